From an optimization exercise on the open Yosys and OpenROAD flow, aimed at small area, a short achievable clock period and few clock cycles; shortcuts taken in it are not production practice. At most, simulation tests tie the RTL to the original design; equivalence was not proved. Runs are listed by start time; runs that overlapped did not see each other's results, and the first one shown may already differ from the original design. Not every run is shown, and edits may drop behaviour that the tests do not exercise. For runs 3 and 5, only the layout was checked, not whether the RTL still works. Power figures rest on the tool's default switching activity, not on a simulated workload.

**config.mk**
```make
export PLATFORM = sky130hd
export DESIGN_NAME = cidr_first_match_filter_core
export DESIGN_NICKNAME = cidr_first_match_filter_core
export VERILOG_FILES = /design/flow/design.v
export SDC_FILE = /design/flow/constraint.sdc
export NUM_CORES = 4
export LEC_CHECK = 0
export CAP_MARGIN = 20
export CORE_MARGIN = 2
export CORE_UTILIZATION = 40
export SLEW_MARGIN = 20
```
**constraint.sdc**
```tcl
create_clock -name core_clock -period 4.0 [get_ports {clock}]
set_input_delay 0.8000 -clock core_clock [delete_from_list [all_inputs] [get_ports {clock}]]
set_output_delay 0.8000 -clock core_clock [all_outputs]
set_load 0.01 [all_outputs]
```
**design.v**
```verilog
package cfm_pkg;
   localparam int ADDR_W = 32;
   localparam int IDX_W = 4;
   localparam int PREFIX_W = 6;
   localparam int RULE_SLOTS_DEF = 16;
   localparam int REACHABLE_SLOTS = 2 ** IDX_W;
   localparam int BEAT_W = 2 * ADDR_W + 2 * IDX_W + PREFIX_W + 6;
   localparam logic [ADDR_W-1:0] MASK_ALL = '1;
   localparam logic [PREFIX_W-1:0] PREFIX_FULL = PREFIX_W'(ADDR_W);
   localparam logic OP_WRITE = 1'b0;
   localparam logic OP_CHECK = 1'b1;
   typedef struct packed {
      logic                valid;
      logic                op;
      logic [ADDR_W-1:0]   address;
      logic [IDX_W-1:0]    rule_index;
      logic [ADDR_W-1:0]   rule_network;
      logic [PREFIX_W-1:0] rule_prefix;
      logic                rule_action;
      logic                rule_enable;
      logic                hit;
      logic                allow;
      logic [IDX_W-1:0]    hit_index;
   } beat_type;
   function automatic logic [ADDR_W-1:0] prefix_mask(input logic [PREFIX_W-1:0] len);
      logic [ADDR_W-1:0] mask;
      if (len >= PREFIX_FULL) begin
         mask = MASK_ALL;
      end else begin
         mask = ~(MASK_ALL >> len);
      end
      prefix_mask = mask;
   endfunction
endpackage
module cfm_cell #(
   parameter int INDEX = 0
) (
   input  logic              clock,
   input  logic              reset,
   input  logic              advance,
   input  cfm_pkg::beat_type beat_in,
   output cfm_pkg::beat_type beat_out
);
   cfm_pkg::beat_type beat_ff, beat_next_in;
   logic [cfm_pkg::ADDR_W-1:0] net_ff, net_in;
   logic [cfm_pkg::ADDR_W-1:0] mask_ff, mask_in;
   logic action_ff, action_in;
   logic rule_valid_ff, rule_valid_in;
   logic slot_sel;
   logic rule_match;
   logic [cfm_pkg::ADDR_W-1:0] new_mask;
   always_comb begin
      slot_sel = (INDEX < cfm_pkg::REACHABLE_SLOTS) &&
                 (beat_in.rule_index == cfm_pkg::IDX_W'(INDEX));
      new_mask = cfm_pkg::prefix_mask(beat_in.rule_prefix);
      rule_match = rule_valid_ff && ((beat_in.address & mask_ff) == net_ff);
      net_in = net_ff;
      mask_in = mask_ff;
      action_in = action_ff;
      rule_valid_in = rule_valid_ff;
      beat_next_in = beat_in;
      if (advance && beat_in.valid) begin
         if (beat_in.op == cfm_pkg::OP_WRITE) begin
            if (slot_sel) begin
               rule_valid_in = beat_in.rule_enable;
               if (beat_in.rule_enable) begin
                  net_in = beat_in.rule_network & new_mask;
                  mask_in = new_mask;
                  action_in = beat_in.rule_action;
               end
            end
         end else if (!beat_in.hit && rule_match) begin
            beat_next_in.hit = 1'b1;
            beat_next_in.allow = action_ff;
            beat_next_in.hit_index = cfm_pkg::IDX_W'(INDEX);
         end
      end
   end
   always_ff @(posedge clock) begin
      net_ff <= net_in;
      mask_ff <= mask_in;
      action_ff <= action_in;
      if (reset) begin
         rule_valid_ff <= 1'b0;
         beat_ff.valid <= 1'b0;
      end else begin
         rule_valid_ff <= rule_valid_in;
         if (advance) begin
            beat_ff <= beat_next_in;
         end
      end
   end
   assign beat_out = beat_ff;
endmodule
module cidr_first_match_filter_core #(
   parameter int RULE_SLOTS = cfm_pkg::RULE_SLOTS_DEF
) (
   input  logic                         clock,
   input  logic                         reset,
   input  logic                         req_valid,
   output logic                         req_ready,
   input  logic                         req_op,
   input  logic [cfm_pkg::ADDR_W-1:0]   req_address,
   input  logic [cfm_pkg::IDX_W-1:0]    req_rule_index,
   input  logic [cfm_pkg::ADDR_W-1:0]   req_rule_network,
   input  logic [cfm_pkg::PREFIX_W-1:0] req_rule_prefix,
   input  logic                         req_rule_action,
   input  logic                         req_rule_enable,
   output logic                         rsp_valid,
   input  logic                         rsp_ready,
   output logic                         rsp_allow,
   output logic                         rsp_hit,
   output logic [cfm_pkg::IDX_W-1:0]    rsp_hit_index
);
   cfm_pkg::beat_type chain_head, chain_tail;
   logic [RULE_SLOTS:0][cfm_pkg::BEAT_W-1:0] chain;
   logic advance;
   logic rsp_valid_ff, rsp_valid_in;
   logic rsp_allow_ff, rsp_allow_in;
   logic rsp_hit_ff, rsp_hit_in;
   logic [cfm_pkg::IDX_W-1:0] rsp_index_ff, rsp_index_in;
   logic last_check;
   assign advance = !rsp_valid_ff || rsp_ready;
   assign req_ready = advance;
   always_comb begin
      chain_head.valid = req_valid;
      chain_head.op = req_op;
      chain_head.address = req_address;
      chain_head.rule_index = req_rule_index;
      chain_head.rule_network = req_rule_network;
      chain_head.rule_prefix = req_rule_prefix;
      chain_head.rule_action = req_rule_action;
      chain_head.rule_enable = req_rule_enable;
      chain_head.hit = 1'b0;
      chain_head.allow = 1'b0;
      chain_head.hit_index = '0;
   end
   assign chain[0] = chain_head;
   assign chain_tail = chain[RULE_SLOTS];
   for (genvar k = 0; k < RULE_SLOTS; k++) begin : g_cell
      cfm_cell #(
         .INDEX (k)
      ) u_cell (
         .clock    (clock),
         .reset    (reset),
         .advance  (advance),
         .beat_in  (chain[k]),
         .beat_out (chain[k+1])
      );
   end
   always_comb begin
      last_check = chain_tail.valid && (chain_tail.op == cfm_pkg::OP_CHECK);
      rsp_valid_in = rsp_valid_ff;
      rsp_allow_in = rsp_allow_ff;
      rsp_hit_in = rsp_hit_ff;
      rsp_index_in = rsp_index_ff;
      if (advance) begin
         rsp_valid_in = last_check;
         rsp_allow_in = chain_tail.allow;
         rsp_hit_in = chain_tail.hit;
         rsp_index_in = chain_tail.hit_index;
      end
   end
   always_ff @(posedge clock) begin
      rsp_allow_ff <= rsp_allow_in;
      rsp_hit_ff <= rsp_hit_in;
      rsp_index_ff <= rsp_index_in;
      if (reset) begin
         rsp_valid_ff <= 1'b0;
      end else begin
         rsp_valid_ff <= rsp_valid_in;
      end
   end
   assign rsp_valid = rsp_valid_ff;
   assign rsp_allow = rsp_allow_ff;
   assign rsp_hit = rsp_hit_ff;
   assign rsp_hit_index = rsp_index_ff;
endmodule
```
**run.sh**
```bash
#!/bin/bash
# synth_recipe.tcl (not shown) runs the flow's synth.tcl, then flattens the netlist and writes it again
# the make line also repeats each setting of config.mk as NAME=value (left out here)
make -C /OpenROAD-flow-scripts/flow DESIGN_CONFIG=/design/flow/config.mk WORK_HOME=/design/flow/orfs CLKGATE_MAP_FILE= SYNTH_SCRIPT=/design/flow/synth_recipe.tcl finish
```
==> results.txt, run 1 <==
status -> complete, no violations
# IOs -> 89
CP Max Fanout -> 14
Worst path max stage delay -> 0.54 ns
Finish-stage setup viols -> 0
CTS root buffer -> clkbuf_16
Post-CTS Resized -> 0
Crit Path Class -> input pin to primary output
WL final -> 210,000 um
top_reg_cell synth -> edfxtp_1
Fin. Hold Viols -> 0
max frequency -> 279 MHz
Mapped Area -> 0.0869 mm^2
Final Util -> 46.0%
layout cell share with drive strength beyond 1 -> 8.89%
Synth cell types -> 60
H-tree lvl count -> 4
clock transition at the registers of the reported paths -> 0.06 ns
port buffer count -> 88
Synth-to-Final Area Change -> 14.7%
CTS tree -> built
Overflow after GRT -> 0
All-Layer GR Usage -> 18.7%
cell row count -> 171
CTS buffer count -> 222
Max-slew headroom -> 36.7%
top cells by area, synth -> edfxtp_1 (79%), and2_1 (3.6%), nand2_1 (3.0%)
vias -> 45,400
Starting Density -> 40.1%
CP arrival -> 2.79 ns
Die Span X -> 470 um
worst slew pin tran -> 0.941 ns
Syn Area/Cell -> 16.2 um^2
Setup TNS -> 0 ns
Post-route DRC -> 0
Avg WL per Cell -> 24.2 um
RSZ-0062 raised after global routing -> false
cts hold-fix bufs -> 0
Max Cap Violations -> 0
cells after synthesis -> 5,354
RePlAce Congestion -> 0.857
Crit path top cell by count -> clkdlybuf4s50_1
Hold Crit Class -> input pin to flop
Max Transition Viols Final -> 0
drt via density -> 5.22
post-layout min period -> 3.59 ns
Detail Route Antenna Nets -> 0
antenna violations before repair -> 5
Die Span Y -> 470 um
drt pass-1 iters -> 5
Post-synth top cells -> edfxtp_1 (2,283), nand2_1 (697), and2_1 (501)
number of synthesized flops with an enable pin -> 2,283
CP Launch Type -> input pin
PD cells -> 513 mW/mm^2
slowest CP cell -> nor2b_4
die area -> 0.221 mm^2
clk latency of the worst-skew pair -> 0.85 ns
Setup crit end kind -> primary output
Async SR Flop Fraction -> 0%
Seq/Total Area, Yosys -> 79.7%
number of global-route vias before repair -> 43,600
top-count cell post-synth -> edfxtp_1
# clock sinks -> 2,316
first-pass GRT wire length -> 302,000 um
crit path cell chain -> clkdlybuf4s50_1 > nor2b_4 > inv_2 > buf_4 > clkdlybuf4s50_1
Yosys top cell area share -> 78.9%
largest net degree at the start of global routing -> 118
HPWL after DPL -> 156,000 um
Fin Clk Skew -> 0.0492 ns
Worst EP required -> 3.20 ns
P_leak -> 33.5 nW
YS warnings -> 17
VDD IR-drop max -> 0.000353 V
Hold WS -> 0.392 ns
Syn Nets -> 5,435
post-synth top area cell -> edfxtp_1
initial DRC count -> 5,594
postcts setup bufs -> 0
Final nets -> 5,732
final cycle utilization of the critical path -> 89.6%
Yosys reg bits -> 2,316
clock buffer depth -> 3
core footprint -> 0.217 mm^2
-- per-stage QoR --
stage	worst slack [ns]	cell area, um^2	power (mW)	std cells
final	0.414	99700	51.1	8695
after detailed placement	0.394	92300	30.4	8281
after global routing	0.375	99700	52.7	8694
after CTS	0.378	99700	51.6	8694
after floorplan	-15.77	86900	29.6	5354
after global placement	0.441	92300	30.4	8281
-- cell type report --
class / instances / area (um^2)
Antenna cell: 1 / 2.50
Clock buffer: 269 / 5840
Clock inverter: 144 / 1560
Fill cell: 18600 / 117000
Inverter: 94 / 353
Multi-Input combinational cell: 2839 / 17000
Sequential cell: 2316 / 69200
Tap cell: 2854 / 3570
Timing Repair Buffer: 178 / 2110
-- layout by cell type, fill, tap and decap left out, drive strengths merged, types with 78 or more instances in the layout --
cell,synthesis,final
inv,94,104
nand4,78,78
clkinv,0,97
a21o,98,98
nor2,153,153
nand3,81,81
nand2,697,697
and2,501,501
edfxtp,2283,2283
clkbuf,105,269
clkdlybuf4s50,0,87
xor2,256,256
buf,0,91
a21oi,152,152
-- registers in the layout, indices dropped and copies added, names as in the netlist --
| register | flops |
|---|---|
| g_cell.u_cell.action_ff | 16 |
| g_cell.u_cell.beat_ff | 1253 |
| g_cell.u_cell.mask_ff | 512 |
| g_cell.u_cell.net_ff | 512 |
| g_cell.u_cell.rule_valid_ff | 16 |
| rsp_allow_ff | 1 |
| rsp_hit_ff | 1 |
| rsp_index_ff | 4 |
| rsp_valid_ff | 1 |
-- final timing paths --
path / from / endpoint / slack (ns) / depth (start not counted)
setup / recovery: rsp_ready / req_ready / 0.41 / 5
hold / removal: reset / g_cell[13].u_cell.beat_ff[29]$_DFFE_PP_ / 0.39 / 2
setup reg to reg: g_cell[8].u_cell.beat_ff[65]$_DFFE_PP_ / g_cell[9].u_cell.beat_ff[4]$_DFFE_PP_ / 0.91 / 8
hold reg to reg: g_cell[14].u_cell.beat_ff[7]$_DFFE_PP_ / g_cell[15].u_cell.action_ff$_DFFE_PP_ / 0.40 / 0
-- worst max-delay path, delay by kind of cell --
kind | cells | cell delay (ns)
buffers and inverters | 4 | 1.40
AND/OR/NAND/NOR | 1 | 0.54
-- cells by family (layout without fill, tap and decap cells) --
family | Yosys count | in the layout | share of synthesized area, %
compound gates | 560 | 560 | 4.42
simple gates | 1936 | 1936 | 11.5
other cells | 0 | 1 | 0
mux | 23 | 23 | 0.295
xor+xnor | 320 | 320 | 3.23
buf+inv | 199 | 685 | 0.860
flops | 2316 | 2316 | 79.7
-- routing by layer --
layer	wire (um)	part of all wire [%]	track usage, %	up-vias
li1	-	-	-	20500
met1	88500	42	25.8	23000
met2	103000	49	31.1	1600
met3	14600	6.9	3.14	297
met4	4450	2.1	4.45	2
met5	13	0.0062	0	-
-- power breakdown --
group	switching [mW]	internal, mW	total, mW
clock network	8.92	12.3	21.2
registers	0.847	27.6	28.4
logic	0.925	0.575	1.50
total	10.7	40.5	51.1
Testbench counts, summed over its fixed seeds: cycles 12,264.
==> inputs of run 2 (changes only) <==
==> design.v (replaced) <==
package cfm_pkg;
   localparam int ADDR_W = 32;
   localparam int IDX_W = 4;
   localparam int PREFIX_W = 6;
   localparam int RULE_SLOTS_DEF = 16;
   localparam int RES_W = IDX_W + 2;    
   localparam logic [ADDR_W-1:0] MASK_ALL = '1;
   localparam logic [PREFIX_W-1:0] PREFIX_FULL = PREFIX_W'(ADDR_W);
   localparam logic OP_WRITE = 1'b0;
   localparam logic OP_CHECK = 1'b1;
   function automatic logic [ADDR_W-1:0] prefix_mask(input logic [PREFIX_W-1:0] len);
      logic [ADDR_W-1:0] mask;
      if (len >= PREFIX_FULL) begin
         mask = MASK_ALL;
      end else begin
         mask = ~(MASK_ALL >> len);
      end
      prefix_mask = mask;
   endfunction
endpackage
module cfm_cell #(
   parameter int INDEX = 0
) (
   input  logic                         clock,
   input  logic                         clear,       
   input  logic                         wr_valid,    
   input  logic [cfm_pkg::IDX_W-1:0]    wr_index,
   input  logic [cfm_pkg::ADDR_W-1:0]   wr_network,
   input  logic [cfm_pkg::PREFIX_W-1:0] wr_prefix,
   input  logic                         wr_action,
   input  logic                         wr_enable,
   input  logic [cfm_pkg::ADDR_W-1:0]   address,
   output logic                         match,       
   output logic                         action
);
   logic [cfm_pkg::ADDR_W-1:0] net_ff;
   logic [cfm_pkg::PREFIX_W-1:0] len_ff;
   logic action_ff;
   logic valid_ff;
   logic sel;
   assign sel = wr_valid && (wr_index == cfm_pkg::IDX_W'(INDEX));
   always_ff @(posedge clock) begin
      if (sel && wr_enable) begin
         net_ff <= wr_network;
         len_ff <= wr_prefix;
         action_ff <= wr_action;
      end
      if (clear) begin
         valid_ff <= 1'b0;
      end else if (sel) begin
         valid_ff <= wr_enable;
      end
   end
   assign match = valid_ff &&
                  (((address ^ net_ff) & cfm_pkg::prefix_mask(len_ff)) == '0);
   assign action = action_ff;
endmodule
module cidr_first_match_filter_core #(
   parameter int RULE_SLOTS = cfm_pkg::RULE_SLOTS_DEF
) (
   input  logic                         clock,
   input  logic                         reset,
   input  logic                         req_valid,
   output logic                         req_ready,
   input  logic                         req_op,
   input  logic [cfm_pkg::ADDR_W-1:0]   req_address,
   input  logic [cfm_pkg::IDX_W-1:0]    req_rule_index,
   input  logic [cfm_pkg::ADDR_W-1:0]   req_rule_network,
   input  logic [cfm_pkg::PREFIX_W-1:0] req_rule_prefix,
   input  logic                         req_rule_action,
   input  logic                         req_rule_enable,
   output logic                         rsp_valid,
   input  logic                         rsp_ready,
   output logic                         rsp_allow,
   output logic                         rsp_hit,
   output logic [cfm_pkg::IDX_W-1:0]    rsp_hit_index
);
   localparam int QD = 4;                
   localparam int QP = 2;                 
   localparam int RES_W = cfm_pkg::RES_W;
   logic ready_ff;
   logic reset_ff;
   logic s0_check, s0_write;
   logic [cfm_pkg::ADDR_W-1:0]   s0_address;
   logic [cfm_pkg::IDX_W-1:0]    s0_index;
   logic [cfm_pkg::ADDR_W-1:0]   s0_network;
   logic [cfm_pkg::PREFIX_W-1:0] s0_prefix;
   logic                         s0_action;
   logic                         s0_enable;
   always_ff @(posedge clock) begin
      reset_ff <= reset;
      s0_check <= !reset && req_valid && ready_ff && (req_op == cfm_pkg::OP_CHECK);
      s0_write <= !reset && req_valid && ready_ff && (req_op == cfm_pkg::OP_WRITE);
      s0_address <= req_address;
      s0_index <= req_rule_index;
      s0_network <= req_rule_network;
      s0_prefix <= req_rule_prefix;
      s0_action <= req_rule_action;
      s0_enable <= req_rule_enable;
   end
   logic [RULE_SLOTS-1:0] match, action;
   for (genvar k = 0; k < RULE_SLOTS; k++) begin : g_cell
      cfm_cell #(
         .INDEX (k)
      ) u_cell (
         .clock      (clock),
         .clear      (reset_ff),
         .wr_valid   (s0_write),
         .wr_index   (s0_index),
         .wr_network (s0_network),
         .wr_prefix  (s0_prefix),
         .wr_action  (s0_action),
         .wr_enable  (s0_enable),
         .address    (s0_address),
         .match      (match[k]),
         .action     (action[k])
      );
   end
   logic s1_check;
   logic [RULE_SLOTS-1:0] s1_match;
   always_ff @(posedge clock) begin
      s1_check <= !reset && s0_check;
      s1_match <= match;
   end
   logic [RES_W-1:0] verdict;
   always_comb begin
      verdict = '0;
      for (int k = RULE_SLOTS - 1; k >= 0; k--) begin
         if (s1_match[k]) begin
            verdict = {action[k], 1'b1, cfm_pkg::IDX_W'(k)};
         end
      end
   end
   logic [RES_W-1:0] q_data [QD];
   logic [QP-1:0] q_wp, q_rp, q_rp_next;
   logic [QP:0] q_cnt;
   logic h_valid;
   logic [RES_W-1:0] h_data;
   logic pop;
   logic [QP+1:0] in_flight;
   assign pop = h_valid && rsp_ready;
   assign q_rp_next = q_rp + QP'(1);
   assign in_flight = (QP+2)'(s0_check) + (QP+2)'(s1_check) + (QP+2)'(q_cnt) +
                      (QP+2)'(ready_ff);
   always_ff @(posedge clock) begin
      if (s1_check) begin
         q_data[q_wp] <= verdict;
      end
      if (!h_valid) begin
         h_data <= verdict;
      end else if (pop) begin
         if (q_cnt >= (QP+1)'(2)) begin
            h_data <= q_data[q_rp_next];
         end else begin
            h_data <= verdict;
         end
      end
      if (reset) begin
         q_wp <= '0;
         q_rp <= '0;
         q_cnt <= '0;
         h_valid <= 1'b0;
         ready_ff <= 1'b1;
      end else begin
         if (s1_check) begin
            q_wp <= q_wp + QP'(1);
         end
         if (pop) begin
            q_rp <= q_rp_next;
         end
         q_cnt <= q_cnt + (QP+1)'(s1_check) - (QP+1)'(pop);
         if (!h_valid || (pop && q_cnt < (QP+1)'(2))) begin
            h_valid <= s1_check;
         end
         if (pop) begin
            ready_ff <= in_flight <= (QP+2)'(QD);
         end else begin
            ready_ff <= in_flight < (QP+2)'(QD);
         end
      end
   end
   assign req_ready = ready_ff;
   assign rsp_valid = h_valid;
   assign {rsp_allow, rsp_hit, rsp_hit_index} = h_data;
endmodule
==> results.txt, run 2 <==
Worst EP required -> 4.47 ns (+1.27 ns)
Reg2Reg Depth -> 6 (-2)
VDD IR-drop max -> 0.000304 V (-14%)
Avg WL per Cell -> 30.2 um (+25%)
# IOs -> 89 (unchanged)
post-synth top area cell -> edfxtp_1
core footprint -> 0.0851 mm^2 (-61%)
cell row count -> 107 (-37%)
postcts setup bufs -> 0 (unchanged)
post-layout min period -> 2.89 ns (-0.691 ns)
All-Layer GR Usage -> 27.2% (+8.5 points)
register area -> 0.0221 mm^2 (-68%)
Overflow after GRT -> 0 (unchanged)
number of synthesized flops with an enable pin -> 654 (-71%)
layout cell share with drive strength beyond 1 -> 9.47% (+0.58 points)
cells after synthesis -> 2,696 (-50%)
# clock sinks -> 775 (-67%)
WL final -> 122,000 um (-42%)
Fin Clk Skew -> 0.0257 ns (-0.0235 ns)
Setup TNS -> 0 ns (unchanged)
Yosys reg bits -> 775 (-67%)
clock transition at the registers of the reported paths -> 0.06 ns (about the same)
Worst R2R End -> s1_match[3]$_DFF_P_
Finish-stage setup viols -> 0 (unchanged)
CTS buffer count -> 88 (-60%)
Inst Count DP -> 3,864 (-53%)
area of the multi-input gates -> 0.0115 mm^2 (-33%)
Largest register FFs -> 512 (-59%)
P_leak -> 13.1 nW (-61%)
Setup crit end kind -> flop
RSZ-0062 raised after global routing -> false
Starting Density -> 40.4% (+0.24 points)
max frequency -> 345 MHz (+24%)
commonest non-fill, non-tap cell in the layout -> edfxtp_1
Biggest register -> g_cell.u_cell.net_ff
final cycle utilization of the critical path -> 72.4% (-17 points)
r2r startpoint -> s0_address[22]$_DFF_P_
CP arrival -> 3.36 ns (+0.57 ns)
top_reg_cell synth -> edfxtp_1
vias -> 23,600 (-48%)
CTS tree -> built
Seq/Total Area, Yosys -> 64.2% (-15 points)
HPWL after DPL -> 75,200 um (-52%)
initial DRC count -> 3,332 (-40%)
top-count cell post-synth -> edfxtp_1
Die Span X -> 297 um (-37%)
RePlAce Congestion -> 0.948 (+11%)
Yosys top cell area share -> 57.1% (-22 points)
PD cells -> 460 mW/mm^2 (-10%)
Largest regs -> g_cell.u_cell.net_ff x512, g_cell.u_cell.len_ff x96
port buffer count -> 88 (unchanged)
overall power -> 18.3 mW (-64%)
cts hold-fix bufs -> 0 (unchanged)
CTS root buffer -> clkbuf_16
CP Max Fanout -> 11 (-3)
Hold WS -> 0.502 ns (+0.111 ns)
clk latency of the worst-skew pair -> 0.65 ns (-0.20 ns)
final std cells w/o fill -> 4,029 (-54%)
clock buffer depth -> 3 (unchanged)
Detail Route Antenna Nets -> 0 (unchanged)
commonest non-fill, non-tap cells in the layout -> edfxtp_1 (654), xnor2_1 (305), xor2_1 (211)
Max Transition Viols Final -> 0 (unchanged)
first-pass GRT wire length -> 171,000 um (-43%)
Final nets -> 2,903 (-49%)
worst slew pin tran -> 1.15 ns (+0.210 ns)
YS warnings -> 17 (unchanged)
drt pass-1 iters -> 8 (+3)
Max-slew headroom -> 23.2% (-14 points)
crit path to -> s1_match[3]$_DFF_P_
Post-route DRC -> 0 (unchanged)
die area -> 0.0883 mm^2 (-60%)
CP startpoint -> s0_address[22]$_DFF_P_
Post-CTS Resized -> 0 (unchanged)
Synth-to-Final Area Change -> 15.5%
Synth cell types -> 75 (+25%)
top cells by area, synth -> edfxtp_1 (57%), xnor2_1 (7.8%), dfxtp_1 (7.0%)
Die Span Y -> 297 um (-37%)
H-tree lvl count -> 3 (-1)
number of global-route vias before repair -> 22,800 (-48%)
Fill cells -> 7,598 (-59%)
status -> complete, no violations
Crit Path Class -> flop to flop
drt via density -> 5.85 (+12%)
antenna violations before repair -> 15 (+10)
Max Cap Violations -> 0 (unchanged)
Async SR Flop Fraction -> 0% (unchanged)
Syn Nets -> 2,789 (-49%)
largest net degree at the start of global routing -> 40 (-66%)
CP Launch Type -> flop
Mapped Area -> 0.0344 mm^2 (-60%)
Syn Area/Cell -> 12.8 um^2 (-21%)
Hold Crit Class -> flop to flop
Post-synth top cells -> edfxtp_1 (654), xnor2_1 (305), xor2_1 (211)
Fin. Hold Viols -> 0 (unchanged)
r2r setup slk -> 1.11 ns (+0.20 ns)
run 2: changes by cell type after synthesis, sizes merged, moves of 49 or more:
cell,previous run,this run
o21ai,52,185
and3b,49,0
and2,501,11
nand3,81,31
xnor2,64,305
buf,0,66
a31oi,0,51
and3,74,9
edfxtp,2283,654
dfxtp,33,121
a21o,98,19
nand2,697,147
nand4,78,18
run 2: cell type report:
cell class | instances | share of cell area (%)
clock inverters | 44 | 1.29
flip-flops and latches | 775 | 55.6
repair buffers | 176 | 4.01
diodes | 1 | 0.00630
well taps | 1144 | 3.60
multi-input cells | 1721 | 28.8
inverters | 48 | 0.454
clock buffers | 120 | 6.19
run 2: per-layer routing:
metal	vias up	part of all wire (%)	track usage, %
li1	10200	-	-
met1	11800	40	36.3
met2	1364	46	43.2
met3	276	9.0	5.16
met4	4	4.8	12.2
met5	-	0.022	0
run 2: through the flow:
step / cell area (um^2) / util, % / setup slack, ns
floorplan: 34400 / - / 1.83
finish: 39700 / 46.6 / 1.11
CTS: 39700 / 46.6 / 1.20
detailed placement: 36700 / 43.2 / 1.17
global placement: 36700 / 43.1 / 1.06
global route: 39700 / 46.6 / 1.07
run 2: power breakdown:
part           internal (mW)  leakage (nW)  switching, mW  total, mW
Sequential              8.81          6.93          0.200       9.01
Clock                   5.02          1.45           3.29       8.31
Combinational          0.351          4.71          0.616      0.967
Total                   14.2          13.1           4.11       18.3
run 2: worst min path at each step:
stage / start / to / cells past startpoint
floorplan: g_cell[13].u_cell.valid_ff$_SDFFE_PP0P_ / s1_match[13]$_DFF_P_ / 2
global placement: g_cell[6].u_cell.valid_ff$_SDFFE_PP0P_ / g_cell[6].u_cell.valid_ff$_SDFFE_PP0P_ / 2
detailed placement: g_cell[6].u_cell.valid_ff$_SDFFE_PP0P_ / g_cell[6].u_cell.valid_ff$_SDFFE_PP0P_ / 2
CTS: g_cell[4].u_cell.valid_ff$_SDFFE_PP0P_ / g_cell[4].u_cell.valid_ff$_SDFFE_PP0P_ / 2
global route: s0_check$_DFF_P_ / s1_check$_DFF_P_ / 1
finish: s0_check$_DFF_P_ / s1_check$_DFF_P_ / 1
run 2: logic make-up after synthesis:
kind of cell	count (synthesis)	synth area share [%]
adder cells (fa/ha/maj)	21	0.764
flip-flops	775	64.2
buffers and inverters	200	2.50
multiplexers	11	0.553
XOR/XNOR	516	13.1
AO/OA/AOI/OAI	646	11.6
AND/OR/NAND/NOR	527	7.30
run 2: worst max-delay path: stages (launching register included):
cell and delay, ns:
dfxtp_1 0.79, buf_4 0.51, xnor2_1 0.19, nand2_1 0.11, nor4b_1 0.33, a31oi_1 0.21, nor4_1 0.57
Testbench counts for the RTL of run 2, summed over its fixed seeds: cycles 12,152.
==> inputs of run 3 (changes only) <==
--- a/design.v
+++ b/design.v
@@ -25,24 +25,22 @@
    input  logic                         clear,       
    input  logic                         wr_valid,    
    input  logic [cfm_pkg::IDX_W-1:0]    wr_index,
-   input  logic [cfm_pkg::ADDR_W-1:0]   wr_network,
-   input  logic [cfm_pkg::PREFIX_W-1:0] wr_prefix,
+   input  logic [cfm_pkg::ADDR_W:0]     wr_code,
    input  logic                         wr_action,
    input  logic                         wr_enable,
    input  logic [cfm_pkg::ADDR_W-1:0]   address,
    output logic                         match,       
    output logic                         action
 );
-   logic [cfm_pkg::ADDR_W-1:0] net_ff;
-   logic [cfm_pkg::PREFIX_W-1:0] len_ff;
+   logic [cfm_pkg::ADDR_W:0] code_ff;
    logic action_ff;
    logic valid_ff;
    logic sel;
+   logic [cfm_pkg::ADDR_W-1:0] cmp_mask;
    assign sel = wr_valid && (wr_index == cfm_pkg::IDX_W'(INDEX));
    always_ff @(posedge clock) begin
       if (sel && wr_enable) begin
-         net_ff <= wr_network;
-         len_ff <= wr_prefix;
+         code_ff <= wr_code;
          action_ff <= wr_action;
       end
       if (clear) begin
@@ -51,8 +49,14 @@
          valid_ff <= wr_enable;
       end
    end
+   always_comb begin
+      cmp_mask[0] = code_ff[0];
+      for (int i = 1; i < cfm_pkg::ADDR_W; i++) begin
+         cmp_mask[i] = cmp_mask[i-1] | code_ff[i];
+      end
+   end
    assign match = valid_ff &&
-                  (((address ^ net_ff) & cfm_pkg::prefix_mask(len_ff)) == '0);
+                  (((address ^ code_ff[cfm_pkg::ADDR_W:1]) & cmp_mask) == '0);
    assign action = action_ff;
 endmodule
 module cidr_first_match_filter_core #(
@@ -99,6 +103,11 @@
       s0_enable <= req_rule_enable;
    end
    logic [RULE_SLOTS-1:0] match, action;
+   logic [cfm_pkg::ADDR_W-1:0] wr_mask, wr_marker;
+   logic [cfm_pkg::ADDR_W:0] wr_code;
+   assign wr_mask = cfm_pkg::prefix_mask(s0_prefix);
+   assign wr_marker = ~wr_mask & {1'b1, wr_mask[cfm_pkg::ADDR_W-1:1]};
+   assign wr_code = {(s0_network & wr_mask) | wr_marker, s0_prefix >= cfm_pkg::PREFIX_FULL};
    for (genvar k = 0; k < RULE_SLOTS; k++) begin : g_cell
       cfm_cell #(
          .INDEX (k)
@@ -107,8 +116,7 @@
          .clear      (reset_ff),
          .wr_valid   (s0_write),
          .wr_index   (s0_index),
-         .wr_network (s0_network),
-         .wr_prefix  (s0_prefix),
+         .wr_code    (wr_code),
          .wr_action  (s0_action),
          .wr_enable  (s0_enable),
          .address    (s0_address),
--- a/config.mk
+++ b/config.mk
@@ -8,4 +8,5 @@
 export CAP_MARGIN = 20
 export CORE_MARGIN = 2
 export CORE_UTILIZATION = 40
+export SETUP_SLACK_MARGIN = 2.3
 export SLEW_MARGIN = 20
==> results.txt, run 3 <==
status -> complete, no violations
crit path cell chain -> xor2_1 > a222oi_1 > nand4b_1 > a2111oi_4 > nand4_1 > nor4_4 > buf_4 > o311a_1
Worst R2R End -> s1_match[0]$_DFF_P_
Async SR Flop Fraction -> 0% (unchanged)
Finish-stage setup viols -> 0 (unchanged)
Worst path max stage delay -> 0.85 ns (+0.06 ns)
post-layout min period -> 3.07 ns (+0.173 ns)
PD cells -> 399 mW/mm^2 (-13%)
CTS tree -> built
worst slew pin tran -> 0.952 ns (-0.199 ns)
clock transition at the registers of the reported paths -> 0.06 ns (about the same)
hold worst-path end -> g_cell[0].u_cell.valid_ff$_SDFFE_PP0P_
# clock sinks -> 695 (-10%)
CP Max Fanout -> 2 (-9)
Post-route DRC -> 0 (unchanged)
max frequency -> 326 MHz (-5.6%)
slowest CP cell -> a222oi_1
Crit Path Class -> flop to flop
post-synth top area cell -> edfxtp_1
Overflow after GRT -> 0 (unchanged)
number of synthesized flops with an enable pin -> 574 (-12%)
r2r setup slk -> 0.93 ns (-0.17 ns)
first-pass GRT wire length -> 159,000 um (-6.7%)
Die Span X -> 289 um (-2.9%)
Seq/Total Area, Yosys -> 60.6% (-3.5 points)
Yosys top cell area share -> 53.2% (-4.0 points)
top-count cell post-synth -> edfxtp_1
VDD IR-drop max -> 0.000357 V (+18%)
post-route setup slack -> 0.933 ns (-0.173 ns)
top cells by area, synth -> edfxtp_1 (53%), xor2_1 (8.3%), dfxtp_1 (7.5%)
Fin. Hold Viols -> 0 (unchanged)
Starting Density -> 40.3% (-0.064 points)
YS warnings -> 17 (unchanged)
CTS buffer count -> 79 (-10%)
Final nets -> 3,145 (+8.3%)
drt pass-1 iters -> 8 (unchanged)
Synth-to-Final Area Change -> 27.9%
clock buffer depth -> 3 (unchanged)
core footprint -> 0.0804 mm^2 (-5.6%)
CP Launch Type -> flop
Fill cells -> 6,677 (-12%)
hold wc startpoint -> g_cell[0].u_cell.valid_ff$_SDFFE_PP0P_
met2 usage -> 46.9% (+3.7 points)
P_leak -> 13.7 nW (+4.6%)
cell row count -> 104 (-2.8%)
largest net degree at the start of global routing -> 27 (-33%)
clk latency of the worst-skew pair -> 0.63 ns (-0.02 ns)
r2r startpoint -> g_cell[0].u_cell.code_ff[22]$_DFFE_PP_
Avg WL per Cell -> 26.8 um (-11%)
Die Span Y -> 289 um (-2.9%)
CP arrival -> 3.63 ns (+0.27 ns)
cells after synthesis -> 2,719 (+0.85%)
final std cells w/o fill -> 4,177 (+3.7%)
Largest regs -> g_cell.u_cell.code_ff x528, s0_address x32, s0_network x32
Syn Nets -> 2,812 (+0.82%)
top_reg_cell synth -> edfxtp_1
port buffer count -> 88 (unchanged)
layout cell share with drive strength beyond 1 -> 23.5% (+14 points)
RSZ-0062 raised after global routing -> true
CTS root buffer -> clkbuf_16
Max-slew headroom -> 36.5% (+13 points)
pre-CTS setup slack -> 0.370 ns (-0.800 ns)
vias -> 24,600 (+4.2%)
H-tree lvl count -> 3 (unchanged)
Post-synth top cells -> edfxtp_1 (574), xor2_1 (306), nor2_1 (181)
Final Util -> 51.5% (+4.9 points)
die area -> 0.0833 mm^2 (-5.6%)
Largest register FFs -> 528 (+3.1%)
WL final -> 112,000 um (-7.9%)
Yosys reg bits -> 695 (-10%)
commonest non-fill, non-tap cell in the layout -> edfxtp_1
Mapped Area -> 0.0324 mm^2 (-5.7%)
drt via density -> 5.88 (+0.50%)
Setup TNS -> 0 ns (unchanged)
All-Layer GR Usage -> 26.5% (-0.69 points)
overall power -> 16.5 mW (-9.5%)
hold path depth -> 2 (+1)
final cycle utilization of the critical path -> 76.7% (+4.3 points)
Worst EP required -> 4.56 ns (+0.09 ns)
antenna violations before repair -> 2 (-13)
Reg2Reg Depth -> 8 (+2)
GR peak layer -> met2
# IOs -> 89 (unchanged)
Detail Route Antenna Nets -> 0 (unchanged)
Hold Crit Class -> flop to flop
Inst Count DP -> 3,856 (-0.21%)
Syn Area/Cell -> 11.9 um^2 (-6.5%)
met1 Track Usage GR -> 31.3% (-5.0 points)
Ant. Diodes -> 0 (-1)
initial DRC count -> 2,097 (-37%)
number of global-route vias before repair -> 24,900 (+9.3%)
Max Transition Viols Final -> 0 (unchanged)
RePlAce Congestion -> 0.954 (+0.71%)
Max Cap Violations -> 0 (unchanged)
Synth cell types -> 81 (+8.0%)
Biggest register -> g_cell.u_cell.code_ff
Setup crit end kind -> flop
commonest non-fill, non-tap cells in the layout -> edfxtp_1 (574), xor2_1 (305), nor2_1 (166)
Fin Clk Skew -> 0.0249 ns (-0.000744 ns)
met3 Use GR -> 3.70% (-1.5 points)
HPWL after DPL -> 72,800 um (-3.2%)
run 3: cell families after synthesis:
kind of cell / synth area share [%]
muxes: 0.691
DFF: 60.6
AOI/OAI and AO/OA: 11.6
and+or+nand+nor: 12.6
buffers and inverters: 1.86
xor gates and xnor gates: 12.0
adders and majority gates: 0.533
run 3: area by class of cell:
| class | instances | area [um^2] | share of cell area (%) |
|---|---|---|---|
| repair buffers | 321 | 3280 | 7.91 |
| clock buffers | 106 | 2260 | 5.46 |
| flip-flops and latches | 695 | 19700 | 47.6 |
| multi-input cells | 1866 | 14000 | 33.8 |
| repair inverters | 16 | 120 | 0.290 |
| clock inverters | 40 | 370 | 0.893 |
| well taps | 1060 | 1330 | 3.20 |
| inverters | 73 | 343 | 0.827 |
run 3: how the worst max path moves through the flow:
stage	from	to	slack (ns)	depth (start not counted)
2_1_floorplan	g_cell[7].u_cell.code_ff[8]$_DFFE_PP_	s1_match[7]$_DFF_P_	1.22	9
3_3_place_gp	s0_address[21]$_DFF_P_	s1_match[0]$_DFF_P_	0.35	8
3_5_place_dp	s0_address[21]$_DFF_P_	s1_match[0]$_DFF_P_	0.37	8
4_1_cts	g_cell[0].u_cell.code_ff[22]$_DFFE_PP_	s1_match[0]$_DFF_P_	0.89	8
5_1_grt	g_cell[2].u_cell.code_ff[1]$_DFFE_PP_	s1_match[2]$_DFF_P_	0.88	10
6_report	g_cell[0].u_cell.code_ff[22]$_DFFE_PP_	s1_match[0]$_DFF_P_	0.93	8
run 3: stage by stage:
step                cell area, um^2  hold slack, ns
global route                  41500           0.511
global placement              35500           0.478
finish                        41500           0.494
detailed placement            35600           0.481
CTS                           40700           0.491
floorplan                     33100           0.449
run 3: critical path: cells and delay by family (launching register included):
family,cells,cell delay [ns]
xor gates and xnor gates,1,0.20
DFF,1,0.40
AOI/OAI and AO/OA,3,1.27
buffers and inverters,1,0.18
and+or+nand+nor,3,0.96
run 3: repair_timing:
action | in CTS | in global routing
pin swaps | 90 | 59
hold buffers | 0 | 0
setup buffers | 127 | 27
cloned | 19 | 2
resized for setup | 274 | 110
setup endpoints to repair | 1097 | 728
run 3: report_power, final:
| part | internal [mW] | total (mW) | switching, mW | leakage [nW] |
|---|---|---|---|---|
| registers | 7.92 | 8.03 | 0.111 | 6.26 |
| logic | 0.430 | 1.17 | 0.741 | 6.13 |
| clock network | 4.37 | 7.34 | 2.97 | 1.30 |
run 3: routing by layer:
| layer | part of all wire, % | up-vias | wire length [um] |
|---|---|---|---|
| li1 | - | 10900 | - |
| met1 | 38 | 12400 | 42800 |
| met3 | 5.9 | 299 | 6570 |
| met2 | 50 | 982 | 56100 |
| met5 | 0 | - | 0 |
| met4 | 5.9 | 0 | 6600 |
==> inputs of run 4 (changes only) <==
==> design.v: back to that of run 2 <==
--- a/config.mk
+++ b/config.mk
@@ -7,6 +7,6 @@
 export LEC_CHECK = 0
 export CAP_MARGIN = 20
 export CORE_MARGIN = 2
-export CORE_UTILIZATION = 40
-export SETUP_SLACK_MARGIN = 2.3
+export CORE_UTILIZATION = 55
+export SETUP_SLACK_MARGIN = 1.8
 export SLEW_MARGIN = 20
==> results.txt, run 4 <==
final cycle utilization of the critical path -> 55.1% (-22 points)
r2r startpoint -> g_cell[4].u_cell.len_ff[5]$_DFFE_PP_
# clock sinks -> 775 (+12%)
CTS buffer count -> 80 (+1.3%)
Crit path top cell by count -> nor4_1
max frequency -> 454 MHz (+39%)
Largest register FFs -> 512 (-3.0%)
YS warnings -> 17 (unchanged)
post-layout min period -> 2.20 ns (-0.862 ns)
Largest regs -> g_cell.u_cell.net_ff x512, g_cell.u_cell.len_ff x96
top cells by area, synth -> edfxtp_1 (57%), xnor2_1 (7.8%), dfxtp_1 (7.0%)
cts hold-fix bufs -> 0 (unchanged)
PD cells -> 438 mW/mm^2 (+9.7%)
layout cell share with drive strength beyond 1 -> 14.5% (-9.0 points)
number of global-route vias before repair -> 22,500 (-9.7%)
Mapped Area -> 0.0344 mm^2 (+6.0%)
met3 Use GR -> 8.51% (+4.8 points)
Fin. Hold Viols -> 0 (unchanged)
drt via density -> 6.46 (+9.9%)
Yosys top cell area share -> 57.1% (+4.0 points)
post-synthesis compound-gate area fraction -> 11.6% (-0.055 points)
clock buffer depth -> 3 (unchanged)
cell area after placement -> 0.0363 mm^2 (+2.0%)
Finish-stage setup viols -> 0 (unchanged)
Post-route DRC -> 0 (unchanged)
Setup TNS -> 0 ns (unchanged)
Setup crit end kind -> flop
port buffer count -> 88 (unchanged)
cells after synthesis -> 2,696 (-0.85%)
clock transition at the registers of the reported paths -> 0.06 ns (about the same)
Starting Density -> 55.7% (+15 points)
antenna violations before repair -> 14 (+12)
Final nets -> 2,994 (-4.8%)
RSZ-0062 raised after global routing -> true
Avg WL per Cell -> 31.5 um (+17%)
GR peak layer -> met2
HPWL after DPL -> 70,900 um (-2.5%)
post-synthesis mux area share -> 0.553% (-0.14 points)
Post-synth top cells -> edfxtp_1 (654), xnor2_1 (305), xor2_1 (211)
hold wc startpoint -> s0_check$_DFF_P_
H-tree lvl count -> 3 (unchanged)
initial DRC count -> 3,731 (+78%)
Die Span Y -> 254 um (-12%)
area share of and/or/nand/nor cells after synthesis -> 7.30% (-5.3 points)
Worst EP required -> 4.51 ns (-0.05 ns)
number of synthesized flops with an enable pin -> 654 (+14%)
die area -> 0.0645 mm^2 (-23%)
Inst Count DP -> 3,545 (-8.1%)
CP arrival -> 2.72 ns (-0.91 ns)
top_reg_cell synth -> edfxtp_1
largest family of logic cells by synthesized area -> XOR/XNOR gates
Biggest register -> g_cell.u_cell.net_ff
Overflow after GRT -> 0 (unchanged)
cell row count -> 91 (-13%)
VDD IR-drop max -> 0.000578 V (+62%)
commonest non-fill, non-tap cells in the layout -> edfxtp_1 (654), xnor2_1 (303), xor2_1 (211)
vias -> 24,600 (+0.15%)
met1 Track Usage GR -> 51.1% (+20 points)
top-count cell post-synth -> edfxtp_1
CP Launch Type -> flop
Adder-Cell Fraction of Synth Area -> 0.764% (+0.23 points)
CTS root buffer -> clkbuf_16
Yosys reg bits -> 775 (+12%)
Max Transition Viols Final -> 0 (unchanged)
final std cells w/o fill -> 3,808 (-8.8%)
Synth cell types -> 75 (-7.4%)
commonest non-fill, non-tap cell in the layout -> edfxtp_1
Fin Clk Skew -> 0.0164 ns (-0.00849 ns)
post-synth top area cell -> edfxtp_1
Detail Route Antenna Nets -> 0 (unchanged)
Syn Nets -> 2,789 (-0.82%)
drt pass-1 iters -> 6 (-2)
Crit Path Class -> flop to flop
worst slew pin tran -> 1.19 ns (+0.236 ns)
Reg2Reg Depth -> 6 (-2)
Worst path max stage delay -> 0.52 ns (-0.33 ns)
RePlAce Congestion -> 0.983 (+3.0%)
Final Util -> 65.0% (+13 points)
met2 usage -> 55.2% (+8.3 points)
Synth-to-Final Area Change -> 16.8%
r2r setup slk -> 1.80 ns (+0.86 ns)
Die Span X -> 254 um (-12%)
WL final -> 120,000 um (+7.0%)
CP startpoint -> g_cell[4].u_cell.len_ff[5]$_DFFE_PP_
Hold WS -> 0.493 ns (-0.000597 ns)
hold worst-path end -> s1_check$_DFF_P_
crit path cell chain -> or2_2 > nor3_1 > a221oi_1 > nor4_1 > a31oi_1 > nor4_1
Seq/Total Area, Yosys -> 64.2% (+3.5 points)
hold path depth -> 1 (-1)
core footprint -> 0.0617 mm^2 (-23%)
status -> complete, no violations
CTS tree -> built
Syn Area/Cell -> 12.8 um^2 (+7.0%)
post-synthesis xor/xnor area fraction -> 13.1% (+1.1 points)
CP Max Fanout -> 8 (+6)
Worst R2R End -> s1_match[4]$_DFF_P_
slowest CP cell -> edfxtp_1
Hold Crit Class -> flop to flop
largest net degree at the start of global routing -> 40 (+48%)
Async SR Flop Fraction -> 0% (unchanged)
post-route cell area -> 0.0401 mm^2 (-3.2%)
clk latency of the worst-skew pair -> 0.63 ns (about the same)
# IOs -> 89 (unchanged)
first-pass GRT wire length -> 164,000 um (+3.1%)
All-Layer GR Usage -> 36.8% (+10 points)
Max Cap Violations -> 0 (unchanged)
Max-slew headroom -> 20.7% (-16 points)
P_leak -> 13.5 nW (-1.5%)
run 4: critical path: cells and delay by family (launching register included):
| family | cells | cell delay [ns] |
|---|---|---|
| AO/OA/AOI/OAI | 2 | 0.28 |
| flip-flops | 1 | 0.52 |
| AND/OR/NAND/NOR | 4 | 1.27 |
run 4: layout make-up:
type / count / area [um^2]
sequential: 775 / 22100
fill: 4724 / 21600
multi-input combinational: 1721 / 11600
timing repair buffer: 272 / 2420
clock buffer: 120 / 2410
tap: 837 / 1050
clock inverter: 28 / 251
inverter: 48 / 195
timing repair inverter: 3 / 17.5
antenna: 4 / 10.0
run 4: stage by stage:
stage	setup slack (ns)	power, mW
after floorplan	1.83	9.52
after global routing	1.70	17.9
after detailed placement	1.17	10.1
final	1.80	17.6
after global placement	1.09	10.1
after CTS	1.57	17.6
run 4: cells by family after synthesis:
group	count (synthesis)
flops	775
compound gates	646
simple gates	527
xor+xnor	516
buf+inv	200
fa+ha+maj	21
mux	11
run 4: worst max-delay path by stage:
stage                                endpoint  slack, ns  cells after the start
after global placement    q_cnt[2]$_SDFF_PP0_       1.09                     10
after global routing      s1_match[0]$_DFF_P_       1.70                      6
after floorplan           ready_ff$_SDFF_PP1_       1.83                      7
after CTS                 s1_match[6]$_DFF_P_       1.57                      6
after detailed placement  q_cnt[2]$_SDFF_PP0_       1.17                     10
final                     s1_match[4]$_DFF_P_       1.80                      6
run 4: power breakdown:
group          leakage [nW]  total, mW  switching, mW  internal (mW)
Combinational          5.23      0.944          0.579          0.365
Clock                  1.32       7.57           3.15           4.42
Sequential             6.94       9.06          0.254           8.80
run 4: metal layers:
metal	wire length, um	up-vias	part of all wire, %
met5	13	-	0.011
met4	5930	2	4.9
met3	14000	340	12
met2	52700	1788	44
met1	47400	12100	39
li1	-	10400	-
run 4: timing repair:
| action | CTS | global route |
|---|---|---|
| resized for setup | 37 | 73 |
| setup endpoints to repair | 127 | 79 |
| setup buffers | 9 | 99 |
| gates cloned | 0 | 3 |
| pin swaps | 2 | 3 |
Testbench counts for the RTL of run 4, summed over its fixed seeds: cycles 12,152.
==> inputs of run 5 (changes only) <==
--- a/design.v
+++ b/design.v
@@ -25,24 +25,21 @@
    input  logic                         clear,       
    input  logic                         wr_valid,    
    input  logic [cfm_pkg::IDX_W-1:0]    wr_index,
-   input  logic [cfm_pkg::ADDR_W-1:0]   wr_network,
-   input  logic [cfm_pkg::PREFIX_W-1:0] wr_prefix,
+   input  logic [cfm_pkg::ADDR_W:0]     wr_code,
    input  logic                         wr_action,
    input  logic                         wr_enable,
    input  logic [cfm_pkg::ADDR_W-1:0]   address,
    output logic                         match,       
    output logic                         action
 );
-   logic [cfm_pkg::ADDR_W-1:0] net_ff;
-   logic [cfm_pkg::PREFIX_W-1:0] len_ff;
+   logic [cfm_pkg::ADDR_W:0] code_ff;
    logic action_ff;
    logic valid_ff;
    logic sel;
    assign sel = wr_valid && (wr_index == cfm_pkg::IDX_W'(INDEX));
    always_ff @(posedge clock) begin
       if (sel && wr_enable) begin
-         net_ff <= wr_network;
-         len_ff <= wr_prefix;
+         code_ff <= wr_code;
          action_ff <= wr_action;
       end
       if (clear) begin
@@ -51,8 +48,33 @@
          valid_ff <= wr_enable;
       end
    end
-   assign match = valid_ff &&
-                  (((address ^ net_ff) & cfm_pkg::prefix_mask(len_ff)) == '0);
+   localparam int BLK = 4;
+   localparam int NBLK = cfm_pkg::ADDR_W / BLK;
+   logic [cfm_pkg::ADDR_W-1:0] diff;
+   logic [NBLK-1:0] blk_marker, blk_diff, blk_miss;
+   logic [NBLK-1:0] below;
+   assign diff = address ^ code_ff[cfm_pkg::ADDR_W:1];
+   always_comb begin
+      for (int b = 0; b < NBLK; b++) begin
+         blk_marker[b] = |code_ff[b*BLK +: BLK];
+         blk_diff[b] = |diff[b*BLK +: BLK];
+      end
+      for (int b = 0; b < NBLK; b++) begin
+         below[b] = 1'b0;
+         for (int c = 0; c < b; c++) begin
+            below[b] = below[b] | blk_marker[c];
+         end
+      end
+      for (int b = 0; b < NBLK; b++) begin
+         blk_miss[b] = below[b] & blk_diff[b];
+         for (int i = 0; i < BLK; i++) begin
+            for (int j = 0; j <= i; j++) begin
+               blk_miss[b] = blk_miss[b] | (diff[b*BLK + i] & code_ff[b*BLK + j]);
+            end
+         end
+      end
+   end
+   assign match = valid_ff && !(|blk_miss);
    assign action = action_ff;
 endmodule
 module cidr_first_match_filter_core #(
@@ -99,6 +121,11 @@
       s0_enable <= req_rule_enable;
    end
    logic [RULE_SLOTS-1:0] match, action;
+   logic [cfm_pkg::ADDR_W-1:0] wr_mask, wr_marker;
+   logic [cfm_pkg::ADDR_W:0] wr_code;
+   assign wr_mask = cfm_pkg::prefix_mask(s0_prefix);
+   assign wr_marker = ~wr_mask & {1'b1, wr_mask[cfm_pkg::ADDR_W-1:1]};
+   assign wr_code = {(s0_network & wr_mask) | wr_marker, s0_prefix >= cfm_pkg::PREFIX_FULL};
    for (genvar k = 0; k < RULE_SLOTS; k++) begin : g_cell
       cfm_cell #(
          .INDEX (k)
@@ -107,8 +134,7 @@
          .clear      (reset_ff),
          .wr_valid   (s0_write),
          .wr_index   (s0_index),
-         .wr_network (s0_network),
-         .wr_prefix  (s0_prefix),
+         .wr_code    (wr_code),
          .wr_action  (s0_action),
          .wr_enable  (s0_enable),
          .address    (s0_address),
==> results.txt, run 5 <==
max frequency -> 368 MHz (-19%)
Yosys reg bits -> 695 (-10%)
clock transition at the registers of the reported paths -> 0.06 ns (about the same)
PD cells -> 409 mW/mm^2 (-6.6%)
CP arrival -> 3.21 ns (+0.49 ns)
HPWL after DPL -> 79,800 um (+12%)
number of global-route vias before repair -> 24,700 (+10%)
initial DRC count -> 3,207 (-14%)
clk latency of the worst-skew pair -> 0.63 ns (about the same)
Syn Nets -> 2,783 (-0.22%)
Yosys top cell area share -> 52.5% (-4.6 points)
crit path cell chain -> buf_4 > xor2_1 > a2bb2oi_1 > nand4_1 > a2111oi_0 > o2111ai_1 > nor4_1
CP Launch Type -> flop
Hold Crit Class -> flop to flop
Reg2Reg Depth -> 7 (+1)
Post-synth top cells -> edfxtp_1 (574), xor2_1 (389), nor2_1 (180)
number of synthesized flops with an enable pin -> 574 (-12%)
clock buffer depth -> 3 (unchanged)
worst slew pin tran -> 0.942 ns (-0.246 ns)
cell row count -> 89 (-2.2%)
Mapped Area -> 0.0328 mm^2 (-4.5%)
Hold WS -> 0.485 ns (-0.00836 ns)
WL final -> 125,000 um (+3.9%)
Setup crit end kind -> flop
Seq/Total Area, Yosys -> 59.9% (-4.3 points)
Fin. Hold Viols -> 0 (unchanged)
top_reg_cell synth -> edfxtp_1
CTS root buffer -> clkbuf_16
post-layout min period -> 2.72 ns (+0.515 ns)
# IOs -> 89 (unchanged)
first-pass GRT wire length -> 173,000 um (+5.5%)
largest net degree at the start of global routing -> 35 (-13%)
All-Layer GR Usage -> 40.3% (+3.5 points)
core footprint -> 0.0590 mm^2 (-4.4%)
cts hold-fix bufs -> 0 (unchanged)
layout cell share with drive strength beyond 1 -> 18.7% (+4.2 points)
Inst Count DP -> 3,564 (+0.54%)
Post-route DRC -> 0 (unchanged)
Starting Density -> 55.6% (-0.072 points)
# clock sinks -> 695 (-10%)
cells after synthesis -> 2,690 (-0.22%)
Biggest register -> g_cell.u_cell.code_ff
P_leak -> 13.9 nW (+2.7%)
top-count cell post-synth -> edfxtp_1
Die Span X -> 248 um (-2.2%)
CTS tree -> built
area of the multi-input gates -> 0.0137 mm^2 (+17%)
Max Cap Violations -> 0 (unchanged)
drt pass-1 iters -> 6 (unchanged)
die area -> 0.0617 mm^2 (-4.4%)
VDD IR-drop max -> 0.000491 V (-15%)
hold path depth -> 1 (unchanged)
Crit Path Class -> flop to flop
RSZ-0062 raised after global routing -> true
final std cells w/o fill -> 3,853 (+1.2%)
port buffer count -> 88 (unchanged)
H-tree lvl count -> 3 (unchanged)
Fill cells -> 4,237 (-10%)
CP Buf/Inv Count -> 1 (+1)
Worst path max stage delay -> 0.75 ns (+0.23 ns)
antenna violations before repair -> 7 (-7)
status -> complete, no violations
vias -> 25,900 (+5.3%)
Crit. path cell count -> 7 (+1)
top cells by area, synth -> edfxtp_1 (52%), xor2_1 (10%), dfxtp_1 (7.4%)
Finish-stage setup viols -> 0 (unchanged)
crit-path leading delay family -> compound AO/OA/AOI/OAI gates
Overflow after GRT -> 0 (unchanged)
Fin Clk Skew -> 0.0278 ns (+0.0113 ns)
Final nets -> 3,111 (+3.9%)
Synth cell types -> 79 (+5.3%)
Syn Area/Cell -> 12.2 um^2 (-4.3%)
slowest CP cell -> dfxtp_2
RePlAce Congestion -> 1.03 (+4.7%)
Synth-to-Final Area Change -> 22.4%
register area -> 0.0198 mm^2 (-11%)
YS warnings -> 17 (unchanged)
Async SR Flop Fraction -> 0% (unchanged)
final cycle utilization of the critical path -> 68.0% (+13 points)
CP Max Fanout -> 9 (+1)
commonest non-fill, non-tap cells in the layout -> edfxtp_1 (574), xor2_1 (384), buf_4 (206)
Worst EP required -> 4.49 ns (-0.02 ns)
commonest non-fill, non-tap cell in the layout -> edfxtp_1
drt via density -> 6.72 (+4.1%)
Max Transition Viols Final -> 0 (unchanged)
Max-slew headroom -> 36.7% (+16 points)
Largest regs -> g_cell.u_cell.code_ff x528, s0_address x32, s0_network x32
Setup TNS -> 0 ns (unchanged)
Detail Route Antenna Nets -> 0 (unchanged)
Die Span Y -> 248 um (-2.2%)
CTS buffer count -> 74 (-7.5%)
post-synth top area cell -> edfxtp_1
Avg WL per Cell -> 32.4 um (+2.7%)
Largest register FFs -> 528 (+3.1%)
==> run 5: metal layers <==
layer | track usage [%] | wire length [um] | share of wire (%) | vias to the layer above
met4 | 21.0 | 7450 | 6.0 | 0
met3 | 9.93 | 15100 | 12 | 374
li1 | - | - | - | 10900
met2 | 61.3 | 55200 | 44 | 1804
met5 | 0 | 0 | 0 | -
met1 | 53.7 | 46900 | 38 | 12800
==> run 5: area by class of cell <==
class                      instances  share of cell area [%]
tap                              773                    2.41
clock buffer                     103                    5.27
antenna                            2                  0.0125
multi-input combinational       1840                    34.0
sequential                       695                    49.2
inverter                          73                   0.701
timing repair buffer             334                    7.65
clock inverter                    33                   0.778
==> run 5: where the power goes <==
part | switching (mW) | internal (mW) | leakage, nW
clock | 2.90 | 4.04 | 1.18
combinational | 0.936 | 0.492 | 6.42
sequential | 0.157 | 7.92 | 6.26
==> run 5: kinds of logic after synthesis <==
group / share of synthesized area (%)
and+or+nand+nor: 12.2
DFF: 59.9
AOI/OAI and AO/OA: 11.4
xor gates and xnor gates: 13.6
buffers and inverters: 1.78
muxes: 0.613
adders and majority gates: 0.526
==> run 5: timing repair <==
action                                  CTS  global route
endpoints found under the setup margin  363            64
resized for setup                       175            66
pin swaps                                51            34
setup buffers                           122            29
==> run 5: final timing paths <==
check | endpoint | startpoint | slack (ns)
max | s1_match[13]$_DFF_P_ | s0_address[25]$_DFF_P_ | 1.28
min | s1_check$_DFF_P_ | s0_check$_DFF_P_ | 0.48
max reg2reg | s1_match[13]$_DFF_P_ | s0_address[25]$_DFF_P_ | 1.28
min reg2reg | s1_check$_DFF_P_ | s0_check$_DFF_P_ | 0.48
==> run 5: metrics by stage <==
stage | power [mW] | worst slack, ns | cell area (um^2) | utilization (%)
6_report | 16.4 | 1.28 | 40200 | 68.1
5_1_grt | 16.8 | 1.19 | 40200 | 68.1
4_1_cts | 16.4 | 1.24 | 39600 | 67.1
3_5_place_dp | 9.45 | 1.07 | 35300 | 59.9
3_3_place_gp | 9.43 | 1.11 | 35300 | 59.9
2_1_floorplan | 8.72 | 1.37 | 33000 | -
==> inputs of run 6 (changes only) <==
==> design.v (replaced) <==
package cfm_pkg;
   localparam int ADDR_W = 32;
   localparam int IDX_W = 4;
   localparam int PREFIX_W = 6;
   localparam int RULE_SLOTS_DEF = 16;
   localparam int RES_W = IDX_W + 2;    
   localparam logic [ADDR_W-1:0] MASK_ALL = '1;
   localparam logic [PREFIX_W-1:0] PREFIX_FULL = PREFIX_W'(ADDR_W);
   localparam logic OP_WRITE = 1'b0;
   localparam logic OP_CHECK = 1'b1;
   function automatic logic [ADDR_W-1:0] prefix_mask(input logic [PREFIX_W-1:0] len);
      logic [ADDR_W-1:0] mask;
      if (len >= PREFIX_FULL) begin
         mask = MASK_ALL;
      end else begin
         mask = ~(MASK_ALL >> len);
      end
      prefix_mask = mask;
   endfunction
endpackage
module cfm_cell #(
   parameter int INDEX = 0
) (
   input  logic                         clock,
   input  logic                         reset,       
   input  logic                         wr_go,       
   input  logic                         wr_hit,      
   input  logic [cfm_pkg::ADDR_W-1:0]   wr_network,
   input  logic [cfm_pkg::PREFIX_W-1:0] wr_prefix,
   input  logic                         wr_action,
   input  logic                         wr_enable,
   input  logic [cfm_pkg::ADDR_W-1:0]   address,
   output logic                         match,       
   output logic                         action
);
   logic [cfm_pkg::ADDR_W-1:0] net_ff;
   logic [cfm_pkg::PREFIX_W-1:0] len_ff, len_code;
   logic action_ff;
   logic valid;
   logic sel;
   assign sel = wr_go && wr_hit;
   always_comb begin
      if (!wr_enable) begin
         len_code = '1;
      end else if (wr_prefix[cfm_pkg::PREFIX_W-1]) begin
         len_code = cfm_pkg::PREFIX_FULL;
      end else begin
         len_code = wr_prefix;
      end
   end
   always_ff @(posedge clock) begin
      if (sel && wr_enable) begin
         net_ff <= wr_network;
         action_ff <= wr_action;
      end
      if (sel || reset) begin
         len_ff <= len_code | {cfm_pkg::PREFIX_W{reset}};
      end
   end
   assign valid = !(len_ff[5] && len_ff[0]);
   localparam int NBLK = cfm_pkg::ADDR_W / 4;
   logic [cfm_pkg::ADDR_W-1:0] diff;
   logic [NBLK-1:0] blk_full, blk_part, blk_miss;
   logic part1, part2, part3;
   assign diff = address ^ net_ff;
   assign part1 = len_ff[1] | len_ff[0];
   assign part2 = len_ff[1];
   assign part3 = len_ff[1] & len_ff[0];
   always_comb begin
      for (int b = 0; b < NBLK; b++) begin
         blk_full[b] = len_ff[5] || (len_ff[4:2] > 3'(b));
         blk_part[b] = !len_ff[5] && (len_ff[4:2] == 3'(b));
         blk_miss[b] = (blk_full[b] && (|diff[31-4*b -: 4])) ||
                       (blk_part[b] && ((diff[31-4*b] && part1) ||
                                        (diff[30-4*b] && part2) ||
                                        (diff[29-4*b] && part3)));
      end
   end
   assign match = valid && !(|blk_miss);
   assign action = action_ff;
endmodule
module cidr_first_match_filter_core #(
   parameter int RULE_SLOTS = cfm_pkg::RULE_SLOTS_DEF
) (
   input  logic                         clock,
   input  logic                         reset,
   input  logic                         req_valid,
   output logic                         req_ready,
   input  logic                         req_op,
   input  logic [cfm_pkg::ADDR_W-1:0]   req_address,
   input  logic [cfm_pkg::IDX_W-1:0]    req_rule_index,
   input  logic [cfm_pkg::ADDR_W-1:0]   req_rule_network,
   input  logic [cfm_pkg::PREFIX_W-1:0] req_rule_prefix,
   input  logic                         req_rule_action,
   input  logic                         req_rule_enable,
   output logic                         rsp_valid,
   input  logic                         rsp_ready,
   output logic                         rsp_allow,
   output logic                         rsp_hit,
   output logic [cfm_pkg::IDX_W-1:0]    rsp_hit_index
);
   localparam int RES_W = cfm_pkg::RES_W;
   logic advance;
   logic accept_check;
   logic h_valid;
   logic [RES_W-1:0] h_data;
   assign advance = !h_valid || rsp_ready;
   assign accept_check = !reset && req_valid && advance && (req_op == cfm_pkg::OP_CHECK);
   logic [RULE_SLOTS-1:0] match, action, write_hit;
   always_comb begin
      for (int k = 0; k < RULE_SLOTS; k++) begin
         write_hit[k] = req_valid && (req_op == cfm_pkg::OP_WRITE) &&
                        (req_rule_index == cfm_pkg::IDX_W'(k));
      end
   end
   for (genvar k = 0; k < RULE_SLOTS; k++) begin : g_cell
      cfm_cell #(
         .INDEX (k)
      ) u_cell (
         .clock      (clock),
         .reset      (reset),
         .wr_go      (advance),
         .wr_hit     (write_hit[k]),
         .wr_network (req_rule_network),
         .wr_prefix  (req_rule_prefix),
         .wr_action  (req_rule_action),
         .wr_enable  (req_rule_enable),
         .address    (req_address),
         .match      (match[k]),
         .action     (action[k])
      );
   end
   logic s1_check;
   logic [RULE_SLOTS-1:0] s1_match;
   always_ff @(posedge clock) begin
      if (advance) begin
         s1_match <= match;
      end
      if (reset) begin
         s1_check <= 1'b0;
      end else if (advance) begin
         s1_check <= accept_check;
      end
   end
   logic [RES_W-1:0] verdict;
   always_comb begin
      verdict = '0;
      for (int k = RULE_SLOTS - 1; k >= 0; k--) begin
         if (s1_match[k]) begin
            verdict = {action[k], 1'b1, cfm_pkg::IDX_W'(k)};
         end
      end
   end
   always_ff @(posedge clock) begin
      if (advance) begin
         h_data <= verdict;
      end
      if (reset) begin
         h_valid <= 1'b0;
      end else if (advance) begin
         h_valid <= s1_check;
      end
   end
   assign req_ready = advance;
   assign rsp_valid = h_valid;
   assign {rsp_allow, rsp_hit, rsp_hit_index} = h_data;
endmodule
--- a/config.mk
+++ b/config.mk
@@ -8,5 +8,7 @@
 export CAP_MARGIN = 20
 export CORE_MARGIN = 2
 export CORE_UTILIZATION = 55
-export SETUP_SLACK_MARGIN = 1.8
+export CTS_CLUSTER_DIAMETER = 60
+export CTS_CLUSTER_SIZE = 25
+export SETUP_SLACK_MARGIN = 2.0
 export SLEW_MARGIN = 20
==> results.txt, run 6 <==
Inst Count DP -> 3,178 (-11%)
port buffer count -> 88 (unchanged)
Yosys top cell area share -> 63.6% (+11 points)
Fin. Hold Viols -> 0 (unchanged)
All-Layer GR Usage -> 38.7% (-1.6 points)
commonest non-fill, non-tap cell in the layout -> edfxtp_1
Ant. Diodes -> 0 (-2)
drt via density -> 6.45 (-4.1%)
CTS root buffer -> clkbuf_16
vias -> 22,500 (-13%)
layout cell share with drive strength beyond 1 -> 27.3% (+8.6 points)
first-pass GRT wire length -> 153,000 um (-12%)
Hold WS -> 0.460 ns (-0.0250 ns)
RePlAce Congestion -> 0.996 (-3.3%)
top_reg_cell synth -> edfxtp_1
Starting Density -> 55.5% (-0.18 points)
post-synth top area cell -> edfxtp_1
# IOs -> 89 (unchanged)
top-count cell post-synth -> edfxtp_1
post-route cell area -> 0.0392 mm^2 (-2.4%)
Max-slew headroom -> 21.0% (-16 points)
Max Transition Viols Final -> 0 (unchanged)
Syn Nets -> 2,457 (-12%)
cell area after placement -> 0.0330 mm^2 (-6.6%)
Hold Crit Class -> flop to flop
Crit Path Class -> flop to flop
Die Span X -> 239 um (-3.6%)
Biggest register -> g_cell.u_cell.net_ff
Detail Route Antenna Nets -> 0 (unchanged)
number of global-route vias before repair -> 20,000 (-19%)
Die Span Y -> 239 um (-3.6%)
Synth cell types -> 77 (-2.5%)
initial DRC count -> 3,263 (+1.7%)
drt pass-1 iters -> 6 (unchanged)
Finish-stage setup viols -> 0 (unchanged)
YS warnings -> 17 (unchanged)
Setup TNS -> 0 ns (unchanged)
CTS tree -> built
met2 WL -> 46,200 um (-16%)
WL final -> 112,000 um (-10%)
Post-synth top cells -> edfxtp_1 (646), xor2_1 (285), xnor2_1 (227)
area of the multi-input gates -> 0.0127 mm^2 (-6.8%)
Avg WL per Cell -> 32.1 um (-0.69%)
antenna violations before repair -> 3 (-4)
commonest non-fill, non-tap cells in the layout -> edfxtp_1 (646), xor2_1 (243), buf_4 (219)
top cells by area, synth -> edfxtp_1 (64%), xor2_1 (8.2%), xnor2_1 (6.5%)
status -> complete, no violations
Fill cells -> 3,682 (-13%)
VDD IR-drop max -> 0.000488 V (-0.46%)
Fin Clk Skew -> 0.0191 ns (-0.00867 ns)
hold path depth -> 2 (+1)
clk latency of the worst-skew pair -> 0.63 ns (about the same)
number of synthesized flops with an enable pin -> 646 (+13%)
cells after synthesis -> 2,376 (-12%)
register area -> 0.0194 mm^2 (-1.6%)
Overflow after GRT -> 0 (unchanged)
largest net degree at the start of global routing -> 34 (-2.9%)
CP Launch Type -> flop
post-layout min period -> 2.34 ns (-0.383 ns)
CP startpoint -> g_cell[7].u_cell.len_ff[1]$_DFFE_PP_
Largest regs -> g_cell.u_cell.net_ff x512, g_cell.u_cell.len_ff x96
Syn Area/Cell -> 12.8 um^2 (+5.1%)
CP Max Fanout -> 5 (-4)
RSZ-0062 raised after global routing -> true
Yosys reg bits -> 648 (-6.8%)
Post-route DRC -> 0 (unchanged)
CP arrival -> 2.79 ns (-0.42 ns)
Worst R2R End -> s1_match[7]$_DFFE_PN_
HPWL after DPL -> 73,100 um (-8.3%)
max frequency -> 428 MHz (+16%)
# clock sinks -> 648 (-6.8%)
Met1 Wirelength -> 45,400 um (-3.2%)
Reg2Reg Depth -> 5 (-2)
Setup crit end kind -> flop
Mapped Area -> 0.0305 mm^2 (-7.1%)
Synth-to-Final Area Change -> 28.7%
CTS buffer count -> 45 (-39%)
Highest Signal Layer -> met5
crit path to -> s1_match[7]$_DFFE_PN_
core footprint -> 0.0550 mm^2 (-6.8%)
worst slew pin tran -> 1.18 ns (+0.239 ns)
final cycle utilization of the critical path -> 58.4% (-9.6 points)
Seq/Total Area, Yosys -> 63.7% (+3.9 points)
Worst EP required -> 4.45 ns (-0.04 ns)
P_leak -> 13.5 nW (-2.9%)
Final Util -> 71.4% (+3.3 points)
H-tree lvl count -> 2 (-1)
Met3 Routed Length -> 16,800 um (+11%)
cell row count -> 86 (-3.4%)
clock buffer depth -> 3 (unchanged)
Final nets -> 2,787 (-10%)
Async SR Flop Fraction -> 0% (unchanged)
r2r startpoint -> g_cell[7].u_cell.len_ff[1]$_DFFE_PP_
Largest register FFs -> 512 (-3.0%)
die area -> 0.0573 mm^2 (-7.0%)
clock transition at the registers of the reported paths -> 0.09 ns (+0.03 ns)
final std cells w/o fill -> 3,490 (-9.4%)
PD cells -> 387 mW/mm^2 (-5.3%)
Max Cap Violations -> 0 (unchanged)
r2r setup slk -> 1.66 ns (+0.38 ns)
==> run 6: critical path, cell delays in order (launching register included) <==
cell and delay, ns:
edfxtp_1 0.63, inv_1 0.37, o22ai_1 0.15, a21oi_1 0.56, o311ai_2 0.17, a211oi_2 0.28
==> run 6: routing by layer <==
metal | global-route usage, % | vias up
li1 | - | 9477
met1 | 58.6 | 11100
met2 | 52.9 | 1702
met3 | 13.0 | 195
met4 | 10.9 | 2
met5 | 0 | -
==> run 6: stage by stage <==
step           worst slack, ns  power [mW]
4_1_cts                   1.74        14.9
5_1_grt                   1.62        15.5
3_3_place_gp             0.280        9.49
6_report                  1.66        15.2
3_5_place_dp             0.213        9.50
2_1_floorplan             1.33        8.80
==> run 6: final cells by class <==
type                            instances  area share [%]
Clock buffer                           48            3.01
Clock inverter                         35            1.13
Inverter                               55           0.561
Multi-Input combinational cell       1552            32.5
Sequential cell                       648            49.5
Tap cell                              748            2.39
Timing Repair Buffer                  404            10.9
==> run 6: where the power goes <==
part / switching [mW] / total (mW) / internal (mW) / leakage [nW]
sequential: 0.230 / 7.83 / 7.60 / 5.99
combinational: 1.31 / 2.14 / 0.837 / 6.67
clock: 2.76 / 5.22 / 2.46 / 0.797
==> run 6: kinds of logic (layout without fill, tap and decap cells) <==
kind of cell / Yosys count / count (layout) / share of synthesized area (%)
flip-flops: 648 / 648 / 63.7
AND/OR/NAND/NOR: 551 / 551 / 8.82
buffers and inverters: 176 / 542 / 2.29
AO/OA/AOI/OAI: 481 / 481 / 10.2
multiplexers: 7 / 7 / 0.230
adder cells (fa/ha/maj): 1 / 1 / 0.0328
XOR/XNOR: 512 / 512 / 14.7
==> run 6: repair_timing <==
action / CTS / global route
gates cloned: 11 / 1
setup buffers: 153 / 64
gates resized for setup: 494 / 190
setup endpoints to repair: 684 / 244
hold buffers: 0 / 0
pin swaps: 100 / 90
==> run 6: how the worst min path moves through the flow <==
stage                            endpoint                  start
floorplan           s1_check$_SDFFE_PP0N_  s1_check$_SDFFE_PP0N_
global placement    s1_check$_SDFFE_PP0N_  s1_check$_SDFFE_PP0N_
detailed placement  s1_check$_SDFFE_PP0N_  s1_check$_SDFFE_PP0N_
CTS                 s1_check$_SDFFE_PP0N_  s1_check$_SDFFE_PP0N_
global route        s1_check$_SDFFE_PP0N_  s1_check$_SDFFE_PP0N_
finish              s1_check$_SDFFE_PP0N_  s1_check$_SDFFE_PP0N_
Testbench counts for the RTL of run 6, summed over its fixed seeds: cycles 12,144.
==> inputs of run 7 (changes only) <==
--- a/design.v
+++ b/design.v
@@ -99,13 +99,11 @@
    output logic                         rsp_hit,
    output logic [cfm_pkg::IDX_W-1:0]    rsp_hit_index
 );
+   localparam int QD = 3;                
    localparam int RES_W = cfm_pkg::RES_W;
-   logic advance;
+   logic ready_ff;
    logic accept_check;
-   logic h_valid;
-   logic [RES_W-1:0] h_data;
-   assign advance = !h_valid || rsp_ready;
-   assign accept_check = !reset && req_valid && advance && (req_op == cfm_pkg::OP_CHECK);
+   assign accept_check = !reset && req_valid && ready_ff && (req_op == cfm_pkg::OP_CHECK);
    logic [RULE_SLOTS-1:0] match, action, write_hit;
    always_comb begin
       for (int k = 0; k < RULE_SLOTS; k++) begin
@@ -119,7 +117,7 @@
       ) u_cell (
          .clock      (clock),
          .reset      (reset),
-         .wr_go      (advance),
+         .wr_go      (ready_ff),
          .wr_hit     (write_hit[k]),
          .wr_network (req_rule_network),
          .wr_prefix  (req_rule_prefix),
@@ -133,14 +131,8 @@
    logic s1_check;
    logic [RULE_SLOTS-1:0] s1_match;
    always_ff @(posedge clock) begin
-      if (advance) begin
-         s1_match <= match;
-      end
-      if (reset) begin
-         s1_check <= 1'b0;
-      end else if (advance) begin
-         s1_check <= accept_check;
-      end
+      s1_check <= accept_check;
+      s1_match <= match;
    end
    logic [RES_W-1:0] verdict;
    always_comb begin
@@ -151,17 +143,61 @@
          end
       end
    end
+   logic [RES_W-1:0] q_data [QD];
+   logic [1:0] q_wp, q_rp, q_wp_next, q_rp_next;
+   logic [QD-1:0] q_fill;
+   logic h_valid;
+   logic [RES_W-1:0] h_data;
+   logic pop;
+   logic room_pop, room_hold;     
+   assign pop = h_valid && rsp_ready;
+   assign q_wp_next = (q_wp == 2'(QD - 1)) ? 2'd0 : q_wp + 2'd1;
+   assign q_rp_next = (q_rp == 2'(QD - 1)) ? 2'd0 : q_rp + 2'd1;
+   always_comb begin
+      case ({s1_check, ready_ff})
+         2'b00: begin room_pop = 1'b1; room_hold = !q_fill[2]; end
+         2'b11: begin room_pop = !q_fill[1]; room_hold = !q_fill[0]; end
+         default: begin room_pop = !q_fill[2]; room_hold = !q_fill[1]; end
+      endcase
+   end
    always_ff @(posedge clock) begin
-      if (advance) begin
+      if (s1_check) begin
+         q_data[q_wp] <= verdict;
+      end
+      if (!h_valid) begin
          h_data <= verdict;
+      end else if (pop) begin
+         if (q_fill[1]) begin
+            h_data <= q_data[q_rp_next];
+         end else begin
+            h_data <= verdict;
+         end
       end
       if (reset) begin
+         q_wp <= '0;
+         q_rp <= '0;
+         q_fill <= '0;
          h_valid <= 1'b0;
-      end else if (advance) begin
-         h_valid <= s1_check;
-      end
-   end
-   assign req_ready = advance;
+         ready_ff <= 1'b1;
+      end else begin
+         if (s1_check) begin
+            q_wp <= q_wp_next;
+         end
+         if (pop) begin
+            q_rp <= q_rp_next;
+         end
+         if (s1_check && !pop) begin
+            q_fill <= {q_fill[QD-2:0], 1'b1};
+         end else if (pop && !s1_check) begin
+            q_fill <= {1'b0, q_fill[QD-1:1]};
+         end
+         if (!h_valid || (pop && !q_fill[1])) begin
+            h_valid <= s1_check;
+         end
+         ready_ff <= pop ? room_pop : room_hold;
+      end
+   end
+   assign req_ready = ready_ff;
    assign rsp_valid = h_valid;
    assign {rsp_allow, rsp_hit, rsp_hit_index} = h_data;
 endmodule
==> flow/run.sh (new file) <==
#!/bin/bash
# The standard layout (standard.sh, ORFS synthesis to finish) with extra
# don't-use cells from flow/dont_use.mk added to the design config. Each ORFS
# step writes its own full log under orfs/logs/; make's own output goes to
# flow_make.log in the work folder.
set -euo pipefail
cat flow/dont_use.mk >> config.mk
bash standard.sh > flow_make.log 2>&1
==> flow/dont_use.mk (new file) <==
# Slow OR/AND/MUX gates kept out of synthesis and repair: the deep reductions of
# the prefix match map onto NAND/NOR trees instead.
export DONT_USE_CELLS =  sky130_fd_sc_hd__or4_1 sky130_fd_sc_hd__or4_2 sky130_fd_sc_hd__or4_4 sky130_fd_sc_hd__or4b_1 sky130_fd_sc_hd__or4b_2 sky130_fd_sc_hd__or4b_4 sky130_fd_sc_hd__or4bb_1 sky130_fd_sc_hd__or4bb_2 sky130_fd_sc_hd__or4bb_4 sky130_fd_sc_hd__or3_1 sky130_fd_sc_hd__or3_2 sky130_fd_sc_hd__or3_4 sky130_fd_sc_hd__or3b_1 sky130_fd_sc_hd__or3b_2 sky130_fd_sc_hd__or3b_4 sky130_fd_sc_hd__or2_0 sky130_fd_sc_hd__or2_1 sky130_fd_sc_hd__or2_2 sky130_fd_sc_hd__or2_4 sky130_fd_sc_hd__or2b_1 sky130_fd_sc_hd__or2b_2 sky130_fd_sc_hd__or2b_4 sky130_fd_sc_hd__and4_1 sky130_fd_sc_hd__and4_2 sky130_fd_sc_hd__and4_4 sky130_fd_sc_hd__and4b_1 sky130_fd_sc_hd__and4b_2 sky130_fd_sc_hd__and4b_4 sky130_fd_sc_hd__and4bb_1 sky130_fd_sc_hd__and4bb_2 sky130_fd_sc_hd__and4bb_4 sky130_fd_sc_hd__a2111oi_0 sky130_fd_sc_hd__o2111ai_1 sky130_fd_sc_hd__a2111o_1 sky130_fd_sc_hd__o2111a_1 sky130_fd_sc_hd__o311ai_0 sky130_fd_sc_hd__a311oi_1 sky130_fd_sc_hd__o41ai_1 sky130_fd_sc_hd__a41oi_1 sky130_fd_sc_hd__mux4_1 sky130_fd_sc_hd__mux4_2 sky130_fd_sc_hd__mux4_4 sky130_fd_sc_hd__mux2i_1 sky130_fd_sc_hd__mux2i_2 sky130_fd_sc_hd__mux2i_4 sky130_fd_sc_hd__a2111o_2 sky130_fd_sc_hd__a2111o_4 sky130_fd_sc_hd__o2111a_2 sky130_fd_sc_hd__o2111a_4
==> standard.sh (new file) <==
#!/bin/bash
# synth_recipe.tcl (not shown) runs the flow's synth.tcl, then flattens the netlist and writes it again
# the make line also repeats each setting of config.mk as NAME=value (left out here)
make -C /OpenROAD-flow-scripts/flow DESIGN_CONFIG=/design/flow/config.mk WORK_HOME=/design/flow/orfs CLKGATE_MAP_FILE= SYNTH_SCRIPT=/design/flow/synth_recipe.tcl "${@:-finish}"
--- a/config.mk
+++ b/config.mk
@@ -10,5 +10,8 @@
 export CORE_UTILIZATION = 55
 export CTS_CLUSTER_DIAMETER = 60
 export CTS_CLUSTER_SIZE = 25
-export SETUP_SLACK_MARGIN = 2.0
+export SETUP_SLACK_MARGIN = 2.05
 export SLEW_MARGIN = 20
+# Slow OR/AND/MUX gates kept out of synthesis and repair: the deep reductions of
+# the prefix match map onto NAND/NOR trees instead.
+export DONT_USE_CELLS =  sky130_fd_sc_hd__or4_1 sky130_fd_sc_hd__or4_2 sky130_fd_sc_hd__or4_4 sky130_fd_sc_hd__or4b_1 sky130_fd_sc_hd__or4b_2 sky130_fd_sc_hd__or4b_4 sky130_fd_sc_hd__or4bb_1 sky130_fd_sc_hd__or4bb_2 sky130_fd_sc_hd__or4bb_4 sky130_fd_sc_hd__or3_1 sky130_fd_sc_hd__or3_2 sky130_fd_sc_hd__or3_4 sky130_fd_sc_hd__or3b_1 sky130_fd_sc_hd__or3b_2 sky130_fd_sc_hd__or3b_4 sky130_fd_sc_hd__or2_0 sky130_fd_sc_hd__or2_1 sky130_fd_sc_hd__or2_2 sky130_fd_sc_hd__or2_4 sky130_fd_sc_hd__or2b_1 sky130_fd_sc_hd__or2b_2 sky130_fd_sc_hd__or2b_4 sky130_fd_sc_hd__and4_1 sky130_fd_sc_hd__and4_2 sky130_fd_sc_hd__and4_4 sky130_fd_sc_hd__and4b_1 sky130_fd_sc_hd__and4b_2 sky130_fd_sc_hd__and4b_4 sky130_fd_sc_hd__and4bb_1 sky130_fd_sc_hd__and4bb_2 sky130_fd_sc_hd__and4bb_4 sky130_fd_sc_hd__a2111oi_0 sky130_fd_sc_hd__o2111ai_1 sky130_fd_sc_hd__a2111o_1 sky130_fd_sc_hd__o2111a_1 sky130_fd_sc_hd__o311ai_0 sky130_fd_sc_hd__a311oi_1 sky130_fd_sc_hd__o41ai_1 sky130_fd_sc_hd__a41oi_1 sky130_fd_sc_hd__mux4_1 sky130_fd_sc_hd__mux4_2 sky130_fd_sc_hd__mux4_4 sky130_fd_sc_hd__mux2i_1 sky130_fd_sc_hd__mux2i_2 sky130_fd_sc_hd__mux2i_4 sky130_fd_sc_hd__a2111o_2 sky130_fd_sc_hd__a2111o_4 sky130_fd_sc_hd__o2111a_2 sky130_fd_sc_hd__o2111a_4
removed: run.sh
==> results.txt, run 7 <==
status -> finished with violations
SO Viols -> antenna rules
WL final -> 119,000 um (+5.8%)
Fill cells -> 4,018 (+9.1%)
top cells by area, synth -> edfxtp_1 (61%), xor2_1 (8.5%), xnor2_1 (5.7%)
top_reg_cell synth -> edfxtp_1
CP arrival -> 2.63 ns (-0.16 ns)
number of global-route vias before repair -> 21,600 (+7.8%)
cells after synthesis -> 2,501 (+5.3%)
Post-route DRC -> 0 (unchanged)
commonest non-fill, non-tap cells in the layout -> edfxtp_1 (648), xor2_1 (285), buf_4 (179)
layout cell share with drive strength beyond 1 -> 23.8% (-3.5 points)
Biggest register -> g_cell.u_cell.net_ff
Synth cell types -> 70 (-9.1%)
Largest regs -> g_cell.u_cell.net_ff x512, g_cell.u_cell.len_ff x96, q_data x18
Yosys top cell area share -> 61.2% (-2.4 points)
Async SR Flop Fraction -> 0% (unchanged)
clock transition at the registers of the reported paths -> 0.10 ns (about the same)
Largest register FFs -> 512 (unchanged)
PD cells -> 379 mW/mm^2 (-2.0%)
initial DRC count -> 3,451 (+5.8%)
YS warnings -> 17 (unchanged)
core footprint -> 0.0574 mm^2 (+4.3%)
RSZ-0062 raised after global routing -> true
Detail Route Antenna Nets -> 1 (+1)
Max Transition Viols Final -> 0 (unchanged)
All-Layer GR Usage -> 38.9% (+0.15 points)
Hold WS -> 0.509 ns (+0.0490 ns)
largest net degree at the start of global routing -> 34 (unchanged)
final cycle utilization of the critical path -> 52.6% (-5.8 points)
post-route cell area -> 0.0398 mm^2 (+1.5%)
Die Span Y -> 244 um (+2.1%)
post-synth top area cell -> edfxtp_1
drt via density -> 6.55 (+1.5%)
RePlAce Congestion -> 0.988 (-0.77%)
CTS tree -> built
drt pass-1 iters -> 8 (+2)
r2r setup slk -> 1.90 ns (+0.23 ns)
Crit Path Class -> flop to flop
Synth-to-Final Area Change -> 25.3%
overall power -> 15.1 mW (-0.60%)
CTS root buffer -> clkbuf_16
commonest non-fill, non-tap cell in the layout -> edfxtp_1
P_leak -> 13.6 nW (+1.2%)
clock buffer depth -> 3 (unchanged)
Yosys reg bits -> 674 (+4.0%)
Seq/Total Area, Yosys -> 62.9% (-0.88 points)
first-pass GRT wire length -> 161,000 um (+5.5%)
Max-slew headroom -> 18.3% (-2.8 points)
Finish-stage setup viols -> 0 (unchanged)
Syn Area/Cell -> 12.7 um^2 (-0.99%)
# clock sinks -> 674 (+4.0%)
port buffer count -> 88 (unchanged)
Setup crit end kind -> flop
Final nets -> 2,874 (+3.1%)
die area -> 0.0597 mm^2 (+4.1%)
CP Launch Type -> flop
vias -> 23,600 (+4.6%)
CP Max Fanout -> 7 (+2)
Overflow after GRT -> 0 (unchanged)
Fin Clk Skew -> 0.0337 ns (+0.0146 ns)
post-layout min period -> 2.10 ns (-0.233 ns)
max frequency -> 475 MHz (+11%)
Hold Crit Class -> input pin to flop
number of synthesized flops with an enable pin -> 648 (+0.31%)
clk latency of the worst-skew pair -> 0.64 ns (about the same)
Mapped Area -> 0.0318 mm^2 (+4.2%)
CTS buffer count -> 47 (+4.4%)
Fin. Hold Viols -> 0 (unchanged)
Avg WL per Cell -> 33.0 um (+2.6%)
H-tree lvl count -> 2 (unchanged)
antenna violations before repair -> 5 (+2)
cell row count -> 88 (+2.3%)
worst slew pin tran -> 1.22 ns (+0.0412 ns)
# IOs -> 89 (unchanged)
Post-synth top cells -> edfxtp_1 (648), xor2_1 (308), xnor2_1 (206)
Setup TNS -> 0 ns (unchanged)
HPWL after DPL -> 73,800 um (+0.90%)
Worst EP required -> 4.53 ns (+0.08 ns)
Syn Nets -> 2,585 (+5.2%)
VDD IR-drop max -> 0.000521 V (+6.6%)
Starting Density -> 55.4% (-0.061 points)
Max Cap Violations -> 0 (unchanged)
top-count cell post-synth -> edfxtp_1
Die Span X -> 244 um (+2.1%)
cell area after placement -> 0.0341 mm^2 (+3.4%)
==> run 7: cell count changes after synthesis, sizes merged, moves of 13 or more <==
cell    change
buf        +37
clkbuf     -34
nand2      -25
dfxtp      +24
xor2       +23
xnor2      -21
nor2       +19
o211ai     +19
a211oi     +18
nor4       +17
nand4      +15
o22ai      -15
inv        +13
o21ai      +13
==> run 7: power by group <==
part | switching, mW | internal, mW | leakage [nW]
Combinational | 1.09 | 0.677 | 6.79
Sequential | 0.139 | 7.81 | 6.01
Clock | 2.92 | 2.46 | 0.817
Total | 4.16 | 10.9 | 13.6
==> run 7: layer usage <==
| layer | vias up | track usage, % | routed length [um] |
|---|---|---|---|
| met5 | - | 0 | 11 |
| met4 | 2 | 16.6 | 5830 |
| met3 | 276 | 10.7 | 16300 |
| met2 | 1753 | 54.6 | 49700 |
| met1 | 11700 | 56.7 | 46800 |
| li1 | 9870 | - | - |
==> run 7: timing repair <==
action                                  in CTS  in global routing
setup buffers                              122                 37
gates resized for setup                    410                202
cloned                                      15                  5
endpoints found under the setup margin     681                568
hold buffers                                 0                  0
pin swaps                                   80                 98
==> run 7: metrics by stage <==
step	setup slack, ns	utilization (%)	std cells
6_report	1.90	69.4	3598
4_1_cts	1.88	67.0	3549
2_1_floorplan	1.25	-	2501
3_3_place_gp	0.492	59.5	3326
3_5_place_dp	0.402	59.5	3326
5_1_grt	1.81	69.4	3592
==> run 7: path summary, 6_finish.rpt <==
kind	cells past startpoint	endpoint	from
setup / recovery	6	s1_match[5]$_DFF_P_	g_cell[5].u_cell.len_ff[0]$_DFFE_PP_
hold reg to reg	2	q_fill[0]$_SDFFE_PP0P_	q_fill[0]$_SDFFE_PP0P_
setup reg to reg	6	s1_match[5]$_DFF_P_	g_cell[5].u_cell.len_ff[0]$_DFFE_PP_
hold / removal	2	s1_check$_DFF_P_	req_op
==> run 7: critical path: stages, from the launching register on <==
cell       delay [ns]
edfxtp_1         0.60
inv_1            0.26
nor2_1           0.08
o21a_1           0.16
o32a_1           0.16
a311o_1          0.38
a2111oi_2        0.36
==> run 7: cell type report <==
class                      count  area, um^2  area share (%)
clock buffer                  51        1230            3.10
tap                          765         957            2.40
antenna                        6        15.0          0.0377
timing repair buffer         364        4030            10.1
inverter                      69         282           0.707
clock inverter                35         449            1.13
sequential                   674       20000            50.2
multi-input combinational   1634       12800            32.3
==> run 7: cell families after synthesis <==
logic type                 Yosys count  share of synthesized area [%]
muxes                                1                         0.0354
and+or+nand+nor                    597                           9.46
AOI/OAI and AO/OA                  518                           10.6
DFF                                674                           62.9
buffers and inverters              193                           2.68
xor gates and xnor gates           514                           14.2
adders and majority gates            4                          0.150
Testbench counts for the RTL of run 7, summed over its fixed seeds: cycles 12,144.
==> inputs of run 8 (changes only) <==
--- a/design.v
+++ b/design.v
@@ -150,7 +150,7 @@
    logic [RES_W-1:0] h_data;
    logic pop;
    logic room_pop, room_hold;     
-   assign pop = h_valid && rsp_ready;
+   assign pop = q_fill[0] && rsp_ready;
    assign q_wp_next = (q_wp == 2'(QD - 1)) ? 2'd0 : q_wp + 2'd1;
    assign q_rp_next = (q_rp == 2'(QD - 1)) ? 2'd0 : q_rp + 2'd1;
    always_comb begin
@@ -164,7 +164,7 @@
       if (s1_check) begin
          q_data[q_wp] <= verdict;
       end
-      if (!h_valid) begin
+      if (!q_fill[0]) begin
          h_data <= verdict;
       end else if (pop) begin
          if (q_fill[1]) begin
@@ -191,7 +191,7 @@
          end else if (pop && !s1_check) begin
             q_fill <= {1'b0, q_fill[QD-1:1]};
          end
-         if (!h_valid || (pop && !q_fill[1])) begin
+         if (!q_fill[0] || (pop && !q_fill[1])) begin
             h_valid <= s1_check;
          end
          ready_ff <= pop ? room_pop : room_hold;
==> results.txt, run 8 <==
CP Buf/Inv Count -> 3 (+2)
CTS tree -> built
Crit path top cell by count -> buf_12
# clock sinks -> 674 (unchanged)
Mapped Area -> 0.0318 mm^2 (+0.22%)
antenna violations before repair -> 13 (+8)
CP arrival -> 2.55 ns (-0.08 ns)
vias -> 23,500 (-0.44%)
first-pass GRT wire length -> 165,000 um (+2.3%)
Seq/Total Area, Yosys -> 62.7% (-0.14 points)
cells after synthesis -> 2,497 (-0.16%)
number of synthesized flops with an enable pin -> 648 (unchanged)
RePlAce Congestion -> 0.970 (-1.8%)
H-tree lvl count -> 2 (unchanged)
Crit Path Class -> input pin to flop
CTS root buffer -> clkbuf_16
port buffer count -> 88 (unchanged)
die area -> 0.0598 mm^2 (+0.22%)
top-count cell post-synth -> edfxtp_1
clk latency of the worst-skew pair -> 0.63 ns (about the same)
Max Transition Viols Final -> 0 (unchanged)
Biggest register -> g_cell.u_cell.net_ff
CP Launch Type -> input pin
Fin Clk Skew -> 0.0280 ns (-0.00566 ns)
area of the multi-input gates -> 0.0123 mm^2 (-4.1%)
CTS buffer count -> 48 (+2.1%)
cell row count -> 88 (unchanged)
Synth-to-Final Area Change -> 22.1%
Fin. Hold Viols -> 0 (unchanged)
Fill cells -> 4,204 (+4.6%)
Syn Area/Cell -> 12.8 um^2 (+0.38%)
worst slew pin tran -> 1.33 ns (+0.104 ns)
max frequency -> 494 MHz (+3.9%)
layout cell share with drive strength beyond 1 -> 20.9% (-2.9 points)
All-Layer GR Usage -> 40.1% (+1.2 points)
Avg WL per Cell -> 34.2 um (+3.7%)
Setup crit end kind -> flop
CP Max Fanout -> 7 (unchanged)
Yosys reg bits -> 674 (unchanged)
clock transition at the registers of the reported paths -> 0.09 ns (about the same)
P_leak -> 13.4 nW (-1.8%)
Largest regs -> g_cell.u_cell.net_ff x512, g_cell.u_cell.len_ff x96, q_data x18
Max Cap Violations -> 0 (unchanged)
pre-CTS setup slack -> 0.601 ns (+0.199 ns)
Finish-stage setup viols -> 0 (unchanged)
clock buffer depth -> 3 (unchanged)
Post-synth top cells -> edfxtp_1 (648), xor2_1 (320), xnor2_1 (195)
HPWL after DPL -> 68,900 um (-6.7%)
Worst path max stage delay -> 0.33 ns (-0.27 ns)
post-synth top area cell -> edfxtp_1
drt pass-1 iters -> 7 (-1)
number of global-route vias before repair -> 21,700 (+0.42%)
register area -> 0.0200 mm^2 (about the same)
Max-slew headroom -> 11.3% (-6.9 points)
largest net degree at the start of global routing -> 34 (unchanged)
Worst EP required -> 4.53 ns (about the same)
Final nets -> 2,830 (-1.5%)
Die Span Y -> 245 um (+0.11%)
WL final -> 121,000 um (+2.4%)
Yosys top cell area share -> 61.1% (-0.13 points)
Overflow after GRT -> 0 (unchanged)
commonest non-fill, non-tap cell in the layout -> edfxtp_1
Die Span X -> 245 um (+0.11%)
# IOs -> 89 (unchanged)
Detail Route Antenna Nets -> 0 (-1)
r2r setup slk -> 2.06 ns (+0.16 ns)
post-route setup slack -> 1.98 ns (+0.0792 ns)
Largest register FFs -> 512 (unchanged)
YS warnings -> 17 (unchanged)
status -> complete, no violations
final cycle utilization of the critical path -> 50.6% (-2.0 points)
core footprint -> 0.0575 mm^2 (+0.19%)
Async SR Flop Fraction -> 0% (unchanged)
PD cells -> 386 mW/mm^2 (+1.8%)
top_reg_cell synth -> edfxtp_1
top cells by area, synth -> edfxtp_1 (61%), xor2_1 (8.8%), xnor2_1 (5.4%)
Post-route DRC -> 0 (unchanged)
Syn Nets -> 2,581 (-0.15%)
drt via density -> 6.60 (+0.82%)
post-layout min period -> 2.02 ns (-0.0792 ns)
Starting Density -> 55.4% (about the same)
Setup TNS -> 0 ns (unchanged)
slowest CP cell -> a211o_1
VDD IR-drop max -> 0.000430 V (-17%)
initial DRC count -> 3,575 (+3.6%)
crit-path leading delay family -> buffers and inverters
Synth cell types -> 72 (+2.9%)
RSZ-0062 raised after global routing -> true
crit path cell chain -> clkbuf_4 > buf_12 > buf_12 > xnor2_1 > o21ai_0 > a211o_1 > nand4_1 > nand4b_1 > nor4_1
Hold Crit Class -> input pin to flop
commonest non-fill, non-tap cells in the layout -> edfxtp_1 (648), xor2_1 (301), xnor2_1 (146)
run 8: final timing paths:
path	from	end	cells past startpoint
worst max-delay path	req_address[21]	s1_match[3]$_DFF_P_	9
worst min-delay path	req_op	s1_check$_DFF_P_	2
worst max register to register	ready_ff$_SDFF_PP1_	g_cell[3].u_cell.net_ff[4]$_DFFE_PP_	9
worst min register to register	h_valid$_SDFFE_PP0P_	h_valid$_SDFFE_PP0P_	2
run 8: report_power, final:
part / total [mW] / switching [mW] / internal (mW)
logic: 1.72 / 1.12 / 0.606
clock network: 5.38 / 2.82 / 2.56
registers: 7.92 / 0.119 / 7.80
run 8: routing by layer:
| layer | track usage, % | share of wire, % | wire length (um) |
|---|---|---|---|
| met5 | 0 | 0 | 0 |
| met4 | 20.7 | 6.6 | 7970 |
| met3 | 8.18 | 13 | 15300 |
| met2 | 61.7 | 45 | 54200 |
| met1 | 54.3 | 36 | 44100 |
run 8: area by class of cell:
class	count	share of cell area [%]
Tap cell	765	2.46
Inverter	75	0.724
Timing Repair Buffer	322	9.36
Multi-Input combinational cell	1625	31.7
Clock buffer	54	3.23
Antenna cell	4	0.0257
Clock inverter	34	1.12
Sequential cell	674	51.4
run 8: timing repair:
action,4_1_cts,5_1_grt
gates cloned,15,4
pin swaps,26,59
setup buffers,85,29
hold endpoints to repair,0,0
setup endpoints to repair,718,310
gates resized for setup,297,189
hold buffers,0,0
run 8: cell families (layout without fill, tap and decap cells):
group | count (synthesis) | in the layout | synth area share, %
fa+ha+maj | 4 | 4 | 0.149
flops | 674 | 674 | 62.7
xor+xnor | 516 | 516 | 14.2
other cells | 0 | 4 | 0
compound gates | 534 | 534 | 11.0
simple gates | 564 | 564 | 8.90
mux | 7 | 7 | 0.248
buf+inv | 198 | 485 | 2.80
run 8: worst reg2reg max path: stages, from the launching register on:
cell       delay [ns]
dfxtp_4          0.37
buf_6            0.11
nand3b_1         0.09
buf_6            0.14
nor3_4           0.22
nand2_4          0.12
buf_6            0.17
nor2_4           0.11
buf_12           0.15
clkbuf_16        0.17
run 8: metrics by stage:
| stage | area (um^2) | power, mW | hold WS [ns] | utilization [%] | instances |
|---|---|---|---|---|---|
| final | 38900 | 15.0 | 0.476 | 67.7 | 3553 |
| after global routing | 38900 | 15.3 | 0.491 | 67.6 | 3549 |
| after CTS | 37800 | 14.9 | 0.534 | 65.8 | 3516 |
| after detailed placement | 34200 | 9.46 | 0.527 | 59.5 | 3328 |
| after global placement | 34200 | 9.45 | 0.510 | 59.4 | 3326 |
| after floorplan | 32000 | 8.73 | 0.482 | - | 2497 |
Testbench counts for the RTL of run 8, summed over its fixed seeds: cycles 12,144.
==> inputs of run 9 (changes only) <==
==> design.v: back to that of run 6 <==
==> flow/dont_use.mk (replaced) <==
# Slow OR/AND gates kept out of synthesis and repair: the deep reductions of the
# prefix match map onto NAND/NOR trees instead.
export DONT_USE_CELLS =  sky130_fd_sc_hd__or4_1 sky130_fd_sc_hd__or4_2 sky130_fd_sc_hd__or4_4 sky130_fd_sc_hd__or4b_1 sky130_fd_sc_hd__or4b_2 sky130_fd_sc_hd__or4b_4 sky130_fd_sc_hd__or4bb_1 sky130_fd_sc_hd__or4bb_2 sky130_fd_sc_hd__or4bb_4 sky130_fd_sc_hd__or3_1 sky130_fd_sc_hd__or3_2 sky130_fd_sc_hd__or3_4 sky130_fd_sc_hd__or3b_1 sky130_fd_sc_hd__or3b_2 sky130_fd_sc_hd__or3b_4 sky130_fd_sc_hd__or2_0 sky130_fd_sc_hd__or2_1 sky130_fd_sc_hd__or2_2 sky130_fd_sc_hd__or2_4 sky130_fd_sc_hd__or2b_1 sky130_fd_sc_hd__or2b_2 sky130_fd_sc_hd__or2b_4 sky130_fd_sc_hd__and4_1 sky130_fd_sc_hd__and4_2 sky130_fd_sc_hd__and4_4 sky130_fd_sc_hd__and4b_1 sky130_fd_sc_hd__and4b_2 sky130_fd_sc_hd__and4b_4 sky130_fd_sc_hd__and4bb_1 sky130_fd_sc_hd__and4bb_2 sky130_fd_sc_hd__and4bb_4 sky130_fd_sc_hd__a2111oi_0 sky130_fd_sc_hd__o2111ai_1 sky130_fd_sc_hd__a2111o_1 sky130_fd_sc_hd__o2111a_1 sky130_fd_sc_hd__o311ai_0 sky130_fd_sc_hd__a311oi_1 sky130_fd_sc_hd__o41ai_1 sky130_fd_sc_hd__a41oi_1
==> config.mk (replaced) <==
export PLATFORM = sky130hd
export DESIGN_NAME = cidr_first_match_filter_core
export DESIGN_NICKNAME = cidr_first_match_filter_core
export VERILOG_FILES = /design/flow/design.v
export SDC_FILE = /design/flow/constraint.sdc
export NUM_CORES = 4
export LEC_CHECK = 0
export CAP_MARGIN = 20
export CORE_MARGIN = 2
export CORE_UTILIZATION = 55
export CTS_CLUSTER_DIAMETER = 60
export CTS_CLUSTER_SIZE = 25
export SETUP_SLACK_MARGIN = 1.7
export SLEW_MARGIN = 20
# Slow OR/AND gates kept out of synthesis and repair: the deep reductions of the
# prefix match map onto NAND/NOR trees instead.
export DONT_USE_CELLS =  sky130_fd_sc_hd__or4_1 sky130_fd_sc_hd__or4_2 sky130_fd_sc_hd__or4_4 sky130_fd_sc_hd__or4b_1 sky130_fd_sc_hd__or4b_2 sky130_fd_sc_hd__or4b_4 sky130_fd_sc_hd__or4bb_1 sky130_fd_sc_hd__or4bb_2 sky130_fd_sc_hd__or4bb_4 sky130_fd_sc_hd__or3_1 sky130_fd_sc_hd__or3_2 sky130_fd_sc_hd__or3_4 sky130_fd_sc_hd__or3b_1 sky130_fd_sc_hd__or3b_2 sky130_fd_sc_hd__or3b_4 sky130_fd_sc_hd__or2_0 sky130_fd_sc_hd__or2_1 sky130_fd_sc_hd__or2_2 sky130_fd_sc_hd__or2_4 sky130_fd_sc_hd__or2b_1 sky130_fd_sc_hd__or2b_2 sky130_fd_sc_hd__or2b_4 sky130_fd_sc_hd__and4_1 sky130_fd_sc_hd__and4_2 sky130_fd_sc_hd__and4_4 sky130_fd_sc_hd__and4b_1 sky130_fd_sc_hd__and4b_2 sky130_fd_sc_hd__and4b_4 sky130_fd_sc_hd__and4bb_1 sky130_fd_sc_hd__and4bb_2 sky130_fd_sc_hd__and4bb_4 sky130_fd_sc_hd__a2111oi_0 sky130_fd_sc_hd__o2111ai_1 sky130_fd_sc_hd__a2111o_1 sky130_fd_sc_hd__o2111a_1 sky130_fd_sc_hd__o311ai_0 sky130_fd_sc_hd__a311oi_1 sky130_fd_sc_hd__o41ai_1 sky130_fd_sc_hd__a41oi_1
==> results.txt, run 9 <==
status -> complete, no violations
HPWL after DPL -> 69,200 um (+0.44%)
Mapped Area -> 0.0309 mm^2 (-3.0%)
Setup TNS -> 0 ns (unchanged)
All-Layer GR Usage -> 39.3% (-0.76 points)
hold worst-path end -> s1_check$_SDFFE_PP0N_
area of the multi-input gates -> 0.0111 mm^2 (-9.7%)
# clock sinks -> 648 (-3.9%)
port buffer count -> 88 (unchanged)
crit-path leading delay family -> compound AO/OA/AOI/OAI gates
Largest register FFs -> 512 (unchanged)
Crit Path Class -> input pin to flop
Worst R2R End -> s1_match[1]$_DFFE_PN_
Yosys reg bits -> 648 (-3.9%)
CTS tree -> built
Crit path top cell by count -> a21oi_1
worst slew pin tran -> 1.35 ns (+0.0244 ns)
Setup crit end kind -> flop
Max Cap Violations -> 0 (unchanged)
CTS root buffer -> clkbuf_16
Finish-stage setup viols -> 0 (unchanged)
Syn Area/Cell -> 12.9 um^2 (+1.3%)
Post-route DRC -> 0 (unchanged)
top cells by area, synth -> edfxtp_1 (63%), xor2_1 (7.3%), xnor2_1 (7.1%)
Fin. Hold Viols -> 0 (unchanged)
Hold WS -> 0.454 ns (-0.0226 ns)
final cycle utilization of the critical path -> 59.0% (+8.4 points)
Post-synth top cells -> edfxtp_1 (646), xor2_1 (259), xnor2_1 (252)
Die Span Y -> 241 um (-1.5%)
Worst path max stage delay -> 0.56 ns (+0.23 ns)
P_leak -> 12.6 nW (-6.0%)
Overflow after GRT -> 0 (unchanged)
cell area after placement -> 0.0333 mm^2 (-2.7%)
drt pass-1 iters -> 7 (unchanged)
Final Util -> 66.3% (-1.3 points)
commonest non-fill, non-tap cells in the layout -> edfxtp_1 (646), xor2_1 (258), xnor2_1 (227)
cts hold-fix bufs -> 0 (unchanged)
Hold Crit Class -> flop to flop
largest net degree at the start of global routing -> 34 (unchanged)
Fill cells -> 4,169 (-0.83%)
core footprint -> 0.0553 mm^2 (-3.8%)
PD cells -> 412 mW/mm^2 (+6.6%)
RSZ-0062 raised after global routing -> false
post-layout min period -> 2.36 ns (+0.337 ns)
r2r setup slk -> 1.70 ns (-0.36 ns)
Largest regs -> g_cell.u_cell.net_ff x512, g_cell.u_cell.len_ff x96
WL final -> 116,000 um (-4.4%)
Synth-to-Final Area Change -> 18.8%
H-tree lvl count -> 2 (unchanged)
Yosys top cell area share -> 62.8% (+1.7 points)
RePlAce Congestion -> 0.989 (+1.9%)
clock transition at the registers of the reported paths -> 0.09 ns (about the same)
Seq/Total Area, Yosys -> 62.9% (+0.21 points)
overall power -> 15.1 mW (+0.52%)
hold path depth -> 2 (unchanged)
top-count cell post-synth -> edfxtp_1
Final nets -> 2,701 (-4.6%)
register area -> 0.0194 mm^2 (-2.7%)
cell row count -> 86 (-2.3%)
Fin Clk Skew -> 0.0260 ns (-0.00201 ns)
antenna violations before repair -> 17 (+4)
post-synth top area cell -> edfxtp_1
post-route cell area -> 0.0367 mm^2 (-5.7%)
CP Buf/Inv Count -> 2 (-1)
number of synthesized flops with an enable pin -> 646 (-0.31%)
number of global-route vias before repair -> 20,300 (-6.5%)
Reg2Reg Depth -> 5 (-4)
Max Transition Viols Final -> 0 (unchanged)
Synth cell types -> 75 (+4.2%)
Avg WL per Cell -> 34.1 um (-0.31%)
die area -> 0.0581 mm^2 (-3.0%)
crit path cell chain -> clkdlybuf4s15_2 > buf_6 > xor2_1 > a21oi_1 > o21ai_0 > a21oi_1 > o22ai_1 > nor3_1
hold wc startpoint -> s1_check$_SDFFE_PP0N_
CP arrival -> 2.73 ns (+0.18 ns)
Max-slew headroom -> 9.68% (-1.6 points)
VDD IR-drop max -> 0.000417 V (-3.1%)
first-pass GRT wire length -> 154,000 um (-6.3%)
clock buffer depth -> 3 (unchanged)
CP Launch Type -> input pin
Worst EP required -> 4.37 ns (-0.16 ns)
# IOs -> 89 (unchanged)
YS warnings -> 17 (unchanged)
commonest non-fill, non-tap cell in the layout -> edfxtp_1
cells after synthesis -> 2,389 (-4.3%)
CTS buffer count -> 47 (-2.1%)
Biggest register -> g_cell.u_cell.net_ff
layout cell share with drive strength beyond 1 -> 16.6% (-4.3 points)
Starting Density -> 55.8% (+0.42 points)
top_reg_cell synth -> edfxtp_1
initial DRC count -> 3,877 (+8.4%)
r2r startpoint -> g_cell[1].u_cell.len_ff[1]$_DFFE_PP_
Async SR Flop Fraction -> 0% (unchanged)
slowest CP cell -> o21ai_0
Syn Nets -> 2,470 (-4.3%)
drt via density -> 6.60 (about the same)
Detail Route Antenna Nets -> 0 (unchanged)
Die Span X -> 241 um (-1.5%)
vias -> 22,500 (-4.1%)
CP Max Fanout -> 9 (+2)
clk latency of the worst-skew pair -> 0.64 ns (about the same)
max frequency -> 423 MHz (-14%)
## run 9: cell count changes after synthesis, sizes merged, moves of 14 or more
| cell | previous run | this run |
|---|---|---|
| a211oi | 40 | 26 |
| dfxtp | 26 | 2 |
| xnor2 | 195 | 254 |
| nand2 | 135 | 160 |
| o221ai | 20 | 4 |
| xor2 | 321 | 259 |
| a21oi | 147 | 129 |
| inv | 75 | 54 |
## run 9: worst reg2reg max path: stages, from the launching register on
cell and delay, ns:
edfxtp_1 0.70, inv_1 0.31, o21ai_0 0.63, a21oi_1 0.15, o22ai_1 0.19, nor3_1 0.07
## run 9: final cells by class
| class | count | share of cell area [%] |
|---|---|---|
| antenna | 3 | 0.0205 |
| clock buffer | 50 | 3.35 |
| clock inverter | 37 | 1.42 |
| inverter | 54 | 0.563 |
| multi-input combinational | 1566 | 30.3 |
| sequential | 648 | 53.0 |
| tap | 748 | 2.55 |
| timing repair buffer | 303 | 8.76 |
## run 9: where the power goes
| group | total (mW) | leakage [nW] | internal, mW | switching [mW] |
|---|---|---|---|---|
| Combinational | 1.83 | 5.75 | 0.673 | 1.16 |
| Clock | 5.44 | 0.842 | 2.59 | 2.86 |
| Sequential | 7.83 | 5.99 | 7.60 | 0.230 |
## run 9: repair_timing
item | in CTS | in global routing
hold endpoints to repair | 0 | 0
setup buffers | 57 | 33
gates resized for setup | 137 | 92
setup endpoints to repair | 171 | 330
pin swaps | 9 | 25
cloned | 6 | 5
## run 9: metal layers
metal / global-route usage, % / part of all wire [%] / vias to the layer above
li1: - / - / 9370
met1: 56.3 / 37 / 11100
met2: 56.8 / 43 / 1706
met3: 8.27 / 14 / 324
met4: 20.5 / 5.9 / 0
met5: 0 / 0 / -
## run 9: cell families after synthesis
family	after synthesis	share of synthesized area, %
muxes	5	0.162
xor gates and xnor gates	513	14.6
AOI/OAI and AO/OA	485	10.2
adders and majority gates	1	0.0324
buffers and inverters	175	3.02
DFF	648	62.9
and+or+nand+nor	562	8.99
## run 9: worst max path at each step
stage | depth (start not counted) | endpoint | slack, ns | from
floorplan | 4 | g_cell[10].u_cell.action_ff$_DFFE_PP_ | 1.44 | rsp_ready
global placement | 8 | s1_match[10]$_DFFE_PN_ | 0.38 | req_address[19]
detailed placement | 8 | s1_match[10]$_DFFE_PN_ | 0.32 | req_address[19]
CTS | 4 | req_ready | 1.66 | rsp_ready
global route | 9 | s1_match[5]$_DFFE_PN_ | 1.62 | req_address[25]
finish | 8 | s1_match[1]$_DFFE_PN_ | 1.64 | req_address[25]
## run 9: metrics by stage
step	cells	worst slack (ns)
2_1_floorplan	2389	1.44
3_3_place_gp	3218	0.377
3_5_place_dp	3218	0.321
4_1_cts	3368	1.66
5_1_grt	3406	1.62
6_report	3409	1.64
Testbench counts for the RTL of run 9, summed over its fixed seeds: cycles 12,144.
==> inputs of run 10 (changes only) <==
==> design.v: back to that of run 8 <==
==> flow/dont_use.mk (replaced) <==
# Slow OR/AND/MUX gates kept out of synthesis and repair: the deep reductions of
# the prefix match map onto NAND/NOR trees instead.
export DONT_USE_CELLS =  sky130_fd_sc_hd__or4_1 sky130_fd_sc_hd__or4_2 sky130_fd_sc_hd__or4_4 sky130_fd_sc_hd__or4b_1 sky130_fd_sc_hd__or4b_2 sky130_fd_sc_hd__or4b_4 sky130_fd_sc_hd__or4bb_1 sky130_fd_sc_hd__or4bb_2 sky130_fd_sc_hd__or4bb_4 sky130_fd_sc_hd__or3_1 sky130_fd_sc_hd__or3_2 sky130_fd_sc_hd__or3_4 sky130_fd_sc_hd__or3b_1 sky130_fd_sc_hd__or3b_2 sky130_fd_sc_hd__or3b_4 sky130_fd_sc_hd__or2_0 sky130_fd_sc_hd__or2_1 sky130_fd_sc_hd__or2_2 sky130_fd_sc_hd__or2_4 sky130_fd_sc_hd__or2b_1 sky130_fd_sc_hd__or2b_2 sky130_fd_sc_hd__or2b_4 sky130_fd_sc_hd__and4_1 sky130_fd_sc_hd__and4_2 sky130_fd_sc_hd__and4_4 sky130_fd_sc_hd__and4b_1 sky130_fd_sc_hd__and4b_2 sky130_fd_sc_hd__and4b_4 sky130_fd_sc_hd__and4bb_1 sky130_fd_sc_hd__and4bb_2 sky130_fd_sc_hd__and4bb_4 sky130_fd_sc_hd__a2111oi_0 sky130_fd_sc_hd__o2111ai_1 sky130_fd_sc_hd__a2111o_1 sky130_fd_sc_hd__o2111a_1 sky130_fd_sc_hd__o311ai_0 sky130_fd_sc_hd__a311oi_1 sky130_fd_sc_hd__o41ai_1 sky130_fd_sc_hd__a41oi_1 sky130_fd_sc_hd__mux4_1 sky130_fd_sc_hd__mux4_2 sky130_fd_sc_hd__mux4_4 sky130_fd_sc_hd__mux2i_1 sky130_fd_sc_hd__mux2i_2 sky130_fd_sc_hd__mux2i_4 sky130_fd_sc_hd__a2111o_2 sky130_fd_sc_hd__a2111o_4 sky130_fd_sc_hd__o2111a_2 sky130_fd_sc_hd__o2111a_4
==> config.mk (replaced) <==
export PLATFORM = sky130hd
export DESIGN_NAME = cidr_first_match_filter_core
export DESIGN_NICKNAME = cidr_first_match_filter_core
export VERILOG_FILES = /design/flow/design.v
export SDC_FILE = /design/flow/constraint.sdc
export NUM_CORES = 4
export LEC_CHECK = 0
export CAP_MARGIN = 10
export CORE_MARGIN = 2
export CORE_UTILIZATION = 55
export CTS_CLUSTER_DIAMETER = 60
export CTS_CLUSTER_SIZE = 25
export SETUP_SLACK_MARGIN = 2.2
export SLEW_MARGIN = 10
# Slow OR/AND/MUX gates kept out of synthesis and repair: the deep reductions of
# the prefix match map onto NAND/NOR trees instead.
export DONT_USE_CELLS =  sky130_fd_sc_hd__or4_1 sky130_fd_sc_hd__or4_2 sky130_fd_sc_hd__or4_4 sky130_fd_sc_hd__or4b_1 sky130_fd_sc_hd__or4b_2 sky130_fd_sc_hd__or4b_4 sky130_fd_sc_hd__or4bb_1 sky130_fd_sc_hd__or4bb_2 sky130_fd_sc_hd__or4bb_4 sky130_fd_sc_hd__or3_1 sky130_fd_sc_hd__or3_2 sky130_fd_sc_hd__or3_4 sky130_fd_sc_hd__or3b_1 sky130_fd_sc_hd__or3b_2 sky130_fd_sc_hd__or3b_4 sky130_fd_sc_hd__or2_0 sky130_fd_sc_hd__or2_1 sky130_fd_sc_hd__or2_2 sky130_fd_sc_hd__or2_4 sky130_fd_sc_hd__or2b_1 sky130_fd_sc_hd__or2b_2 sky130_fd_sc_hd__or2b_4 sky130_fd_sc_hd__and4_1 sky130_fd_sc_hd__and4_2 sky130_fd_sc_hd__and4_4 sky130_fd_sc_hd__and4b_1 sky130_fd_sc_hd__and4b_2 sky130_fd_sc_hd__and4b_4 sky130_fd_sc_hd__and4bb_1 sky130_fd_sc_hd__and4bb_2 sky130_fd_sc_hd__and4bb_4 sky130_fd_sc_hd__a2111oi_0 sky130_fd_sc_hd__o2111ai_1 sky130_fd_sc_hd__a2111o_1 sky130_fd_sc_hd__o2111a_1 sky130_fd_sc_hd__o311ai_0 sky130_fd_sc_hd__a311oi_1 sky130_fd_sc_hd__o41ai_1 sky130_fd_sc_hd__a41oi_1 sky130_fd_sc_hd__mux4_1 sky130_fd_sc_hd__mux4_2 sky130_fd_sc_hd__mux4_4 sky130_fd_sc_hd__mux2i_1 sky130_fd_sc_hd__mux2i_2 sky130_fd_sc_hd__mux2i_4 sky130_fd_sc_hd__a2111o_2 sky130_fd_sc_hd__a2111o_4 sky130_fd_sc_hd__o2111a_2 sky130_fd_sc_hd__o2111a_4
==> results.txt, run 10 <==
die area -> 0.0598 mm^2 (+3.1%)
antenna violations before repair -> 9 (-8)
Highest Signal Layer -> met4
commonest non-fill, non-tap cells in the layout -> edfxtp_1 (648), xor2_1 (279), buf_4 (185)
Fin. Hold Viols -> 0 (unchanged)
Post-route DRC -> 0 (unchanged)
Async SR Flop Fraction -> 0% (unchanged)
Largest register FFs -> 512 (unchanged)
Biggest register -> g_cell.u_cell.net_ff
Met1 Wirelength -> 46,500 um (+7.0%)
top cells by area, synth -> edfxtp_1 (61%), xor2_1 (8.8%), xnor2_1 (5.4%)
clock buffer depth -> 3 (unchanged)
PD cells -> 363 mW/mm^2 (-12%)
Setup TNS -> 0 ns (unchanged)
Max Transition Viols Final -> 0 (unchanged)
Detail Route Antenna Nets -> 0 (unchanged)
post-synth top area cell -> edfxtp_1
Crit Path Class -> flop to primary output
Max-slew headroom -> 8.73% (-0.96 points)
vias -> 25,100 (+11%)
Syn Nets -> 2,581 (+4.5%)
largest net degree at the start of global routing -> 34 (unchanged)
layout cell share with drive strength beyond 1 -> 28.0% (+11 points)
Die Span Y -> 245 um (+1.5%)
Mapped Area -> 0.0318 mm^2 (+3.1%)
Seq/Total Area, Yosys -> 62.7% (-0.21 points)
top-count cell post-synth -> edfxtp_1
number of synthesized flops with an enable pin -> 648 (+0.31%)
RSZ-0062 raised after global routing -> true
post-route cell area -> 0.0425 mm^2 (+16%)
Adder-Cell Fraction of Synth Area -> 0.149% (+0.12 points)
Post-synth top cells -> edfxtp_1 (648), xor2_1 (320), xnor2_1 (195)
Yosys reg bits -> 674 (+4.0%)
clock transition at the registers of the reported paths -> 0.08 ns (about the same)
Setup crit end kind -> primary output
CTS buffer count -> 48 (+2.1%)
post-route setup slack -> 1.95 ns (+0.309 ns)
number of global-route vias before repair -> 22,500 (+11%)
cell row count -> 88 (+2.3%)
Met3 Routed Length -> 17,100 um (+7.6%)
Hold Crit Class -> input pin to flop
worst slew pin tran -> 1.37 ns (+0.0186 ns)
cts hold-fix bufs -> 0 (unchanged)
H-tree lvl count -> 2 (unchanged)
clk latency of the worst-skew pair -> 0.65 ns (about the same)
r2r setup slk -> 1.97 ns (+0.27 ns)
Starting Density -> 55.4% (-0.42 points)
post-synthesis xor/xnor area fraction -> 14.2% (-0.38 points)
Avg WL per Cell -> 35.8 um (+5.2%)
first-pass GRT wire length -> 172,000 um (+12%)
Synth-to-Final Area Change -> 33.6%
HPWL after DPL -> 68,300 um (-1.2%)
Largest regs -> g_cell.u_cell.net_ff x512, g_cell.u_cell.len_ff x96, q_data x18
pre-CTS setup slack -> 0.622 ns (+0.301 ns)
post-synthesis mux area share -> 0.247% (+0.085 points)
CTS tree -> built
cell area after placement -> 0.0341 mm^2 (+2.7%)
CP Launch Type -> flop
Final nets -> 2,991 (+11%)
post-synthesis compound-gate area fraction -> 11.0% (+0.71 points)
drt via density -> 6.74 (+2.2%)
WL final -> 133,000 um (+15%)
top_reg_cell synth -> edfxtp_1
max frequency -> 487 MHz (+15%)
initial DRC count -> 3,978 (+2.6%)
final cycle utilization of the critical path -> 51.3% (-7.7 points)
Yosys top cell area share -> 61.1% (-1.7 points)
port buffer count -> 88 (unchanged)
commonest non-fill, non-tap cell in the layout -> edfxtp_1
Overflow after GRT -> 0 (unchanged)
core footprint -> 0.0575 mm^2 (+3.9%)
# clock sinks -> 674 (+4.0%)
All-Layer GR Usage -> 42.1% (+2.7 points)
Die Span X -> 245 um (+1.5%)
Worst EP required -> 3.20 ns (-1.17 ns)
post-layout min period -> 2.05 ns (-0.309 ns)
YS warnings -> 17 (unchanged)
cells after synthesis -> 2,497 (+4.5%)
CP arrival -> 1.25 ns (-1.48 ns)
Fin Clk Skew -> 0.0293 ns (+0.00326 ns)
Max Cap Violations -> 0 (unchanged)
VDD IR-drop max -> 0.000394 V (-5.5%)
RePlAce Congestion -> 0.970 (-1.9%)
P_leak -> 14.9 nW (+18%)
status -> complete, no violations
met2 WL -> 58,400 um (+17%)
drt pass-1 iters -> 6 (-1)
# IOs -> 89 (unchanged)
area share of and/or/nand/nor cells after synthesis -> 8.90% (-0.092 points)
CP Max Fanout -> 2 (-7)
CTS root buffer -> clkbuf_16
Fill cells -> 3,635 (-13%)
Synth cell types -> 72 (-4.0%)
Finish-stage setup viols -> 0 (unchanged)
Syn Area/Cell -> 12.8 um^2 (-1.3%)
largest family of logic cells by synthesized area -> XOR/XNOR gates
[run 10: changes by cell type after synthesis, sizes merged, moves of 11 or more]
cell    before  now
a21oi      129  147
a211oi      26   40
nor4        59   70
xnor2      254  195
nand2      160  135
xor2       259  321
nor2b        8   19
inv         54   75
o221ai       4   20
dfxtp        2   26
[run 10: metrics by stage]
stage | hold slack, ns | cells | utilization, % | total power [mW]
after floorplan | 0.482 | 2497 | - | 8.73
after global placement | 0.510 | 3326 | 59.4 | 9.45
after detailed placement | 0.526 | 3326 | 59.4 | 9.45
after CTS | 0.448 | 3602 | 68.7 | 15.2
after global routing | 0.474 | 3712 | 74.0 | 15.7
final | 0.466 | 3718 | 74.0 | 15.5
[run 10: report_power, final]
group | total, mW | internal, mW | switching, mW | leakage [nW]
clock network | 5.57 | 2.67 | 2.90 | 0.852
registers | 7.91 | 7.80 | 0.112 | 6.04
logic | 1.97 | 0.745 | 1.23 | 8.00
total | 15.5 | 11.2 | 4.24 | 14.9
[run 10: routing by layer]
layer / track usage (%) / up-vias
li1: - / 10100
met1: 56.6 / 12400
met2: 64.3 / 2029
met3: 7.95 / 524
met4: 24.5 / 0
met5: 0 / -
[run 10: path summary, 6_finish.rpt]
path / start / end / cells after the start
setup / recovery: ready_ff$_SDFF_PP1_ / req_ready / 2
hold / removal: req_op / s1_check$_DFF_P_ / 2
setup reg to reg: ready_ff$_SDFF_PP1_ / g_cell[7].u_cell.net_ff[14]$_DFFE_PP_ / 11
hold reg to reg: h_valid$_SDFFE_PP0P_ / h_valid$_SDFFE_PP0P_ / 2
[run 10: worst max-delay path, cell delays in order (launching register included)]
cell and delay, ns:
dfxtp_4 0.35, buf_4 0.15, buf_6 0.11
[run 10: cell type report]
type | instances | area (um^2) | area share, %
antenna | 6 | 15.0 | 0.0353
clock buffer | 54 | 1260 | 2.97
clock inverter | 36 | 492 | 1.16
inverter | 75 | 282 | 0.662
multi-input combinational | 1625 | 13100 | 30.8
sequential | 674 | 20000 | 47.0
tap | 765 | 957 | 2.25
timing repair buffer | 483 | 6440 | 15.1
[run 10: cells by family (layout without fill, tap and decap cells)]
group	Yosys count	count (layout)
AO/OA/AOI/OAI	534	534
XOR/XNOR	516	516
adder cells (fa/ha/maj)	4	4
buffers and inverters	198	648
flip-flops	674	674
multiplexers	7	7
other	0	6
AND/OR/NAND/NOR	564	564
[run 10: repair_timing]
| action | CTS | global route |
|---|---|---|
| setup endpoints to repair | 769 | 656 |
| gates resized for setup | 479 | 298 |
| gates cloned | 37 | 30 |
| pin swaps | 53 | 131 |
| setup buffers | 149 | 80 |
Testbench counts for the RTL of run 10, summed over its fixed seeds: cycles 12,144.
==> inputs of run 11 (changes only) <==
==> flow/dont_use.mk (replaced) <==
# Slow non-inverting gates (OR, AND, AND-OR, OR-AND) and MUX4 kept out of
# synthesis and repair: the prefix match maps onto inverting NAND/NOR/AOI/OAI
# trees instead.
export DONT_USE_CELLS = sky130_fd_sc_hd__or4_1 sky130_fd_sc_hd__or4_2 sky130_fd_sc_hd__or4_4 sky130_fd_sc_hd__or4b_1 sky130_fd_sc_hd__or4b_2 sky130_fd_sc_hd__or4b_4 sky130_fd_sc_hd__or4bb_1 sky130_fd_sc_hd__or4bb_2 sky130_fd_sc_hd__or4bb_4 sky130_fd_sc_hd__or3_1 sky130_fd_sc_hd__or3_2 sky130_fd_sc_hd__or3_4 sky130_fd_sc_hd__or3b_1 sky130_fd_sc_hd__or3b_2 sky130_fd_sc_hd__or3b_4 sky130_fd_sc_hd__or2_0 sky130_fd_sc_hd__or2_1 sky130_fd_sc_hd__or2_2 sky130_fd_sc_hd__or2_4 sky130_fd_sc_hd__or2b_1 sky130_fd_sc_hd__or2b_2 sky130_fd_sc_hd__or2b_4 sky130_fd_sc_hd__and4_1 sky130_fd_sc_hd__and4_2 sky130_fd_sc_hd__and4_4 sky130_fd_sc_hd__and4b_1 sky130_fd_sc_hd__and4b_2 sky130_fd_sc_hd__and4b_4 sky130_fd_sc_hd__and4bb_1 sky130_fd_sc_hd__and4bb_2 sky130_fd_sc_hd__and4bb_4 sky130_fd_sc_hd__a2111oi_0 sky130_fd_sc_hd__o2111ai_1 sky130_fd_sc_hd__a2111o_1 sky130_fd_sc_hd__o2111a_1 sky130_fd_sc_hd__o311ai_0 sky130_fd_sc_hd__a311oi_1 sky130_fd_sc_hd__o41ai_1 sky130_fd_sc_hd__a41oi_1 sky130_fd_sc_hd__mux4_1 sky130_fd_sc_hd__mux4_2 sky130_fd_sc_hd__mux4_4 sky130_fd_sc_hd__mux2i_1 sky130_fd_sc_hd__mux2i_2 sky130_fd_sc_hd__mux2i_4 sky130_fd_sc_hd__a2111o_2 sky130_fd_sc_hd__a2111o_4 sky130_fd_sc_hd__o2111a_2 sky130_fd_sc_hd__o2111a_4 sky130_fd_sc_hd__a211o_1 sky130_fd_sc_hd__a211o_2 sky130_fd_sc_hd__a211o_4 sky130_fd_sc_hd__a21bo_1 sky130_fd_sc_hd__a21bo_2 sky130_fd_sc_hd__a21bo_4 sky130_fd_sc_hd__a21o_1 sky130_fd_sc_hd__a21o_2 sky130_fd_sc_hd__a21o_4 sky130_fd_sc_hd__a221o_1 sky130_fd_sc_hd__a221o_2 sky130_fd_sc_hd__a221o_4 sky130_fd_sc_hd__a22o_1 sky130_fd_sc_hd__a22o_2 sky130_fd_sc_hd__a22o_4 sky130_fd_sc_hd__a2bb2o_1 sky130_fd_sc_hd__a2bb2o_2 sky130_fd_sc_hd__a2bb2o_4 sky130_fd_sc_hd__a311o_1 sky130_fd_sc_hd__a311o_2 sky130_fd_sc_hd__a311o_4 sky130_fd_sc_hd__a31o_1 sky130_fd_sc_hd__a31o_2 sky130_fd_sc_hd__a31o_4 sky130_fd_sc_hd__a32o_1 sky130_fd_sc_hd__a32o_2 sky130_fd_sc_hd__a32o_4 sky130_fd_sc_hd__a41o_1 sky130_fd_sc_hd__a41o_2 sky130_fd_sc_hd__a41o_4 sky130_fd_sc_hd__and2_0 sky130_fd_sc_hd__and2_1 sky130_fd_sc_hd__and2_2 sky130_fd_sc_hd__and2_4 sky130_fd_sc_hd__and2b_1 sky130_fd_sc_hd__and2b_2 sky130_fd_sc_hd__and2b_4 sky130_fd_sc_hd__and3_1 sky130_fd_sc_hd__and3_2 sky130_fd_sc_hd__and3_4 sky130_fd_sc_hd__and3b_1 sky130_fd_sc_hd__and3b_2 sky130_fd_sc_hd__and3b_4 sky130_fd_sc_hd__o211a_1 sky130_fd_sc_hd__o211a_2 sky130_fd_sc_hd__o211a_4 sky130_fd_sc_hd__o21a_1 sky130_fd_sc_hd__o21a_2 sky130_fd_sc_hd__o21a_4 sky130_fd_sc_hd__o21ba_1 sky130_fd_sc_hd__o21ba_2 sky130_fd_sc_hd__o21ba_4 sky130_fd_sc_hd__o221a_1 sky130_fd_sc_hd__o221a_2 sky130_fd_sc_hd__o221a_4 sky130_fd_sc_hd__o22a_1 sky130_fd_sc_hd__o22a_2 sky130_fd_sc_hd__o22a_4 sky130_fd_sc_hd__o2bb2a_1 sky130_fd_sc_hd__o2bb2a_2 sky130_fd_sc_hd__o2bb2a_4 sky130_fd_sc_hd__o311a_1 sky130_fd_sc_hd__o311a_2 sky130_fd_sc_hd__o311a_4 sky130_fd_sc_hd__o31a_1 sky130_fd_sc_hd__o31a_2 sky130_fd_sc_hd__o31a_4 sky130_fd_sc_hd__o32a_1 sky130_fd_sc_hd__o32a_2 sky130_fd_sc_hd__o32a_4 sky130_fd_sc_hd__o41a_1 sky130_fd_sc_hd__o41a_2 sky130_fd_sc_hd__o41a_4
==> config.mk (replaced) <==
export PLATFORM = sky130hd
export DESIGN_NAME = cidr_first_match_filter_core
export DESIGN_NICKNAME = cidr_first_match_filter_core
export VERILOG_FILES = /design/flow/design.v
export SDC_FILE = /design/flow/constraint.sdc
export NUM_CORES = 4
export LEC_CHECK = 0
export CAP_MARGIN = 20
export CORE_MARGIN = 2
export CORE_UTILIZATION = 55
export CTS_CLUSTER_DIAMETER = 60
export CTS_CLUSTER_SIZE = 25
export SETUP_SLACK_MARGIN = 2.3
export SLEW_MARGIN = 20
export TNS_END_PERCENT = 0
# Slow non-inverting gates (OR, AND, AND-OR, OR-AND) and MUX4 kept out of
# synthesis and repair: the prefix match maps onto inverting NAND/NOR/AOI/OAI
# trees instead.
export DONT_USE_CELLS = sky130_fd_sc_hd__or4_1 sky130_fd_sc_hd__or4_2 sky130_fd_sc_hd__or4_4 sky130_fd_sc_hd__or4b_1 sky130_fd_sc_hd__or4b_2 sky130_fd_sc_hd__or4b_4 sky130_fd_sc_hd__or4bb_1 sky130_fd_sc_hd__or4bb_2 sky130_fd_sc_hd__or4bb_4 sky130_fd_sc_hd__or3_1 sky130_fd_sc_hd__or3_2 sky130_fd_sc_hd__or3_4 sky130_fd_sc_hd__or3b_1 sky130_fd_sc_hd__or3b_2 sky130_fd_sc_hd__or3b_4 sky130_fd_sc_hd__or2_0 sky130_fd_sc_hd__or2_1 sky130_fd_sc_hd__or2_2 sky130_fd_sc_hd__or2_4 sky130_fd_sc_hd__or2b_1 sky130_fd_sc_hd__or2b_2 sky130_fd_sc_hd__or2b_4 sky130_fd_sc_hd__and4_1 sky130_fd_sc_hd__and4_2 sky130_fd_sc_hd__and4_4 sky130_fd_sc_hd__and4b_1 sky130_fd_sc_hd__and4b_2 sky130_fd_sc_hd__and4b_4 sky130_fd_sc_hd__and4bb_1 sky130_fd_sc_hd__and4bb_2 sky130_fd_sc_hd__and4bb_4 sky130_fd_sc_hd__a2111oi_0 sky130_fd_sc_hd__o2111ai_1 sky130_fd_sc_hd__a2111o_1 sky130_fd_sc_hd__o2111a_1 sky130_fd_sc_hd__o311ai_0 sky130_fd_sc_hd__a311oi_1 sky130_fd_sc_hd__o41ai_1 sky130_fd_sc_hd__a41oi_1 sky130_fd_sc_hd__mux4_1 sky130_fd_sc_hd__mux4_2 sky130_fd_sc_hd__mux4_4 sky130_fd_sc_hd__mux2i_1 sky130_fd_sc_hd__mux2i_2 sky130_fd_sc_hd__mux2i_4 sky130_fd_sc_hd__a2111o_2 sky130_fd_sc_hd__a2111o_4 sky130_fd_sc_hd__o2111a_2 sky130_fd_sc_hd__o2111a_4 sky130_fd_sc_hd__a211o_1 sky130_fd_sc_hd__a211o_2 sky130_fd_sc_hd__a211o_4 sky130_fd_sc_hd__a21bo_1 sky130_fd_sc_hd__a21bo_2 sky130_fd_sc_hd__a21bo_4 sky130_fd_sc_hd__a21o_1 sky130_fd_sc_hd__a21o_2 sky130_fd_sc_hd__a21o_4 sky130_fd_sc_hd__a221o_1 sky130_fd_sc_hd__a221o_2 sky130_fd_sc_hd__a221o_4 sky130_fd_sc_hd__a22o_1 sky130_fd_sc_hd__a22o_2 sky130_fd_sc_hd__a22o_4 sky130_fd_sc_hd__a2bb2o_1 sky130_fd_sc_hd__a2bb2o_2 sky130_fd_sc_hd__a2bb2o_4 sky130_fd_sc_hd__a311o_1 sky130_fd_sc_hd__a311o_2 sky130_fd_sc_hd__a311o_4 sky130_fd_sc_hd__a31o_1 sky130_fd_sc_hd__a31o_2 sky130_fd_sc_hd__a31o_4 sky130_fd_sc_hd__a32o_1 sky130_fd_sc_hd__a32o_2 sky130_fd_sc_hd__a32o_4 sky130_fd_sc_hd__a41o_1 sky130_fd_sc_hd__a41o_2 sky130_fd_sc_hd__a41o_4 sky130_fd_sc_hd__and2_0 sky130_fd_sc_hd__and2_1 sky130_fd_sc_hd__and2_2 sky130_fd_sc_hd__and2_4 sky130_fd_sc_hd__and2b_1 sky130_fd_sc_hd__and2b_2 sky130_fd_sc_hd__and2b_4 sky130_fd_sc_hd__and3_1 sky130_fd_sc_hd__and3_2 sky130_fd_sc_hd__and3_4 sky130_fd_sc_hd__and3b_1 sky130_fd_sc_hd__and3b_2 sky130_fd_sc_hd__and3b_4 sky130_fd_sc_hd__o211a_1 sky130_fd_sc_hd__o211a_2 sky130_fd_sc_hd__o211a_4 sky130_fd_sc_hd__o21a_1 sky130_fd_sc_hd__o21a_2 sky130_fd_sc_hd__o21a_4 sky130_fd_sc_hd__o21ba_1 sky130_fd_sc_hd__o21ba_2 sky130_fd_sc_hd__o21ba_4 sky130_fd_sc_hd__o221a_1 sky130_fd_sc_hd__o221a_2 sky130_fd_sc_hd__o221a_4 sky130_fd_sc_hd__o22a_1 sky130_fd_sc_hd__o22a_2 sky130_fd_sc_hd__o22a_4 sky130_fd_sc_hd__o2bb2a_1 sky130_fd_sc_hd__o2bb2a_2 sky130_fd_sc_hd__o2bb2a_4 sky130_fd_sc_hd__o311a_1 sky130_fd_sc_hd__o311a_2 sky130_fd_sc_hd__o311a_4 sky130_fd_sc_hd__o31a_1 sky130_fd_sc_hd__o31a_2 sky130_fd_sc_hd__o31a_4 sky130_fd_sc_hd__o32a_1 sky130_fd_sc_hd__o32a_2 sky130_fd_sc_hd__o32a_4 sky130_fd_sc_hd__o41a_1 sky130_fd_sc_hd__o41a_2 sky130_fd_sc_hd__o41a_4
==> results.txt, run 11 <==
cell row count -> 88 (unchanged)
largest net degree at the start of global routing -> 34 (unchanged)
Synth-to-Final Area Change -> 18.7%
top_reg_cell synth -> edfxtp_1
Largest regs -> g_cell.u_cell.net_ff x512, g_cell.u_cell.len_ff x96, q_data x18
CTS tree -> built
Die Span Y -> 245 um (about the same)
Detail Route Antenna Nets -> 0 (unchanged)
cell area after placement -> 0.0344 mm^2 (+0.69%)
P_leak -> 12.7 nW (-15%)
met1 Track Usage GR -> 54.6% (-2.1 points)
r2r setup slk -> 1.94 ns (-0.03 ns)
Syn Area/Cell -> 12.6 um^2 (-1.4%)
Setup TNS -> 0 ns (unchanged)
hold path depth -> 2 (unchanged)
post-route setup slack -> 1.84 ns (-0.104 ns)
post-synth top area cell -> edfxtp_1
Crit Path Class -> input pin to flop
CP Buf/Inv Count -> 1 (-1)
Max Transition Viols Final -> 0 (unchanged)
Async SR Flop Fraction -> 0% (unchanged)
initial DRC count -> 3,187 (-20%)
Max-slew headroom -> 15.5% (+6.8 points)
Syn Nets -> 2,618 (+1.4%)
vias -> 22,900 (-8.6%)
Hold Crit Class -> flop to flop
Finish-stage setup viols -> 0 (unchanged)
Largest register FFs -> 512 (unchanged)
worst slew pin tran -> 1.26 ns (-0.106 ns)
Yosys reg bits -> 674 (unchanged)
Worst path max stage delay -> 0.46 ns (+0.11 ns)
antenna violations before repair -> 3 (-6)
CP Max Fanout -> 3 (+1)
Hold WS -> 0.509 ns (+0.0430 ns)
hold worst-path end -> h_valid$_SDFFE_PP0P_
YS warnings -> 17 (unchanged)
Fin. Hold Viols -> 0 (unchanged)
Mapped Area -> 0.0319 mm^2 (about the same)
Seq/Total Area, Yosys -> 62.7% (about the same)
# clock sinks -> 674 (unchanged)
drt pass-1 iters -> 5 (-1)
hold wc startpoint -> h_valid$_SDFFE_PP0P_
clk latency of the worst-skew pair -> 0.62 ns (-0.03 ns)
All-Layer GR Usage -> 38.0% (-4.1 points)
CTS root buffer -> clkbuf_16
drt via density -> 6.43 (-4.7%)
H-tree lvl count -> 2 (unchanged)
CP Launch Type -> input pin
commonest non-fill, non-tap cells in the layout -> edfxtp_1 (648), xor2_1 (355), buf_4 (163)
r2r startpoint -> g_cell[11].u_cell.len_ff[2]$_DFFE_PP_
pre-CTS setup slack -> 0.435 ns (-0.187 ns)
GR peak layer -> met1
Yosys top cell area share -> 61.1% (about the same)
met2 usage -> 54.2% (-10 points)
HPWL after DPL -> 76,300 um (+12%)
first-pass GRT wire length -> 158,000 um (-8.4%)
die area -> 0.0599 mm^2 (about the same)
Fin Clk Skew -> 0.0190 ns (-0.0103 ns)
Synth cell types -> 53 (-26%)
met3 Use GR -> 12.0% (+4.1 points)
Fill cells -> 4,370 (+20%)
cells after synthesis -> 2,534 (+1.5%)
top cells by area, synth -> edfxtp_1 (61%), xor2_1 (10%), xnor2_1 (3.9%)
core footprint -> 0.0575 mm^2 (unchanged)
Biggest register -> g_cell.u_cell.net_ff
number of global-route vias before repair -> 21,200 (-5.7%)
VDD IR-drop max -> 0.000505 V (+28%)
Die Span X -> 245 um (about the same)
crit-path leading delay family -> simple AND/OR/NAND/NOR gates
post-route cell area -> 0.0378 mm^2 (-11%)
Post-synth top cells -> edfxtp_1 (648), xor2_1 (368), nor2_1 (169)
Final Util -> 65.8% (-8.2 points)
RSZ-0062 raised after global routing -> true
max frequency -> 464 MHz (-4.8%)
WL final -> 114,000 um (-14%)
layout cell share with drive strength beyond 1 -> 17.3% (-11 points)
final cycle utilization of the critical path -> 53.9% (+2.6 points)
top-count cell post-synth -> edfxtp_1
Reg2Reg Depth -> 5 (-6)
final std cells w/o fill -> 3,566 (-4.1%)
overall power -> 14.7 mW (-4.7%)
Inst Count DP -> 3,396 (+2.1%)
slowest CP cell -> nor4_2
port buffer count -> 88 (unchanged)
Final nets -> 2,846 (-4.8%)
number of synthesized flops with an enable pin -> 648 (unchanged)
CTS buffer count -> 48 (unchanged)
clock transition at the registers of the reported paths -> 0.08 ns (about the same)
RePlAce Congestion -> 1.03 (+6.2%)
Worst EP required -> 4.49 ns (+1.29 ns)
# IOs -> 89 (unchanged)
CP arrival -> 2.64 ns (+1.39 ns)
PD cells -> 390 mW/mm^2 (+7.2%)
Setup crit end kind -> flop
Starting Density -> 55.4% (about the same)
Max Cap Violations -> 0 (unchanged)
post-layout min period -> 2.16 ns (+0.104 ns)
Worst R2R End -> s1_match[11]$_DFF_P_
crit path cell chain -> clkdlybuf4s15_2 > xor2_1 > nor4_2 > nand3_2 > a2111oi_4 > a21oi_1 > nor4_1
Post-route DRC -> 0 (unchanged)
clock buffer depth -> 3 (unchanged)
status -> complete, no violations
Overflow after GRT -> 0 (unchanged)
cts hold-fix bufs -> 0 (unchanged)
Avg WL per Cell -> 32.0 um (-11%)
commonest non-fill, non-tap cell in the layout -> edfxtp_1
## run 11: power by group
| part | switching (mW) | leakage (nW) | total [mW] | internal, mW |
|---|---|---|---|---|
| clock network | 2.73 | 0.765 | 5.22 | 2.49 |
| registers | 0.130 | 6.04 | 7.93 | 7.80 |
| logic | 1.02 | 5.91 | 1.57 | 0.550 |
| total | 3.88 | 12.7 | 14.7 | 10.8 |
## run 11: area by class of cell
type	instances	area [um^2]	area share, %
multi-input combinational	1654	11900	31.4
clock buffer	53	1240	3.28
tap	765	957	2.53
timing repair buffer	308	3080	8.15
sequential	674	20000	52.9
antenna	1	2.50	0.00662
inverter	76	285	0.755
clock inverter	35	380	1.01
## run 11: repair_timing
| item | 4_1_cts | 5_1_grt |
|---|---|---|
| endpoints found under the setup margin | 783 | 767 |
| gates resized for setup | 341 | 61 |
| setup buffers | 59 | 15 |
| pin swaps | 54 | 24 |
| hold endpoints to repair | 0 | 0 |
| cloned | 7 | 0 |
## run 11: kinds of logic (layout without fill, tap and decap cells)
group	count (synthesis)	in the layout	synth area share, %
multiplexers	4	4	0.141
buffers and inverters	206	472	2.91
AO/OA/AOI/OAI	505	505	9.84
AND/OR/NAND/NOR	628	628	10.1
flip-flops	674	674	62.7
adder cells (fa/ha/maj)	4	4	0.149
other	0	1	0
XOR/XNOR	513	513	14.2
## run 11: layer usage
| layer | up-vias | wire length, um | part of all wire [%] |
|---|---|---|---|
| li1 | 9821 | - | - |
| met1 | 11400 | 45600 | 40 |
| met2 | 1519 | 48000 | 42 |
| met3 | 230 | 15200 | 13 |
| met4 | 4 | 5050 | 4.4 |
| met5 | - | 51 | 0.045 |
## run 11: worst max path at each step
stage / from / depth (start not counted) / end / slack [ns]
global route: req_address[13] / 7 / s1_match[10]$_DFF_P_ / 1.85
global placement: req_address[11] / 8 / s1_match[3]$_DFF_P_ / 0.52
finish: req_address[7] / 7 / s1_match[10]$_DFF_P_ / 1.84
floorplan: req_valid / 4 / g_cell[0].u_cell.action_ff$_DFFE_PP_ / 1.49
CTS: h_data[5]$_DFFE_PP_ / 1 / rsp_allow / 2.02
detailed placement: req_address[11] / 8 / s1_match[3]$_DFF_P_ / 0.43
## run 11: worst register-to-register path, stage by stage (launching register included)
cell	delay, ns
edfxtp_1	0.66
a211oi_4	0.56
o22ai_1	0.18
nor2_2	0.33
nand4_1	0.14
a21oi_1	0.13
==> inputs of run 12 (changes only) <==
--- a/config.mk
+++ b/config.mk
@@ -7,7 +7,7 @@
 export LEC_CHECK = 0
 export CAP_MARGIN = 20
 export CORE_MARGIN = 2
-export CORE_UTILIZATION = 55
+export CORE_UTILIZATION = 62
 export CTS_CLUSTER_DIAMETER = 60
 export CTS_CLUSTER_SIZE = 25
 export SETUP_SLACK_MARGIN = 2.3
==> results.txt, run 12 <==
commonest non-fill, non-tap cell in the layout -> edfxtp_1
Worst EP required -> 4.28 ns (-0.21 ns)
final cycle utilization of the critical path -> 52.6% (-1.3 points)
initial DRC count -> 3,492 (+9.6%)
All-Layer GR Usage -> 44.0% (+6.0 points)
worst slew pin tran -> 1.39 ns (+0.126 ns)
Biggest register -> g_cell.u_cell.net_ff
Max Cap Violations -> 0 (unchanged)
Detail Route Antenna Nets -> 0 (unchanged)
final std cells w/o fill -> 3,514 (-1.5%)
area of the multi-input gates -> 0.0121 mm^2 (+2.0%)
# clock sinks -> 674 (unchanged)
Synth cell types -> 53 (unchanged)
RePlAce Congestion -> 1.02 (-0.91%)
CTS root buffer -> clkbuf_16
clock transition at the registers of the reported paths -> 0.08 ns (about the same)
clk latency of the worst-skew pair -> 0.64 ns (+0.02 ns)
PD cells -> 387 mW/mm^2 (-0.58%)
cts hold-fix bufs -> 0 (unchanged)
first-pass GRT wire length -> 161,000 um (+2.2%)
number of global-route vias before repair -> 22,200 (+4.7%)
crit path cell chain -> clkdlybuf4s50_1 > o21ai_4
Die Span X -> 231 um (-5.7%)
Mapped Area -> 0.0319 mm^2 (unchanged)
Overflow after GRT -> 0 (unchanged)
vias -> 24,000 (+4.9%)
CP Launch Type -> input pin
Max-slew headroom -> 7.07% (-8.4 points)
commonest non-fill, non-tap cells in the layout -> edfxtp_1 (648), xor2_1 (349), buf_4 (180)
cell row count -> 83 (-5.7%)
Starting Density -> 62.3% (+6.9 points)
Post-synth top cells -> edfxtp_1 (648), xor2_1 (368), nor2_1 (169)
status -> complete, no violations
number of synthesized flops with an enable pin -> 648 (unchanged)
port buffer count -> 88 (unchanged)
Die Span Y -> 231 um (-5.7%)
Yosys reg bits -> 674 (unchanged)
Fin Clk Skew -> 0.0393 ns (+0.0203 ns)
core footprint -> 0.0511 mm^2 (-11%)
CP Max Fanout -> 16 (+13)
Crit Path Class -> input pin to flop
Async SR Flop Fraction -> 0% (unchanged)
Finish-stage setup viols -> 0 (unchanged)
Max Transition Viols Final -> 0 (unchanged)
Inst Count DP -> 3,296 (-2.9%)
top_reg_cell synth -> edfxtp_1
Fill cells -> 3,292 (-25%)
clock buffer depth -> 3 (unchanged)
Fin. Hold Viols -> 0 (unchanged)
Largest regs -> g_cell.u_cell.net_ff x512, g_cell.u_cell.len_ff x96, q_data x18
Setup TNS -> 0 ns (unchanged)
met2 WL -> 48,200 um (+0.23%)
Hold Crit Class -> flop to flop
Syn Nets -> 2,618 (unchanged)
# IOs -> 89 (unchanged)
H-tree lvl count -> 2 (unchanged)
slowest CP cell -> o21ai_4
Seq/Total Area, Yosys -> 62.7% (unchanged)
top cells by area, synth -> edfxtp_1 (61%), xor2_1 (10%), xnor2_1 (3.9%)
Hold WS -> 0.514 ns (+0.00484 ns)
Setup crit end kind -> flop
cells after synthesis -> 2,534 (unchanged)
drt via density -> 6.84 (+6.5%)
die area -> 0.0532 mm^2 (-11%)
P_leak -> 13.1 nW (+2.8%)
drt pass-1 iters -> 8 (+3)
CP arrival -> 2.38 ns (-0.26 ns)
post-layout min period -> 2.10 ns (-0.0531 ns)
VDD IR-drop max -> 0.000527 V (+4.3%)
Met1 Wirelength -> 41,600 um (-8.7%)
RSZ-0062 raised after global routing -> true
Yosys top cell area share -> 61.1% (unchanged)
WL final -> 117,000 um (+3.1%)
Largest register FFs -> 512 (unchanged)
CTS tree -> built
Final nets -> 2,876 (+1.1%)
layout cell share with drive strength beyond 1 -> 19.2% (+1.9 points)
Syn Area/Cell -> 12.6 um^2 (unchanged)
register area -> 0.0200 mm^2 (unchanged)
HPWL after DPL -> 71,400 um (-6.3%)
crit-path leading delay family -> compound AO/OA/AOI/OAI gates
antenna violations before repair -> 5 (+2)
max frequency -> 475 MHz (+2.5%)
top-count cell post-synth -> edfxtp_1
Worst path max stage delay -> 0.94 ns (+0.48 ns)
CTS buffer count -> 46 (-4.2%)
Highest Signal Layer -> met5
Synth-to-Final Area Change -> 21.0%
post-synth top area cell -> edfxtp_1
YS warnings -> 17 (unchanged)
CP Buf/Inv Count -> 1 (unchanged)
Post-route DRC -> 0 (unchanged)
Avg WL per Cell -> 33.4 um (+4.6%)
Met3 Routed Length -> 19,300 um (+27%)
largest net degree at the start of global routing -> 34 (unchanged)
[run 12: cell types whose count changed in the layout (fill, tap and decap cells not counted), moves of 9 or more]
cell,before,now
buf_6,18,4
buf_12,28,51
nor4_2,19,30
buf_4,163,180
nor4_1,56,44
xnor2_2,7,16
[run 12: cells by family after synthesis]
logic type | count (synthesis) | synth area share [%]
AOI/OAI and AO/OA | 505 | 9.84
muxes | 4 | 0.141
DFF | 674 | 62.7
xor gates and xnor gates | 513 | 14.2
buffers and inverters | 206 | 2.91
adders and majority gates | 4 | 0.149
and+or+nand+nor | 628 | 10.1
[run 12: repair_timing]
| action | 4_1_cts | 5_1_grt |
|---|---|---|
| gates cloned | 13 | 1 |
| setup buffers | 81 | 33 |
| pin swaps | 39 | 44 |
| setup endpoints to repair | 814 | 830 |
| resized for setup | 318 | 111 |
[run 12: final timing paths]
kind	start	end	slack [ns]	depth (start not counted)
min	q_wp[1]$_SDFFE_PP0P_	q_wp[1]$_SDFFE_PP0P_	0.51	2
max reg2reg	s1_match[8]$_DFF_P_	q_data[1][5]$_DFFE_PP_	1.99	6
max	req_rule_prefix[5]	g_cell[13].u_cell.len_ff[4]$_DFFE_PP_	1.90	2
min reg2reg	q_wp[1]$_SDFFE_PP0P_	q_wp[1]$_SDFFE_PP0P_	0.51	2
[run 12: tightest hold or removal path, cell delays in order (launching register included)]
cell and delay, ns:
dfxtp_1 0.33, nand2_1 0.07, a21oi_1 0.06
[run 12: cell type report]
cell class              count  area share [%]
flip-flops and latches    674            51.8
multi-input cells        1654            31.4
repair buffers            340            9.45
clock buffers              51            3.09
well taps                 680            2.21
clock inverters            34            1.20
inverters                  76           0.760
diodes                      5          0.0325
[run 12: where the power goes]
part	switching, mW	internal, mW	leakage [nW]
combinational	1.09	0.600	6.23
sequential	0.129	7.80	6.04
clock	2.78	2.52	0.806
[run 12: routing by layer]
metal,vias to the layer above,GRT usage (%)
met1,11500,59.4
met3,476,16.1
met5,-,0
li1,9898,-
met4,2,25.8
met2,2125,61.2
[run 12: per-stage QoR]
stage	instance area [um^2]	util (%)	power (mW)	setup WS, ns
5_1_grt	38500	75.4	15.2	1.91
4_1_cts	37900	74.2	14.8	1.96
6_report	38500	75.4	14.9	1.90
3_5_place_dp	34200	66.9	9.41	0.364
2_1_floorplan	32000	-	8.72	1.49
3_3_place_gp	34200	67.0	9.39	0.388
==> inputs of run 13 (changes only) <==
--- a/config.mk
+++ b/config.mk
@@ -7,12 +7,11 @@
 export LEC_CHECK = 0
 export CAP_MARGIN = 20
 export CORE_MARGIN = 2
-export CORE_UTILIZATION = 62
+export CORE_UTILIZATION = 55
 export CTS_CLUSTER_DIAMETER = 60
 export CTS_CLUSTER_SIZE = 25
-export SETUP_SLACK_MARGIN = 2.3
+export SETUP_SLACK_MARGIN = 2.05
 export SLEW_MARGIN = 20
-export TNS_END_PERCENT = 0
 # Slow non-inverting gates (OR, AND, AND-OR, OR-AND) and MUX4 kept out of
 # synthesis and repair: the prefix match maps onto inverting NAND/NOR/AOI/OAI
 # trees instead.
==> results.txt, run 13 <==
status -> complete, no violations
Worst EP required -> 4.54 ns (+0.26 ns)
PD cells -> 380 mW/mm^2 (-1.9%)
drt pass-1 iters -> 5 (-3)
final std cells w/o fill -> 3,626 (+3.2%)
final cycle utilization of the critical path -> 53.4% (+0.79 points)
met2 usage -> 53.2% (-8.0 points)
VDD IR-drop max -> 0.000410 V (-22%)
cells after synthesis -> 2,534 (unchanged)
Largest register FFs -> 512 (unchanged)
port buffer count -> 88 (unchanged)
post-layout min period -> 2.14 ns (+0.0317 ns)
met3 Use GR -> 12.0% (-4.1 points)
hold path depth -> 2 (unchanged)
Overflow after GRT -> 0 (unchanged)
H-tree lvl count -> 2 (unchanged)
top cells by area, synth -> edfxtp_1 (61%), xor2_1 (10%), xnor2_1 (3.9%)
Max Cap Violations -> 0 (unchanged)
Die Span Y -> 245 um (+6.1%)
Syn Area/Cell -> 12.6 um^2 (unchanged)
Sequential Power Share -> 52.9% (-0.2 points)
clk latency of the worst-skew pair -> 0.63 ns (about the same)
Starting Density -> 55.4% (-6.9 points)
top-count cell post-synth -> edfxtp_1
Syn Nets -> 2,618 (unchanged)
CTS tree -> built
CTS buffer count -> 48 (+4.3%)
hold worst-path end -> h_valid$_SDFFE_PP0P_
Clk network pwr share -> 35.8% (+0.3 points)
met1 Track Usage GR -> 55.3% (-4.2 points)
WL final -> 114,000 um (-2.7%)
All-Layer GR Usage -> 37.7% (-6.3 points)
Internal -> 11.0 mW (+0.23%)
commonest non-fill, non-tap cells in the layout -> edfxtp_1 (648), xor2_1 (322), buf_4 (176)
r2r startpoint -> g_cell[10].u_cell.net_ff[7]$_DFFE_PP_
antenna violations before repair -> 2 (-3)
Seq/Total Area, Yosys -> 62.7% (unchanged)
Max Transition Viols Final -> 0 (unchanged)
Detail Route Antenna Nets -> 0 (unchanged)
Yosys top cell area share -> 61.1% (unchanged)
Synth cell types -> 53 (unchanged)
GR peak layer -> met1
number of global-route vias before repair -> 21,400 (-3.9%)
Reg2Reg Depth -> 7 (+1)
Fin Clk Skew -> 0.0181 ns (-0.0212 ns)
commonest non-fill, non-tap cell in the layout -> edfxtp_1
Logic pwr share -> 11.3% (about the same)
Inst Count DP -> 3,375 (+2.4%)
Setup TNS -> 0 ns (unchanged)
cell area after placement -> 0.0342 mm^2 (about the same)
first-pass GRT wire length -> 158,000 um (-2.2%)
Avg WL per Cell -> 31.5 um (-5.7%)
cell row count -> 88 (+6.0%)
post-synth top area cell -> edfxtp_1
largest net degree at the start of global routing -> 34 (unchanged)
Mapped Area -> 0.0319 mm^2 (unchanged)
RePlAce Congestion -> 1.05 (+2.7%)
die area -> 0.0599 mm^2 (+13%)
core footprint -> 0.0575 mm^2 (+12%)
Post-route DRC -> 0 (unchanged)
Fin. Hold Viols -> 0 (unchanged)
Worst R2R End -> s1_match[10]$_DFF_P_
Biggest register -> g_cell.u_cell.net_ff
Yosys reg bits -> 674 (unchanged)
CTS root buffer -> clkbuf_16
# IOs -> 89 (unchanged)
Net Sw Power -> 4.04 mW (+1.1%)
Final Util -> 68.7% (-6.8 points)
Setup crit end kind -> flop
clock buffer depth -> 3 (unchanged)
Die Span X -> 245 um (+6.1%)
worst slew pin tran -> 1.25 ns (-0.139 ns)
Hold Crit Class -> flop to flop
P_leak -> 13.3 nW (+1.5%)
post-route cell area -> 0.0395 mm^2 (+2.4%)
Max-slew headroom -> 16.4% (+9.3 points)
Finish-stage setup viols -> 0 (unchanged)
Fill cells -> 4,195 (+27%)
Largest regs -> g_cell.u_cell.net_ff x512, g_cell.u_cell.len_ff x96, q_data x18
Async SR Flop Fraction -> 0% (unchanged)
layout cell share with drive strength beyond 1 -> 23.2% (+4.0 points)
max frequency -> 468 MHz (-1.5%)
initial DRC count -> 3,837 (+9.9%)
clock transition at the registers of the reported paths -> 0.09 ns (about the same)
Final nets -> 2,898 (+0.76%)
CP Launch Type -> input pin
YS warnings -> 17 (unchanged)
HPWL after DPL -> 74,000 um (+3.7%)
top_reg_cell synth -> edfxtp_1
hold wc startpoint -> h_valid$_SDFFE_PP0P_
# clock sinks -> 674 (unchanged)
Switching Fraction -> 27.0% (+0.17 points)
Post-synth top cells -> edfxtp_1 (648), xor2_1 (368), nor2_1 (169)
area of the multi-input gates -> 0.0128 mm^2 (+5.6%)
Crit Path Class -> input pin to flop
RSZ-0062 raised after global routing -> true
vias -> 23,600 (-2.0%)
drt via density -> 6.50 (-5.1%)
r2r setup slk -> 1.89 ns (-0.10 ns)
CP Max Fanout -> 4 (-12)
Synth-to-Final Area Change -> 23.9%
number of synthesized flops with an enable pin -> 648 (unchanged)
register area -> 0.0200 mm^2 (unchanged)
CP arrival -> 2.68 ns (+0.30 ns)
run 13: routing by layer:
layer / wire length, um / part of all wire [%]
met1: 46000 / 40
met2: 48900 / 43
met3: 15600 / 14
met4: 3870 / 3.4
met5: 0 / 0
run 13: layout make-up:
| cell class | instances | area share (%) |
|---|---|---|
| repair buffers | 360 | 9.41 |
| diodes | 8 | 0.0507 |
| flip-flops and latches | 674 | 50.6 |
| multi-input cells | 1654 | 32.4 |
| clock inverters | 35 | 1.08 |
| inverters | 76 | 0.761 |
| clock buffers | 54 | 3.21 |
| well taps | 765 | 2.43 |
run 13: logic make-up after synthesis:
| family | Yosys count | synth area share (%) |
|---|---|---|
| flops | 674 | 62.7 |
| simple gates | 628 | 10.1 |
| xor+xnor | 513 | 14.2 |
| compound gates | 505 | 9.84 |
| buf+inv | 206 | 2.91 |
| mux | 4 | 0.141 |
| fa+ha+maj | 4 | 0.149 |
run 13: what timing repair did:
| item | 4_1_cts | 5_1_grt |
|---|---|---|
| setup buffers | 93 | 51 |
| hold buffers | 0 | 0 |
| pin swaps | 82 | 92 |
| cloned | 8 | 2 |
| gates resized for setup | 395 | 222 |
| endpoints found under the hold margin | 0 | 0 |
| setup endpoints to repair | 729 | 513 |
run 13: power by group through the flow:
stage                     clock network (mW)  registers [mW]  logic (mW)
final                                   5.37            7.93        1.70
after CTS                               5.41            7.93        1.51
after floorplan                            0            8.00       0.720
after global placement                     0            8.09        1.29
after global routing                    5.63            7.94        1.75
after detailed placement                   0            8.09        1.30
run 13: how the worst max path moves through the flow:
stage / from / to / slack, ns / depth (start not counted)
after floorplan: req_valid / g_cell[0].u_cell.action_ff$_DFFE_PP_ / 1.49 / 4
after global placement: req_address[21] / s1_match[2]$_DFF_P_ / 0.14 / 7
after detailed placement: req_address[26] / s1_match[2]$_DFF_P_ / 0.11 / 7
after CTS: req_address[20] / s1_match[2]$_DFF_P_ / 1.82 / 9
after global routing: g_cell[10].u_cell.net_ff[7]$_DFFE_PP_ / s1_match[10]$_DFF_P_ / 1.86 / 7
final: req_address[7] / s1_match[10]$_DFF_P_ / 1.86 / 9
run 13: metrics by stage:
| stage | hold WS, ns | setup slack (ns) | total power, mW |
|---|---|---|---|
| final | 0.501 | 1.86 | 15.0 |
| after global routing | 0.514 | 1.86 | 15.3 |
| after CTS | 0.502 | 1.82 | 14.9 |
| after detailed placement | 0.496 | 0.111 | 9.39 |
| after global placement | 0.471 | 0.140 | 9.38 |
| after floorplan | 0.460 | 1.49 | 8.72 |
run 13: critical path: stages:
cell	delay [ns]
buf_2	0.15
buf_12	0.16
xor2_4	0.19
nor4_4	0.31
buf_4	0.18
nand3_4	0.08
a2111oi_4	0.41
a21oi_2	0.07
nor4_2	0.31
==> inputs of run 14 (changes only) <==
==> flow/dont_use.mk (replaced) <==
# Slow OR/AND/MUX gates kept out of synthesis and repair: the deep reductions of
# the prefix match map onto NAND/NOR trees instead.
export DONT_USE_CELLS =  sky130_fd_sc_hd__or4_1 sky130_fd_sc_hd__or4_2 sky130_fd_sc_hd__or4_4 sky130_fd_sc_hd__or4b_1 sky130_fd_sc_hd__or4b_2 sky130_fd_sc_hd__or4b_4 sky130_fd_sc_hd__or4bb_1 sky130_fd_sc_hd__or4bb_2 sky130_fd_sc_hd__or4bb_4 sky130_fd_sc_hd__or3_1 sky130_fd_sc_hd__or3_2 sky130_fd_sc_hd__or3_4 sky130_fd_sc_hd__or3b_1 sky130_fd_sc_hd__or3b_2 sky130_fd_sc_hd__or3b_4 sky130_fd_sc_hd__or2_0 sky130_fd_sc_hd__or2_1 sky130_fd_sc_hd__or2_2 sky130_fd_sc_hd__or2_4 sky130_fd_sc_hd__or2b_1 sky130_fd_sc_hd__or2b_2 sky130_fd_sc_hd__or2b_4 sky130_fd_sc_hd__and4_1 sky130_fd_sc_hd__and4_2 sky130_fd_sc_hd__and4_4 sky130_fd_sc_hd__and4b_1 sky130_fd_sc_hd__and4b_2 sky130_fd_sc_hd__and4b_4 sky130_fd_sc_hd__and4bb_1 sky130_fd_sc_hd__and4bb_2 sky130_fd_sc_hd__and4bb_4 sky130_fd_sc_hd__a2111oi_0 sky130_fd_sc_hd__o2111ai_1 sky130_fd_sc_hd__a2111o_1 sky130_fd_sc_hd__o2111a_1 sky130_fd_sc_hd__o311ai_0 sky130_fd_sc_hd__a311oi_1 sky130_fd_sc_hd__o41ai_1 sky130_fd_sc_hd__a41oi_1 sky130_fd_sc_hd__mux4_1 sky130_fd_sc_hd__mux4_2 sky130_fd_sc_hd__mux4_4 sky130_fd_sc_hd__mux2i_1 sky130_fd_sc_hd__mux2i_2 sky130_fd_sc_hd__mux2i_4 sky130_fd_sc_hd__a2111o_2 sky130_fd_sc_hd__a2111o_4 sky130_fd_sc_hd__o2111a_2 sky130_fd_sc_hd__o2111a_4
==> config.mk (replaced) <==
export PLATFORM = sky130hd
export DESIGN_NAME = cidr_first_match_filter_core
export DESIGN_NICKNAME = cidr_first_match_filter_core
export VERILOG_FILES = /design/flow/design.v
export SDC_FILE = /design/flow/constraint.sdc
export NUM_CORES = 4
export LEC_CHECK = 0
export CAP_MARGIN = 20
export CORE_MARGIN = 2
export CORE_UTILIZATION = 55
export CTS_CLUSTER_DIAMETER = 60
export CTS_CLUSTER_SIZE = 25
export SETUP_SLACK_MARGIN = 2.05
export SLEW_MARGIN = 20
export TNS_END_PERCENT = 0
# Slow OR/AND/MUX gates kept out of synthesis and repair: the deep reductions of
# the prefix match map onto NAND/NOR trees instead.
export DONT_USE_CELLS =  sky130_fd_sc_hd__or4_1 sky130_fd_sc_hd__or4_2 sky130_fd_sc_hd__or4_4 sky130_fd_sc_hd__or4b_1 sky130_fd_sc_hd__or4b_2 sky130_fd_sc_hd__or4b_4 sky130_fd_sc_hd__or4bb_1 sky130_fd_sc_hd__or4bb_2 sky130_fd_sc_hd__or4bb_4 sky130_fd_sc_hd__or3_1 sky130_fd_sc_hd__or3_2 sky130_fd_sc_hd__or3_4 sky130_fd_sc_hd__or3b_1 sky130_fd_sc_hd__or3b_2 sky130_fd_sc_hd__or3b_4 sky130_fd_sc_hd__or2_0 sky130_fd_sc_hd__or2_1 sky130_fd_sc_hd__or2_2 sky130_fd_sc_hd__or2_4 sky130_fd_sc_hd__or2b_1 sky130_fd_sc_hd__or2b_2 sky130_fd_sc_hd__or2b_4 sky130_fd_sc_hd__and4_1 sky130_fd_sc_hd__and4_2 sky130_fd_sc_hd__and4_4 sky130_fd_sc_hd__and4b_1 sky130_fd_sc_hd__and4b_2 sky130_fd_sc_hd__and4b_4 sky130_fd_sc_hd__and4bb_1 sky130_fd_sc_hd__and4bb_2 sky130_fd_sc_hd__and4bb_4 sky130_fd_sc_hd__a2111oi_0 sky130_fd_sc_hd__o2111ai_1 sky130_fd_sc_hd__a2111o_1 sky130_fd_sc_hd__o2111a_1 sky130_fd_sc_hd__o311ai_0 sky130_fd_sc_hd__a311oi_1 sky130_fd_sc_hd__o41ai_1 sky130_fd_sc_hd__a41oi_1 sky130_fd_sc_hd__mux4_1 sky130_fd_sc_hd__mux4_2 sky130_fd_sc_hd__mux4_4 sky130_fd_sc_hd__mux2i_1 sky130_fd_sc_hd__mux2i_2 sky130_fd_sc_hd__mux2i_4 sky130_fd_sc_hd__a2111o_2 sky130_fd_sc_hd__a2111o_4 sky130_fd_sc_hd__o2111a_2 sky130_fd_sc_hd__o2111a_4
==> results.txt, run 14 <==
HPWL after DPL -> 73,700 um (-0.41%)
vias -> 23,000 (-2.4%)
slowest CP cell -> nor4_2
YS warnings -> 17 (unchanged)
number of global-route vias before repair -> 22,000 (+3.2%)
Max Transition Viols Final -> 0 (unchanged)
Setup TNS -> 0 ns (unchanged)
P_leak -> 12.9 nW (-2.6%)
WL final -> 117,000 um (+2.3%)
Overflow after GRT -> 0 (unchanged)
cts hold-fix bufs -> 0 (unchanged)
Post-route DRC -> 0 (unchanged)
RSZ-0062 raised after global routing -> true
Die Span X -> 245 um (about the same)
Crit Path Class -> input pin to flop
Yosys top cell area share -> 61.1% (about the same)
Yosys reg bits -> 674 (unchanged)
die area -> 0.0598 mm^2 (about the same)
top cells by area, synth -> edfxtp_1 (61%), xor2_1 (8.8%), xnor2_1 (5.4%)
Seq/Total Area, Yosys -> 62.7% (about the same)
commonest non-fill, non-tap cells in the layout -> edfxtp_1 (648), xor2_1 (309), xnor2_1 (175)
VDD IR-drop max -> 0.000425 V (+3.7%)
cell area after placement -> 0.0342 mm^2 (+0.15%)
Detail Route Antenna Nets -> 0 (unchanged)
post-route cell area -> 0.0379 mm^2 (-4.0%)
Post-synth top cells -> edfxtp_1 (648), xor2_1 (320), xnor2_1 (195)
PD cells -> 392 mW/mm^2 (+3.1%)
H-tree lvl count -> 2 (unchanged)
pre-CTS setup slack -> 0.575 ns (+0.464 ns)
r2r startpoint -> g_cell[12].u_cell.len_ff[0]$_DFFE_PP_
Worst path max stage delay -> 0.38 ns (-0.03 ns)
status -> complete, no violations
drt pass-1 iters -> 7 (+2)
Fin. Hold Viols -> 0 (unchanged)
Starting Density -> 55.4% (about the same)
Worst EP required -> 4.51 ns (-0.03 ns)
Synth cell types -> 72 (+36%)
overall power -> 14.8 mW (-1.1%)
Hold Crit Class -> input pin to flop
CTS buffer count -> 46 (-4.2%)
clock transition at the registers of the reported paths -> 0.08 ns (about the same)
layout cell share with drive strength beyond 1 -> 16.5% (-6.7 points)
Final Util -> 65.9% (-2.8 points)
cell row count -> 88 (unchanged)
CP startpoint -> req_address[4]
port buffer count -> 88 (unchanged)
initial DRC count -> 3,429 (-11%)
Async SR Flop Fraction -> 0% (unchanged)
top-count cell post-synth -> edfxtp_1
Synth-to-Final Area Change -> 18.9%
clk latency of the worst-skew pair -> 0.63 ns (about the same)
top_reg_cell synth -> edfxtp_1
post-layout min period -> 2.15 ns (+0.0128 ns)
final cycle utilization of the critical path -> 53.7% (+0.32 points)
Syn Nets -> 2,581 (-1.4%)
# IOs -> 89 (unchanged)
Finish-stage setup viols -> 0 (unchanged)
worst slew pin tran -> 1.26 ns (+0.0104 ns)
hold wc startpoint -> req_valid
commonest non-fill, non-tap cell in the layout -> edfxtp_1
CP Launch Type -> input pin
CP arrival -> 2.66 ns (-0.02 ns)
number of synthesized flops with an enable pin -> 648 (unchanged)
Max-slew headroom -> 15.7% (-0.69 points)
Largest regs -> g_cell.u_cell.net_ff x512, g_cell.u_cell.len_ff x96, q_data x18
largest net degree at the start of global routing -> 34 (unchanged)
antenna violations before repair -> 10 (+8)
core footprint -> 0.0575 mm^2 (unchanged)
clock buffer depth -> 3 (unchanged)
Avg WL per Cell -> 33.4 um (+5.8%)
CP Max Fanout -> 4 (unchanged)
crit path cell chain -> dlygate4sd2_1 > buf_8 > buf_4 > xor2_1 > nor4_2 > o21ai_1 > a211o_1 > a221oi_1
drt via density -> 6.56 (+0.99%)
cells after synthesis -> 2,497 (-1.5%)
Max Cap Violations -> 0 (unchanged)
RePlAce Congestion -> 0.975 (-6.9%)
post-route setup slack -> 1.85 ns (-0.0128 ns)
Largest register FFs -> 512 (unchanged)
Final nets -> 2,785 (-3.9%)
max frequency -> 466 MHz (-0.60%)
first-pass GRT wire length -> 161,000 um (+1.7%)
All-Layer GR Usage -> 38.7% (+0.99 points)
Syn Area/Cell -> 12.8 um^2 (+1.5%)
Fin Clk Skew -> 0.0263 ns (+0.00816 ns)
Setup crit end kind -> flop
Die Span Y -> 245 um (about the same)
Fill cells -> 4,334 (+3.3%)
CTS root buffer -> clkbuf_16
# clock sinks -> 674 (unchanged)
CTS tree -> built
post-synth top area cell -> edfxtp_1
Biggest register -> g_cell.u_cell.net_ff
Mapped Area -> 0.0318 mm^2 (about the same)
[run 14: cell count changes after synthesis, sizes merged, moves of 10 or more]
cell	delta
a211o	+10
a211oi	-16
a21o	+15
nand2b	-14
nand3	-26
nor2	-18
nor3	-13
o21ai	-31
xnor2	+51
xor2	-48
[run 14: cells by family after synthesis]
group | after synthesis | synth area share (%)
compound gates | 534 | 11.0
xor+xnor | 516 | 14.2
fa+ha+maj | 4 | 0.149
buf+inv | 198 | 2.80
flops | 674 | 62.7
mux | 7 | 0.248
simple gates | 564 | 8.90
[run 14: report_power, final]
part / switching, mW / internal (mW)
logic: 1.04 / 0.551
registers: 0.120 / 7.80
clock network: 2.68 / 2.64
[run 14: final cells by class]
class	instances	area, um^2	area share (%)
Timing Repair Buffer	279	3070	8.09
Inverter	75	282	0.743
Sequential cell	674	20000	52.8
Multi-Input combinational cell	1625	11900	31.4
Clock buffer	53	1260	3.33
Tap cell	765	957	2.53
Antenna cell	2	5.00	0.0132
Clock inverter	33	420	1.11
[run 14: final timing paths]
kind	slack, ns	depth (start not counted)	end
min	0.51	3	s1_check$_DFF_P_
min reg2reg	0.53	2	h_valid$_SDFFE_PP0P_
max reg2reg	1.89	5	s1_match[12]$_DFF_P_
max	1.85	8	s1_match[9]$_DFF_P_
[run 14: metrics by stage]
step | hold slack, ns | std cells
2_1_floorplan | 0.482 | 2497
4_1_cts | 0.530 | 3480
6_report | 0.505 | 3506
3_5_place_dp | 0.519 | 3336
3_3_place_gp | 0.496 | 3336
5_1_grt | 0.502 | 3504
[run 14: routing by layer]
metal | GRT usage [%] | share of wire, % | vias up
met5 | 0 | 0.014 | -
met3 | 6.27 | 12 | 312
met1 | 52.4 | 36 | 11300
met2 | 61.1 | 46 | 1681
met4 | 19.3 | 6.1 | 2
li1 | - | - | 9693
[run 14: repair_timing]
item,CTS,global route
resized for setup,177,112
endpoints found under the setup margin,731,732
gates cloned,5,5
pin swaps,31,28
endpoints found under the hold margin,0,0
setup buffers,53,19
[run 14: worst max-delay path, delay by kind of cell]
family                    cells  cell delay, ns
AOI/OAI and AO/OA             3            0.59
and+or+nand+nor               1            0.38
buffers and inverters         3            0.65
xor gates and xnor gates      1            0.23

static timing again, ports no longer ideal:
The results above use ideal ports. As a check the final layouts listed here were re-extracted and re-timed, cells and wires unchanged. Step 1 (the two cells are an assumption about what drives the block):
set clk [get_ports {clock}]
set_driving_cell -lib_cell sky130_fd_sc_hd__clkbuf_16 $clk
set_driving_cell -lib_cell sky130_fd_sc_hd__buf_2 [delete_from_list [all_inputs] $clk]
Step 2 adds t to the input delays and takes it off the output delays; t is the mean of the earliest and latest rising clock arrival at the registers after step 1. Input paths then give back, and output paths get back, about the clock's delay inside the block. Three values: ideal ports, drivers, drivers and shift; two values: the first two.
| run | t, ns | setup WS [ns] | hold slack, ns |
|---|---|---|---|
| run 1 | 0.905 | 0.414 / 0.383 / 0.392 | 0.392 / 0.365 / 0.404 |
| run 2 | 0.703 | 1.105 / 1.105 / 1.105 | 0.502 / 0.502 / 0.502 |
| run 3 | 0.692 | 0.933 / 0.933 / 0.933 | 0.494 / 0.494 / 0.494 |
| run 4 | 0.694 | 1.795 / 1.795 / 1.256 | 0.493 / 0.493 / 0.493 |
| run 5 | 0.680 | 1.280 / 1.280 / 1.209 | 0.485 / 0.485 / 0.485 |
| run 6 | 0.679 | 1.663 / 1.663 / 1.090 | 0.460 / 0.460 / 0.460 |
| run 7 | 0.689 | 1.896 / 1.896 / 1.332 | 0.509 / 0.470 / 0.517 |
| run 8 | 0.684 | 1.976 / 1.960 / 1.334 | 0.476 / 0.441 / 0.532 |
| run 9 | 0.682 | 1.638 / 1.674 / 0.992 | 0.454 / 0.454 / 0.454 |
| run 10 | 0.699 | 1.948 / 1.882 / 1.346 | 0.466 / 0.420 / 0.552 |
| run 11 | 0.672 | 1.843 / 1.874 / 1.202 | 0.509 / 0.509 / 0.509 |
| run 12 | 0.688 | 1.896 / 1.913 / 1.247 | 0.514 / 0.514 / 0.514 |
| run 13 | 0.694 | 1.865 / 1.892 / 1.212 | 0.501 / 0.465 / 0.501 |
| run 14 | 0.674 | 1.852 / 1.842 / 1.225 | 0.505 / 0.460 / 0.531 |
For run 13, which loses most, drivers alone change the setup slack by +0.027 ns; drivers and shift together by -0.653 ns.
